Source: an optimization exercise on an open RTL-to-GDS flow (aim: small area). Production flows keep margins and buffers that such runs may drop. The RTL was checked by simulation tests, not by an equivalence proof against the original design. The runs stand in the order in which they began. Some may have run side by side, so a run need not build on the results above it, and the first need not be the original design. Some runs may be left out. An edit can pass the tests and still lose a function that they never use.

### design.v
`timescale 1ns/1ps
module minilab_top (
  input  logic        CLOCK_50,
  input  logic        KEY,
  input  logic [9:0]  SW,
  output logic        LEDR,
  output logic [6:0]  HEX0,
  output logic [6:0]  HEX1,
  output logic [6:0]  HEX2,
  output logic [6:0]  HEX3,
  output logic [6:0]  HEX4,
  output logic [6:0]  HEX5,
  output logic        mem_read,
  output logic [31:0] mem_address,
  input  logic [63:0] mem_readdata,
  input  logic        mem_readdatavalid,
  input  logic        mem_waitrequest
);
  localparam int RW = 19;
  logic       pass;       
  logic       is_b;       
  logic [2:0] row;        
  logic       req;        
  logic       wait_rsp;   
  logic [1:0] j;          
  logic       done;
  logic capture;
  assign capture = wait_rsp && mem_readdatavalid;
  always_ff @(posedge CLOCK_50 or negedge KEY) begin
    if (!KEY) begin
      pass     <= 1'b0;
      is_b     <= 1'b1;
      row      <= 3'd0;
      req      <= 1'b0;
      wait_rsp <= 1'b0;
      j        <= 2'd0;
      done     <= 1'b0;
    end else begin
      if (req && !mem_waitrequest) begin
        req      <= 1'b0;
        wait_rsp <= 1'b1;
      end
      if (capture) begin
        wait_rsp <= 1'b0;
        if (is_b) begin
          is_b <= 1'b0;
          req  <= 1'b1;
        end else begin
          j <= 2'd1;
        end
      end
      if (j != 2'd0) j <= j + 2'd1;
      if (j == 2'd3) begin
        row <= row + 3'd1;
        if (row == 3'd7) begin
          if (pass) begin
            done <= 1'b1;
          end else begin
            pass <= 1'b1;
            is_b <= 1'b1;
            req  <= 1'b1;
          end
        end else begin
          req <= 1'b1;
        end
      end
      if (!req && !wait_rsp && is_b && !pass && j == 2'd0) req <= 1'b1;
    end
  end
  assign mem_read    = req;
  assign mem_address = is_b ? 32'd0 : {28'd0, 1'b0, row} + 32'd1;
  assign LEDR        = done;
  logic [31:0] h;
  assign h = pass ? mem_readdata[31:0] : mem_readdata[63:32];
  logic [31:0] b_q;
  always_ff @(posedge CLOCK_50) begin
    if (capture && is_b) b_q <= h;
  end
  logic [7:0] a_q [3];
  always_ff @(posedge CLOCK_50) begin
    if (j == 2'd0) begin
      a_q[0] <= h[23:16];
      a_q[1] <= h[15:8];
    end else begin
      a_q[0] <= a_q[1];
      a_q[1] <= a_q[2];
    end
    a_q[2] <= h[7:0];
  end
  logic [7:0] op_a;
  logic [7:0] op_b;
  assign op_a = (j == 2'd0) ? h[31:24] : a_q[0];
  assign op_b = b_q[31 - 8*j -: 8];
  logic [RW-1:0] res [8];
  logic [2:0]    sel_idx;
  logic [RW-1:0] sel;
  logic [RW-1:0] base;
  logic [RW-1:0] sum;
  logic [15:0]   prod;
  logic          we;
  assign sel_idx = done ? SW[3:1] : row;
  assign sel     = res[sel_idx];
  assign base    = (!pass && j == 2'd0) ? '0 : sel;
  assign prod    = op_a * op_b;
  assign sum     = base + RW'(prod);
  assign we      = (capture && !is_b) || (j != 2'd0);
  always_ff @(posedge CLOCK_50) begin
    for (int i = 0; i < 8; i++) begin
      if (we && row == 3'(i)) res[i] <= sum;
    end
  end
  function automatic logic [6:0] seg_of(input logic [3:0] nib);
    case (nib)
      4'h0:    seg_of = 7'b1000000;
      4'h1:    seg_of = 7'b1111001;
      4'h2:    seg_of = 7'b0100100;
      4'h3:    seg_of = 7'b0110000;
      4'h4:    seg_of = 7'b0011001;
      4'h5:    seg_of = 7'b0010010;
      4'h6:    seg_of = 7'b0000010;
      4'h7:    seg_of = 7'b1111000;
      4'h8:    seg_of = 7'b0000000;
      4'h9:    seg_of = 7'b0011000;
      4'ha:    seg_of = 7'b0001000;
      4'hb:    seg_of = 7'b0000011;
      4'hc:    seg_of = 7'b1000110;
      4'hd:    seg_of = 7'b0100001;
      4'he:    seg_of = 7'b0000110;
      default: seg_of = 7'b0001110;
    endcase
  endfunction
  logic        show;
  logic [23:0] shown;
  assign show  = done && SW[0];
  assign shown = {5'd0, sel};
  assign HEX0 = show ? seg_of(shown[3:0])   : 7'b1111111;
  assign HEX1 = show ? seg_of(shown[7:4])   : 7'b1111111;
  assign HEX2 = show ? seg_of(shown[11:8])  : 7'b1111111;
  assign HEX3 = show ? seg_of(shown[15:12]) : 7'b1111111;
  assign HEX4 = show ? seg_of(shown[19:16]) : 7'b1111111;
  assign HEX5 = show ? seg_of(shown[23:20]) : 7'b1111111;
endmodule
### run.sh
#!/bin/bash
# synth_recipe.tcl (not shown) runs the flow's synth.tcl, then flattens the netlist and writes it again
# the make line also repeats each setting of config.mk as NAME=value (left out here)
make -C /OpenROAD-flow-scripts/flow DESIGN_CONFIG=/design/flow/config.mk WORK_HOME=/design/flow/orfs CLKGATE_MAP_FILE= SYNTH_SCRIPT=/design/flow/synth_recipe.tcl finish
### config.mk
export PLATFORM = sky130hd
export DESIGN_NAME = minilab_top
export DESIGN_NICKNAME = minilab_top
export VERILOG_FILES = /design/flow/design.v
export SDC_FILE = /design/flow/constraint.sdc
export NUM_CORES = 4
export LEC_CHECK = 0
export CAP_MARGIN = 20
export CORE_MARGIN = 2
export CORE_UTILIZATION = 40
export SLEW_MARGIN = 20
### constraint.sdc
create_clock -name core_clock -period 8.0 [get_ports {CLOCK_50}]
set_input_delay 1.6000 -clock core_clock [delete_from_list [all_inputs] [get_ports {CLOCK_50}]]
set_output_delay 1.6000 -clock core_clock [all_outputs]
set_load 0.01 [all_outputs]
==> results of run 1 <==
## layer usage
layer,track usage,vias to the layer above
li1,-,4501
met3,0.0267,49
met4,0.0507,0
met2,0.355,238
met1,0.247,4522
met5,0,-
## state kept, by name (all words and copies together), names as in the netlist
name / cells
wait_rsp: 1
req: 1
res: 152
j: 2
is_b: 1
b_q: 32
a_q: 24
pass: 1
row: 3
done: 1
## critical path, delay by kind of cell
family / cells / cell delay (ps)
adders and majority gates: 6 / 2020
xor gates and xnor gates: 1 / 570
muxes: 1 / 430
AOI/OAI and AO/OA: 8 / 1360
buffers and inverters: 6 / 1110
and+or+nand+nor: 3 / 430
## kinds of logic (layout without fill, tap and decap cells)
logic type / count (synthesis) / in the layout
compound gates: 225 / 225
xor+xnor: 15 / 15
other cells: 2 / 29
mux: 96 / 96
flops: 218 / 218
buf+inv: 207 / 375
simple gates: 298 / 298
fa+ha+maj: 124 / 124
## worst paths after layout
path,endpoint,slack (ps),cells after the start
max,res[4][17],670,25
min,a_q[0][2],450,1
max reg2reg,res[2][18],1080,23
min reg2reg,a_q[0][2],450,1
max in group asynchronous,is_b,6260,1
min in group asynchronous,row[2],1400,1
## area by class of cell
class                           count  area, sq um
Clock buffer                       32          651
Inverter                          127          477
Timing Repair Buffer              205         1860
Sequential cell                   218         6260
Tap cell                          442          553
Multi-Input combinational cell    787         6170
Clock inverter                     11         83.8
Fill cell                        2956        16600
## cell usage in the layout, fill, tap and decap left out, types with 6 or more instances in the layout
cell type | synthesis | final
mux2i_1 | 39 | 39
nor2_1 | 102 | 102
a31oi_1 | 8 | 8
a221o_1 | 9 | 9
o21ai_0 | 43 | 42
nor3_1 | 11 | 11
nand2_1 | 92 | 92
mux2_2 | 52 | 52
dfxtp_1 | 24 | 24
a21o_1 | 10 | 10
nor2b_1 | 15 | 15
a22oi_1 | 7 | 7
clkbuf_1 | 16 | 6
dfrtp_1 | 9 | 8
clkbuf_16 | 0 | 24
a21oi_1 | 51 | 51
o211ai_1 | 14 | 14
conb_1 | 2 | 29
xnor2_1 | 12 | 12
clkdlybuf4s50_1 | 0 | 118
ha_1 | 74 | 74
clkinv_1 | 3 | 9
inv_1 | 124 | 124
edfxtp_1 | 184 | 184
fa_1 | 50 | 50
and2_1 | 7 | 7
nand3_1 | 17 | 17
o22ai_1 | 10 | 10
nand2b_1 | 21 | 21
and3_1 | 13 | 13
buf_4 | 36 | 85
## through the flow
step | area, sq um | utilization | instances
floorplan | 13400 | - | 1212
global placement | 15300 | 0.470 | 1779
finish | 16100 | 0.492 | 1822
CTS | 16100 | 0.492 | 1822
global route | 16100 | 0.492 | 1822
detailed placement | 15300 | 0.470 | 1779
==> notes.md, run 1 <==
antenna cells 0; Clock Sinks ~220; fmax between 100 and 150 MHz; most frequent cell after synthesis edfxtp_1; Overflow after GRT 0; share of the synthesized area in compound gates (AO/OA/AOI/OAI) 0.119; Layout Skew roughly 8.7 ps; crit path launch SW[3]; CP startpoint kind primary input; area share of the largest cell type after synthesis 0.416; period utilization 0.916; number of global-route vias before repair ~9300; post-CTS setup buffer count 0; Data arrival, critical path 7550 ps; CTS Buf Count 24; Yosys reg bits ~220; Critical Path End Type register; final WL 33.3 mm; Sum Neg Setup Slack 0 ps; Worst-path clk slew 60 ps; area leader, netlist edfxtp_1; CP max-delay cell xnor2_1; layout cell share with drive strength beyond 1 0.139; H-tree depth 1; max-cap violations 0; first-pass GRT wire length between 50 and 60 mm; CTS Root Cell clkbuf_16; CTS tree done; die area between 30000 and 40000 sq um; pre-CTS setup slack ~150 ps; core area between 30000 and 40000 sq um; Final setup viols 0; Post-synth EDFFs 184; slew margin rel. 0.360; M1 wire length 14.2 mm; asr flop ratio synth 0.0459; Avg Synthesized Cell Area between 10 and 15 sq um; crit-path max FO 8; Gate Count Post-Synth 1185; num ports around 150; Layout Nets between 1500 and 2000; RD Place Congestion between 0.8 and 0.9; multiplexer share of the synthesized area 0.0801; RSZ-0062 raised after global routing no; clk latency of the worst-skew pair approximately 520 ps; XOR/XNOR Fraction of Synth Area 0.00989; DR WL met2 roughly 17 mm; post-synthesis cell area ~13000 sq um; area share of fa/ha/maj cells after synthesis 0.145; commonest cells in the netlist edfxtp_1 (184), inv_1 (124), nor2_1 (102); largest family of logic cells by synthesized area adder cells; Crit path largest cell delay roughly 570 ps; DR WL met3 between 1.5 and 2 mm; # rows between 60 and 70; TritonRoute pass-1 iters 5; antenna-violating nets left 0; via count ~9300; synth top area cells edfxtp_1 (42%), fa_1 (7.5%), ha_1 (7.0%); CTS max path bufs 3; final max-slew violation count 0; cts-stage hold buffer count 0; Detailed Route Iter0 Violations slightly below 600; Least-Margin Pin Slew approximately 950 ps; post-synthesis sequential area ratio 0.471; DRC viols 0; Post-DP HPWL around 25 mm; synth unique cells 82; reg2reg start j[0]; Synth Warn # 3; highest routed metal layer met4; # resized after CTS 0; critical path class in2reg; hold wc startpoint a_q[1][2]; PortBufs approximately 120; Final WS setup between 600 and 700 ps; status no timing/DRC/antenna violations; Initial Utilization 0.407; antenna violations before repair 0; required time worst endpoint 8220 ps; final hold slack roughly 450 ps; Area Growth Syn to Fin 20.8%; simple-gate area share of the yosys netlist 0.102; Hold Vio Cnt, Final 0; Die Wd around 190 um; Min Clock Period, post-route approximately 7300 ps; Top FF cell, synth edfxtp_1; largest net degree at the start of global routing 35; total track usage 0.196; DR WL/cell 18.3 um; Vias/cell between 5 and 6; chip height between 150 and 200 um; Hold Crit Class reg2reg
Power of run 1 is left out: the tool's default activity adds up to more than one toggle a clock period on the data nets, which glitch-free logic cannot reach.
==> run 2: changes to the inputs <==
--- a/design.v
+++ b/design.v
@@ -22,7 +22,7 @@
   logic [2:0] row;        
   logic       req;        
   logic       wait_rsp;   
-  logic [1:0] j;          
+  logic [2:0] j;          
   logic       done;
   logic capture;
   assign capture = wait_rsp && mem_readdatavalid;
@@ -33,7 +33,7 @@
       row      <= 3'd0;
       req      <= 1'b0;
       wait_rsp <= 1'b0;
-      j        <= 2'd0;
+      j        <= 3'd0;
       done     <= 1'b0;
     end else begin
       if (req && !mem_waitrequest) begin
@@ -46,11 +46,11 @@
           is_b <= 1'b0;
           req  <= 1'b1;
         end else begin
-          j <= 2'd1;
+          j <= 3'd1;
         end
       end
-      if (j != 2'd0) j <= j + 2'd1;
-      if (j == 2'd3) begin
+      if (j != 3'd0) j <= j + 3'd1;
+      if (j == 3'd7) begin
         row <= row + 3'd1;
         if (row == 3'd7) begin
           if (pass) begin
@@ -64,7 +64,7 @@
           req <= 1'b1;
         end
       end
-      if (!req && !wait_rsp && is_b && !pass && j == 2'd0) req <= 1'b1;
+      if (!req && !wait_rsp && is_b && !pass && j == 3'd0) req <= 1'b1;
     end
   end
   assign mem_read    = req;
@@ -76,34 +76,35 @@
   always_ff @(posedge CLOCK_50) begin
     if (capture && is_b) b_q <= h;
   end
-  logic [7:0] a_q [3];
+  logic [3:0] a_q [7];
   always_ff @(posedge CLOCK_50) begin
-    if (j == 2'd0) begin
-      a_q[0] <= h[23:16];
-      a_q[1] <= h[15:8];
-    end else begin
-      a_q[0] <= a_q[1];
-      a_q[1] <= a_q[2];
+    for (int m = 0; m < 6; m++) begin
+      if (j == 3'd0) a_q[m] <= h[27-4*m -: 4];
+      else           a_q[m] <= a_q[m+1];
     end
-    a_q[2] <= h[7:0];
+    a_q[6] <= h[3:0];
   end
-  logic [7:0] op_a;
+  logic [3:0] op_a;
   logic [7:0] op_b;
-  assign op_a = (j == 2'd0) ? h[31:24] : a_q[0];
-  assign op_b = b_q[31 - 8*j -: 8];
+  logic       hi;
+  assign op_a = (j == 3'd0) ? h[31:28] : a_q[0];
+  assign op_b = b_q[31 - 8*j[2:1] -: 8];
+  assign hi   = !j[0];
   logic [RW-1:0] res [8];
   logic [2:0]    sel_idx;
   logic [RW-1:0] sel;
   logic [RW-1:0] base;
   logic [RW-1:0] sum;
-  logic [15:0]   prod;
+  logic [11:0]   prod;
+  logic [15:0]   addend;
   logic          we;
   assign sel_idx = done ? SW[3:1] : row;
   assign sel     = res[sel_idx];
-  assign base    = (!pass && j == 2'd0) ? '0 : sel;
+  assign base    = (!pass && j == 3'd0) ? '0 : sel;
   assign prod    = op_a * op_b;
-  assign sum     = base + RW'(prod);
-  assign we      = (capture && !is_b) || (j != 2'd0);
+  assign addend = hi ? {prod, 4'd0} : {4'd0, prod};
+  assign sum     = base + RW'(addend);
+  assign we      = (capture && !is_b) || (j != 3'd0);
   always_ff @(posedge CLOCK_50) begin
     for (int i = 0; i < 8; i++) begin
       if (we && row == 3'(i)) res[i] <= sum;
--- a/config.mk
+++ b/config.mk
@@ -8,4 +8,6 @@
 export CAP_MARGIN = 20
 export CORE_MARGIN = 2
 export CORE_UTILIZATION = 40
+export CTS_BUF_LIST = sky130_fd_sc_hd__clkbuf_2 sky130_fd_sc_hd__clkbuf_4 sky130_fd_sc_hd__clkbuf_8
+export GPL_TIMING_DRIVEN = 0
 export SLEW_MARGIN = 20
==> notes.md, run 2 <==
status no timing/DRC/antenna violations; max-cap violations 0 (unchanged); area share of the largest cell type after synthesis 0.439 (+0.0235); most frequent cells in the layout edfxtp_1 (184), clkdlybuf4s50_1 (116), nor2_1 (98), nand2_1 (84), mux2_2 (81); max reg flops 152 (unchanged); final hold slack 453 ps (+0.666 ps); Crit path largest cell delay 550 ps (-20 ps); CTS max path bufs 3 (unchanged); global route hottest layer met2; antenna violations before repair 0 (unchanged); PortBufs 116 (-1.7%); # rows 64 (-3.0%); slew margin rel. 0.250 (-0.110); CP max-delay cell fa_1; CTS tree done; first-pass GRT wire length 50.2 mm (-3.1%); final WL 32.3 mm (-3.1%); Sum Neg Setup Slack 0 ps (unchanged); crit-path max FO 10 (+2); DR WL/cell 19.0 um (+4.1%); CP startpoint kind register; Clock Sinks 223 (+2.3%); number of global-route vias before repair 9067 (-2.8%); die area 32900 sq um (-5.2%); placed insts 1636 (-8.0%); R2R Setup Slk 560 ps (-520 ps); Post-DP HPWL 23.2 mm (-6.8%); core area 30700 sq um (-5.7%); reg2reg start j[1]; DRC viols 0 (unchanged); post-synthesis sequential area ratio 0.506 (+0.0350); Synth Warn # 3 (unchanged); worst reg2reg endpoint res[5][17]; clk latency of the worst-skew pair 540 ps (+20 ps); Hold Vio Cnt, Final 0 (unchanged); area leader, netlist edfxtp_1; Worst setup endpoint res[5][17]; critical path class reg2reg; synth unique cells 75 (-8.5%); Detailed Route Iter0 Violations 638 (+9.8%); met1 Use GR 0.246 (-0.00109); R2R depth 27 (+17%); pre-CTS setup slack -70.1 ps (-222 ps); Initial Utilization 0.409 (+0.00161); asr flop ratio synth 0.0493 (+0.00346); Final WS setup 564 ps (-108 ps); required time worst endpoint 8290 ps (+70 ps); Worst-path clk slew 60 ps (about the same); Gate Count Post-Synth 1097 (-7.4%); H-tree depth 2 (+1); Data arrival, critical path 7720 ps (+170 ps); Reg with most FFs res; Layout Skew 30.6 ps (+21.9 ps); Post-synth EDFFs 184 (unchanged); most frequent cell after synthesis edfxtp_1; num ports 154 (unchanged); total track usage 0.195 (-0.000756); hold wc startpoint a_q[5][3]; via count 9083 (-2.4%); largest registers res: 152 flops, b_q: 32 flops, a_q: 28 flops; Avg Synthesized Cell Area 11.5 sq um (+2.2%); chip height 181 um (-2.7%); Hold Crit Class reg2reg; Final setup viols 0 (unchanged); post-CTS setup buffer count 0 (unchanged); period utilization 0.930 (+0.0136); Die Wd 181 um (-2.7%); final std cells w/o fill 1697 (-6.9%); Layout Nets 1436 (-8.2%); largest net degree at the start of global routing 34 (-2.9%); Overflow after GRT 0 (unchanged); commonest cells in the netlist edfxtp_1 (184), nor2_1 (99), nand2_1 (84); final max-slew violation count 0 (unchanged); antenna-violating nets left 0 (unchanged); CP dominant cell by count o21ai_0; CTS Root Cell clkbuf_8; Yosys reg bits 223 (+2.3%); Critical Path End Type register; TritonRoute pass-1 iters 5 (unchanged); fmax 134 MHz (-1.5%); RSZ-0062 raised after global routing no; synth top area cells edfxtp_1 (44%), mux2_2 (7.3%), ha_1 (6.8%); post-synthesis cell area 12600 sq um (-5.4%); crit path launch j[1]; antenna cells 0 (unchanged); Global Route met3 Usage 0.0306 (+0.00396); commonest non-fill, non-tap cell in the layout edfxtp_1; Least-Margin Pin Slew 1130 ps (+173 ps); Area Growth Syn to Fin 19.9%; met2 Use GR 0.347 (-0.00782); layout cell share with drive strength beyond 1 0.183 (+0.0438); CTS Buf Count 36 (+50%); Min Clock Period, post-route 7440 ps (+108 ps); Vias/cell 5.35 (+4.7%); Top FF cell, synth edfxtp_1; RD Place Congestion 0.874 (+2.0%)
## run 2: critical path, delay by kind of cell (launching register included)
family	cells	cell delay [ps]
adder cells (fa/ha/maj)	5	2390
flip-flops	1	360
buffers and inverters	5	880
AO/OA/AOI/OAI	11	2170
XOR/XNOR	1	120
AND/OR/NAND/NOR	4	910
multiplexers	1	330
## run 2: per-stage QoR
stage / cell area [sq um] / util
after floorplan: 12700 / -
after global placement: 14300 / 0.466
after detailed placement: 14300 / 0.466
after CTS: 15100 / 0.490
after global routing: 15100 / 0.490
final: 15100 / 0.490
## run 2: logic make-up after synthesis
logic type,synth area share
buffers and inverters,0.0576
AO/OA/AOI/OAI,0.129
multiplexers,0.100
adder cells (fa/ha/maj),0.0884
other,0.000597
flip-flops,0.506
AND/OR/NAND/NOR,0.102
XOR/XNOR,0.0160
## run 2: area by class of cell
class	count	area, sq um
inverters	53	199
multi-input cells	759	5620
plain buffers	88	524
flip-flops and latches	223	6360
well taps	396	495
clock buffers	51	633
fillers	2781	15700
clock inverters	11	80.1
repair buffers	116	1160
## run 2: how the worst min path moves through the flow
stage | end | slack (ps) | depth (start not counted)
6_report | a_q[4][3] | 450 | 1
5_1_grt | a_q[2][2] | 460 | 1
4_1_cts | a_q[2][2] | 460 | 1
3_5_place_dp | a_q[2][0] | 440 | 1
3_3_place_gp | a_q[1][1] | 430 | 1
2_1_floorplan | a_q[0][0] | 430 | 1
## run 2: repair_timing
action,in CTS,in global routing
endpoints found under the hold margin,0,0
resized for setup,0,8
hold buffers,0,0
setup endpoints to repair,0,72
## run 2: routing by layer
metal | share of wire | vias to the layer above
met4 | 0.023 | 0
met3 | 0.060 | 55
met2 | 0.49 | 353
li1 | - | 4334
met5 | 0 | -
met1 | 0.43 | 4341
Power of run 2 is left out for the same reason.
==> run 3: changes to the inputs <==
--- a/config.mk
+++ b/config.mk
@@ -8,6 +8,5 @@
 export CAP_MARGIN = 20
 export CORE_MARGIN = 2
 export CORE_UTILIZATION = 40
-export CTS_BUF_LIST = sky130_fd_sc_hd__clkbuf_2 sky130_fd_sc_hd__clkbuf_4 sky130_fd_sc_hd__clkbuf_8
 export GPL_TIMING_DRIVEN = 0
 export SLEW_MARGIN = 20
==> notes.md, run 3 <==
antenna cells 0 (unchanged); H-tree depth 1 (-1); Final setup viols 0 (unchanged); CTS Buf Count 23 (-36%); status no timing/DRC/antenna violations; Area Growth Syn to Fin 19.6%; fmax 135 MHz (+0.15%); CTS max path bufs 3 (unchanged); post-synthesis sequential area ratio 0.506 (unchanged); chip height 181 um (unchanged); Least-Margin Pin Slew 1110 ps (-19.4 ps); Avg Synthesized Cell Area 11.5 sq um (unchanged); CP max-delay cell fa_1; Layout Nets 1423 (-0.91%); RD Place Congestion 0.874 (unchanged); core area 30700 sq um (unchanged); most frequent cell after synthesis edfxtp_1; Initial Utilization 0.409 (unchanged); area share of the largest cell type after synthesis 0.439 (unchanged); via count 8904 (-2.0%); slew margin rel. 0.263 (+0.0129); commonest cells in the netlist edfxtp_1 (184), nor2_1 (99), nand2_1 (84); Overflow after GRT 0 (unchanged); CP dominant cell by count ha_1; post-synthesis cell area 12600 sq um (unchanged); critical path class reg2reg; total track usage 0.193 (-0.00247); Synth Warn # 3 (unchanged); final max-slew violation count 0 (unchanged); Hold Crit Class reg2reg; Yosys reg bits 223 (unchanged); number of global-route vias before repair 8885 (-2.0%); # rows 64 (unchanged); final WL 32.0 mm (-0.86%); largest net degree at the start of global routing 34 (unchanged); max reg flops 152 (unchanged); post-CTS setup buffer count 0 (unchanged); area leader, netlist edfxtp_1; antenna violations before repair 0 (unchanged); final instance area 15000 sq um (-0.26%); CTS Root Cell clkbuf_16; largest registers res: 152 flops, b_q: 32 flops, a_q: 28 flops; max-cap violations 0 (unchanged); synth top area cells edfxtp_1 (44%), mux2_2 (7.3%), ha_1 (6.8%); clk latency of the worst-skew pair 500 ps (-40 ps); dpl cell area 14300 sq um (unchanged); Post-DP HPWL 23.2 mm (unchanged); Min Clock Period, post-route 7420 ps (-11.1 ps); Reg with most FFs res; PortBufs 116 (unchanged); R2R depth 26 (-3.7%); DR WL/cell 19.1 um (+0.44%); Die Wd 181 um (unchanged); layout cell share with drive strength beyond 1 0.163 (-0.0203); Data arrival, critical path 7620 ps (-100 ps); most frequent cells in the layout edfxtp_1 (184), clkdlybuf4s50_1 (116), nor2_1 (98), nand2_1 (84), mux2_2 (81); Top FF cell, synth edfxtp_1; Post-synth EDFFs 184 (unchanged); CTS tree done; asr flop ratio synth 0.0493 (unchanged); Hold Vio Cnt, Final 0 (unchanged); num ports 154 (unchanged); WHS Path Cells 1 (unchanged); Worst-path clk slew 60 ps (about the same); TritonRoute pass-1 iters 6 (+1); Vias/cell 5.32 (-0.68%); Clock Sinks 223 (unchanged); Detailed Route Iter0 Violations 666 (+4.4%); die area 32900 sq um (unchanged); Crit path largest cell delay 530 ps (-20 ps); commonest non-fill, non-tap cell in the layout edfxtp_1; Critical Path End Type register; CP startpoint kind register; synth unique cells 75 (unchanged); Layout Skew 14.9 ps (-15.7 ps); antenna-violating nets left 0 (unchanged); crit-path max FO 10 (unchanged); cts-stage hold buffer count 0 (unchanged); RSZ-0062 raised after global routing no; period utilization 0.928 (-0.00139); first-pass GRT wire length 49.6 mm (-1.0%); Fill cells 2760 (-0.76%); DRC viols 0 (unchanged); required time worst endpoint 8190 ps (-100 ps); Gate Count Post-Synth 1097 (unchanged)
-- run 3: cell families after synthesis --
| kind of cell | share of synthesized area |
|---|---|
| other cells | 0.000597 |
| buf+inv | 0.0576 |
| xor+xnor | 0.0160 |
| fa+ha+maj | 0.0884 |
| flops | 0.506 |
| compound gates | 0.129 |
| mux | 0.100 |
| simple gates | 0.102 |
-- run 3: worst paths after layout --
check                      startpoint         end  slack, ps
setup / recovery                 j[1]  res[1][18]        580
hold / removal              a_q[3][1]   a_q[2][1]        450
setup reg to reg                 j[1]  res[1][18]        580
hold reg to reg             a_q[3][1]   a_q[2][1]        450
max in group asynchronous         KEY        is_b       6210
min in group asynchronous         KEY        j[2]       1430
-- run 3: layer usage --
metal / track usage / wire, um
met1: 0.248 / 13900
met2: 0.345 / 15900
met3: 0.0240 / 1570
met4: 0.0485 / 703
met5: 0 / 0
-- run 3: layout make-up --
class	count	area (sq um)	share of cell area
sequential	223	6360	0.423
multi-input combinational	759	5620	0.374
timing repair buffer	116	1160	0.0772
clock buffer	36	654	0.0435
buffer	88	524	0.0349
tap	396	495	0.0330
inverter	53	199	0.0132
clock inverter	4	20.0	0.00133
-- run 3: critical path: cells and delay by family, from the launching register on --
family          cells  cell delay (ps)
xor+xnor            2              610
buf+inv             4              820
compound gates      9             1830
simple gates        5             1000
mux                 1              210
flops               1              360
fa+ha+maj           5             2270
-- run 3: per-stage QoR --
step / TNS (ps) / setup slack [ps] / util / hold WS (ps) / instances
final: 0 / 575 / 0.489 / 450 / 1675
after global routing: 0 / 120 / 0.489 / 462 / 1675
after global placement: -324 / -40.6 / 0.466 / 435 / 1636
after floorplan: 0 / 1400 / - / 433 / 1124
after CTS: 0 / 25.1 / 0.488 / 454 / 1676
after detailed placement: -790 / -70.1 / 0.466 / 439 / 1636
-- run 3: repair_timing --
action,4_1_cts,5_1_grt
endpoints found under the hold margin,0,0
setup endpoints to repair,0,72
gates resized for setup,0,8
Power of run 3 is left out for the same reason.
==> run 4: changes to the inputs <==
==> flow/run.sh (new file) <==
#!/bin/bash
cp standard.sh standard_sh_copy.log
cp config.mk config_copy.log
export BUFFER_PORTS_ARGS="-buffer_cell sky130_fd_sc_hd__buf_1"
export CTS_ARGS="-sink_clustering_enable -repair_clock_nets -dont_use_dummy_load"
bash standard.sh > standard_run.log 2>&1
==> standard.sh (new file) <==
#!/bin/bash
# synth_recipe.tcl (not shown) runs the flow's synth.tcl, then flattens the netlist and writes it again
# the make line also repeats each setting of config.mk as NAME=value (left out here)
make -C /OpenROAD-flow-scripts/flow DESIGN_CONFIG=/design/flow/config.mk WORK_HOME=/design/flow/orfs CLKGATE_MAP_FILE= SYNTH_SCRIPT=/design/flow/synth_recipe.tcl "${@:-finish}"
removed: run.sh
==> notes.md, run 4 <==
CTS max path bufs 3 (unchanged); CP startpoint kind register; critical path class reg2reg; area share of fa/ha/maj cells after synthesis 0.0884 (unchanged); layout cell share with drive strength beyond 1 0.160 (-0.00256); Post-DP HPWL 22.7 mm (-2.0%); DRC viols 0 (unchanged); largest registers res: 152 flops, b_q: 32 flops, a_q: 28 flops; PortBufs 116 (unchanged); core area 30700 sq um (unchanged); die area 32900 sq um (unchanged); R2R Setup Slk 720 ps (+150 ps); Vias/cell 5.36 (+0.78%); Area Growth Syn to Fin 13.0%; RSZ-0062 raised after global routing no; crit-path max FO 10 (unchanged); Layout Nets 1423 (unchanged); via count 8882 (-0.25%); CTS Root Cell clkbuf_16; Synth Warn # 3 (unchanged); clk latency of the worst-skew pair 500 ps (about the same); Post-synth EDFFs 184 (unchanged); antenna cells 0 (unchanged); Gate Count Post-Synth 1097 (unchanged); Hold Crit Class reg2reg; dpl cell area 13600 sq um (-5.1%); area leader, netlist edfxtp_1; chip height 181 um (unchanged); period utilization 0.910 (-0.0186); share of the synthesized area in compound gates (AO/OA/AOI/OAI) 0.129 (unchanged); slew margin rel. 0.230 (-0.0322); Yosys reg bits 223 (unchanged); Top FF cell, synth edfxtp_1; Detailed Route Iter0 Violations 623 (-6.5%); post-synthesis sequential area ratio 0.506 (unchanged); Bufs and invs on worst path 4 (unchanged); synth top area cells edfxtp_1 (44%), mux2_2 (7.3%), ha_1 (6.8%); antenna violations before repair 0 (unchanged); Least-Margin Pin Slew 1150 ps (+48.2 ps); CTS tree done; asr flop ratio synth 0.0493 (unchanged); max reg flops 152 (unchanged); most frequent cell after synthesis edfxtp_1; Clock Sinks 223 (unchanged); Data arrival, critical path 7530 ps (-90 ps); CTS Buf Count 23 (unchanged); commonest cells in the netlist edfxtp_1 (184), nor2_1 (99), nand2_1 (84); CP max-delay cell fa_1; Final setup viols 0 (unchanged); largest net degree at the start of global routing 34 (unchanged); final instance area 14200 sq um (-5.5%); most frequent cells in the layout edfxtp_1 (184), buf_1 (116), nor2_1 (98), nand2_1 (84), mux2_2 (81); Crit path largest cell delay 540 ps (about the same); Layout Skew 17.5 ps (+2.59 ps); TritonRoute pass-1 iters 5 (-1); multiplexer share of the synthesized area 0.100 (unchanged); status no timing/DRC/antenna violations; synth unique cells 75 (unchanged); Sum Neg Setup Slack 0 ps (unchanged); # rows 64 (unchanged); Avg Synthesized Cell Area 11.5 sq um (unchanged); commonest non-fill, non-tap cell in the layout edfxtp_1; num ports 154 (unchanged); Die Wd 181 um (unchanged); Min Clock Period, post-route 7280 ps (-149 ps); final WL 31.6 mm (-1.4%); RD Place Congestion 0.845 (-3.3%); Reg with most FFs res; Crit path max-delay family adder cells; Hold Vio Cnt, Final 0 (unchanged); required time worst endpoint 8250 ps (+60 ps); post-CTS setup buffer count 0 (unchanged); final max-slew violation count 0 (unchanged); area share of the largest cell type after synthesis 0.439 (unchanged); Worst-path clk slew 60 ps (about the same); largest family of logic cells by synthesized area compound AO/OA/AOI/OAI gates; H-tree depth 1 (unchanged); Overflow after GRT 0 (unchanged); simple-gate area share of the yosys netlist 0.102 (unchanged); total track usage 0.192 (-0.000818); antenna-violating nets left 0 (unchanged); fmax 137 MHz (+2.0%); DR WL/cell 19.0 um (-0.43%); cts-stage hold buffer count 0 (unchanged); Critical Path End Type register; max-cap violations 0 (unchanged); XOR/XNOR Fraction of Synth Area 0.0160 (unchanged); # resized after CTS 0 (unchanged); post-synthesis cell area 12600 sq um (unchanged); first-pass GRT wire length 49.6 mm (-0.17%); number of global-route vias before repair 8805 (-0.90%); Initial Utilization 0.409 (unchanged)
-- run 4: worst paths after layout --
check / from / to / cells after the start
min in group asynchronous: KEY / j[2] / 1
hold reg to reg: a_q[5][0] / a_q[4][0] / 1
setup / recovery: j[1] / res[6][17] / 25
setup reg to reg: j[1] / res[6][17] / 25
max in group asynchronous: KEY / row[2] / 1
hold / removal: a_q[5][0] / a_q[4][0] / 1
-- run 4: cells by family (layout without fill, tap and decap cells) --
family,after synthesis,count (layout)
flip-flops,223,223
other,2,29
XOR/XNOR,23,23
adder cells (fa/ha/maj),81,81
AND/OR/NAND/NOR,281,281
multiplexers,111,111
buffers and inverters,142,280
AO/OA/AOI/OAI,234,234
-- run 4: worst register-to-register path, cell delays in order (launching register included) --
cell      delay, ps
dfrtp_1         350
clkbuf_2        250
inv_1           140
ha_1            500
nor2b_1         170
clkbuf_1        330
a21oi_1         270
or2_2           380
fa_1            540
inv_1            50
fa_1            500
ha_1            310
a21o_1          180
a21oi_1         260
o21ai_0         160
a21o_1          180
a21oi_1         160
xnor2_1         120
mux2_2          330
ha_1            370
and3_1          250
nand2_1          80
nor4_1          340
nor3_1          120
or3_1           340
a21oi_2         360
-- run 4: stage by stage --
step	hold slack [ps]	utilization	worst slack [ps]	cells
after global placement	435	0.443	123	1636
after CTS	434	0.461	34.2	1659
after global routing	460	0.462	122	1658
after floorplan	433	-	1400	1124
after detailed placement	440	0.443	59.3	1636
final	432	0.462	724	1658
-- run 4: layout make-up --
type / instances / area (sq um)
Timing Repair Buffer: 116 / 435
Inverter: 53 / 199
Clock buffer: 23 / 576
Multi-Input combinational cell: 759 / 5620
Fill cell: 2868 / 16500
Tap cell: 396 / 495
Buffer: 88 / 524
Sequential cell: 223 / 6360
-- run 4: metal layers --
metal	vias up	GRT usage	part of all wire
li1	4300	-	-
met1	4229	0.253	0.44
met2	306	0.339	0.48
met3	47	0.0216	0.052
met4	0	0.0465	0.021
met5	-	0	0
Power of run 4 is left out for the same reason.
==> run 5: changes to the inputs <==
==> flow/run.sh (replaced) <==
#!/bin/bash
# Layout flow: the standard flow (standard.sh) with these changes:
#  - synthesis maps logic with yosys's default (area-oriented) ABC script,
#    without ORFS's half/full-adder extraction, Kogge-Stone adder map or
#    pass-through output buffers (flow/my_synth.tcl); registers are mapped
#    exactly as in the standard synthesis;
#  - port buffers use the smallest buffer cell;
#  - clock tree: clkbuf_16 leaf clusters of up to 30, no dummy loads.
# Each tool's output goes to flow_run.log (make) and ORFS's own logs.
set -euo pipefail
HERE=$(pwd)
sed "s|SYNTH_SCRIPT=[^ ]*|SYNTH_SCRIPT=$HERE/flow/my_synth.tcl|" standard.sh > my_standard.sh
export BUFFER_PORTS_ARGS="-buffer_cell sky130_fd_sc_hd__buf_1"
export CTS_ARGS="${CTS_ARGS_OVERRIDE:--sink_clustering_enable -repair_clock_nets -dont_use_dummy_load -buf_list sky130_fd_sc_hd__clkbuf_16 -sink_clustering_size 30 -sink_clustering_max_diameter 100}"
bash my_standard.sh ADDER_MAP_FILE= SYNTH_OPERATIONS_ARGS=-noshare SYNTH_INSBUF=0 finish > flow_run.log 2>&1
==> flow/my_synth.tcl (new file) <==
# synth_recipe.tcl with an area-oriented ABC mapping: the default yosys ABC
# script in place of ORFS's speed script. Everything else (front end,
# register mapping, flatten and renames) is the same as the standard flow's.
proc synth {args} { yosys synth -nofsm -noshare {*}$args }
proc abc {args} {
  set keep {}
  set i 0
  while {$i < [llength $args]} {
    set a [lindex $args $i]
    if {$a eq "-script" || $a eq "-constr" || $a eq "-D"} {
      incr i 2
      continue
    }
    lappend keep $a
    incr i
  }
  yosys abc {*}$keep
}
source $::env(SCRIPTS_DIR)/synth.tcl
# left out here: clear keep_hierarchy, flatten, clean up, hide names made inside functions, write 1_2_yosys.v
==> notes.md, run 5 <==
critical path class in2reg; Layout Skew 25.2 ps (+7.70 ps); largest registers res: 152 flops, b_q: 32 flops, a_q: 28 flops; period utilization 1.01 (+0.0960); R2R depth 25 (unchanged); hold wc startpoint a_q[3][2]; Post-DP HPWL 17.3 mm (-24%); Critical Path End Type register; Synth Warn # 3 (unchanged); status failed layout checks; Least-Margin Pin Slew 913 ps (-241 ps); number of global-route vias before repair 7211 (-18%); Blocking Checks setup timing; Top FF cell, synth edfxtp_1; Detailed Route Iter0 Violations 645 (+3.5%); asr flop ratio synth 0.0493 (unchanged); Final WS setup -44.4 ps (-768 ps); Gate Count Post-Synth 841 (-23%); TritonRoute pass-1 iters 5 (unchanged); final WL 25.8 mm (-18%); layout cell share with drive strength beyond 1 0.173 (+0.0134); Post-synth EDFFs 184 (unchanged); crit-path max FO 8 (-2); DR WL/cell 18.2 um (-4.2%); RSZ-0062 raised after global routing yes; PortBufs 118 (+1.7%); DRC viols 0 (unchanged); area share of the largest cell type after synthesis 0.525 (+0.0855); commonest cells in the netlist edfxtp_1 (184), nand2_1 (93), nor2_1 (86); via count 7605 (-14%); R2R Setup Slk 60 ps (-660 ps); CTS Root Cell clkbuf_16; CP max-delay cell maj3_2; CTS tree done; multi-input combinational cell area 4730 sq um (-16%); slew margin rel. 0.391 (+0.161); cts-stage hold buffer count 0 (unchanged); CTS Buf Count 11 (-52%); required time worst endpoint 8230 ps (-20 ps); Fill cells 2300 (-20%); Yosys reg bits 223 (unchanged); Vias/cell 5.38 (+0.47%); Hold Crit Class reg2reg; max reg flops 152 (unchanged); num ports 154 (unchanged); H-tree depth 1 (unchanged); reg2reg start pass; synth unique cells 57 (-24%); FF/Latch Area 6370 sq um (about the same); Initial Utilization 0.405 (-0.00384); core area 26000 sq um (-15%); RD Place Congestion 0.782 (-7.5%); post-synthesis cell area 10500 sq um (-16%); antenna-violating nets left 0 (unchanged); Data arrival, critical path 8280 ps (+750 ps); final max-slew violation count 0 (unchanged); commonest non-fill, non-tap cell in the layout edfxtp_1; Min Clock Period, post-route 8040 ps (+768 ps); Overflow after GRT 0 (unchanged); total track usage 0.181 (-0.0111); most frequent cells in the layout edfxtp_1 (184), buf_1 (116), nand2_1 (90), nor2_1 (82), buf_4 (60); Reg with most FFs res; # rows 59 (-7.8%); Crit path largest cell delay 360 ps (-180 ps); worst reg2reg endpoint res[5][18]; WHS Endpoint a_q[2][2]; Die Wd 166 um (-8.3%); CP dominant cell by count maj3_2; synth top area cells edfxtp_1 (52%), mux2_1 (7.0%), dfxtp_1 (5.3%); Final setup viols 24 (+24); Area Growth Syn to Fin 22.8%; fmax 124 MHz (-9.5%); largest net degree at the start of global routing 39 (+15%); pre-CTS setup slack -1490 ps (-1550 ps); antenna cells 0 (unchanged); first-pass GRT wire length 39.8 mm (-20%); die area 27600 sq um (-16%); max-cap violations 0 (unchanged); WHS Path Cells 1 (unchanged); Hold Vio Cnt, Final 0 (unchanged); most frequent cell after synthesis edfxtp_1; CTS max path bufs 3 (unchanged); Avg Synthesized Cell Area 12.5 sq um (+9.2%); post-synthesis sequential area ratio 0.604 (+0.0985); chip height 166 um (-8.3%); antenna violations before repair 0 (unchanged); Clock Sinks 223 (unchanged); Worst-path clk slew 110 ps (+50 ps); CP startpoint kind primary input; clk latency of the worst-skew pair 470 ps (-30 ps); Layout Nets 1158 (-19%); area leader, netlist edfxtp_1
[run 5: logic make-up after synthesis]
kind of cell / count (synthesis) / share of synthesized area
flip-flops: 223 / 0.604
adder cells (fa/ha/maj): 20 / 0.0190
other: 2 / 0.000713
AO/OA/AOI/OAI: 175 / 0.117
buffers and inverters: 12 / 0.00428
AND/OR/NAND/NOR: 267 / 0.114
multiplexers: 71 / 0.0788
XOR/XNOR: 71 / 0.0617
[run 5: per-layer routing]
| layer | track usage | up-vias | routed length, um |
|---|---|---|---|
| met2 | 0.298 | 219 | 12300 |
| met3 | 0.0167 | 18 | 1220 |
| met5 | 0 | - | 0 |
| li1 | - | 3678 | - |
| met4 | 0.0345 | 0 | 363 |
| met1 | 0.265 | 3690 | 11900 |
[run 5: how the worst max path moves through the flow]
stage | startpoint | endpoint | slack, ps | depth (start not counted)
6_report | mem_readdata[63] | res[5][18] | -40 | 26
4_1_cts | mem_readdata[63] | res[2][18] | -40 | 26
3_5_place_dp | SW[3] | res[1][18] | -1490 | 24
5_1_grt | SW[2] | res[1][18] | -220 | 27
3_3_place_gp | SW[2] | res[1][18] | -1430 | 24
2_1_floorplan | SW[1] | res[0][18] | -270 | 22
[run 5: final cells by class]
class | instances | share of cell area
flip-flops and latches | 223 | 0.493
repair buffers | 198 | 0.0841
well taps | 335 | 0.0324
inverters | 12 | 0.00349
multi-input cells | 634 | 0.366
clock buffers | 11 | 0.0213
[run 5: metrics by stage]
stage	instances	hold WS (ps)	cell area, sq um	util	TNS, ps
after global placement	1321	415	11800	0.452	-50000
final	1413	441	12900	0.497	-676
after detailed placement	1343	420	12000	0.462	-55420
after global routing	1413	461	12900	0.497	-4860
after floorplan	868	410	10900	-	-5180
after CTS	1402	443	12800	0.492	-527
[run 5: timing repair]
action	CTS	global route
gates resized for setup	25	15
pin swaps	19	4
cloned	1	0
setup buffers	47	11
endpoints found under the setup margin	40	40
[run 5: critical path, delay by kind of cell]
kind | cells | cell delay, ps
fa+ha+maj | 13 | 4270
buf+inv | 2 | 210
compound gates | 2 | 360
simple gates | 3 | 470
mux | 2 | 560
xor+xnor | 4 | 800
Power of run 5 is left out for the same reason.
==> run 6: changes to the inputs <==
==> flow/run.sh (replaced) <==
#!/bin/bash
# Layout flow: the standard flow (standard.sh) with these changes:
#  - synthesis maps logic with yosys's default (area-oriented) ABC script,
#    without ORFS's half/full-adder extraction, Kogge-Stone adder map or
#    pass-through output buffers (flow/my_synth.tcl); registers are mapped
#    exactly as in the standard synthesis;
#  - port buffers use the smallest buffer cell;
#  - clock tree: clkbuf_8 leaf clusters, no dummy loads.
# Each tool's output goes to flow_run.log (make) and ORFS's own logs.
set -euo pipefail
HERE=$(pwd)
sed "s|SYNTH_SCRIPT=[^ ]*|SYNTH_SCRIPT=$HERE/flow/my_synth.tcl|" standard.sh > my_standard.sh
export BUFFER_PORTS_ARGS="-buffer_cell sky130_fd_sc_hd__buf_1"
export CTS_ARGS="${CTS_ARGS_OVERRIDE:--sink_clustering_enable -repair_clock_nets -dont_use_dummy_load -buf_list sky130_fd_sc_hd__clkbuf_8 -sink_clustering_size 16 -sink_clustering_max_diameter 60}"
bash my_standard.sh ADDER_MAP_FILE= SYNTH_OPERATIONS_ARGS=-noshare SYNTH_INSBUF=0 finish > flow_run.log 2>&1
==> notes.md, run 6 <==
RSZ-0062 raised after global routing yes; Layout Skew 54.6 ps (+29.4 ps); die area 27600 sq um (unchanged); Avg Synthesized Cell Area 12.5 sq um (unchanged); final WL 25.9 mm (+0.49%); synth unique cells 57 (unchanged); antenna-violating nets left 0 (unchanged); Blocking Checks setup timing; CP max-delay cell maj3_2; most frequent cells in the layout edfxtp_1 (184), buf_1 (117), nand2_1 (89), nor2_1 (81), mux2_1 (55); FF/Latch Area 6370 sq um (about the same); largest registers res: 152 flops, b_q: 32 flops, a_q: 28 flops; Critical Path End Type register; final max-slew violation count 0 (unchanged); crit-path max FO 8 (unchanged); critical path class in2reg; Fill cells 2313 (+0.57%); Post-DP HPWL 17.3 mm (unchanged); CTS max path bufs 3 (unchanged); chip height 166 um (unchanged); Least-Margin Pin Slew 910 ps (-2.79 ps); Crit path largest cell delay 370 ps (about the same); Initial Utilization 0.405 (unchanged); CTS Root Cell clkbuf_8; area leader, netlist edfxtp_1; reg2reg start j[1]; CP dominant cell by count maj3_2; via count 7629 (+0.32%); largest net degree at the start of global routing 39 (unchanged); most frequent cell after synthesis edfxtp_1; post-synthesis sequential area ratio 0.604 (unchanged); Top FF cell, synth edfxtp_1; antenna violations before repair 0 (unchanged); Area Growth Syn to Fin 22.0%; synth top area cells edfxtp_1 (52%), mux2_1 (7.0%), dfxtp_1 (5.3%); Die Wd 166 um (unchanged); status failed layout checks; Synth Warn # 3 (unchanged); # rows 59 (unchanged); Bufs and invs on worst path 3 (+1); DRC viols 0 (unchanged); Post-synth EDFFs 184 (unchanged); Vias/cell 5.40 (+0.32%); Min Clock Period, post-route 8020 ps (-20.7 ps); Sum Neg Setup Slack -178 ps (+499 ps); Layout Nets 1158 (unchanged); Gate Count Post-Synth 841 (unchanged); number of global-route vias before repair 7232 (+0.29%); CTS tree done; H-tree depth 1 (unchanged); first-pass GRT wire length 39.9 mm (about the same); DR WL/cell 18.3 um (+0.49%); Final setup viols 10 (-58%); commonest non-fill, non-tap cell in the layout edfxtp_1; total track usage 0.181 (-0.000197); Final WS setup -23.7 ps (+20.7 ps); TritonRoute pass-1 iters 4 (-1); Overflow after GRT 0 (unchanged); required time worst endpoint 8270 ps (+40 ps); post-synthesis cell area 10500 sq um (unchanged); antenna cells 0 (unchanged); slew margin rel. 0.393 (+0.00186); CTS Buf Count 20 (+9); RD Place Congestion 0.782 (unchanged); period utilization 1.00 (-0.00259); Detailed Route Iter0 Violations 632 (-2.0%); core area 26000 sq um (unchanged); max reg flops 152 (unchanged); Crit path max-delay family adder cells; layout cell share with drive strength beyond 1 0.171 (-0.00278); num ports 154 (unchanged); clk latency of the worst-skew pair 540 ps (+70 ps); hold wc startpoint a_q[3][2]; fmax 125 MHz (+0.26%); max-cap violations 0 (unchanged); Hold Crit Class reg2reg; crit path launch mem_readdata[29]; Yosys reg bits 223 (unchanged); Clock Sinks 223 (unchanged); commonest cells in the netlist edfxtp_1 (184), nand2_1 (93), nor2_1 (86); Data arrival, critical path 8300 ps (+20 ps); asr flop ratio synth 0.0493 (unchanged); CP startpoint kind primary input; Hold Vio Cnt, Final 0 (unchanged); Reg with most FFs res; multi-input combinational cell area 4720 sq um (-0.21%); area share of the largest cell type after synthesis 0.525 (unchanged); PortBufs 118 (unchanged); Worst-path clk slew 90 ps (-20 ps)
==> run 6: changes by cell type in the layout (fill, tap and decap cells not counted), moves of 2 or more <==
cell       delta
clkbuf_8     +20
clkbuf_16    -11
buf_4         -9
nand2_2       +2
o21ai_1       +2
o21ai_2       -2
==> run 6: worst reg2reg max path, stage by stage (launching register included) <==
cell and delay (ps):
dfrtp_1 610, nor3_4 340, buf_8 220, buf_16 170, mux2_4 370, nand2_1 180, xor2_4 190, a22oi_1 140
a31oi_4 220, a32oi_2 100, maj3_2 330, maj3_2 310, maj3_2 320, maj3_2 320, maj3_2 330, maj3_2 320
maj3_2 330, maj3_2 320, maj3_2 320, maj3_2 320, maj3_2 330, maj3_2 320, maj3_2 320, maj3_2 370
nor4_4 230, xor2_2 130, buf_6 140
==> run 6: kinds of logic after synthesis <==
kind of cell             share of synthesized area
buffers and inverters                      0.00428
other                                     0.000713
multiplexers                                0.0788
adder cells (fa/ha/maj)                     0.0190
flip-flops                                   0.604
XOR/XNOR                                    0.0617
AO/OA/AOI/OAI                                0.117
AND/OR/NAND/NOR                              0.114
==> run 6: final timing paths <==
kind / to / slack (ps) / depth (start not counted)
max in group asynchronous: j[0] / 6470 / 1
min in group asynchronous: pass / 1060 / 1
max: res[2][18] / -20 / 27
min: a_q[2][2] / 440 / 1
max reg2reg: res[2][18] / 170 / 26
min reg2reg: a_q[2][2] / 440 / 1
==> run 6: through the flow <==
stage	hold WS (ps)	cell area, sq um	instances	util	worst slack [ps]
floorplan	410	10900	868	-	-271
global placement	415	11800	1321	0.452	-1430
detailed placement	420	12000	1343	0.462	-1490
CTS	439	12700	1407	0.490	-23.4
global route	458	12800	1413	0.494	-183
finish	439	12800	1413	0.494	-23.7
==> run 6: layer usage <==
layer / part of all wire / vias up / routed length [um] / global-route usage
met2: 0.47 / 228 / 12000 / 0.297
met5: 0 / - / 0 / 0
met4: 0.017 / 0 / 437 / 0.0349
li1: - / 3666 / - / -
met1: 0.47 / 3701 / 12100 / 0.263
met3: 0.051 / 34 / 1310 / 0.0207
==> run 6: final cells by class <==
class,count,area share
flip-flops and latches,223,0.496
multi-input cells,634,0.367
repair buffers,189,0.0792
well taps,335,0.0326
clock buffers,20,0.0214
inverters,12,0.00351
==> run 6: timing repair <==
action | 4_1_cts | 5_1_grt
setup endpoints to repair | 40 | 32
setup buffers | 43 | 7
hold buffers | 0 | 0
pin swaps | 17 | 7
resized for setup | 25 | 11
cloned | 1 | 0
Power of run 6 is left out for the same reason.
==> run 7: changes to the inputs <==
--- a/design.v
+++ b/design.v
@@ -54,7 +54,7 @@
         row <= row + 3'd1;
         if (row == 3'd7) begin
           if (pass) begin
-            done <= 1'b1;
+            is_b <= 1'b1;
           end else begin
             pass <= 1'b1;
             is_b <= 1'b1;
@@ -64,6 +64,7 @@
           req <= 1'b1;
         end
       end
+      if (pass && is_b && !req && !wait_rsp) done <= 1'b1;
       if (!req && !wait_rsp && is_b && !pass && j == 3'd0) req <= 1'b1;
     end
   end
@@ -97,17 +98,27 @@
   logic [RW-1:0] sum;
   logic [11:0]   prod;
   logic [15:0]   addend;
-  logic          we;
-  assign sel_idx = done ? SW[3:1] : row;
+  logic [11:0]   p_q;
+  logic          hi_q;
+  logic          we_q;
+  logic          zero_q;
+  logic [2:0]    row_q;
+  assign prod = op_a * op_b;
+  always_ff @(posedge CLOCK_50) begin
+    p_q    <= prod;
+    hi_q   <= hi;
+    we_q   <= (capture && !is_b) || (j != 3'd0);
+    zero_q <= !pass && j == 3'd0;
+    row_q  <= row;
+  end
+  assign sel_idx = done ? SW[3:1] : row_q;
   assign sel     = res[sel_idx];
-  assign base    = (!pass && j == 3'd0) ? '0 : sel;
-  assign prod    = op_a * op_b;
-  assign addend = hi ? {prod, 4'd0} : {4'd0, prod};
+  assign base    = zero_q ? '0 : sel;
+  assign addend  = hi_q ? {p_q, 4'd0} : {4'd0, p_q};
   assign sum     = base + RW'(addend);
-  assign we      = (capture && !is_b) || (j != 3'd0);
   always_ff @(posedge CLOCK_50) begin
     for (int i = 0; i < 8; i++) begin
-      if (we && row == 3'(i)) res[i] <= sum;
+      if (we_q && row_q == 3'(i)) res[i] <= sum;
     end
   end
   function automatic logic [6:0] seg_of(input logic [3:0] nib);
==> flow/run.sh (replaced) <==
#!/bin/bash
# Layout flow: the standard flow (standard.sh) with these changes:
#  - synthesis maps logic with yosys's default (area-oriented) ABC script,
#    without ORFS's half/full-adder extraction, Kogge-Stone adder map or pass-through output
#    buffers (flow/my_synth.tcl); registers are mapped
#    exactly as in the standard synthesis;
#  - port buffers use the smallest buffer cell;
#  - clock tree: clkbuf_8 leaf clusters, no dummy loads.
# Each tool's output goes to flow_run.log (make) and ORFS's own logs.
set -euo pipefail
HERE=$(pwd)
sed "s|SYNTH_SCRIPT=[^ ]*|SYNTH_SCRIPT=$HERE/flow/my_synth.tcl|" standard.sh > my_standard.sh
export BUFFER_PORTS_ARGS="-buffer_cell sky130_fd_sc_hd__buf_1"
export CTS_ARGS="-sink_clustering_enable -repair_clock_nets -dont_use_dummy_load -buf_list sky130_fd_sc_hd__clkbuf_8 -sink_clustering_size 16 -sink_clustering_max_diameter 60"
export MY_ABC_D=8000
bash my_standard.sh ADDER_MAP_FILE= SYNTH_OPERATIONS_ARGS=-noshare SYNTH_INSBUF=0 finish > flow_run.log 2>&1
--- a/flow/my_synth.tcl
+++ b/flow/my_synth.tcl
@@ -14,6 +14,9 @@
     lappend keep $a
     incr i
   }
+  if {[info exists ::env(MY_ABC_D)] && $::env(MY_ABC_D) ne ""} {
+    lappend keep -D $::env(MY_ABC_D)
+  }
   yosys abc {*}$keep
 }
 source $::env(SCRIPTS_DIR)/synth.tcl
==> notes.md, run 7 <==
status no timing/DRC/antenna violations; global route hottest layer met2; CTS tree done; Avg Synthesized Cell Area 12.6 sq um (+0.56%); num ports 154 (unchanged); commonest cells in the netlist edfxtp_1 (184), nor2_1 (74), nand2_1 (71); Fill cells 2433 (+5.2%); Final WS setup 177 ps (+200 ps); placed insts 1360 (+1.3%); final max-slew violation count 0 (unchanged); antenna violations before repair 0 (unchanged); die area 28500 sq um (+3.0%); R2R Setup Slk 550 ps (+380 ps); largest net degree at the start of global routing 37 (-5.1%); WHS Path Cells 1 (unchanged); Hold Crit Class reg2reg; total track usage 0.180 (-0.00130); R2R depth 21 (-19%); crit-path max FO 8 (unchanged); RD Place Congestion 0.780 (-0.19%); cts-stage hold buffer count 0 (unchanged); CTS max path bufs 3 (unchanged); post-synthesis cell area 10800 sq um (+3.1%); CTS Root Cell clkbuf_8; Area Growth Syn to Fin 16.2%; reg2reg start done; critical path class in2reg; worst reg2reg endpoint res[0][18]; Min Clock Period, post-route 7820 ps (-200 ps); final WL 25.9 mm (about the same); Die Wd 169 um (+1.5%); Hold Vio Cnt, Final 0 (unchanged); area share of the largest cell type after synthesis 0.509 (-0.0156); most frequent cells in the layout edfxtp_1 (184), buf_1 (118), nand2_1 (71), nor2_1 (68), mux2_1 (60); first-pass GRT wire length 39.7 mm (-0.36%); Reg with most FFs res; slew margin rel. 0.342 (-0.0510); chip height 169 um (+1.5%); Worst-path clk slew 100 ps (about the same); post-synthesis sequential area ratio 0.620 (+0.0152); Yosys reg bits 241 (+8.1%); commonest non-fill, non-tap cell in the layout edfxtp_1; number of global-route vias before repair 7183 (-0.68%); Final setup viols 0 (-10); Data arrival, critical path 8100 ps (-200 ps); Post-DP HPWL 17.5 mm (+1.3%); final std cells w/o fill 1395 (-1.3%); multi-input combinational cell area 4410 sq um (-6.6%); met2 Use GR 0.310 (+0.0138); WHS Endpoint a_q[4][3]; Global Route met3 Usage 0.0269 (+0.00615); Layout Skew 66.0 ps (+11.4 ps); most frequent cell after synthesis edfxtp_1; Overflow after GRT 0 (unchanged); Post-synth EDFFs 184 (unchanged); core area 26800 sq um (+3.1%); CP startpoint kind primary input; max reg flops 152 (unchanged); DR WL/cell 18.6 um (+1.2%); Clock Sinks 241 (+8.1%); # rows 60 (+1.7%); Least-Margin Pin Slew 987 ps (+76.4 ps); PortBufs 118 (unchanged); asr flop ratio synth 0.0456 (-0.00368); antenna-violating nets left 0 (unchanged); layout cell share with drive strength beyond 1 0.0806 (-0.0900); area leader, netlist edfxtp_1; TritonRoute pass-1 iters 5 (+1); largest registers res: 152 flops, b_q: 32 flops, a_q: 28 flops; synth top area cells edfxtp_1 (51%), dfxtp_1 (8.5%), mux2_1 (6.5%); DRC viols 0 (unchanged); period utilization 0.978 (-0.0250); hold wc startpoint a_q[5][3]; Critical Path End Type register; CTS Buf Count 20 (unchanged); Layout Nets 1134 (-2.1%); met1 Use GR 0.237 (-0.0261); antenna cells 0 (unchanged); Vias/cell 5.45 (+0.96%); required time worst endpoint 8280 ps (about the same); synth unique cells 52 (-8.8%); Gate Count Post-Synth 862 (+2.5%); Initial Utilization 0.405 (about the same); pre-CTS setup slack -1240 ps (+256 ps); fmax 128 MHz (+2.6%); clk latency of the worst-skew pair 530 ps (about the same); Top FF cell, synth edfxtp_1; max-cap violations 0 (unchanged); RSZ-0062 raised after global routing no; via count 7604 (-0.33%); H-tree depth 1 (unchanged); Detailed Route Iter0 Violations 491 (-22%); FF/Latch Area 6720 sq um (+5.6%); Synth Warn # 3 (unchanged)
[run 7: logic make-up after synthesis]
logic type / count (synthesis) / share of synthesized area
adders and majority gates: 16 / 0.0148
xor gates and xnor gates: 64 / 0.0517
and+or+nand+nor: 257 / 0.110
AOI/OAI and AO/OA: 192 / 0.122
other: 2 / 0.000692
buffers and inverters: 16 / 0.00554
muxes: 74 / 0.0755
DFF: 241 / 0.620
[run 7: metrics by stage]
stage | area, sq um | util | hold WS [ps] | TNS [ps]
after global routing | 12600 | 0.470 | 420 | 0
after global placement | 12000 | 0.446 | 412 | -47820
after detailed placement | 12200 | 0.454 | 420 | -49870
after CTS | 12600 | 0.469 | 411 | 0
after floorplan | 11100 | - | 409 | 0
final | 12600 | 0.470 | 397 | 0
[run 7: timing repair]
| action | CTS | global route |
|---|---|---|
| gates resized for setup | 0 | 5 |
| pin swaps | 8 | 1 |
| setup buffers | 14 | 1 |
| setup endpoints to repair | 48 | 24 |
[run 7: how the worst max path moves through the flow]
stage	from	to	slack, ps
after floorplan	SW[2]	res[0][18]	50
after global placement	SW[1]	res[6][16]	-1190
after detailed placement	SW[1]	res[3][16]	-1240
after CTS	SW[1]	res[0][16]	40
after global routing	SW[3]	res[0][18]	2
final	SW[3]	res[0][18]	180
[run 7: layout make-up]
type / count / area share
clock buffer: 20 / 0.0218
inverter: 16 / 0.00477
multi-input combinational: 632 / 0.350
sequential: 241 / 0.534
tap: 341 / 0.0339
timing repair buffer: 145 / 0.0563
[run 7: worst max-delay path: stages]
cell and delay (ps):
buf_1 110, mux2_4 340, nor3_4 280, a22oi_1 120, a311o_1 400, maj3_2 340, maj3_1 390, maj3_1 410
maj3_1 470, maj3_2 370, maj3_2 340, maj3_2 360, maj3_2 340, maj3_2 340, maj3_2 340, maj3_2 350
and3b_1 250, o31ai_1 140, a21boi_2 270, o211ai_1 210, xnor2_2 180, buf_4 170
[run 7: layer usage]
layer	vias to the layer above	wire length, um
li1	3662	-
met1	3669	11300
met2	231	12500
met3	42	1390
met4	0	654
met5	-	0
Power of run 7 is left out for the same reason.
==> run 8: changes to the inputs <==
--- a/flow/run.sh
+++ b/flow/run.sh
@@ -11,6 +11,6 @@
 HERE=$(pwd)
 sed "s|SYNTH_SCRIPT=[^ ]*|SYNTH_SCRIPT=$HERE/flow/my_synth.tcl|" standard.sh > my_standard.sh
 export BUFFER_PORTS_ARGS="-buffer_cell sky130_fd_sc_hd__buf_1"
-export CTS_ARGS="-sink_clustering_enable -repair_clock_nets -dont_use_dummy_load -buf_list sky130_fd_sc_hd__clkbuf_8 -sink_clustering_size 16 -sink_clustering_max_diameter 60"
+export CTS_ARGS="-sink_clustering_enable -repair_clock_nets -dont_use_dummy_load -buf_list sky130_fd_sc_hd__clkbuf_8 -sink_clustering_size 20 -sink_clustering_max_diameter 50"
 export MY_ABC_D=8000
 bash my_standard.sh ADDER_MAP_FILE= SYNTH_OPERATIONS_ARGS=-noshare SYNTH_INSBUF=0 finish > flow_run.log 2>&1
--- a/config.mk
+++ b/config.mk
@@ -7,6 +7,6 @@
 export LEC_CHECK = 0
 export CAP_MARGIN = 20
 export CORE_MARGIN = 2
-export CORE_UTILIZATION = 40
+export CORE_UTILIZATION = 60
 export GPL_TIMING_DRIVEN = 0
 export SLEW_MARGIN = 20
==> notes.md, run 8 <==
H-tree depth 1 (unchanged); max reg flops 152 (unchanged); chip height 138 um (-18%); Area Growth Syn to Fin 15.6%; Least-Margin Pin Slew 1150 ps (+163 ps); antenna violations before repair 0 (unchanged); Clock Sinks 241 (unchanged); area share of the largest cell type after synthesis 0.509 (unchanged); post-synthesis sequential area ratio 0.620 (unchanged); Bufs and invs on worst path 2 (unchanged); CP cell instances buf_1 > mux2_4 > nor3_4 > a222oi_1 > a311o_1 > maj3_2 > maj3_1 > maj3_1 > maj3_1 > maj3_2 > maj3_2 > maj3_2 > maj3_2 > maj3_2 > maj3_2 > maj3_2 > and3b_1 > o31ai_1 > a21boi_2 > o211ai_1 > xnor2_2 > buf_4; Overflow after GRT 0 (unchanged); post-synthesis cell area 10800 sq um (unchanged); Hold Vio Cnt, Final 0 (unchanged); Worst-path clk slew 110 ps (about the same); largest registers res: 152 flops, b_q: 32 flops, a_q: 28 flops; number of global-route vias before repair 7301 (+1.6%); Gate Count Post-Synth 862 (unchanged); TritonRoute pass-1 iters 5 (unchanged); area leader, netlist edfxtp_1; commonest non-fill, non-tap cell in the layout edfxtp_1; Final setup viols 0 (unchanged); status no timing/DRC/antenna violations; Worst setup endpoint res[7][18]; largest net degree at the start of global routing 37 (unchanged); DR WL/cell 20.0 um (+8.0%); CP max-delay cell a311o_1; Yosys reg bits 241 (unchanged); Critical Path End Type register; Sum Neg Setup Slack 0 ps (unchanged); total track usage 0.267 (+0.0879); Die Wd 138 um (-18%); Post-synth EDFFs 184 (unchanged); most frequent cells in the layout edfxtp_1 (184), buf_1 (118), nand2_1 (71), nor2_1 (68), mux2_1 (60); first-pass GRT wire length 40.3 mm (+1.5%); fmax 128 MHz (+0.13%); Synth Warn # 3 (unchanged); Crit path max-delay family adder cells; CP dominant cell by count maj3_2; Layout Nets 1139 (+0.44%); R2R Setup Slk 560 ps (about the same); core area 17800 sq um (-33%); CTS max path bufs 3 (unchanged); # rows 49 (-18%); final max-slew violation count 0 (unchanged); period utilization 0.977 (-0.00131); required time worst endpoint 8270 ps (about the same); Avg Synthesized Cell Area 12.6 sq um (unchanged); DRC viols 0 (unchanged); cts-stage hold buffer count 0 (unchanged); commonest cells in the netlist edfxtp_1 (184), nor2_1 (74), nand2_1 (71); Reg with most FFs res; final WL 25.8 mm (-0.27%); synth top area cells edfxtp_1 (51%), dfxtp_1 (8.5%), mux2_1 (6.5%); die area 19200 sq um (-33%); PortBufs 118 (unchanged); Hold Crit Class reg2reg; Top FF cell, synth edfxtp_1; CTS Buf Count 19 (-5.0%); reg2reg start done; Initial Utilization 0.608 (+0.203); most frequent cell after synthesis edfxtp_1; via count 7806 (+2.7%); CTS Root Cell clkbuf_8; synth unique cells 52 (unchanged); Min Clock Period, post-route 7810 ps (-10.5 ps); num ports 154 (unchanged); antenna cells 0 (unchanged); critical path class in2reg; asr flop ratio synth 0.0456 (unchanged); CP startpoint kind primary input; R2R depth 21 (unchanged); Vias/cell 6.06 (+11%); Layout Skew 51.1 ps (-15.0 ps); WP depth 22 (unchanged); crit path launch SW[2]; Detailed Route Iter0 Violations 642 (+31%); layout cell share with drive strength beyond 1 0.0878 (+0.00717); RD Place Congestion 0.829 (+6.2%); slew margin rel. 0.233 (-0.109); CTS tree done; clk latency of the worst-skew pair 540 ps (about the same); crit-path max FO 8 (unchanged); antenna-violating nets left 0 (unchanged); Crit path largest cell delay 420 ps (-50 ps); Post-DP HPWL 16.7 mm (-4.6%); worst reg2reg endpoint res[7][18]; max-cap violations 0 (unchanged); Data arrival, critical path 8080 ps (-20 ps)
[run 8: metal layers]
layer | GRT usage | vias up | part of all wire
met1 | 0.343 | 3764 | 0.40
met4 | 0.117 | 0 | 0.042
met3 | 0.0308 | 55 | 0.068
met2 | 0.464 | 313 | 0.49
li1 | - | 3674 | -
met5 | 0 | - | 0
[run 8: area by class of cell]
type / count / area, sq um
clock buffer: 19 / 262
fill: 1314 / 5300
inverter: 16 / 60.1
multi-input combinational: 632 / 4420
sequential: 241 / 6720
tap: 229 / 287
timing repair buffer: 151 / 790
[run 8: how the worst min path moves through the flow]
stage               from   endpoint  depth (start not counted)  slack [ps]
2_1_floorplan     row[2]   row_q[2]                          0         410
3_3_place_gp   a_q[3][3]  a_q[2][3]                          1         420
3_5_place_dp   a_q[6][0]  a_q[5][0]                          1         420
4_1_cts        a_q[2][1]  a_q[1][1]                          1         430
5_1_grt        a_q[2][1]  a_q[1][1]                          1         440
6_report       a_q[2][1]  a_q[1][1]                          1         420
[run 8: kinds of logic (layout without fill, tap and decap cells)]
family | count (synthesis) | in the layout | synth area share
fa+ha+maj | 16 | 16 | 0.0148
compound gates | 192 | 192 | 0.122
simple gates | 257 | 257 | 0.110
xor+xnor | 64 | 64 | 0.0517
other cells | 2 | 29 | 0.000692
flops | 241 | 241 | 0.620
buf+inv | 16 | 186 | 0.00554
mux | 74 | 74 | 0.0755
[run 8: stage by stage]
stage	instance area (sq um)	hold WS, ps	util	setup slack [ps]	std cells
after floorplan	11100	409	-	53.0	889
after detailed placement	12100	420	0.677	-1190	1249
final	12500	420	0.703	187	1288
after global routing	12500	443	0.703	-16.4	1288
after global placement	11800	417	0.663	-1110	1236
after CTS	12500	434	0.698	68.2	1283
[run 8: worst register-to-register path: stages, from the launching register on]
cell      delay [ps]
dfrtp_1          730
mux2_4           440
nor3_4           310
a222oi_1         170
a311o_1          420
maj3_2           350
maj3_1           390
maj3_1           410
maj3_1           410
maj3_2           350
maj3_2           340
maj3_2           350
maj3_2           340
maj3_2           350
maj3_2           340
maj3_2           360
and3b_1          250
o31ai_1          110
a21boi_2         230
o211ai_1         180
xnor2_2          190
buf_4            170
[run 8: repair_timing]
action                                  CTS  global route
resized for setup                         0             7
pin swaps                                 8             8
setup buffers                            15             5
endpoints found under the setup margin   48            24
Power of run 8 is left out for the same reason.
==> run 9: changes to the inputs <==
--- a/flow/run.sh
+++ b/flow/run.sh
@@ -11,6 +11,6 @@
 HERE=$(pwd)
 sed "s|SYNTH_SCRIPT=[^ ]*|SYNTH_SCRIPT=$HERE/flow/my_synth.tcl|" standard.sh > my_standard.sh
 export BUFFER_PORTS_ARGS="-buffer_cell sky130_fd_sc_hd__buf_1"
-export CTS_ARGS="-sink_clustering_enable -repair_clock_nets -dont_use_dummy_load -buf_list sky130_fd_sc_hd__clkbuf_8 -sink_clustering_size 20 -sink_clustering_max_diameter 50"
+export CTS_ARGS="-sink_clustering_enable -repair_clock_nets -dont_use_dummy_load -buf_list sky130_fd_sc_hd__clkbuf_8 -sink_clustering_size 16 -sink_clustering_max_diameter 60"
 export MY_ABC_D=8000
 bash my_standard.sh ADDER_MAP_FILE= SYNTH_OPERATIONS_ARGS=-noshare SYNTH_INSBUF=0 finish > flow_run.log 2>&1
--- a/config.mk
+++ b/config.mk
@@ -5,8 +5,8 @@
 export SDC_FILE = /design/flow/constraint.sdc
 export NUM_CORES = 4
 export LEC_CHECK = 0
-export CAP_MARGIN = 20
+export CAP_MARGIN = 0
 export CORE_MARGIN = 2
-export CORE_UTILIZATION = 60
+export CORE_UTILIZATION = 50
 export GPL_TIMING_DRIVEN = 0
-export SLEW_MARGIN = 20
+export SLEW_MARGIN = 0
==> notes.md, run 9 <==
first-pass GRT wire length 38.7 mm (-4.1%); core area 21200 sq um (+19%); area share of the largest cell type after synthesis 0.509 (unchanged); crit path launch SW[2]; post-synthesis sequential area ratio 0.620 (unchanged); Layout Skew 66.1 ps (+15.0 ps); Worst-path clk slew 90 ps (-20 ps); period utilization 0.971 (-0.00531); H-tree depth 1 (unchanged); crit-path max FO 8 (unchanged); Synth Warn # 3 (unchanged); hold wc startpoint a_q[4][3]; Fill cells 1746 (+33%); antenna-violating nets left 0 (unchanged); Hold Crit Class reg2reg; most frequent cell after synthesis edfxtp_1; Die Wd 151 um (+9.3%); antenna cells 0 (unchanged); layout cell share with drive strength beyond 1 0.0779 (-0.00987); Layout Nets 1132 (-0.61%); Overflow after GRT 0 (unchanged); TritonRoute pass-1 iters 6 (+1); Data arrival, critical path 8080 ps (about the same); DR WL/cell 19.3 um (-3.8%); CTS Root Cell clkbuf_8; slew margin rel. 0.144 (-0.0892); number of global-route vias before repair 6920 (-5.2%); chip height 151 um (+9.3%); CTS max path bufs 3 (unchanged); R2R Setup Slk 610 ps (+50 ps); synth top area cells edfxtp_1 (51%), dfxtp_1 (8.5%), mux2_1 (6.5%); PortBufs 118 (unchanged); CTS Buf Count 19 (unchanged); CTS tree done; CP startpoint kind primary input; Area Growth Syn to Fin 15.3%; final WL 25.6 mm (-0.93%); antenna violations before repair 0 (unchanged); Least-Margin Pin Slew 1280 ps (+135 ps); Final setup viols 0 (unchanged); final instance area 12500 sq um (-0.32%); Critical Path End Type register; reg2reg start done; largest net degree at the start of global routing 37 (unchanged); area leader, netlist edfxtp_1; Gate Count Post-Synth 862 (unchanged); Reg with most FFs res; status no timing/DRC/antenna violations; largest registers res: 152 flops, b_q: 32 flops, a_q: 28 flops; via count 7555 (-3.2%); die area 22900 sq um (+19%); most frequent cells in the layout edfxtp_1 (184), buf_1 (118), nand2_1 (71), nor2_1 (68), mux2_1 (60); num ports 154 (unchanged); Post-synth EDFFs 184 (unchanged); required time worst endpoint 8310 ps (+40 ps); Avg Synthesized Cell Area 12.6 sq um (unchanged); Initial Utilization 0.513 (-0.0952); post-synthesis cell area 10800 sq um (unchanged); fmax 129 MHz (+0.55%); total track usage 0.222 (-0.0454); Detailed Route Iter0 Violations 486 (-24%); commonest cells in the netlist edfxtp_1 (184), nor2_1 (74), nand2_1 (71); commonest non-fill, non-tap cell in the layout edfxtp_1; Top FF cell, synth edfxtp_1; synth unique cells 52 (unchanged); critical path class in2reg; Clock Sinks 241 (unchanged); final max-slew violation count 0 (unchanged); clk latency of the worst-skew pair 530 ps (about the same); RD Place Congestion 0.801 (-3.3%); max-cap violations 0 (unchanged); FF/Latch Area 6720 sq um (about the same); Hold Vio Cnt, Final 0 (unchanged); dpl cell area 12100 sq um (+0.23%); # rows 53 (+8.2%); Post-DP HPWL 17.4 mm (+4.2%); max reg flops 152 (unchanged); DRC viols 0 (unchanged); asr flop ratio synth 0.0456 (unchanged); Min Clock Period, post-route 7770 ps (-42.5 ps); Vias/cell 5.69 (-6.1%); Yosys reg bits 241 (unchanged); multi-input combinational cell area 4370 sq um (-1.2%)
==> run 9: cell types whose count changed in the layout (fill, tap and decap cells not counted), sizes merged <==
cell | previous run | this run
buf | 151 | 144
==> run 9: routing by layer <==
layer / vias up / share of wire / track usage
li1: 3661 / - / -
met1: 3596 / 0.41 / 0.289
met2: 271 / 0.51 / 0.409
met3: 27 / 0.064 / 0.0241
met4: 0 / 0.013 / 0.0322
met5: - / 0 / 0
==> run 9: layout make-up <==
| cell class | instances | share of cell area |
|---|---|---|
| clock buffer | 19 | 0.0209 |
| inverter | 16 | 0.00480 |
| multi-input combinational | 632 | 0.349 |
| sequential | 241 | 0.538 |
| tap | 275 | 0.0275 |
| timing repair buffer | 144 | 0.0597 |
==> run 9: critical path, stage by stage <==
cell      delay, ps
buf_1           100
mux2_4          350
nor3_4          290
a22oi_1         150
a311o_1         410
maj3_2          360
maj3_1          400
maj3_1          410
maj3_1          410
maj3_2          350
maj3_2          340
maj3_2          350
maj3_2          340
maj3_2          340
maj3_2          340
maj3_2          370
and3b_1         250
o31ai_1         110
a21boi_2        250
buf_4           150
o21ai_0         130
a21boi_4        270
==> run 9: metrics by stage <==
stage / std cells / worst slack [ps] / util / hold WS, ps / TNS [ps]
3_5_place_dp: 1294 / -1150 / 0.572 / 420 / -46400
3_3_place_gp: 1282 / -1140 / 0.562 / 412 / -44440
2_1_floorplan: 889 / 53.0 / - / 409 / 0
4_1_cts: 1326 / 128 / 0.589 / 428 / 0
6_report: 1327 / 230 / 0.591 / 428 / 0
5_1_grt: 1327 / -47.4 / 0.591 / 439 / -359
==> run 9: what timing repair did <==
item / in CTS / in global routing
pin swaps: 8 / 4
hold buffers: 0 / 0
setup buffers: 13 / 1
hold endpoints to repair: 0 / 0
endpoints found under the setup margin: 48 / 23
gates resized for setup: 0 / 4
gates cloned: 0 / 0
==> run 9: worst paths after layout <==
check,to,depth (start not counted)
max,res[4][17],22
min,a_q[3][3],1
max in group asynchronous,j[0],1
max reg2reg,res[4][17],21
min reg2reg,a_q[3][3],1
min in group asynchronous,row[2],1
==> run 9: kinds of logic after synthesis <==
logic type,Yosys count,synth area share
muxes,74,0.0755
other,2,0.000692
xor gates and xnor gates,64,0.0517
buffers and inverters,16,0.00554
adders and majority gates,16,0.0148
AOI/OAI and AO/OA,192,0.122
DFF,241,0.620
and+or+nand+nor,257,0.110
Power of run 9 is left out for the same reason.
==> run 10: changes to the inputs <==
--- a/design.v
+++ b/design.v
@@ -36,18 +36,19 @@
       j        <= 3'd0;
       done     <= 1'b0;
     end else begin
-      if (req && !mem_waitrequest) begin
-        req      <= 1'b0;
-        wait_rsp <= 1'b1;
-      end
       if (capture) begin
         wait_rsp <= 1'b0;
         if (is_b) begin
           is_b <= 1'b0;
-          req  <= 1'b1;
         end else begin
           j <= 3'd1;
         end
+      end
+      if (mem_read && !mem_waitrequest) begin
+        req      <= 1'b0;
+        wait_rsp <= 1'b1;
+      end else if (mem_read) begin
+        req      <= 1'b1;
       end
       if (j != 3'd0) j <= j + 3'd1;
       if (j == 3'd7) begin
@@ -58,18 +59,18 @@
           end else begin
             pass <= 1'b1;
             is_b <= 1'b1;
-            req  <= 1'b1;
           end
-        end else begin
-          req <= 1'b1;
         end
       end
       if (pass && is_b && !req && !wait_rsp) done <= 1'b1;
       if (!req && !wait_rsp && is_b && !pass && j == 3'd0) req <= 1'b1;
     end
   end
-  assign mem_read    = req;
-  assign mem_address = is_b ? 32'd0 : {28'd0, 1'b0, row} + 32'd1;
+  logic early;
+  assign early       = (j == 3'd7) && !(pass && row == 3'd7);
+  assign mem_read    = req || early || (capture && is_b);
+  assign mem_address = early ? ((row == 3'd7) ? 32'd0 : {28'd0, 1'b0, row} + 32'd2)
+                             : ((is_b && !capture) ? 32'd0 : {28'd0, 1'b0, row} + 32'd1);
   assign LEDR        = done;
   logic [31:0] h;
   assign h = pass ? mem_readdata[31:0] : mem_readdata[63:32];
@@ -112,7 +113,12 @@
     row_q  <= row;
   end
   assign sel_idx = done ? SW[3:1] : row_q;
-  assign sel     = res[sel_idx];
+  always_comb begin
+    sel = '0;
+    for (int i = 0; i < 8; i++) begin
+      if (sel_idx == 3'(i)) sel = sel | res[i];
+    end
+  end
   assign base    = zero_q ? '0 : sel;
   assign addend  = hi_q ? {p_q, 4'd0} : {4'd0, p_q};
   assign sum     = base + RW'(addend);
--- a/config.mk
+++ b/config.mk
@@ -5,8 +5,8 @@
 export SDC_FILE = /design/flow/constraint.sdc
 export NUM_CORES = 4
 export LEC_CHECK = 0
-export CAP_MARGIN = 0
+export CAP_MARGIN = 20
 export CORE_MARGIN = 2
-export CORE_UTILIZATION = 50
+export CORE_UTILIZATION = 40
 export GPL_TIMING_DRIVEN = 0
-export SLEW_MARGIN = 0
+export SLEW_MARGIN = 20
==> notes.md, run 10 <==
period utilization 0.975 (+0.00336); asr flop ratio synth 0.0456 (unchanged); num ports 154 (unchanged); DRC viols 0 (unchanged); worst reg2reg endpoint res[0][18]; Least-Margin Pin Slew 958 ps (-326 ps); Area Growth Syn to Fin 17.4%; area share of fa/ha/maj cells after synthesis 0.0138 (-0.000978); CTS tree done; synth top area cells edfxtp_1 (51%), dfxtp_1 (8.5%), mux2_1 (6.5%); CTS Buf Count 21 (+2); RSZ-0062 raised after global routing yes; R2R Setup Slk 570 ps (-40 ps); antenna violations before repair 0 (unchanged); status no timing/DRC/antenna violations; # rows 60 (+13%); antenna-violating nets left 0 (unchanged); Hold Vio Cnt, Final 0 (unchanged); Clock Sinks 241 (unchanged); core area 26900 sq um (+27%); Top FF cell, synth edfxtp_1; antenna cells 0 (unchanged); Post-DP HPWL 16.2 mm (-7.0%); dpl cell area 12200 sq um (+0.86%); critical path class in2reg; largest net degree at the start of global routing 37 (unchanged); final instance area 12800 sq um (+2.3%); Bufs and invs on worst path 3 (+1); total track usage 0.175 (-0.0468); Crit path max-delay family adder cells; first-pass GRT wire length 39.0 mm (+0.93%); Avg Synthesized Cell Area 12.8 sq um (+1.3%); DR WL/cell 18.0 um (-6.5%); Data arrival, critical path 8100 ps (+20 ps); Fill cells 2432 (+39%); Worst setup endpoint res[0][18]; max-cap violations 0 (unchanged); area share of the largest cell type after synthesis 0.507 (-0.00205); die area 28600 sq um (+25%); Post-synth EDFFs 184 (unchanged); reg2reg start done; number of global-route vias before repair 6989 (+1.0%); CP dominant cell by count maj3_2; post-synthesis cell area 10900 sq um (+0.40%); CP cell instances buf_1 > mux2i_2 > nand4_1 > nand4_1 > o311ai_1 > maj3_2 > maj3_1 > maj3_1 > maj3_1 > maj3_1 > maj3_2 > maj3_2 > maj3_2 > maj3_2 > maj3_2 > maj3_2 > nor3_4 > o311ai_2 > a311oi_2 > buf_4 > xor2_2 > buf_4; most frequent cells in the layout edfxtp_1 (184), buf_1 (118), nand2_1 (88), mux2_1 (60), dfxtp_1 (46); final hold slack 435 ps (+7.11 ps); multiplexer share of the synthesized area 0.0762 (+0.000615); CTS max path bufs 3 (unchanged); H-tree depth 1 (unchanged); Layout Skew 58.3 ps (-7.78 ps); post-synthesis sequential area ratio 0.617 (-0.00249); PortBufs 118 (unchanged); Overflow after GRT 0 (unchanged); Crit path largest cell delay 570 ps (+160 ps); placed insts 1352 (+4.5%); Layout Nets 1141 (+0.80%); final WL 25.3 mm (-1.2%); Gate Count Post-Synth 854 (-0.93%); Vias/cell 5.44 (-4.4%); CP max-delay cell mux2i_2; Detailed Route Iter0 Violations 641 (+32%); Synth Warn # 3 (unchanged); max reg flops 152 (unchanged); required time worst endpoint 8300 ps (about the same); Initial Utilization 0.405 (-0.108); Die Wd 169 um (+12%); share of the synthesized area in compound gates (AO/OA/AOI/OAI) 0.118 (-0.00417); commonest cells in the netlist edfxtp_1 (184), nand2_1 (88), mux2_1 (63); XOR/XNOR Fraction of Synth Area 0.0531 (+0.00140); most frequent cell after synthesis edfxtp_1; crit-path max FO 8 (unchanged); commonest non-fill, non-tap cell in the layout edfxtp_1; chip height 169 um (+12%); Critical Path End Type register; synth unique cells 45 (-13%); largest registers res: 152 flops, b_q: 32 flops, a_q: 28 flops; simple-gate area share of the yosys netlist 0.116 (+0.00599); WP depth 22 (unchanged); Hold Crit Class reg2reg; TritonRoute pass-1 iters 5 (-1); Final setup viols 0 (unchanged); clk latency of the worst-skew pair 540 ps (about the same); area leader, netlist edfxtp_1; layout cell share with drive strength beyond 1 0.0952 (+0.0172); Min Clock Period, post-route 7800 ps (+26.9 ps); RD Place Congestion 0.737 (-7.9%); R2R depth 21 (unchanged); fmax 128 MHz (-0.35%); final max-slew violation count 0 (unchanged); crit path launch SW[1]; Worst-path clk slew 90 ps (about the same); Yosys reg bits 241 (unchanged); Reg with most FFs res; CP startpoint kind primary input; via count 7632 (+1.0%); largest family of logic cells by synthesized area compound AO/OA/AOI/OAI gates; CTS Root Cell clkbuf_8; final std cells w/o fill 1402 (+5.7%); slew margin rel. 0.360 (+0.216)
-- run 10: worst min path at each step --
| stage | from | to | slack [ps] | cells after the start |
|---|---|---|---|---|
| floorplan | a_q[1][0] | a_q[0][0] | 410 | 1 |
| global placement | a_q[4][3] | a_q[3][3] | 410 | 1 |
| detailed placement | a_q[3][0] | a_q[2][0] | 420 | 1 |
| CTS | a_q[4][3] | a_q[3][3] | 440 | 1 |
| global route | a_q[4][3] | a_q[3][3] | 450 | 1 |
| finish | a_q[4][3] | a_q[3][3] | 440 | 1 |
-- run 10: repair_timing --
action                     CTS  global route
gates resized for setup      1             4
setup buffers               27             2
setup endpoints to repair   48            24
pin swaps                    8             4
gates cloned                 0             0
hold buffers                 0             0
-- run 10: area by class of cell --
type                            instances  area [sq um]  area share
Tap cell                              341           427      0.0334
Inverter                               15          56.3     0.00440
Timing Repair Buffer                  159           847      0.0662
Multi-Input combinational cell        625          4450       0.348
Sequential cell                       241          6720       0.526
Clock buffer                           21           289      0.0226
-- run 10: per-stage QoR --
| stage | util | setup WS (ps) | setup TNS, ps |
|---|---|---|---|
| after floorplan | - | 58.7 | 0 |
| after global placement | 0.447 | -1210 | -44640 |
| after global routing | 0.476 | -41.6 | -317 |
| after detailed placement | 0.454 | -1270 | -48400 |
| after CTS | 0.474 | 44.2 | 0 |
| final | 0.476 | 203 | 0 |
-- run 10: cell families (layout without fill, tap and decap cells) --
logic type	count (synthesis)	after routing
adders and majority gates	15	15
xor gates and xnor gates	66	66
muxes	75	75
and+or+nand+nor	261	261
other	2	29
buffers and inverters	15	195
AOI/OAI and AO/OA	179	179
DFF	241	241
-- run 10: worst reg2reg max path, cell delays in order, from the launching register on --
cell and delay (ps):
dfrtp_1 680, mux2i_2 690, nand4_1 180, nand4_1 200, o311ai_1 190, maj3_2 370
maj3_1 400, maj3_1 410, maj3_1 410, maj3_1 410, maj3_2 350, maj3_2 350
maj3_2 350, maj3_2 340, maj3_2 330, maj3_2 370, nor3_4 260, o311ai_2 180
a311oi_2 330, buf_4 170, xor2_2 60, buf_4 160
-- run 10: metal layers --
metal / track usage / routed length [um]
met1: 0.250 / 11500
met2: 0.287 / 11800
met3: 0.0213 / 1400
met4: 0.0427 / 543
met5: 0 / 0
Power of run 10 is left out for the same reason.
==> run 11: changes to the inputs <==
--- a/design.v
+++ b/design.v
@@ -36,19 +36,18 @@
       j        <= 3'd0;
       done     <= 1'b0;
     end else begin
+      if (req && !mem_waitrequest) begin
+        req      <= 1'b0;
+        wait_rsp <= 1'b1;
+      end
       if (capture) begin
         wait_rsp <= 1'b0;
         if (is_b) begin
           is_b <= 1'b0;
+          req  <= 1'b1;
         end else begin
           j <= 3'd1;
         end
-      end
-      if (mem_read && !mem_waitrequest) begin
-        req      <= 1'b0;
-        wait_rsp <= 1'b1;
-      end else if (mem_read) begin
-        req      <= 1'b1;
       end
       if (j != 3'd0) j <= j + 3'd1;
       if (j == 3'd7) begin
@@ -59,18 +58,18 @@
           end else begin
             pass <= 1'b1;
             is_b <= 1'b1;
+            req  <= 1'b1;
           end
+        end else begin
+          req <= 1'b1;
         end
       end
       if (pass && is_b && !req && !wait_rsp) done <= 1'b1;
       if (!req && !wait_rsp && is_b && !pass && j == 3'd0) req <= 1'b1;
     end
   end
-  logic early;
-  assign early       = (j == 3'd7) && !(pass && row == 3'd7);
-  assign mem_read    = req || early || (capture && is_b);
-  assign mem_address = early ? ((row == 3'd7) ? 32'd0 : {28'd0, 1'b0, row} + 32'd2)
-                             : ((is_b && !capture) ? 32'd0 : {28'd0, 1'b0, row} + 32'd1);
+  assign mem_read    = req;
+  assign mem_address = is_b ? 32'd0 : {28'd0, 1'b0, row} + 32'd1;
   assign LEDR        = done;
   logic [31:0] h;
   assign h = pass ? mem_readdata[31:0] : mem_readdata[63:32];
@@ -113,12 +112,7 @@
     row_q  <= row;
   end
   assign sel_idx = done ? SW[3:1] : row_q;
-  always_comb begin
-    sel = '0;
-    for (int i = 0; i < 8; i++) begin
-      if (sel_idx == 3'(i)) sel = sel | res[i];
-    end
-  end
+  assign sel     = res[sel_idx];
   assign base    = zero_q ? '0 : sel;
   assign addend  = hi_q ? {p_q, 4'd0} : {4'd0, p_q};
   assign sum     = base + RW'(addend);
--- a/flow/run.sh
+++ b/flow/run.sh
@@ -1,6 +1,6 @@
 #!/bin/bash
 # Layout flow: the standard flow (standard.sh) with these changes:
-#  - synthesis maps logic with yosys's default (area-oriented) ABC script,
+#  - synthesis maps logic with an area-oriented ABC script (flow/area.abc),
 #    without ORFS's half/full-adder extraction, Kogge-Stone adder map or pass-through output
 #    buffers (flow/my_synth.tcl); registers are mapped
 #    exactly as in the standard synthesis;
@@ -12,5 +12,5 @@
 sed "s|SYNTH_SCRIPT=[^ ]*|SYNTH_SCRIPT=$HERE/flow/my_synth.tcl|" standard.sh > my_standard.sh
 export BUFFER_PORTS_ARGS="-buffer_cell sky130_fd_sc_hd__buf_1"
 export CTS_ARGS="-sink_clustering_enable -repair_clock_nets -dont_use_dummy_load -buf_list sky130_fd_sc_hd__clkbuf_8 -sink_clustering_size 16 -sink_clustering_max_diameter 60"
-export MY_ABC_D=8000
+export MY_ABC_SCRIPT=$HERE/flow/area.abc
 bash my_standard.sh ADDER_MAP_FILE= SYNTH_OPERATIONS_ARGS=-noshare SYNTH_INSBUF=0 finish > flow_run.log 2>&1
==> flow/area.abc (new file) <==
strash
&get -n
&fraig -x
&put
dc2
strash
dch -f
amap -m
--- a/flow/my_synth.tcl
+++ b/flow/my_synth.tcl
@@ -17,6 +17,9 @@
   if {[info exists ::env(MY_ABC_D)] && $::env(MY_ABC_D) ne ""} {
     lappend keep -D $::env(MY_ABC_D)
   }
+  if {[info exists ::env(MY_ABC_SCRIPT)] && $::env(MY_ABC_SCRIPT) ne ""} {
+    lappend keep -script $::env(MY_ABC_SCRIPT)
+  }
   yosys abc {*}$keep
 }
 source $::env(SCRIPTS_DIR)/synth.tcl
==> notes.md, run 11 <==
Post-DP HPWL 18.0 mm (+11%); antenna violations before repair 0 (unchanged); final WL 25.1 mm (-0.76%); H-tree depth 1 (unchanged); Overflow after GRT 0 (unchanged); # rows 59 (-1.7%); CTS Buf Count 21 (unchanged); Crit path largest cell delay 400 ps (-170 ps); required time worst endpoint 8310 ps (about the same); critical path class in2reg; worst reg2reg endpoint res[2][18]; Layout Skew 68.8 ps (+10.5 ps); cts-stage hold buffer count 0 (unchanged); Avg Synthesized Cell Area 10.9 sq um (-14%); max reg flops 152 (unchanged); Vias/cell 5.40 (-0.72%); Yosys reg bits 241 (unchanged); Critical Path End Type register; via count 8047 (+5.4%); asr flop ratio synth 0.0456 (unchanged); CTS tree done; largest net degree at the start of global routing 36 (-2.7%); Clock Sinks 241 (unchanged); placed insts 1468 (+8.6%); synth top area cells edfxtp_1 (53%), dfxtp_1 (8.8%), nand2_1 (5.3%); largest registers res: 152 flops, b_q: 32 flops, a_q: 28 flops; R2R Setup Slk 1450 ps (+880 ps); Crit path max-delay family simple AND/OR/NAND/NOR gates; DRC viols 0 (unchanged); dpl cell area 11800 sq um (-3.5%); CTS max path bufs 3 (unchanged); DR WL/cell 16.8 um (-6.6%); clk latency of the worst-skew pair 530 ps (about the same); die area 27500 sq um (-3.7%); WP depth 42 (+91%); commonest cells in the netlist edfxtp_1 (184), nand2_1 (149), nor2_1 (130); status no timing/DRC/antenna violations; Detailed Route Iter0 Violations 558 (-13%); CP dominant cell by count nand2_1; antenna-violating nets left 0 (unchanged); PortBufs 118 (unchanged); antenna cells 0 (unchanged); Worst-path clk slew 90 ps (about the same); Initial Utilization 0.405 (-0.000701); post-synthesis cell area 10500 sq um (-3.8%); pre-CTS setup slack 83.4 ps (+1360 ps); RD Place Congestion 0.821 (+11%); final hold slack 416 ps (-19.5 ps); most frequent cells in the layout edfxtp_1 (184), nand2_1 (148), nor2_1 (129), buf_1 (118), clkinv_1 (77); Synth Warn # 3 (unchanged); reg2reg start done; period utilization 0.870 (-0.105); total track usage 0.176 (+0.000713); Hold Vio Cnt, Final 0 (unchanged); Final setup viols 0 (unchanged); synth unique cells 36 (-20%); chip height 166 um (-1.8%); Data arrival, critical path 7260 ps (-840 ps); Area Growth Syn to Fin 15.5%; first-pass GRT wire length 39.0 mm (-0.13%); Final WS setup 1040 ps (+840 ps); final instance area 12100 sq um (-5.3%); Reg with most FFs res; layout cell share with drive strength beyond 1 0.0633 (-0.0319); Min Clock Period, post-route 6960 ps (-840 ps); Gate Count Post-Synth 960 (+12%); num ports 154 (unchanged); crit-path max FO 9 (+1); slew margin rel. 0.399 (+0.0390); Top FF cell, synth edfxtp_1; max-cap violations 0 (unchanged); number of global-route vias before repair 7260 (+3.9%); Hold Crit Class reg2reg; TritonRoute pass-1 iters 5 (unchanged); Layout Nets 1234 (+8.2%); hold wc startpoint row[1]; WHS Path Cells 0 (-1); Least-Margin Pin Slew 900 ps (-58.4 ps); core area 25900 sq um (-3.6%); post-synthesis sequential area ratio 0.641 (+0.0241); CP startpoint kind primary input; Bufs and invs on worst path 4 (+1); CP max-delay cell nor3_4; fmax 144 MHz (+12%); area leader, netlist edfxtp_1; area share of the largest cell type after synthesis 0.527 (+0.0198); final std cells w/o fill 1489 (+6.2%); most frequent cell after synthesis edfxtp_1; Die Wd 166 um (-1.8%); final max-slew violation count 0 (unchanged); RSZ-0062 raised after global routing no; Post-synth EDFFs 184 (unchanged); CTS Root Cell clkbuf_8; R2R depth 42 (+100%); commonest non-fill, non-tap cell in the layout edfxtp_1; WHS Endpoint row_q[1]
run 11: through the flow:
| step | util | TNS [ps] |
|---|---|---|
| finish | 0.467 | 0 |
| global route | 0.467 | 0 |
| detailed placement | 0.455 | 0 |
| CTS | 0.466 | 0 |
| floorplan | - | 0 |
| global placement | 0.442 | -52360 |
run 11: kinds of logic after synthesis:
group	after synthesis	share of synthesized area
buffers and inverters	78	0.0279
and+or+nand+nor	321	0.121
other	2	0.000716
DFF	241	0.641
AOI/OAI and AO/OA	318	0.209
run 11: per-layer routing:
metal | track usage | up-vias | routed length, um
met2 | 0.277 | 262 | 11300
met4 | 0.0416 | 0 | 410
met1 | 0.259 | 3761 | 11700
met3 | 0.0243 | 28 | 1600
met5 | 0 | - | 0
li1 | - | 3996 | -
run 11: layout make-up:
type,instances,area [sq um]
Multi-Input combinational cell,668,3670
Tap cell,335,419
Timing Repair Buffer,146,712
Clock buffer,21,289
Inverter,78,297
Fill cell,2400,13800
Sequential cell,241,6720
run 11: worst max path at each step:
| stage | startpoint | endpoint | slack [ps] |
|---|---|---|---|
| after detailed placement | SW[1] | res[4][18] | 80 |
| final | SW[2] | res[2][18] | 1040 |
| after global routing | SW[1] | res[6][18] | 0.8 |
| after CTS | SW[1] | res[1][18] | 610 |
| after global placement | SW[3] | res[2][18] | -1480 |
| after floorplan | SW[2] | res[0][18] | 1100 |
run 11: repair_timing:
action	4_1_cts	5_1_grt
setup endpoints to repair	0	16
resized for setup	0	9
setup buffers	0	0
Power of run 11 is left out for the same reason.
==> run 12: changes to the inputs <==
--- a/design.v
+++ b/design.v
@@ -36,18 +36,19 @@
       j        <= 3'd0;
       done     <= 1'b0;
     end else begin
-      if (req && !mem_waitrequest) begin
-        req      <= 1'b0;
-        wait_rsp <= 1'b1;
-      end
       if (capture) begin
         wait_rsp <= 1'b0;
         if (is_b) begin
           is_b <= 1'b0;
-          req  <= 1'b1;
         end else begin
           j <= 3'd1;
         end
+      end
+      if (mem_read && !mem_waitrequest) begin
+        req      <= 1'b0;
+        wait_rsp <= 1'b1;
+      end else if (mem_read) begin
+        req      <= 1'b1;
       end
       if (j != 3'd0) j <= j + 3'd1;
       if (j == 3'd7) begin
@@ -58,18 +59,18 @@
           end else begin
             pass <= 1'b1;
             is_b <= 1'b1;
-            req  <= 1'b1;
           end
-        end else begin
-          req <= 1'b1;
         end
       end
       if (pass && is_b && !req && !wait_rsp) done <= 1'b1;
       if (!req && !wait_rsp && is_b && !pass && j == 3'd0) req <= 1'b1;
     end
   end
-  assign mem_read    = req;
-  assign mem_address = is_b ? 32'd0 : {28'd0, 1'b0, row} + 32'd1;
+  logic early;
+  assign early       = (j == 3'd7) && !(pass && row == 3'd7);
+  assign mem_read    = req || early || (capture && is_b);
+  assign mem_address = early ? ((row == 3'd7) ? 32'd0 : {28'd0, 1'b0, row} + 32'd2)
+                             : ((is_b && !capture) ? 32'd0 : {28'd0, 1'b0, row} + 32'd1);
   assign LEDR        = done;
   logic [31:0] h;
   assign h = pass ? mem_readdata[31:0] : mem_readdata[63:32];
@@ -112,7 +113,12 @@
     row_q  <= row;
   end
   assign sel_idx = done ? SW[3:1] : row_q;
-  assign sel     = res[sel_idx];
+  always_comb begin
+    sel = '0;
+    for (int i = 0; i < 8; i++) begin
+      if (sel_idx == 3'(i)) sel = sel | res[i];
+    end
+  end
   assign base    = zero_q ? '0 : sel;
   assign addend  = hi_q ? {p_q, 4'd0} : {4'd0, p_q};
   assign sum     = base + RW'(addend);
==> notes.md, run 12 <==
FF/Latch Area 6720 sq um (unchanged); Die Wd 166 um (+0.28%); most frequent cells in the layout edfxtp_1 (184), nand2_1 (148), nor2_1 (140), buf_1 (119), clkinv_1 (80); die area 27700 sq um (+0.56%); post-CTS setup buffer count 0 (unchanged); area share of the largest cell type after synthesis 0.524 (-0.00300); antenna-violating nets left 0 (unchanged); CTS tree done; Layout Nets 1259 (+2.0%); asr flop ratio synth 0.0456 (unchanged); chip height 166 um (+0.28%); number of global-route vias before repair 7379 (+1.6%); crit path launch SW[2]; Gate Count Post-Synth 976 (+1.7%); status no timing/DRC/antenna violations; Bufs and invs on worst path 5 (+1); Fill cells 2427 (+1.1%); synth unique cells 34 (-5.6%); Hold Vio Cnt, Final 0 (unchanged); hold wc startpoint a_q[4][2]; Post-synth EDFFs 184 (unchanged); commonest non-fill, non-tap cell in the layout edfxtp_1; Critical Path End Type register; Layout Skew 40.8 ps (-28.0 ps); Crit path max-delay family simple AND/OR/NAND/NOR gates; final hold slack 397 ps (-18.5 ps); post-synthesis cell area 10500 sq um (+0.57%); critical path class in2reg; H-tree depth 1 (unchanged); antenna violations before repair 0 (unchanged); Worst-path clk slew 100 ps (about the same); Vias/cell 5.38 (-0.40%); Post-DP HPWL 19.1 mm (+5.8%); final WL 25.6 mm (+2.2%); Data arrival, critical path 7650 ps (+390 ps); # rows 59 (unchanged); max-cap violations 0 (unchanged); max reg flops 152 (unchanged); largest registers res: 152 flops, b_q: 32 flops, a_q: 28 flops; CTS max path bufs 3 (unchanged); clk latency of the worst-skew pair 520 ps (about the same); RD Place Congestion 0.760 (-7.5%); Crit path largest cell delay 430 ps (+30 ps); DRC viols 0 (unchanged); Min Clock Period, post-route 7330 ps (+374 ps); TritonRoute pass-1 iters 7 (+2); Top FF cell, synth edfxtp_1; CP startpoint kind primary input; layout cell share with drive strength beyond 1 0.0738 (+0.0105); Initial Utilization 0.406 (+0.00116); Final setup viols 0 (unchanged); total track usage 0.179 (+0.00265); R2R Setup Slk 970 ps (-480 ps); largest net degree at the start of global routing 36 (unchanged); DR WL/cell 16.9 um (+0.47%); first-pass GRT wire length 39.6 mm (+1.5%); Overflow after GRT 0 (unchanged); reg2reg start done; most frequent cell after synthesis edfxtp_1; antenna cells 0 (unchanged); num ports 154 (unchanged); commonest cells in the netlist edfxtp_1 (184), nand2_1 (149), nor2_1 (142); Detailed Route Iter0 Violations 733 (+31%); Area Growth Syn to Fin 16.9%; fmax 136 MHz (-5.1%); crit-path max FO 9 (unchanged); Least-Margin Pin Slew 1020 ps (+122 ps); CTS Root Cell clkbuf_8; PortBufs 118 (unchanged); final max-slew violation count 0 (unchanged); Clock Sinks 241 (unchanged); multi-input combinational cell area 3780 sq um (+2.9%); post-synthesis sequential area ratio 0.638 (-0.00365); Yosys reg bits 241 (unchanged); Synth Warn # 3 (unchanged); Avg Synthesized Cell Area 10.8 sq um (-1.1%); Hold Crit Class reg2reg; period utilization 0.916 (+0.0467); core area 26000 sq um (+0.28%); slew margin rel. 0.317 (-0.0825); via count 8149 (+1.3%); CP max-delay cell nor3_4; required time worst endpoint 8320 ps (about the same); CTS Buf Count 20 (-4.8%); synth top area cells edfxtp_1 (52%), dfxtp_1 (8.7%), nand2_1 (5.3%); Reg with most FFs res; area leader, netlist edfxtp_1; CP dominant cell by count nand2_1
==> run 12: cell count changes after synthesis, sizes merged, moves of 4 or more <==
cell    change
nor2       +12
a21oi       -7
nor3        +6
a221oi      -5
clkinv      +5
o31ai       -5
nand3       -4
nand4       +4
==> run 12: cell type report <==
type                    instances  area share
multi-input cells             679       0.307
flip-flops and latches        241       0.546
well taps                     335      0.0340
clock buffers                  20      0.0223
repair buffers                156      0.0653
inverters                      83      0.0259
==> run 12: final timing paths <==
path,cells past startpoint,to
max in group asynchronous,1,pass
max,40,res[5][18]
min reg2reg,2,a_q[3][2]
min,2,a_q[3][2]
min in group asynchronous,1,wait_rsp
max reg2reg,40,res[5][18]
==> run 12: cells by family (layout without fill, tap and decap cells) <==
| family | after synthesis | in the layout | synth area share |
|---|---|---|---|
| AOI/OAI and AO/OA | 305 | 305 | 0.200 |
| DFF | 241 | 241 | 0.638 |
| and+or+nand+nor | 345 | 345 | 0.132 |
| other | 2 | 29 | 0.000712 |
| buffers and inverters | 83 | 259 | 0.0295 |
==> run 12: metrics by stage <==
| step | setup slack [ps] | TNS, ps | cells | cell area, sq um | util |
|---|---|---|---|---|---|
| final | 669 | 0 | 1514 | 12300 | 0.474 |
| after global routing | -44.9 | -359 | 1514 | 12300 | 0.474 |
| after CTS | 224 | 0 | 1514 | 12200 | 0.471 |
| after detailed placement | -330 | -3410 | 1494 | 12000 | 0.461 |
| after global placement | -2050 | -87310 | 1456 | 11500 | 0.443 |
| after floorplan | 915 | 0 | 1003 | 10600 | - |
==> run 12: per-layer routing <==
metal | vias to the layer above | part of all wire | track usage
met4 | 0 | 0.021 | 0.0484
met5 | - | 0 | 0
met2 | 218 | 0.46 | 0.284
met1 | 3851 | 0.47 | 0.260
li1 | 4044 | - | -
met3 | 36 | 0.052 | 0.0229
==> run 12: worst min-delay path, stage by stage, from the launching register on <==
cell	delay, ps
dfxtp_1	310
nand2_1	40
o21ai_0	60
==> run 12: what timing repair did <==
item	in CTS	in global routing
resized for setup	0	13
endpoints found under the setup margin	0	24
hold buffers	0	0
Power of run 12 is left out for the same reason.
==> run 13: changes to the inputs <==
==> design.v: back to that of run 2 <==
==> notes.md, run 13 <==
H-tree depth 1 (unchanged); DRC viols 0 (unchanged); Avg Synthesized Cell Area 10.7 sq um (-0.72%); crit-path max FO 9 (unchanged); Yosys reg bits 223 (-7.5%); # rows 58 (-1.7%); period utilization 0.884 (-0.0325); synth unique cells 36 (+5.9%); commonest cells in the netlist edfxtp_1 (184), nand2_1 (160), nor2_1 (142); CP startpoint kind primary input; dpl cell area 11400 sq um (-4.6%); number of global-route vias before repair 6990 (-5.3%); final instance area 11800 sq um (-4.2%); Top FF cell, synth edfxtp_1; total track usage 0.183 (+0.00409); Overflow after GRT 0 (unchanged); first-pass GRT wire length 37.7 mm (-4.7%); Sum Neg Setup Slack 0 ps (unchanged); antenna-violating nets left 0 (unchanged); antenna violations before repair 0 (unchanged); RSZ-0062 raised after global routing no; Crit path largest cell delay 670 ps (+240 ps); CP max-delay cell nor3_2; Least-Margin Pin Slew 1080 ps (+54.0 ps); CTS max path bufs 3 (unchanged); required time worst endpoint 8330 ps (about the same); core area 25000 sq um (-3.6%); largest registers res: 152 flops, b_q: 32 flops, a_q: 28 flops; pre-CTS setup slack -800 ps (-470 ps); max reg flops 152 (unchanged); Final setup viols 0 (unchanged); post-synthesis sequential area ratio 0.628 (-0.00920); Area Growth Syn to Fin 16.5%; commonest non-fill, non-tap cell in the layout edfxtp_1; CTS tree done; final max-slew violation count 0 (unchanged); final core occ 0.471 (-0.00293); PortBufs 118 (unchanged); chip height 163 um (-2.0%); layout cell share with drive strength beyond 1 0.0645 (-0.00930); via count 7890 (-3.2%); largest net degree at the start of global routing 38 (+5.6%); Gate Count Post-Synth 944 (-3.3%); asr flop ratio synth 0.0493 (+0.00368); Final WS setup 929 ps (+260 ps); Critical Path End Type register; critical path class in2reg; Hold Vio Cnt, Final 0 (unchanged); CP dominant cell by count nand2_1; Detailed Route Iter0 Violations 572 (-22%); post-synthesis cell area 10100 sq um (-4.0%); Die Wd 163 um (-2.0%); Hold Crit Class reg2reg; final WL 25.0 mm (-2.4%); RD Place Congestion 0.817 (+7.6%); Post-synth EDFFs 184 (unchanged); clk latency of the worst-skew pair 530 ps (about the same); Synth Warn # 3 (unchanged); antenna cells 0 (unchanged); status no timing/DRC/antenna violations; Worst-path clk slew 90 ps (about the same); TritonRoute pass-1 iters 5 (-2); area leader, netlist edfxtp_1; CTS Buf Count 19 (-5.0%); Clock Sinks 223 (-7.5%); synth top area cells edfxtp_1 (55%), nand2_1 (5.9%), dfxtp_1 (5.5%); CTS Root Cell clkbuf_8; Min Clock Period, post-route 7070 ps (-260 ps); die area 26600 sq um (-3.9%); Post-DP HPWL 17.3 mm (-9.0%); Layout Nets 1212 (-3.7%); slew margin rel. 0.283 (-0.0343); DR WL/cell 17.1 um (+1.1%); fmax 141 MHz (+3.7%); max-cap violations 0 (unchanged); Data arrival, critical path 7400 ps (-250 ps); Vias/cell 5.40 (+0.27%); Layout Skew 42.4 ps (+1.58 ps); most frequent cell after synthesis edfxtp_1; num ports 154 (unchanged); most frequent cells in the layout edfxtp_1 (184), nand2_1 (159), nor2_1 (131), buf_1 (118), clkinv_1 (66); Initial Utilization 0.404 (-0.00137); area share of the largest cell type after synthesis 0.546 (+0.0217); Reg with most FFs res
run 13: metal layers:
metal / global-route usage / share of wire / vias up / routed length [um]
li1: - / - / 3927 / -
met1: 0.271 / 0.47 / 3665 / 11700
met2: 0.290 / 0.45 / 275 / 11300
met3: 0.0226 / 0.070 / 23 / 1760
met4: 0.0370 / 0.013 / 0 / 330
met5: 0 / 0 / - / 0
run 13: area by class of cell:
| class | instances | area [sq um] |
|---|---|---|
| repair buffers | 142 | 747 |
| multi-input cells | 678 | 3740 |
| well taps | 330 | 413 |
| fillers | 2373 | 13200 |
| flip-flops and latches | 223 | 6360 |
| inverters | 70 | 277 |
| clock buffers | 19 | 262 |
run 13: critical path: cells and delay by family:
family	cells	cell delay [ps]
buffers and inverters	3	670
AOI/OAI and AO/OA	7	1360
and+or+nand+nor	34	3750
run 13: path summary, 6_finish.rpt:
check / slack (ps) / end / cells after the start / start
worst min register to register: 430 / a_q[4][3] / 2 / a_q[5][3]
worst max-delay path: 930 / res[1][18] / 44 / SW[2]
worst max register to register: 1020 / res[1][18] / 48 / j[0]
worst min-delay path: 430 / a_q[4][3] / 2 / a_q[5][3]
min in group asynchronous: 1070 / row[2] / 1 / KEY
max in group asynchronous: 6490 / j[0] / 1 / KEY
run 13: kinds of logic (layout without fill, tap and decap cells):
kind of cell / after synthesis / in the layout / share of synthesized area
AND/OR/NAND/NOR: 333 / 333 / 0.129
other: 2 / 29 / 0.000742
buffers and inverters: 70 / 231 / 0.0260
flip-flops: 223 / 223 / 0.628
AO/OA/AOI/OAI: 316 / 316 / 0.216
run 13: metrics by stage:
| stage | instances | hold WS, ps |
|---|---|---|
| after global placement | 1419 | 406 |
| after floorplan | 971 | 401 |
| after detailed placement | 1436 | 411 |
| final | 1462 | 429 |
| after global routing | 1462 | 453 |
| after CTS | 1455 | 435 |
run 13: timing repair:
item / in CTS / in global routing
setup buffers: 0 / 7
endpoints found under the setup margin: 35 / 40
resized for setup: 4 / 14
hold buffers: 0 / 0
Power of run 13 is not shown: the default activity estimate is doubtful for this run.
==> run 14: changes to the inputs <==
--- a/design.v
+++ b/design.v
@@ -36,18 +36,19 @@
       j        <= 3'd0;
       done     <= 1'b0;
     end else begin
-      if (req && !mem_waitrequest) begin
-        req      <= 1'b0;
-        wait_rsp <= 1'b1;
-      end
       if (capture) begin
         wait_rsp <= 1'b0;
         if (is_b) begin
           is_b <= 1'b0;
-          req  <= 1'b1;
         end else begin
           j <= 3'd1;
         end
+      end
+      if (mem_read && !mem_waitrequest) begin
+        req      <= 1'b0;
+        wait_rsp <= 1'b1;
+      end else if (mem_read) begin
+        req      <= 1'b1;
       end
       if (j != 3'd0) j <= j + 3'd1;
       if (j == 3'd7) begin
@@ -58,17 +59,17 @@
           end else begin
             pass <= 1'b1;
             is_b <= 1'b1;
-            req  <= 1'b1;
           end
-        end else begin
-          req <= 1'b1;
         end
       end
       if (!req && !wait_rsp && is_b && !pass && j == 3'd0) req <= 1'b1;
     end
   end
-  assign mem_read    = req;
-  assign mem_address = is_b ? 32'd0 : {28'd0, 1'b0, row} + 32'd1;
+  logic early;
+  assign early       = (j == 3'd7) && !(pass && row == 3'd7);
+  assign mem_read    = req || early || (capture && is_b);
+  assign mem_address = early ? ((row == 3'd7) ? 32'd0 : {28'd0, 1'b0, row} + 32'd2)
+                             : ((is_b && !capture) ? 32'd0 : {28'd0, 1'b0, row} + 32'd1);
   assign LEDR        = done;
   logic [31:0] h;
   assign h = pass ? mem_readdata[31:0] : mem_readdata[63:32];
==> notes.md, run 14 <==
Crit path max-delay family buffers and inverters; area leader, netlist edfxtp_1; Data arrival, critical path 5840 ps (-1560 ps); Fill cells 2347 (-1.1%); max-cap violations 0 (unchanged); total track usage 0.192 (+0.00980); Top FF cell, synth edfxtp_1; RD Place Congestion 0.809 (-1.1%); Worst-path clk slew 70 ps (-20 ps); Reg with most FFs res; Layout Nets 1214 (+0.17%); Yosys reg bits 223 (unchanged); H-tree depth 1 (unchanged); PortBufs 118 (unchanged); largest registers res: 152 flops, b_q: 32 flops, a_q: 28 flops; first-pass GRT wire length 39.6 mm (+4.9%); chip height 163 um (about the same); via count 7953 (+0.80%); num ports 154 (unchanged); synth unique cells 37 (+2.8%); CP max-delay cell nor3_2; Hold Vio Cnt, Final 0 (unchanged); antenna-violating nets left 0 (unchanged); Crit path largest cell delay 660 ps (about the same); final WL 26.1 mm (+4.6%); CTS Root Cell clkbuf_8; status no timing/DRC/antenna violations; post-synthesis cell area 10100 sq um (+0.19%); Gate Count Post-Synth 940 (-0.42%); TritonRoute pass-1 iters 5 (unchanged); area share of the largest cell type after synthesis 0.545 (-0.00101); multi-input combinational cell area 3830 sq um (+2.4%); die area 26600 sq um (+0.18%); Post-synth EDFFs 184 (unchanged); CP cell instances buf_1 > o22ai_1 > clkinv_1 > nor3_2 > buf_6 > buf_6 > clkinv_1 > o21ai_0 > clkinv_1 > nor2_1 > a2111oi_0 > or4_1 > buf_1; Die Wd 163 um (about the same); Synth Warn # 3 (unchanged); Layout Skew 33.9 ps (-8.50 ps); placed insts 1440 (+0.28%); CP dominant cell by count clkinv_1; number of global-route vias before repair 7168 (+2.5%); Hold Crit Class reg2reg; Final setup viols 0 (unchanged); FF/Latch Area 6370 sq um (about the same); CTS Buf Count 19 (unchanged); commonest cells in the netlist edfxtp_1 (184), nand2_1 (152), nor2_1 (128); most frequent cells in the layout edfxtp_1 (184), nand2_1 (151), nor2_1 (119), buf_1 (118), clkinv_1 (69); period utilization 0.929 (+0.0456); fmax 134 MHz (-4.9%); layout cell share with drive strength beyond 1 0.0767 (+0.0122); DR WL/cell 17.9 um (+4.4%); Clock Sinks 223 (unchanged); largest net degree at the start of global routing 37 (-2.6%); CTS max path bufs 3 (unchanged); CP startpoint kind primary input; core area 25000 sq um (unchanged); Area Growth Syn to Fin 17.9%; Least-Margin Pin Slew 1020 ps (-52.1 ps); final max-slew violation count 0 (unchanged); crit-path max FO 9 (unchanged); Vias/cell 5.43 (+0.66%); asr flop ratio synth 0.0493 (unchanged); # rows 58 (unchanged); antenna violations before repair 0 (unchanged); post-synthesis sequential area ratio 0.627 (-0.00116); required time worst endpoint 6400 ps (-1930 ps); max reg flops 152 (unchanged); most frequent cell after synthesis edfxtp_1; slew margin rel. 0.316 (+0.0331); synth top area cells edfxtp_1 (54%), nand2_1 (5.6%), dfxtp_1 (5.5%); final std cells w/o fill 1464 (+0.14%); Detailed Route Iter0 Violations 750 (+31%); cts-stage hold buffer count 0 (unchanged); antenna cells 0 (unchanged); Bufs and invs on worst path 7 (+4); DRC viols 0 (unchanged); Critical Path End Type primary output; CTS tree done; Avg Synthesized Cell Area 10.8 sq um (+0.61%); clk latency of the worst-skew pair 530 ps (about the same); Post-DP HPWL 18.9 mm (+9.0%); Sum Neg Setup Slack 0 ps (unchanged); Initial Utilization 0.405 (+0.000750); final hold slack 427 ps (-2.18 ps); commonest non-fill, non-tap cell in the layout edfxtp_1; Overflow after GRT 0 (unchanged); critical path class in2out; Min Clock Period, post-route 7440 ps (+365 ps)
==> run 14: repair_timing <==
| item | CTS | global route |
|---|---|---|
| gates resized for setup | 7 | 20 |
| pin swaps | 0 | 2 |
| setup endpoints to repair | 48 | 40 |
| gates cloned | 0 | 0 |
| setup buffers | 0 | 5 |
| endpoints found under the hold margin | 0 | 0 |
==> run 14: cells by family (layout without fill, tap and decap cells) <==
group | after synthesis | in the layout | synth area share
flops | 223 | 223 | 0.627
other cells | 2 | 29 | 0.000740
compound gates | 317 | 317 | 0.216
buf+inv | 71 | 238 | 0.0263
simple gates | 327 | 327 | 0.130
==> run 14: final cells by class <==
class / instances / area share
Clock buffer: 19 / 0.0219
Multi-Input combinational cell: 673 / 0.320
Inverter: 71 / 0.0228
Sequential cell: 223 / 0.533
Timing Repair Buffer: 148 / 0.0678
Tap cell: 330 / 0.0345
==> run 14: per-stage QoR <==
step                area (sq um)  utilization  setup WS, ps
floorplan                  10200            -           967
global placement           11100        0.443         -2280
detailed placement         11500        0.461         -1020
CTS                        11800        0.473          36.6
global route               12000        0.478         -16.4
finish                     12000        0.478           564
==> run 14: final timing paths <==
path                               to  cells after the start  startpoint  slack (ps)
setup / recovery              HEX1[0]                     13       SW[1]         560
setup reg to reg           res[1][18]                     48        j[0]         790
max in group asynchronous        j[0]                      1         KEY        6500
min in group asynchronous      row[0]                      1         KEY        1050
hold / removal              a_q[5][1]                      2   a_q[6][1]         430
hold reg to reg             a_q[5][1]                      2   a_q[6][1]         430
==> run 14: metal layers <==
layer / vias up / part of all wire / global-route usage
li1: 3944 / - / -
met1: 3747 / 0.45 / 0.269
met2: 233 / 0.47 / 0.315
met3: 29 / 0.061 / 0.0289
met4: 0 / 0.019 / 0.0499
met5: - / 0 / 0
==> run 14: worst register-to-register path, delay by kind of cell, from the launching register on <==
family / cells / cell delay (ps)
and+or+nand+nor: 30 / 3030
AOI/OAI and AO/OA: 15 / 2720
buffers and inverters: 3 / 670
DFF: 1 / 560
Power of run 14 is left out: the tool's default activity adds up to more than one toggle a clock period on the data nets, which glitch-free logic cannot reach.
==> run 15: changes to the inputs <==
--- a/design.v
+++ b/design.v
@@ -36,19 +36,18 @@
       j        <= 3'd0;
       done     <= 1'b0;
     end else begin
+      if (req && !mem_waitrequest) begin
+        req      <= 1'b0;
+        wait_rsp <= 1'b1;
+      end
       if (capture) begin
         wait_rsp <= 1'b0;
         if (is_b) begin
           is_b <= 1'b0;
+          req  <= 1'b1;
         end else begin
           j <= 3'd1;
         end
-      end
-      if (mem_read && !mem_waitrequest) begin
-        req      <= 1'b0;
-        wait_rsp <= 1'b1;
-      end else if (mem_read) begin
-        req      <= 1'b1;
       end
       if (j != 3'd0) j <= j + 3'd1;
       if (j == 3'd7) begin
@@ -59,17 +58,17 @@
           end else begin
             pass <= 1'b1;
             is_b <= 1'b1;
+            req  <= 1'b1;
           end
+        end else begin
+          req <= 1'b1;
         end
       end
       if (!req && !wait_rsp && is_b && !pass && j == 3'd0) req <= 1'b1;
     end
   end
-  logic early;
-  assign early       = (j == 3'd7) && !(pass && row == 3'd7);
-  assign mem_read    = req || early || (capture && is_b);
-  assign mem_address = early ? ((row == 3'd7) ? 32'd0 : {28'd0, 1'b0, row} + 32'd2)
-                             : ((is_b && !capture) ? 32'd0 : {28'd0, 1'b0, row} + 32'd1);
+  assign mem_read    = req;
+  assign mem_address = is_b ? 32'd0 : {28'd0, 1'b0, row} + 32'd1;
   assign LEDR        = done;
   logic [31:0] h;
   assign h = pass ? mem_readdata[31:0] : mem_readdata[63:32];
==> flow/area.abc (replaced) <==
strash
&get -n
&fraig -x
&put
dc2
strash
dch -f
amap -m -F 5 -A 10
==> notes.md, run 15 <==
Fill cells 2291 (-2.4%); antenna cells 0 (unchanged); Hold Vio Cnt, Final 0 (unchanged); Gate Count Post-Synth 928 (-1.3%); clk latency of the worst-skew pair 540 ps (about the same); CP startpoint kind primary input; Vias/cell 5.57 (+2.5%); Crit path largest cell delay 310 ps (-350 ps); Synth Warn # 3 (unchanged); area leader, netlist edfxtp_1; post-synthesis cell area 10100 sq um (about the same); crit-path max FO 13 (+4); Layout Skew 41.2 ps (+7.32 ps); pre-CTS setup slack -1040 ps (-19.3 ps); number of global-route vias before repair 7565 (+5.5%); Top FF cell, synth edfxtp_1; asr flop ratio synth 0.0493 (unchanged); first-pass GRT wire length 40.9 mm (+3.2%); max reg flops 152 (unchanged); CTS tree done; cts-stage hold buffer count 0 (unchanged); final max-slew violation count 0 (unchanged); total track usage 0.197 (+0.00409); DR WL met2 12.3 mm (-1.2%); critical path class in2reg; largest net degree at the start of global routing 37 (unchanged); Area Growth Syn to Fin 18.5%; final core occ 0.480 (+0.00240); commonest non-fill, non-tap cell in the layout edfxtp_1; Layout Nets 1205 (-0.74%); area share of the largest cell type after synthesis 0.545 (about the same); commonest cells in the netlist edfxtp_1 (184), nor2_1 (144), o21ai_0 (114); antenna violations before repair 0 (unchanged); num ports 154 (unchanged); chip height 163 um (about the same); most frequent cell after synthesis edfxtp_1; post-synthesis sequential area ratio 0.627 (about the same); Hold Crit Class reg2reg; RD Place Congestion 0.791 (-2.2%); TritonRoute pass-1 iters 6 (+1); largest registers res: 152 flops, b_q: 32 flops, a_q: 28 flops; H-tree depth 1 (unchanged); Final WS setup 639 ps (+74.6 ps); synth unique cells 36 (-2.7%); Post-synth EDFFs 184 (unchanged); max-cap violations 0 (unchanged); Data arrival, critical path 7700 ps (+1860 ps); antenna-violating nets left 0 (unchanged); Clock Sinks 223 (unchanged); Avg Synthesized Cell Area 10.9 sq um (+1.3%); CP max-delay cell o22ai_4; Min Clock Period, post-route 7360 ps (-74.6 ps); # rows 58 (unchanged); slew margin rel. 0.382 (+0.0667); Die Wd 163 um (about the same); period utilization 0.920 (-0.00933); final std cells w/o fill 1455 (-0.61%); via count 8098 (+1.8%); reg2reg start j[2]; M1 wire length 12.1 mm (+4.0%); final WL 26.5 mm (+1.4%); placed insts 1417 (-1.6%); DRC viols 0 (unchanged); Post-DP HPWL 17.2 mm (-8.9%); CP dominant cell by count nor2_1; layout cell share with drive strength beyond 1 0.0907 (+0.0139); Least-Margin Pin Slew 924 ps (-99.9 ps); DR WL met3 1.70 mm (+5.7%); synth top area cells edfxtp_1 (54%), o21ai_0 (5.6%), dfxtp_1 (5.5%); required time worst endpoint 8340 ps (+1940 ps); CTS Buf Count 19 (unchanged); CTS Root Cell clkbuf_8; Overflow after GRT 0 (unchanged); Detailed Route Iter0 Violations 886 (+18%); PortBufs 118 (unchanged); core area 25000 sq um (unchanged); crit path launch SW[3]; most frequent cells in the layout edfxtp_1 (184), nor2_1 (125), buf_1 (118), o21ai_0 (104), nand2_1 (80); highest routed metal layer met4; multi-input combinational cell area 3870 sq um (+1.2%); FF/Latch Area 6370 sq um (unchanged); Reg with most FFs res; status no timing/DRC/antenna violations; Yosys reg bits 223 (unchanged); Final setup viols 0 (unchanged); fmax 136 MHz (+1.0%); Critical Path End Type register; die area 26600 sq um (about the same); CTS max path bufs 3 (unchanged); Worst-path clk slew 90 ps (+20 ps); DR WL/cell 18.2 um (+2.1%); Initial Utilization 0.405 (about the same); hold wc startpoint a_q[3][0]
==> run 15: critical path: cells and delay by family <==
kind / cells / cell delay [ps]
AOI/OAI and AO/OA: 6 / 1060
buffers and inverters: 5 / 970
and+or+nand+nor: 34 / 4040
==> run 15: kinds of logic after synthesis <==
group,count (synthesis),share of synthesized area
AND/OR/NAND/NOR,281,0.117
flip-flops,223,0.627
AO/OA/AOI/OAI,347,0.227
buffers and inverters,75,0.0278
other,2,0.000740
==> run 15: area by class of cell <==
cell class / count / share of cell area
Tap cell: 330 / 0.0344
Multi-Input combinational cell: 659 / 0.323
Sequential cell: 223 / 0.530
Clock buffer: 19 / 0.0218
Timing Repair Buffer: 149 / 0.0656
Inverter: 75 / 0.0256
==> run 15: routing by layer <==
layer  GRT usage  vias up
li1            -     3957
met1       0.282     3843
met2       0.320      266
met3      0.0216       32
met4      0.0487        0
met5           0        -
==> run 15: per-stage QoR <==
| step | instance area [sq um] | setup TNS, ps | hold slack (ps) |
|---|---|---|---|
| 3_3_place_gp | 11100 | -111220 | 404 |
| 4_1_cts | 11800 | 0 | 381 |
| 3_5_place_dp | 11400 | -28540 | 411 |
| 6_report | 12000 | 0 | 385 |
| 5_1_grt | 12000 | -326 | 403 |
| 2_1_floorplan | 10200 | 0 | 401 |
==> run 15: path summary, 6_finish.rpt <==
check,slack (ps),cells after the start,end
max,640,45,res[4][18]
min,390,2,a_q[2][0]
max reg2reg,710,45,res[4][18]
min reg2reg,390,2,a_q[2][0]
max in group asynchronous,6510,1,pass
min in group asynchronous,1040,1,done
==> run 15: what timing repair did <==
item	in CTS	in global routing
endpoints found under the hold margin	0	0
setup buffers	6	11
setup endpoints to repair	48	48
pin swaps	5	5
gates resized for setup	12	47
gates cloned	1	1
Power of run 15 is left out for the same reason.
==> run 16: changes to the inputs <==
==> flow/area.abc (replaced) <==
strash
&get -n
&fraig -x
&put
dc2
strash
dch -f
amap -m
--- a/config.mk
+++ b/config.mk
@@ -5,8 +5,8 @@
 export SDC_FILE = /design/flow/constraint.sdc
 export NUM_CORES = 4
 export LEC_CHECK = 0
-export CAP_MARGIN = 20
+export CAP_MARGIN = 0
 export CORE_MARGIN = 2
-export CORE_UTILIZATION = 40
+export CORE_UTILIZATION = 50
 export GPL_TIMING_DRIVEN = 0
-export SLEW_MARGIN = 20
+export SLEW_MARGIN = 0
==> notes.md, run 16 <==
Worst-path clk slew 100 ps (about the same); CTS Buf Count 18 (-1); Layout Skew 63.9 ps (+22.7 ps); CTS tree done; Post-synth EDFFs 184 (unchanged); clk latency of the worst-skew pair 530 ps (about the same); number of global-route vias before repair 7320 (-3.2%); largest registers res: 152 flops, b_q: 32 flops, a_q: 28 flops; final instance area 11700 sq um (-2.7%); Synth Warn # 3 (unchanged); antenna violations before repair 0 (unchanged); TritonRoute pass-1 iters 8 (+2); DRC viols 0 (unchanged); area share of the largest cell type after synthesis 0.546 (+0.000943); RD Place Congestion 0.845 (+6.7%); largest family of logic cells by synthesized area compound AO/OA/AOI/OAI gates; post-synthesis cell area 10100 sq um (-0.17%); CP dominant cell by count nand2_1; antenna cells 0 (unchanged); RSZ-0062 raised after global routing no; max-cap violations 0 (unchanged); first-pass GRT wire length 40.0 mm (-2.1%); CTS max path bufs 3 (unchanged); Clock Sinks 223 (unchanged); Min Clock Period, post-route 7100 ps (-261 ps); Crit path largest cell delay 1010 ps (+700 ps); Layout Nets 1211 (+0.50%); share of the synthesized area in compound gates (AO/OA/AOI/OAI) 0.216 (-0.0113); Final WS setup 900 ps (+261 ps); most frequent cell after synthesis edfxtp_1; Least-Margin Pin Slew 1100 ps (+179 ps); largest net degree at the start of global routing 57 (+54%); dpl cell area 11300 sq um (-0.96%); slew margin rel. 0.265 (-0.118); Avg Synthesized Cell Area 10.7 sq um (-1.9%); CP startpoint kind primary input; Fill cells 1793 (-22%); required time worst endpoint 8320 ps (-20 ps); XOR/XNOR Fraction of Synth Area 0 (unchanged); final hold slack 429 ps (+44.0 ps); fmax 141 MHz (+3.7%); CTS Root Cell clkbuf_8; DR WL/cell 18.5 um (+1.5%); most frequent cells in the layout edfxtp_1 (184), nand2_1 (159), nor2_1 (131), buf_1 (118), clkinv_1 (66); Reg with most FFs res; commonest cells in the netlist edfxtp_1 (184), nand2_1 (160), nor2_1 (142); die area 21400 sq um (-20%); max reg flops 152 (unchanged); Critical Path End Type register; critical path class in2reg; antenna-violating nets left 0 (unchanged); Die Wd 146 um (-10%); total track usage 0.238 (+0.0416); core area 20000 sq um (-20%); area leader, netlist edfxtp_1; pre-CTS setup slack -1050 ps (-8.93 ps); area share of fa/ha/maj cells after synthesis 0 (unchanged); synth unique cells 36 (unchanged); via count 7968 (-1.6%); synth top area cells edfxtp_1 (55%), nand2_1 (5.9%), dfxtp_1 (5.5%); Gate Count Post-Synth 944 (+1.7%); multiplexer share of the synthesized area 0 (unchanged); chip height 146 um (-10%); Top FF cell, synth edfxtp_1; cts-stage hold buffer count 0 (unchanged); # rows 52 (-10%); Yosys reg bits 223 (unchanged); commonest non-fill, non-tap cell in the layout edfxtp_1; Post-DP HPWL 18.0 mm (+4.3%); layout cell share with drive strength beyond 1 0.0645 (-0.0261); period utilization 0.887 (-0.0326); Detailed Route Iter0 Violations 687 (-22%); Data arrival, critical path 7420 ps (-280 ps); simple-gate area share of the yosys netlist 0.129 (+0.0121); post-synthesis sequential area ratio 0.628 (+0.00109); H-tree depth 1 (unchanged); num ports 154 (unchanged); asr flop ratio synth 0.0493 (unchanged); final max-slew violation count 0 (unchanged); Area Growth Syn to Fin 15.5%; Initial Utilization 0.505 (+0.100); final core occ 0.584 (+0.104); final WL 25.9 mm (-2.2%); Overflow after GRT 0 (unchanged); Hold Vio Cnt, Final 0 (unchanged); PortBufs 118 (unchanged); Vias/cell 5.69 (+2.2%); status no timing/DRC/antenna violations; Hold Crit Class reg2reg; crit-path max FO 19 (+6); CP max-delay cell and3_1; Final setup viols 0 (unchanged)
## run 16: changes by cell type after synthesis, moves of 7 or more
cell	delta
a221oi_1	+24
nand4_1	-13
a222oi_1	-10
o22a_1	-13
nand2_1	+78
o21ai_0	-49
a21o_1	-19
o2111ai_1	-7
a22o_1	+9
nor3_1	+7
or2_0	-23
o21a_1	+53
a22oi_1	-22
a21oi_1	+7
## run 16: worst max-delay path, delay by kind of cell
kind	cells	cell delay, ps
buf+inv	2	240
compound gates	3	1110
simple gates	36	4420
## run 16: worst paths after layout
check	start	to	slack [ps]	cells past startpoint
worst max-delay path	SW[1]	res[3][18]	900	41
worst min-delay path	a_q[6][3]	a_q[5][3]	430	2
worst max register to register	j[0]	res[5][17]	930	46
worst min register to register	a_q[6][3]	a_q[5][3]	430	2
max in group asynchronous	KEY	pass	6470	1
min in group asynchronous	KEY	row[2]	1050	1
## run 16: cell type report
type | instances | area [sq um] | share of cell area
sequential | 223 | 6360 | 0.544
multi-input combinational | 679 | 3740 | 0.320
timing repair buffer | 141 | 729 | 0.0624
tap | 270 | 338 | 0.0289
inverter | 70 | 275 | 0.0235
clock buffer | 18 | 248 | 0.0212
## run 16: cell families after synthesis
logic type	after synthesis
AO/OA/AOI/OAI	316
buffers and inverters	70
flip-flops	223
other	2
AND/OR/NAND/NOR	333
## run 16: through the flow
| step | std cells | setup TNS [ps] |
|---|---|---|
| after floorplan | 971 | 0 |
| after global placement | 1359 | -43150 |
| after detailed placement | 1376 | -23360 |
| after CTS | 1394 | 0 |
| after global routing | 1401 | 0 |
| final | 1401 | 0 |
## run 16: timing repair
item                                    CTS  global route
setup buffers                             0             6
cloned                                    0             1
pin swaps                                 0             1
resized for setup                         7            15
endpoints found under the setup margin   48            32
## run 16: metal layers
metal,vias to the layer above,track usage,routed length [um]
li1,3924,-,-
met1,3746,0.362,12000
met2,278,0.376,11700
met3,20,0.0316,1960
met4,0,0.0398,274
met5,-,0,0
Power of run 16 is not shown: the default activity estimate is doubtful for this run.
==> run 17: changes to the inputs <==
--- a/design.v
+++ b/design.v
@@ -94,13 +94,20 @@
   logic [2:0]    sel_idx;
   logic [RW-1:0] sel;
   logic [RW-1:0] base;
+  logic          zero;
+  assign zero    = !pass && j == 3'd0;
   logic [RW-1:0] sum;
   logic [11:0]   prod;
   logic [15:0]   addend;
   logic          we;
   assign sel_idx = done ? SW[3:1] : row;
-  assign sel     = res[sel_idx];
-  assign base    = (!pass && j == 3'd0) ? '0 : sel;
+  always_comb begin
+    sel = '0;
+    for (int i = 0; i < 8; i++) begin
+      if (!zero && sel_idx == 3'(i)) sel = sel | res[i];
+    end
+  end
+  assign base    = sel;
   assign prod    = op_a * op_b;
   assign addend = hi ? {prod, 4'd0} : {4'd0, prod};
   assign sum     = base + RW'(addend);
--- a/config.mk
+++ b/config.mk
@@ -5,8 +5,8 @@
 export SDC_FILE = /design/flow/constraint.sdc
 export NUM_CORES = 4
 export LEC_CHECK = 0
-export CAP_MARGIN = 0
+export CAP_MARGIN = 20
 export CORE_MARGIN = 2
-export CORE_UTILIZATION = 50
+export CORE_UTILIZATION = 40
 export GPL_TIMING_DRIVEN = 0
-export SLEW_MARGIN = 0
+export SLEW_MARGIN = 20
==> notes.md, run 17 <==
final max-slew violation count 0 (unchanged); Data arrival, critical path 7380 ps (-40 ps); Yosys reg bits 223 (unchanged); first-pass GRT wire length 38.9 mm (-2.8%); CTS Buf Count 19 (+1); Area Growth Syn to Fin 17.3%; layout cell share with drive strength beyond 1 0.0732 (+0.00863); Die Wd 162 um (+11%); most frequent cells in the layout edfxtp_1 (184), nor2_1 (139), nand2_1 (120), buf_1 (119), o21ai_0 (73); num ports 154 (unchanged); Synth Warn # 3 (unchanged); Detailed Route Iter0 Violations 731 (+6.4%); Global Route met3 Usage 0.0217 (-0.00986); core area 24400 sq um (+22%); Hold Vio Cnt, Final 0 (unchanged); die area 26200 sq um (+22%); hold wc startpoint a_q[6][3]; Crit path largest cell delay 510 ps (-500 ps); WP depth 35 (-15%); CTS tree done; asr flop ratio synth 0.0493 (unchanged); Initial Utilization 0.409 (-0.0963); area share of the largest cell type after synthesis 0.554 (+0.00821); CP dominant cell by count nand2_1; met1 Use GR 0.262 (-0.0994); post-CTS setup buffer count 0 (unchanged); commonest cells in the netlist edfxtp_1 (184), nor2_1 (151), nand2_1 (121); R2R depth 44 (-4.3%); share of the synthesized area in compound gates (AO/OA/AOI/OAI) 0.211 (-0.00491); CP max-delay cell nor3_4; Layout Skew 31.0 ps (-32.9 ps); period utilization 0.891 (+0.00317); DRC viols 0 (unchanged); Reg with most FFs res; slew margin rel. 0.335 (+0.0706); TritonRoute pass-1 iters 7 (-1); crit-path max FO 8 (-11); via count 7820 (-1.9%); Avg Synthesized Cell Area 10.9 sq um (+1.2%); CTS max path bufs 3 (unchanged); CP startpoint kind primary input; R2R Setup Slk 1040 ps (+110 ps); WHS Endpoint a_q[5][3]; simple-gate area share of the yosys netlist 0.123 (-0.00608); Least-Margin Pin Slew 995 ps (-108 ps); most frequent cell after synthesis edfxtp_1; met2 Use GR 0.316 (-0.0601); total track usage 0.188 (-0.0500); cts-stage hold buffer count 0 (unchanged); Crit path max-delay family simple AND/OR/NAND/NOR gates; # rows 57 (+9.6%); Worst-path clk slew 90 ps (about the same); fmax 140 MHz (-0.36%); PortBufs 118 (unchanged); reg2reg start pass; Vias/cell 5.46 (-3.9%); Post-DP HPWL 17.4 mm (-3.2%); post-synthesis sequential area ratio 0.638 (+0.00946); DR WL/cell 17.1 um (-7.6%); synth unique cells 33 (-8.3%); multiplexer share of the synthesized area 0 (unchanged); synth top area cells edfxtp_1 (55%), nor2_1 (5.7%), dfxtp_1 (5.6%); Layout Nets 1187 (-2.0%); final WL 24.5 mm (-5.6%); commonest non-fill, non-tap cell in the layout edfxtp_1; area share of fa/ha/maj cells after synthesis 0 (unchanged); CTS Root Cell clkbuf_8; worst reg2reg endpoint res[1][17]; Clock Sinks 223 (unchanged); max-cap violations 0 (unchanged); antenna-violating nets left 0 (unchanged); RD Place Congestion 0.830 (-1.7%); chip height 162 um (+11%); Gate Count Post-Synth 919 (-2.6%); largest family of logic cells by synthesized area compound AO/OA/AOI/OAI gates; number of global-route vias before repair 7314 (-0.082%); Final setup viols 0 (unchanged); required time worst endpoint 8250 ps (-70 ps); Hold Crit Class reg2reg; largest net degree at the start of global routing 37 (-35%); area leader, netlist edfxtp_1; Critical Path End Type register; Fill cells 2323 (+30%); antenna cells 0 (unchanged); Post-synth EDFFs 184 (unchanged); XOR/XNOR Fraction of Synth Area 0 (unchanged); post-synthesis cell area 9970 sq um (-1.5%); H-tree depth 1 (unchanged); critical path class in2reg; clk latency of the worst-skew pair 520 ps (about the same); global route hottest layer met2; antenna violations before repair 0 (unchanged); Top FF cell, synth edfxtp_1; WHS Path Cells 2 (unchanged); status no timing/DRC/antenna violations; largest registers res: 152 flops, b_q: 32 flops, a_q: 28 flops; max reg flops 152 (unchanged); Overflow after GRT 0 (unchanged); Min Clock Period, post-route 7130 ps (+25.3 ps); Sum Neg Setup Slack 0 ps (unchanged); Bufs and invs on worst path 5 (+3)
## run 17: worst max path at each step
stage	start	to	slack, ps
global route	mem_readdata[30]	res[4][18]	-20
finish	SW[1]	res[0][15]	870
CTS	j[0]	res[0][16]	190
global placement	j[0]	res[2][18]	-3250
detailed placement	pass	res[6][18]	-1100
floorplan	j[0]	res[0][18]	670
## run 17: layout make-up
class	count	area, sq um	share of cell area
flip-flops and latches	223	6370	0.544
inverters	73	283	0.0242
repair buffers	142	707	0.0604
well taps	324	405	0.0346
multi-input cells	650	3680	0.314
clock buffers	19	262	0.0223
## run 17: cell families (layout without fill, tap and decap cells)
group	after synthesis	in the layout
other	2	29
DFF	223	223
and+or+nand+nor	310	310
buffers and inverters	73	234
AOI/OAI and AO/OA	311	311
## run 17: worst register-to-register path, delay by kind of cell, from the launching register on
family                 cells  cell delay, ps
DFF                        1             640
AOI/OAI and AO/OA         18            3150
and+or+nand+nor           25            2560
buffers and inverters      1             330
## run 17: routing by layer
layer  share of wire  vias to the layer above  wire length (um)
met2            0.47                      227             11600
met5               0                        -                 0
met3           0.060                       33              1460
met4           0.022                        0               529
li1                -                     3852                 -
met1            0.45                     3708             10900
## run 17: what timing repair did
item	CTS	global route
pin swaps	0	2
resized for setup	8	25
endpoints found under the setup margin	40	46
## run 17: stage by stage
step	instance area, sq um	utilization	setup slack, ps	hold slack [ps]	instances
2_1_floorplan	10100	-	668	401	946
3_3_place_gp	10900	0.448	-3250	405	1388
3_5_place_dp	11300	0.463	-1100	411	1412
4_1_cts	11600	0.475	194	436	1431
5_1_grt	11700	0.480	-19.1	459	1431
6_report	11700	0.480	875	431	1431
Power of run 17 is left out: the tool's default activity adds up to more than one toggle a clock period on the data nets, which glitch-free logic cannot reach.
==> run 18: changes to the inputs <==
--- a/flow/run.sh
+++ b/flow/run.sh
@@ -4,7 +4,8 @@
 #    without ORFS's half/full-adder extraction, Kogge-Stone adder map or pass-through output
 #    buffers (flow/my_synth.tcl); registers are mapped
 #    exactly as in the standard synthesis;
-#  - port buffers use the smallest buffer cell;
+#  - port buffers use the smallest buffer cell; one tie cell drives all
+#    constant outputs;
 #  - clock tree: clkbuf_8 leaf clusters, no dummy loads.
 # Each tool's output goes to flow_run.log (make) and ORFS's own logs.
 set -euo pipefail
@@ -13,4 +14,4 @@
 export BUFFER_PORTS_ARGS="-buffer_cell sky130_fd_sc_hd__buf_1"
 export CTS_ARGS="-sink_clustering_enable -repair_clock_nets -dont_use_dummy_load -buf_list sky130_fd_sc_hd__clkbuf_8 -sink_clustering_size 16 -sink_clustering_max_diameter 60"
 export MY_ABC_SCRIPT=$HERE/flow/area.abc
-bash my_standard.sh ADDER_MAP_FILE= SYNTH_OPERATIONS_ARGS=-noshare SYNTH_INSBUF=0 finish > flow_run.log 2>&1
+bash my_standard.sh SKIP_REPAIR_TIE_FANOUT=1 ADDER_MAP_FILE= SYNTH_OPERATIONS_ARGS=-noshare SYNTH_INSBUF=0 finish > flow_run.log 2>&1
==> notes.md, run 18 <==
Avg Synthesized Cell Area 10.9 sq um (unchanged); commonest non-fill, non-tap cell in the layout edfxtp_1; Gate Count Post-Synth 919 (unchanged); DRC viols 0 (unchanged); status no timing/DRC/antenna violations; largest registers res: 152 flops, b_q: 32 flops, a_q: 28 flops; Yosys reg bits 223 (unchanged); CP dominant cell by count nand2_1; Post-synth EDFFs 184 (unchanged); crit-path max FO 8 (unchanged); Worst setup endpoint res[4][17]; Die Wd 162 um (unchanged); die area 26200 sq um (unchanged); most frequent cell after synthesis edfxtp_1; Bufs and invs on worst path 6 (+1); RD Place Congestion 0.828 (-0.28%); Vias/cell 5.46 (about the same); largest net degree at the start of global routing 36 (-2.7%); CP startpoint kind primary input; num ports 154 (unchanged); total track usage 0.187 (-0.000657); area share of the largest cell type after synthesis 0.554 (unchanged); crit path launch SW[2]; max reg flops 152 (unchanged); antenna-violating nets left 0 (unchanged); cts-stage hold buffer count 0 (unchanged); synth top area cells edfxtp_1 (55%), nor2_1 (5.7%), dfxtp_1 (5.6%); asr flop ratio synth 0.0493 (unchanged); CTS Root Cell clkbuf_8; number of global-route vias before repair 7321 (+0.096%); PortBufs 118 (unchanged); required time worst endpoint 8320 ps (+70 ps); Area Growth Syn to Fin 17.2%; post-synthesis cell area 9970 sq um (unchanged); Overflow after GRT 0 (unchanged); R2R Setup Slk 1050 ps (about the same); slew margin rel. 0.372 (+0.0368); Crit path max-delay family simple AND/OR/NAND/NOR gates; antenna cells 0 (unchanged); Detailed Route Iter0 Violations 717 (-1.9%); area leader, netlist edfxtp_1; chip height 162 um (unchanged); Synth Warn # 3 (unchanged); clk latency of the worst-skew pair 540 ps (+20 ps); Top FF cell, synth edfxtp_1; final instance area 11700 sq um (-0.11%); Layout Nets 1166 (-1.8%); CTS max path bufs 3 (unchanged); # rows 57 (unchanged); Min Clock Period, post-route 7340 ps (+219 ps); CP max-delay cell nor3_4; antenna violations before repair 0 (unchanged); Least-Margin Pin Slew 940 ps (-55.0 ps); first-pass GRT wire length 39.0 mm (+0.18%); Reg with most FFs res; commonest cells in the netlist edfxtp_1 (184), nor2_1 (151), nand2_1 (121); Worst-path clk slew 90 ps (about the same); Initial Utilization 0.409 (unchanged); post-synthesis sequential area ratio 0.638 (unchanged); worst reg2reg endpoint res[4][17]; fmax 136 MHz (-3.0%); CTS Buf Count 20 (+1); synth unique cells 33 (unchanged); Final setup viols 0 (unchanged); CTS tree done; Clock Sinks 223 (unchanged); via count 7703 (-1.5%); Layout Skew 55.6 ps (+24.7 ps); reg2reg start j[0]; period utilization 0.918 (+0.0274); DR WL/cell 17.4 um (+1.7%); R2R depth 40 (-9.1%); most frequent cells in the layout edfxtp_1 (184), nor2_1 (140), nand2_1 (120), buf_1 (118), o21ai_0 (72); Hold Vio Cnt, Final 0 (unchanged); Crit path largest cell delay 540 ps (+30 ps); Critical Path End Type register; final max-slew violation count 0 (unchanged); max-cap violations 0 (unchanged); core area 24400 sq um (unchanged); WP depth 38 (+8.6%); TritonRoute pass-1 iters 7 (unchanged); final WL 24.5 mm (+0.24%); layout cell share with drive strength beyond 1 0.0792 (+0.00602); dpl cell area 11300 sq um (-0.41%); Data arrival, critical path 7670 ps (+290 ps); hold wc startpoint a_q[4][1]; critical path class in2reg; Post-DP HPWL 17.5 mm (+0.47%); H-tree depth 1 (unchanged); Hold Crit Class reg2reg
run 18: cell counts after synthesis:
No cell type changed its count.
run 18: through the flow:
step           TNS, ps  cells  hold WS (ps)   util  setup WS, ps
5_1_grt           -132   1410           444  0.479         -24.0
4_1_cts              0   1406           397  0.474          11.2
3_3_place_gp   -245020   1361           403  0.444         -3110
6_report             0   1410           399  0.479           655
3_5_place_dp    -30350   1386           413  0.461         -1190
2_1_floorplan        0    919           401      -           668
run 18: area by class of cell:
cell class,count,area [sq um]
Sequential cell,223,6370
Inverter,73,284
Fill cell,2260,12700
Tap cell,324,405
Clock buffer,20,275
Multi-Input combinational cell,623,3560
Timing Repair Buffer,147,792
run 18: worst min path at each step:
stage | cells past startpoint | slack (ps) | to
detailed placement | 2 | 410 | a_q[5][2]
global placement | 2 | 400 | a_q[5][2]
CTS | 2 | 400 | a_q[3][1]
finish | 2 | 400 | a_q[3][1]
global route | 2 | 440 | a_q[1][0]
floorplan | 2 | 400 | a_q[0][0]
run 18: cell families (layout without fill, tap and decap cells):
kind of cell | Yosys count | in the layout | share of synthesized area
other cells | 2 | 2 | 0.000753
buf+inv | 73 | 240 | 0.0275
flops | 223 | 223 | 0.638
simple gates | 310 | 310 | 0.123
compound gates | 311 | 311 | 0.211
run 18: tightest hold or removal path, delay by kind of cell (launching register included):
family / cells / cell delay [ps]
AND/OR/NAND/NOR: 1 / 40
flip-flops: 1 / 310
AO/OA/AOI/OAI: 1 / 50
run 18: timing repair:
action                     CTS  global route
setup endpoints to repair   48            48
setup buffers                0             4
pin swaps                    0             2
gates resized for setup      8            23
run 18: routing by layer:
| layer | GRT usage | share of wire | vias to the layer above |
|---|---|---|---|
| li1 | - | - | 3836 |
| met1 | 0.262 | 0.46 | 3631 |
| met2 | 0.313 | 0.47 | 207 |
| met3 | 0.0225 | 0.054 | 29 |
| met4 | 0.0467 | 0.016 | 0 |
| met5 | 0 | 0 | - |
Power of run 18 is left out for the same reason.
==> run 19: changes to the inputs <==
==> flow/run.sh (replaced) <==
#!/bin/bash
# Layout flow: the standard flow (standard.sh) with these changes:
#  - synthesis maps logic with an area-oriented ABC script (flow/area.abc),
#    without ORFS's half/full-adder extraction, Kogge-Stone adder map or pass-through output
#    buffers (flow/my_synth.tcl); registers are mapped
#    exactly as in the standard synthesis;
#  - port buffers use the smallest buffer cell;
#  - clock tree: clkbuf_4/clkbuf_8 buffers, leaf clusters of up to 10 sinks, no dummy loads.
# Each tool's output goes to flow_run.log (make) and ORFS's own logs.
set -euo pipefail
HERE=$(pwd)
sed "s|SYNTH_SCRIPT=[^ ]*|SYNTH_SCRIPT=$HERE/flow/my_synth.tcl|" standard.sh > my_standard.sh
export BUFFER_PORTS_ARGS="-buffer_cell sky130_fd_sc_hd__buf_1"
export CTS_ARGS="-sink_clustering_enable -repair_clock_nets -dont_use_dummy_load -buf_list {sky130_fd_sc_hd__clkbuf_4 sky130_fd_sc_hd__clkbuf_8} -sink_clustering_size 10 -sink_clustering_max_diameter 40"
export MY_ABC_SCRIPT=$HERE/flow/area.abc
bash my_standard.sh ADDER_MAP_FILE= SYNTH_OPERATIONS_ARGS=-noshare SYNTH_INSBUF=0 finish > flow_run.log 2>&1
==> notes.md, run 19 <==
area leader, netlist edfxtp_1; layout cell share with drive strength beyond 1 0.0831 (+0.00392); CP dominant cell by count nand2_1; slew margin rel. 0.322 (-0.0502); Post-DP HPWL 17.4 mm (-0.46%); TritonRoute pass-1 iters 7 (unchanged); # rows 57 (unchanged); antenna cells 0 (unchanged); CTS tree done; post-synthesis sequential area ratio 0.638 (unchanged); CP max-delay cell nor3_4; max-cap violations 0 (unchanged); final max-slew violation count 0 (unchanged); Layout Nets 1199 (+2.8%); H-tree depth 1 (unchanged); PortBufs 118 (unchanged); CTS Root Cell clkbuf_8; Crit path largest cell delay 510 ps (-30 ps); die area 26200 sq um (unchanged); Yosys reg bits 223 (unchanged); global route hottest layer met2; clk latency of the worst-skew pair 570 ps (+30 ps); antenna-violating nets left 0 (unchanged); period utilization 0.887 (-0.0309); synth unique cells 33 (unchanged); total track usage 0.189 (+0.00181); antenna violations before repair 0 (unchanged); Fill cells 2300 (+1.8%); Hold Crit Class reg2reg; Worst-path clk slew 70 ps (-20 ps); DR WL/cell 17.2 um (-1.4%); Clock Sinks 223 (unchanged); Vias/cell 5.45 (-0.30%); chip height 162 um (unchanged); Avg Synthesized Cell Area 10.9 sq um (unchanged); DRC viols 0 (unchanged); core area 24400 sq um (unchanged); Die Wd 162 um (unchanged); most frequent cells in the layout edfxtp_1 (184), nor2_1 (139), nand2_1 (120), buf_1 (119), o21ai_0 (73); crit-path max FO 8 (unchanged); Data arrival, critical path 7370 ps (-300 ps); final core occ 0.487 (+0.00739); largest registers res: 152 flops, b_q: 32 flops, a_q: 28 flops; Reg with most FFs res; status no timing/DRC/antenna violations; number of global-route vias before repair 7393 (+0.98%); commonest cells in the netlist edfxtp_1 (184), nor2_1 (151), nand2_1 (121); num ports 154 (unchanged); Final setup viols 0 (unchanged); met2 Use GR 0.319 (+0.00561); commonest non-fill, non-tap cell in the layout edfxtp_1; Global Route met3 Usage 0.0276 (+0.00511); Least-Margin Pin Slew 1010 ps (+75.1 ps); most frequent cell after synthesis edfxtp_1; max reg flops 152 (unchanged); Post-synth EDFFs 184 (unchanged); asr flop ratio synth 0.0493 (unchanged); Area Growth Syn to Fin 19.0%; fmax 141 MHz (+3.5%); Hold Vio Cnt, Final 0 (unchanged); largest net degree at the start of global routing 37 (+2.8%); critical path class in2reg; Min Clock Period, post-route 7100 ps (-247 ps); Initial Utilization 0.409 (unchanged); CTS max path bufs 3 (unchanged); Layout Skew 42.9 ps (-12.7 ps); final WL 24.8 mm (+0.93%); synth top area cells edfxtp_1 (55%), nor2_1 (5.7%), dfxtp_1 (5.6%); required time worst endpoint 8280 ps (-40 ps); Overflow after GRT 0 (unchanged); Detailed Route Iter0 Violations 654 (-8.8%); first-pass GRT wire length 39.2 mm (+0.53%); CP startpoint kind primary input; cts-stage hold buffer count 0 (unchanged); RD Place Congestion 0.830 (+0.28%); Synth Warn # 3 (unchanged); via count 7860 (+2.0%); area share of the largest cell type after synthesis 0.554 (unchanged); Top FF cell, synth edfxtp_1; CTS Buf Count 31 (+55%); met1 Use GR 0.260 (-0.00265); final hold slack 426 ps (+27.1 ps); post-synthesis cell area 9970 sq um (unchanged); Critical Path End Type register; Gate Count Post-Synth 919 (unchanged)
==> run 19: per-stage QoR <==
stage	setup slack, ps	cell area [sq um]	cells	setup TNS [ps]
after floorplan	668	10100	946	0
after global placement	-3250	10900	1388	-264820
after detailed placement	-1100	11300	1412	-28810
after CTS	160	11700	1443	0
final	902	11900	1443	0
after global routing	-39.5	11900	1443	-87.8
==> run 19: area by class of cell <==
| cell class | count | area [sq um] | area share |
|---|---|---|---|
| Sequential cell | 223 | 6370 | 0.536 |
| Timing Repair Buffer | 142 | 707 | 0.0596 |
| Inverter | 73 | 285 | 0.0240 |
| Multi-Input combinational cell | 650 | 3680 | 0.310 |
| Clock buffer | 31 | 427 | 0.0359 |
| Tap cell | 324 | 405 | 0.0342 |
==> run 19: routing by layer <==
layer  share of wire  wire length (um)
met1            0.45             11300
met2            0.47             11600
met3           0.057              1400
met4           0.019               475
met5               0                 0
==> run 19: critical path: cells and delay by family <==
family / cells / cell delay (ps)
buffers and inverters: 5 / 980
and+or+nand+nor: 18 / 2490
AOI/OAI and AO/OA: 12 / 2280
==> run 19: final timing paths <==
kind	depth (start not counted)	start	end	slack (ps)
min reg2reg	2	a_q[1][0]	a_q[0][0]	430
max in group asynchronous	1	KEY	pass	6550
min	2	a_q[1][0]	a_q[0][0]	430
max	35	SW[1]	res[7][15]	900
min in group asynchronous	1	KEY	req	1010
max reg2reg	43	j[1]	res[7][17]	1050
==> run 19: kinds of logic (layout without fill, tap and decap cells) <==
group	count (synthesis)	count (layout)	share of synthesized area
buffers and inverters	73	246	0.0275
other	2	29	0.000753
flip-flops	223	223	0.638
AND/OR/NAND/NOR	310	310	0.123
AO/OA/AOI/OAI	311	311	0.211
==> run 19: what timing repair did <==
item                       in CTS  in global routing
pin swaps                       0                  1
setup buffers                   0                  0
setup endpoints to repair      42                 48
resized for setup               8                 26
Power of run 19 is left out for the same reason.
==> run 20: changes to the inputs <==
--- a/design.v
+++ b/design.v
@@ -36,18 +36,19 @@
       j        <= 3'd0;
       done     <= 1'b0;
     end else begin
-      if (req && !mem_waitrequest) begin
-        req      <= 1'b0;
-        wait_rsp <= 1'b1;
-      end
       if (capture) begin
         wait_rsp <= 1'b0;
         if (is_b) begin
           is_b <= 1'b0;
-          req  <= 1'b1;
         end else begin
           j <= 3'd1;
         end
+      end
+      if (mem_read && !mem_waitrequest) begin
+        req      <= 1'b0;
+        wait_rsp <= 1'b1;
+      end else if (mem_read) begin
+        req      <= 1'b1;
       end
       if (j != 3'd0) j <= j + 3'd1;
       if (j == 3'd7) begin
@@ -58,17 +59,17 @@
           end else begin
             pass <= 1'b1;
             is_b <= 1'b1;
-            req  <= 1'b1;
           end
-        end else begin
-          req <= 1'b1;
         end
       end
       if (!req && !wait_rsp && is_b && !pass && j == 3'd0) req <= 1'b1;
     end
   end
-  assign mem_read    = req;
-  assign mem_address = is_b ? 32'd0 : {28'd0, 1'b0, row} + 32'd1;
+  logic early;
+  assign early       = (j == 3'd7) && !(pass && row == 3'd7);
+  assign mem_read    = req || early || (capture && is_b);
+  assign mem_address = early ? ((row == 3'd7) ? 32'd0 : {28'd0, 1'b0, row} + 32'd2)
+                             : ((is_b && !capture) ? 32'd0 : {28'd0, 1'b0, row} + 32'd1);
   assign LEDR        = done;
   logic [31:0] h;
   assign h = pass ? mem_readdata[31:0] : mem_readdata[63:32];
==> flow/run.sh (replaced) <==
#!/bin/bash
# Layout flow: the standard flow (standard.sh) with these changes:
#  - synthesis maps logic with an area-oriented ABC script (flow/area.abc),
#    without ORFS's half/full-adder extraction, Kogge-Stone adder map or pass-through output
#    buffers (flow/my_synth.tcl); registers are mapped
#    exactly as in the standard synthesis;
#  - port buffers use the smallest buffer cell;
#  - clock tree: clkbuf_8 leaf clusters, no dummy loads.
# Each tool's output goes to flow_run.log (make) and ORFS's own logs.
set -euo pipefail
HERE=$(pwd)
sed "s|SYNTH_SCRIPT=[^ ]*|SYNTH_SCRIPT=$HERE/flow/my_synth.tcl|" standard.sh > my_standard.sh
export BUFFER_PORTS_ARGS="-buffer_cell sky130_fd_sc_hd__buf_1"
export CTS_ARGS="-sink_clustering_enable -repair_clock_nets -dont_use_dummy_load -buf_list sky130_fd_sc_hd__clkbuf_8 -sink_clustering_size 16 -sink_clustering_max_diameter 60"
export MY_ABC_SCRIPT=$HERE/flow/area.abc
bash my_standard.sh ADDER_MAP_FILE= SYNTH_OPERATIONS_ARGS=-noshare SYNTH_INSBUF=0 finish > flow_run.log 2>&1
==> notes.md, run 20 <==
core area 25000 sq um (+2.3%); Min Clock Period, post-route 7220 ps (+120 ps); Critical Path End Type register; largest net degree at the start of global routing 38 (+2.7%); Avg Synthesized Cell Area 10.8 sq um (-0.91%); asr flop ratio synth 0.0493 (unchanged); Data arrival, critical path 7530 ps (+160 ps); final hold slack 402 ps (-24.2 ps); DR WL met2 11.7 mm (+0.31%); num ports 154 (unchanged); total track usage 0.190 (+0.000894); post-synthesis cell area 10100 sq um (+0.82%); CTS max path bufs 3 (unchanged); cts-stage hold buffer count 0 (unchanged); Crit path largest cell delay 370 ps (-140 ps); max reg flops 152 (unchanged); DR WL/cell 17.3 um (+0.81%); CTS Root Cell clkbuf_8; final WL 25.2 mm (+1.6%); Layout Skew 28.2 ps (-14.7 ps); area share of the largest cell type after synthesis 0.549 (-0.00448); critical path class in2reg; Worst-path clk slew 100 ps (+30 ps); RSZ-0062 raised after global routing no; Synth Warn # 3 (unchanged); Vias/cell 5.44 (about the same); chip height 163 um (+0.40%); antenna-violating nets left 0 (unchanged); Crit path max-delay family compound AO/OA/AOI/OAI gates; number of global-route vias before repair 7382 (-0.15%); CP max-delay cell a21oi_1; CTS tree done; clk latency of the worst-skew pair 520 ps (-50 ps); Bufs and invs on worst path 1 (-4); Hold Vio Cnt, Final 0 (unchanged); Least-Margin Pin Slew 1080 ps (+67.2 ps); status no timing/DRC/antenna violations; Gate Count Post-Synth 935 (+1.7%); most frequent cells in the layout edfxtp_1 (184), nor2_1 (135), nand2_1 (129), buf_1 (118), clkinv_1 (83); final core occ 0.472 (-0.0142); Clock Sinks 223 (unchanged); area share of fa/ha/maj cells after synthesis 0 (unchanged); commonest non-fill, non-tap cell in the layout edfxtp_1; Final setup viols 0 (unchanged); final instance area 11800 sq um (-0.64%); Yosys reg bits 223 (unchanged); WHS Path Cells 2 (unchanged); post-CTS setup buffer count 0 (unchanged); simple-gate area share of the yosys netlist 0.122 (-0.00124); Overflow after GRT 0 (unchanged); PortBufs 118 (unchanged); synth top area cells edfxtp_1 (55%), dfxtp_1 (5.6%), nor2_1 (5.4%); antenna cells 0 (unchanged); CTS Buf Count 18 (-42%); area leader, netlist edfxtp_1; layout cell share with drive strength beyond 1 0.0721 (-0.0110); required time worst endpoint 8310 ps (+30 ps); via count 7915 (+0.70%); period utilization 0.902 (+0.0150); Post-DP HPWL 18.0 mm (+3.6%); Top FF cell, synth edfxtp_1; CP dominant cell by count nand2_1; slew margin rel. 0.260 (-0.0618); Initial Utilization 0.403 (-0.00613); DRC viols 0 (unchanged); M1 wire length 11.4 mm (+1.0%); dpl cell area 11400 sq um (+1.2%); post-synthesis sequential area ratio 0.633 (-0.00516); Post-synth EDFFs 184 (unchanged); multiplexer share of the synthesized area 0 (unchanged); final max-slew violation count 0 (unchanged); Fill cells 2327 (+1.2%); antenna violations before repair 0 (unchanged); XOR/XNOR Fraction of Synth Area 0 (unchanged); most frequent cell after synthesis edfxtp_1; DR WL met3 1.60 mm (+14%); Die Wd 163 um (+0.40%); first-pass GRT wire length 39.4 mm (+0.49%); H-tree depth 1 (unchanged); max-cap violations 0 (unchanged); die area 26400 sq um (+0.80%); largest registers res: 152 flops, b_q: 32 flops, a_q: 28 flops; TritonRoute pass-1 iters 6 (-1); final std cells w/o fill 1454 (+0.76%); RD Place Congestion 0.843 (+1.6%); commonest cells in the netlist edfxtp_1 (184), nor2_1 (144), nand2_1 (130); R2R depth 37 (-14%); Layout Nets 1204 (+0.42%); highest routed metal layer met4; # rows 58 (+1.8%); fmax 139 MHz (-1.7%); Hold Crit Class reg2reg; CP startpoint kind primary input; synth unique cells 39 (+18%); largest family of logic cells by synthesized area compound AO/OA/AOI/OAI gates; Area Growth Syn to Fin 17.3%; # resized after CTS 8 (unchanged); Reg with most FFs res; placed insts 1436 (+1.7%); WP depth 44 (+26%); crit-path max FO 8 (unchanged); Detailed Route Iter0 Violations 701 (+7.2%); share of the synthesized area in compound gates (AO/OA/AOI/OAI) 0.213 (+0.00178)
==> run 20: cell types whose count changed after synthesis, sizes merged, moves of 3 or more <==
| cell | delta |
|---|---|
| clkinv | +13 |
| a21oi | -5 |
| o2111ai | +4 |
| nor2 | -7 |
| a22oi | -6 |
| o22ai | +6 |
| nand2 | +9 |
| nand3 | -4 |
| or2 | +3 |
| or3 | -3 |
==> run 20: worst min-delay path, delay by kind of cell (launching register included) <==
| kind | cells | cell delay [ps] |
|---|---|---|
| simple gates | 1 | 40 |
| flops | 1 | 310 |
| compound gates | 1 | 50 |
==> run 20: final cells by class <==
type,instances,area [sq um],share of cell area
clock buffers,18,248,0.0210
inverters,86,332,0.0281
multi-input cells,653,3670,0.311
flip-flops and latches,223,6370,0.540
well taps,330,413,0.0350
repair buffers,144,761,0.0645
==> run 20: worst paths after layout <==
check	end	slack (ps)	from
setup / recovery	res[1][18]	780	mem_readdata[30]
hold / removal	a_q[1][0]	400	a_q[2][0]
setup reg to reg	res[1][18]	870	j[1]
hold reg to reg	a_q[1][0]	400	a_q[2][0]
max in group asynchronous	pass	6480	KEY
min in group asynchronous	done	1060	KEY
==> run 20: logic make-up (layout without fill, tap and decap cells) <==
group | count (synthesis) | in the layout
AND/OR/NAND/NOR | 310 | 310
other | 2 | 29
buffers and inverters | 86 | 248
AO/OA/AOI/OAI | 314 | 314
flip-flops | 223 | 223
==> run 20: routing by layer <==
| layer | GRT usage | vias to the layer above |
|---|---|---|
| met1 | 0.262 | 3720 |
| met3 | 0.0272 | 35 |
| met5 | 0 | - |
| met4 | 0.0495 | 0 |
| met2 | 0.318 | 263 |
| li1 | - | 3897 |
==> run 20: stage by stage <==
step           setup WS, ps  setup TNS [ps]
5_1_grt                43.1               0
3_5_place_dp          -1100          -26910
3_3_place_gp          -2950         -261980
4_1_cts                 143               0
6_report                783               0
2_1_floorplan           619               0
Power of run 20 is left out for the same reason.

## static timing again, ports no longer ideal
The flow's constraints put no driver on any port. The routed layouts listed below were extracted and timed again, unchanged, in two steps. Step 1 assumes that a clkbuf_16 drives the clock port and a buf_2 every other input. Step 2 moves the port delays by t, midway between the first and last clock arrival at a register: inputs arrive t later, outputs are due t later. That takes back most of the time a late clock gives input paths. a / b / c = ideal ports / drivers / drivers and shift; a / b = the first two.
run | t, ns | setup WS [ns] | worst setup path at the end | slew at the worst register clock pin (ns) | cell pins on the clock port's net
run 1 | 0.565 | 0.672 / 0.696 / 0.131 | input to register | 0.06 / 0.06 | 1
run 2 | 0.568 | 0.564 / 0.564 / 0.059 | input to register | 0.06 / 0.06 | 1
run 3 | 0.546 | 0.575 / 0.575 / 0.098 | input to register | 0.06 / 0.06 | 1
run 4 | 0.534 | 0.724 / 0.724 / 0.480 | input to register | 0.06 / 0.06 | 1
run 5 | 0.506 | -0.044 / -0.020 / -0.526 | input to register | 0.11 / 0.11 | 1
run 6 | 0.547 | -0.024 / -0.009 / -0.556 | input to register | 0.10 / 0.10 | 1
run 7 | 0.539 | 0.177 / 0.179 / -0.360 | input to register | 0.10 / 0.10 | 1
run 8 | 0.553 | 0.187 / 0.207 / -0.346 | input to register | 0.11 / 0.11 | 1
run 9 | 0.534 | 0.230 / 0.247 / -0.287 | input to register | 0.10 / 0.10 | 1
run 10 | 0.556 | 0.203 / 0.220 / -0.337 | input to register | 0.10 / 0.10 | 1
run 11 | 0.535 | 1.043 / 1.065 / 0.530 | input to register | 0.10 / 0.10 | 1
run 12 | 0.546 | 0.669 / 0.688 / 0.142 | input to register | 0.10 / 0.10 | 1
run 13 | 0.544 | 0.929 / 0.947 / 0.403 | input to register | 0.10 / 0.10 | 1
run 14 | 0.550 | 0.564 / 0.543 / 0.178 | input to register | 0.10 / 0.10 | 1
run 15 | 0.557 | 0.639 / 0.655 / 0.097 | input to register | 0.10 / 0.10 | 1
run 16 | 0.538 | 0.900 / 0.918 / 0.380 | input to register | 0.11 / 0.11 | 1
run 17 | 0.549 | 0.875 / 0.896 / 0.346 | input to register | 0.10 / 0.10 | 1
run 18 | 0.549 | 0.655 / 0.674 / 0.125 | input to register | 0.10 / 0.10 | 1
run 19 | 0.589 | 0.902 / 0.924 / 0.335 | input to register | 0.07 / 0.07 | 1
run 20 | 0.553 | 0.783 / 0.802 / 0.249 | input to register | 0.11 / 0.11 | 1
With both steps, setup timing fails in run 7, run 8, run 9 and run 10, where it was met with ideal ports. For run 19, which loses most, drivers alone change the setup slack by +0.022 ns; drivers and shift together by -0.567 ns.
